This is an optimization exercise on Yosys and OpenROAD, whose aim is small area, a short achievable clock period and few clock cycles per item, not a production implementation. RTL that was checked went through simulation tests only; none was proved equivalent to the original. Runs are listed by start time; runs that overlapped did not see each other's results, and the first one shown may already differ from the original design. Some runs may be left out. An edit can pass the tests and still lose a function that they never use. No functional check of the RTL was part of runs 6 to 9. No activity file was given, so power comes from the tool's default toggle rates.

[flow/run.sh]
#!/bin/bash
# synth_recipe.tcl (not shown) runs the flow's synth.tcl, then flattens the netlist and writes it again
# the make line also repeats each setting of config.mk as NAME=value (left out here)
make -C /OpenROAD-flow-scripts/flow DESIGN_CONFIG=/design/flow/config.mk WORK_HOME=/design/flow/orfs CLKGATE_MAP_FILE= SYNTH_SCRIPT=/design/flow/synth_recipe.tcl finish
[flow/design.v]
`default_nettype none
package isa_pkg;
    typedef enum logic {
        OP_ALU    = 1'b0,
        OP_BRANCH = 1'b1
    } op_class_t;
    typedef enum logic [2:0] {
        ALU_ADD = 3'd0,
        ALU_SUB = 3'd1,
        ALU_AND = 3'd2,
        ALU_OR  = 3'd3,
        ALU_XOR = 3'd4
    } alu_func_t;
    typedef enum logic {
        BR_EQ  = 1'b0,
        BR_LTU = 1'b1
    } br_cond_t;
    typedef struct packed {
        op_class_t               op_class;
        alu_func_t               func;
        br_cond_t                cond;
        logic [5-1:0]      rd;
        logic [32-1:0]      src_a;
        logic [32-1:0]      src_b;
        logic [32-1:0]      pc;
        logic [32-1:0]      imm;
    } issue_op_t;
endpackage
`default_nettype wire
`default_nettype none
package backend_pkg;
    typedef logic [3-1:0] rob_tag_t;
    typedef struct packed {
        rob_tag_t                tag;
        logic [2:0]              func;
        logic [5-1:0]      rd;
        logic [32-1:0]      src_a;
        logic [32-1:0]      src_b;
    } alu_op_t;
    typedef struct packed {
        rob_tag_t                tag;
        logic                    cond;
        logic [5-1:0]      rd;
        logic [32-1:0]      src_a;
        logic [32-1:0]      src_b;
        logic [32-1:0]      pc;
        logic [32-1:0]      imm;
    } br_op_t;
    typedef struct packed {
        rob_tag_t                tag;
        logic [5-1:0]      rd;
        logic [32-1:0]      value;
    } alu_result_t;
    typedef struct packed {
        rob_tag_t                tag;
        logic [5-1:0]      rd;
        logic [32-1:0]      link;
        logic                    taken;
        logic [32-1:0]      target;
    } br_result_t;
    typedef struct packed {
        rob_tag_t                tag;
        logic [5-1:0]      rd;
        logic [32-1:0]      value;
        logic                    is_branch;
        logic                    taken;
        logic [32-1:0]      target;
    } wb_packet_t;
    typedef struct packed {
        rob_tag_t                tag;
        logic [5-1:0]      rd;
        logic [32-1:0]      value;
        logic                    is_branch;
        logic                    taken;
        logic [32-1:0]      target;
    } commit_rec_t;
endpackage
`default_nettype wire
`default_nettype none
`timescale 1ns/100ps
module ooo_backend_top (
    input  wire logic                  clk_i,
    input  wire logic                  rst_n_i,
    input  wire logic                  op_valid_i,
    input  wire isa_pkg::issue_op_t    op_i,
    output logic                       commit_valid_o,
    output backend_pkg::commit_rec_t   commit_o,
    output logic                       credit_o
);
    logic               is_br;
    logic               sub;
    logic [32-1:0] b_x;
    logic [32:0]   sum;
    logic [32-1:0] a_xor_b;
    logic               taken;
    logic [32-1:0] link;
    logic [32-1:0] value;
    logic [32-1:0] target;
    backend_pkg::rob_tag_t tag_q;
    logic [5-1:0]    rd_q;
    logic [32-1:0]    value_q;
    logic                  is_br_q;
    logic                  taken_q;
    logic [32-1:0]    target_q;
    assign is_br   = (op_i.op_class == isa_pkg::OP_BRANCH);
    assign sub     = is_br || (op_i.func == isa_pkg::ALU_SUB);
    assign b_x     = op_i.src_b ^ {32{sub}};
    assign sum     = {1'b0, op_i.src_a} + {1'b0, b_x} + {{32{1'b0}}, sub};
    assign a_xor_b = op_i.src_a ^ op_i.src_b;
    assign taken = (op_i.cond == isa_pkg::BR_EQ) ? (a_xor_b == '0) : !sum[32];
    assign link  = op_i.pc + 32'(4);
    always_comb begin
        if (is_br) begin
            value  = link;
            target = taken ? (op_i.pc + op_i.imm) : link;
        end else begin
            target = '0;
            case (op_i.func)
                isa_pkg::ALU_ADD,
                isa_pkg::ALU_SUB: value = sum[32-1:0];
                isa_pkg::ALU_AND: value = op_i.src_a & op_i.src_b;
                isa_pkg::ALU_OR:  value = op_i.src_a | op_i.src_b;
                isa_pkg::ALU_XOR: value = a_xor_b;
                default:          value = '0;
            endcase
        end
    end
    assign credit_o = commit_valid_o;
    always_ff @(posedge clk_i or negedge rst_n_i) begin
        if (!rst_n_i) begin
            commit_valid_o <= 1'b0;
            tag_q          <= '1;
        end else begin
            commit_valid_o <= op_valid_i;
            if (op_valid_i) begin
                tag_q <= tag_q + 1'b1;
            end
        end
    end
    always_ff @(posedge clk_i) begin
        rd_q     <= op_i.rd;
        value_q  <= value;
        is_br_q  <= is_br;
        taken_q  <= is_br && taken;
        target_q <= target;
    end
    assign commit_o = {tag_q, rd_q, value_q, is_br_q, taken_q, target_q};
endmodule
`default_nettype wire
[flow/constraint.sdc]
create_clock -name core_clock -period 5.0 [get_ports {clk_i}]
set_input_delay 1.0000 -clock core_clock [delete_from_list [all_inputs] [get_ports {clk_i}]]
set_output_delay 1.0000 -clock core_clock [all_outputs]
set_load 0.01 [all_outputs]
[flow/config.mk]
export PLATFORM = sky130hd
export DESIGN_NAME = ooo_backend_top
export DESIGN_NICKNAME = ooo_backend_top
export VERILOG_FILES = /design/flow/design.v
export SDC_FILE = /design/flow/constraint.sdc
export NUM_CORES = 4
export LEC_CHECK = 0
export CAP_MARGIN = 20
export CORE_MARGIN = 2
export CORE_UTILIZATION = 40
export SLEW_MARGIN = 20
==> results of run 1 <==
## cell usage in the layout, fill, tap and decap left out, types with 7 or more instances in the layout
cell                              netlist  routed
sky130_fd_sc_hd__clkdlybuf4s50_1        0     214
sky130_fd_sc_hd__ha_1                 136     136
sky130_fd_sc_hd__inv_1                101     101
sky130_fd_sc_hd__a21oi_1               82      81
sky130_fd_sc_hd__xnor2_1               77      77
sky130_fd_sc_hd__nor2_1                74      74
sky130_fd_sc_hd__nand2_1               71      71
sky130_fd_sc_hd__dfxtp_1               71      71
sky130_fd_sc_hd__o21ai_0               52      52
sky130_fd_sc_hd__xor2_1                40      40
sky130_fd_sc_hd__nand3_1               34      34
sky130_fd_sc_hd__a21o_1                32      32
sky130_fd_sc_hd__mux2i_1               26      26
sky130_fd_sc_hd__a22oi_1               15      15
sky130_fd_sc_hd__nand4_1               15      15
sky130_fd_sc_hd__a222oi_1              14      14
sky130_fd_sc_hd__o21ai_1               12      12
sky130_fd_sc_hd__nor3_1                12      12
sky130_fd_sc_hd__buf_4                  4      12
sky130_fd_sc_hd__and3_1                11      11
sky130_fd_sc_hd__o21a_1                10      10
sky130_fd_sc_hd__nor2b_1                9       9
sky130_fd_sc_hd__clkbuf_16              0       9
sky130_fd_sc_hd__a31oi_1                8       8
sky130_fd_sc_hd__o221ai_1               8       8
sky130_fd_sc_hd__nand2b_1               8       8
sky130_fd_sc_hd__o22ai_1                8       8
sky130_fd_sc_hd__nor4_1                 8       8
sky130_fd_sc_hd__a211oi_1               7       7
sky130_fd_sc_hd__o211ai_1               7       7
## layout make-up
type	instances	area [sq um]	area share (%)
Sequential cell	75	1530	13.6
Clock inverter	6	71.3	0.636
Tap cell	275	344	3.07
Clock buffer	10	239	2.13
Inverter	101	379	3.38
Multi-Input combinational cell	851	6390	57.0
Timing Repair Buffer	229	2260	20.2
## worst max-delay path: stages
cell and delay, ns:
sky130_fd_sc_hd__clkdlybuf4s50_1 0.43, sky130_fd_sc_hd__nor2_1 0.27, sky130_fd_sc_hd__a21oi_4 0.11, sky130_fd_sc_hd__buf_4 0.23, sky130_fd_sc_hd__xnor2_1 0.22, sky130_fd_sc_hd__ha_1 0.29
sky130_fd_sc_hd__a21o_1 0.20, sky130_fd_sc_hd__a21o_1 0.18, sky130_fd_sc_hd__a221oi_2 0.30, sky130_fd_sc_hd__nand2_1 0.08, sky130_fd_sc_hd__a31oi_1 0.29, sky130_fd_sc_hd__nor3_4 0.13
sky130_fd_sc_hd__nor2_4 0.12, sky130_fd_sc_hd__buf_12 0.24, sky130_fd_sc_hd__mux2_1 0.34, sky130_fd_sc_hd__nor2_1 0.08
## per-stage QoR
| stage | power [mW] | utilization [%] | worst slack [ns] | instances | hold slack, ns |
|---|---|---|---|---|---|
| 5_1_grt | 2.88 | 53.7 | 0.449 | 1547 | 0.508 |
| 3_3_place_gp | 2.03 | 52.2 | 0.495 | 1531 | 0.479 |
| 2_1_floorplan | 1.51 | - | 0.758 | 1068 | 0.493 |
| 6_report | 2.71 | 53.7 | 0.737 | 1547 | 0.489 |
| 4_1_cts | 2.72 | 53.7 | 0.761 | 1547 | 0.492 |
| 3_5_place_dp | 2.03 | 52.2 | 0.435 | 1531 | 0.482 |
## logic make-up after synthesis
kind of cell             share of synthesized area [%]
multiplexers                                      3.73
AO/OA/AOI/OAI                                     23.5
AND/OR/NAND/NOR                                   15.4
flip-flops                                        18.0
XOR/XNOR                                          12.1
adder cells (fa/ha/maj)                           20.5
buffers and inverters                             6.83
## power by group through the flow
| stage | logic (mW) | clock network (mW) | registers [mW] |
|---|---|---|---|
| global placement | 1.30 | 0 | 0.734 |
| CTS | 1.31 | 0.691 | 0.720 |
| floorplan | 0.746 | 0 | 0.763 |
| detailed placement | 1.30 | 0 | 0.733 |
| global route | 1.44 | 0.716 | 0.726 |
| finish | 1.31 | 0.676 | 0.720 |
## worst max path at each step
| stage | from | endpoint | depth (start not counted) | slack, ns |
|---|---|---|---|---|
| finish | op_i[136] | target_q[2]$_SDFF_PN0_ | 16 | 0.74 |
| global route | op_i[136] | target_q[2]$_SDFF_PN0_ | 16 | 0.45 |
| CTS | op_i[136] | target_q[2]$_SDFF_PN0_ | 16 | 0.76 |
| detailed placement | op_i[136] | target_q[12]$_SDFF_PN0_ | 16 | 0.43 |
| global placement | op_i[136] | target_q[2]$_SDFF_PN0_ | 16 | 0.50 |
| floorplan | op_i[136] | value_q[26]$_DFF_P_ | 15 | 0.76 |
## flip-flops by register name, indices dropped and copies added (netlist names)
signal,count
commit_valid_o,1
is_br_q,1
rd_q,5
tag_q,3
taken_q,1
target_q,32
value_q,32
## layer usage
layer  vias up  wire [microns]  part of all wire, %
li1       4207               -                    -
met1      3787           13300                   49
met2       251           12200                   45
met3        17            1510                  5.5
met4         0             351                  1.3
met5         -               0                    0
==> flow_summary_export.csv, run 1 <==
group,metric,value,unit
clock_tree,clkTransAtPathRegs,0.06,ns
run,max_cap_viol_count,0,
power,power.sequential.fraction,26.6,%
synth,synth_edf_count,0,
setup_path,worstPathMaxFanout,43,
clock_tree,cts_tree,"built",
global_route,groute.usage.overall,24.0,%
synth,postSynthNetCount,1347,
floorplanning,design.die.area,22400,sq um
clock_tree,cts.root.buffer_cell,"sky130_fd_sc_hd__clkbuf_16",
setup_path,kind_of_end_point_of_the_critical_path,"flop",
floorplanning,rows,53,
power,power.switching_fraction,36.6,%
power,comb_power_share,48.4,%
sta,finalSetupTns,0,ns
setup_path,crit-reg2reg-capture,"tag_q[1]$_DFFE_PN1P_",
drt,drtIter0Drc,586,
drt,vias,8262,
power,intPower,1.71,mW
sta,achievable-frequency,235,MHz
synth,yosysTopAreaCell,"sky130_fd_sc_hd__ha_1",
placed_design,io_buffer_count,216,
global_route,grt_antenna_before_repair,0,
power,power_frac_clock,25.0,%
sta,worst_slew_margin_rel,33.6,%
setup_path,reg2reg_depth,2,
setup_path,setup.worst_path.class,"in -> reg",
clock_tree,inserted_clock_buffers,9,
final_layout,antennaDiodeCount,0,
run_status,status,"finished clean",
synth,synthTopCellsByArea,"sky130_fd_sc_hd__ha_1, sky130_fd_sc_hd__dfxtp_1, sky130_fd_sc_hd__xnor2_1",
synth,synth_common_cells,"sky130_fd_sc_hd__ha_1, sky130_fd_sc_hd__inv_1, sky130_fd_sc_hd__a21oi_1, sky130_fd_sc_hd__xnor2_1, sky130_fd_sc_hd__nor2_1",
clock_tree,post_cts_sizing,0,
hold_path,hold_start,"tag_q[2]$_DFFE_PN1P_",
clock_tree,cts.hold.buffers_added,0,
clock_tree,setup_buffers_after_cts,0,
power,leakage,4.92,nW
synth,ys_warn_count,1,
drt,drt-total-wl,27400,microns
synth,leading_cell_type_by_number_of_instances_after_synthesis,"sky130_fd_sc_hd__ha_1",
power,powerDensity,241,nW/um^2
drt,drt-pass1-iter-count,5,
floorplanning,placeableCoreArea,20900,sq um
floorplanning,boundaryPins,217,
placed_design,place_area,10900,sq um
floorplanning,initial_core_util,40.6,%
synth,synth-seq-cells,75,
power,switchingPower,0.991,mW
global_route,grt_pass1_wl,42100,microns
final_layout,layout-drive-gt1-share,4.80,%
global_route,grt_start_max_net_pins,45,
setup_path,worstPathArrival,4.52,ns
power,max-vdd-ir-drop,0.136,mV
final_layout,fill_cells,2047,
drt,detail_route.drc_violations,0,
floorplanning,die_h,150,microns
final_layout,nNetsFinal,1546,
synth,synth_cell_type_count,75,
synth,synth_flop_cell,"sky130_fd_sc_hd__dfxtp_1",
clock_tree,ctsHtreeMaxLevel,3,
placed_design,dp.final_hpwl,22400,microns
final_layout,final_design_area_no_fill,11200,sq um
sta,period_minus_slack,4.26,ns
synth,async_reset_ff_share,5.33,%
setup_path,worst_setup_path_start_kind,"primary input",
sta,timing_worst_slew_pin_value,0.996,ns
global_route,grt_pass1_vias,7683,
clock_tree,cts-root-to-sink-buffers,2,
synth,yosysSeqAreaShare,18.0,%
final_layout,syn2layout_area_growth,32.2,%
setup_path,r2r_start,"tag_q[0]$_DFFE_PN1P_",
hold_path,end_point_of_the_worst_hold_path,"tag_q[2]$_DFFE_PN1P_",
synth,synth_cells,1068,
global_route,use_met3,1.83,%
sta,finalHoldViolations,0,
drt,vias_per_cell,5.34,
synth,post_synth_instance_area,8480,sq um
sta,setup_viol,0,
sta,fin_skew,0.000988,ns
clock_tree,clkLatencyLatePin,0.33,ns
global_route,met1_resource_use_gr,35.6,%
hold_path,timing.hold.worst.class,"reg -> reg",
floorplanning,die_x,150,microns
sta,final_max_slew_viol_count,0,
synth,yosys.area.top_type_share,20.1,%
global_route,grt_most_used_layer,"met2",
synth,syn-mean-instance-area,7.94,sq um
placed_design,gp_congestion,0.884,
setup_path,worst_endpoint_required_time,5.26,ns
drt,postRouteAntennaNets,0,
hold_path,min_delay_path_depth,1,
global_route,grt.met2_usage,37.8,%
setup_path,register_to_register_path_setup_slack,3.90,ns
clock_tree,cts_num_sinks,75,
drt,routedWlPerCell,17.7,microns
global_route,gr-total-overflow,0,
sta,final_min_period_over_clock_period,85.3,%
sta,rsz_0062_raised_after_global_routing,"no",
Testbench counts, summed over its fixed seeds: cycles 2,056, items 2,048.
==> inputs of run 2 (changes only) <==
--- a/flow/design.v
+++ b/flow/design.v
@@ -80,2 +80,59 @@
 `timescale 1ns/100ps
+module prefix_carry #(
+    parameter int W = 32
+) (
+    input  wire logic [W-1:0] g_i,
+    input  wire logic [W-1:0] p_i,
+    input  wire logic         cin_i,
+    output logic [W:0]        c_o
+);
+    localparam int L = (W > 16) ? 5 : (W > 8) ? 4 : (W > 4) ? 3 : (W > 2) ? 2 : 1;
+    logic [W-1:0] gg;
+    logic [W-1:0] pp;
+    always_comb begin
+        gg    = g_i;
+        pp    = p_i;
+        gg[0] = g_i[0] | (p_i[0] & cin_i);
+        for (int l = 0; l < L; l++) begin
+            for (int i = (2 << l) - 1; i < W; i += (2 << l)) begin
+                gg[i] = gg[i] | (pp[i] & gg[i - (1 << l)]);
+                pp[i] = pp[i] & pp[i - (1 << l)];
+            end
+        end
+        for (int l = L - 2; l >= 0; l--) begin
+            for (int i = 3 * (1 << l) - 1; i < W; i += (2 << l)) begin
+                gg[i] = gg[i] | (pp[i] & gg[i - (1 << l)]);
+                pp[i] = pp[i] & pp[i - (1 << l)];
+            end
+        end
+    end
+    assign c_o = {gg, cin_i};
+endmodule
+module pc_increment #(
+    parameter int W = 32
+) (
+    input  wire logic [W-1:0] pc_i,
+    output logic [W-1:0]      link_o
+);
+    localparam int N = W - 2;
+    localparam int L = (N > 16) ? 5 : (N > 8) ? 4 : (N > 4) ? 3 : (N > 2) ? 2 : 1;
+    logic [N-1:0] pp;
+    always_comb begin
+        pp = pc_i[W-1:2];
+        for (int l = 0; l < L; l++) begin
+            for (int i = (2 << l) - 1; i < N; i += (2 << l)) begin
+                pp[i] = pp[i] & pp[i - (1 << l)];
+            end
+        end
+        for (int l = L - 2; l >= 0; l--) begin
+            for (int i = 3 * (1 << l) - 1; i < N; i += (2 << l)) begin
+                pp[i] = pp[i] & pp[i - (1 << l)];
+            end
+        end
+    end
+    assign link_o = {pc_i[W-1:2] ^ {pp[N-2:0], 1'b1}, pc_i[1:0]};
+endmodule
+`default_nettype wire
+`default_nettype none
+`timescale 1ns/100ps
 module ooo_backend_top (
@@ -89,24 +146,46 @@
 );
-    logic               is_br;
-    logic               sub;
-    logic [32-1:0] b_x;
-    logic [32:0]   sum;
-    logic [32-1:0] a_xor_b;
-    logic               taken;
-    logic [32-1:0] link;
-    logic [32-1:0] value;
-    logic [32-1:0] target;
+    localparam int W = 32;
+    logic         is_br;
+    logic         sub;
+    logic [W-1:0] b_x;
+    logic [W-1:0] gen;
+    logic [W-1:0] prop;
+    logic [W:0]   carry;
+    logic [W-1:0] sum;
+    logic         taken;
+    logic [W-1:0] link;
+    logic [W:0]   pc_carry;
+    logic [W-1:0] pc_imm;
+    logic [W-1:0] value;
+    logic [W-1:0] target;
     backend_pkg::rob_tag_t tag_q;
     logic [5-1:0]    rd_q;
-    logic [32-1:0]    value_q;
+    logic [W-1:0]          value_q;
     logic                  is_br_q;
     logic                  taken_q;
-    logic [32-1:0]    target_q;
-    assign is_br   = (op_i.op_class == isa_pkg::OP_BRANCH);
-    assign sub     = is_br || (op_i.func == isa_pkg::ALU_SUB);
-    assign b_x     = op_i.src_b ^ {32{sub}};
-    assign sum     = {1'b0, op_i.src_a} + {1'b0, b_x} + {{32{1'b0}}, sub};
-    assign a_xor_b = op_i.src_a ^ op_i.src_b;
-    assign taken = (op_i.cond == isa_pkg::BR_EQ) ? (a_xor_b == '0) : !sum[32];
-    assign link  = op_i.pc + 32'(4);
+    logic [W-1:0]          target_q;
+    assign is_br = (op_i.op_class == isa_pkg::OP_BRANCH);
+    assign sub  = is_br || (op_i.func == isa_pkg::ALU_SUB);
+    assign b_x  = op_i.src_b ^ {W{sub}};
+    assign gen  = op_i.src_a & b_x;
+    assign prop = op_i.src_a ^ b_x;
+    prefix_carry #(.W(W)) alu_carry_inst (
+        .g_i   (gen),
+        .p_i   (prop),
+        .cin_i (sub),
+        .c_o   (carry)
+    );
+    assign sum = prop ^ carry[W-1:0];
+    assign taken = (op_i.cond == isa_pkg::BR_EQ) ? (&prop) : !carry[W];
+    pc_increment #(.W(W)) link_inst (
+        .pc_i   (op_i.pc),
+        .link_o (link)
+    );
+    prefix_carry #(.W(W)) pc_carry_inst (
+        .g_i   (op_i.pc & op_i.imm),
+        .p_i   (op_i.pc ^ op_i.imm),
+        .cin_i (1'b0),
+        .c_o   (pc_carry)
+    );
+    assign pc_imm = op_i.pc ^ op_i.imm ^ pc_carry[W-1:0];
     always_comb begin
@@ -114,3 +193,3 @@
             value  = link;
-            target = taken ? (op_i.pc + op_i.imm) : link;
+            target = taken ? pc_imm : link;
         end else begin
@@ -119,6 +198,6 @@
                 isa_pkg::ALU_ADD,
-                isa_pkg::ALU_SUB: value = sum[32-1:0];
-                isa_pkg::ALU_AND: value = op_i.src_a & op_i.src_b;
-                isa_pkg::ALU_OR:  value = op_i.src_a | op_i.src_b;
-                isa_pkg::ALU_XOR: value = a_xor_b;
+                isa_pkg::ALU_SUB: value = sum;
+                isa_pkg::ALU_AND: value = gen;
+                isa_pkg::ALU_OR:  value = gen | prop;
+                isa_pkg::ALU_XOR: value = prop;
                 default:          value = '0;
==> run 2 against run 1 <==
  * Combinational power down 16%
  * Critical endpoint is now value_q[19]$_DFF_P_
  * Synthesized area shrank 18%
  * Fmax is 11% lower
  * Highest routed layer unchanged
  * Wire length decreased by 25%
  * Clock power grew 4.0%
  * Clock skew is essentially flat
==> flow_summary_export.csv, run 2 <==
group,metric,value,unit
clock_tree,cts.root.buffer_cell,"sky130_fd_sc_hd__clkbuf_16",
final_layout,final_cell_mix,"sky130_fd_sc_hd__clkdlybuf4s50_1, sky130_fd_sc_hd__ha_1, sky130_fd_sc_hd__inv_1",
final_layout,layout-drive-gt1-share,9.27,%
setup_path,worst_setup_path_start_kind,"primary input",
clock_tree,inserted_clock_buffers,9,
synth,synth-seq-cells,75,
sta,final_min_period_over_clock_period,95.3,%
final_layout,antennaDiodeCount,0,
floorplanning,die_x,136,microns
sta,finalHoldViolations,0,
synth,yosysTopAreaCell,"sky130_fd_sc_hd__dfxtp_1",
floorplanning,design.die.area,18500,sq um
setup_path,kind_of_end_point_of_the_critical_path,"flop",
setup_path,path_common_cell,"sky130_fd_sc_hd__nor2_1",
global_route,grt_antenna_before_repair,0,
setup_path,reg2reg_depth,2,
final_layout,final-seq-area,1530,sq um
final_layout,syn2layout_area_growth,45.1,%
synth,async_reset_ff_share,5.33,%
run,max_cap_viol_count,0,
clock_tree,clkTransAtPathRegs,0.06,ns
floorplanning,boundaryPins,217,
final_layout,final_cells,1261,
placed_design,place_area,9740,sq um
sta,worst_slew_margin_rel,42.0,%
setup_path,register_to_register_path_setup_slack,3.90,ns
drt,routedWlPerCell,16.3,microns
setup_path,crit-reg2reg-capture,"tag_q[1]$_DFFE_PN1P_",
setup_path,worstPathMaxFanout,9,
synth,synth_cell_type_count,53,
global_route,grt_start_max_net_pins,36,
clock_tree,cts_tree,"built",
sta,period_minus_slack,4.77,ns
setup_path,setup.worst_path.end,"value_q[19]$_DFF_P_",
drt,drtIter0Drc,299,
sta,fin_skew,0.000502,ns
setup_path,r2r_start,"tag_q[0]$_DFFE_PN1P_",
synth,ys_warn_count,3,
floorplanning,die_h,136,microns
final_layout,final_design_area_no_fill,10100,sq um
placed_design,dp.final_hpwl,16700,microns
drt,drt-pass1-iter-count,4,
global_route,gr-total-overflow,0,
setup_path,worstPathArrival,4.97,ns
placed_design,gp_congestion,0.850,
drt,drt-total-wl,20500,microns
global_route,grt_pass1_wl,31700,microns
synth,postSynthNetCount,1054,
setup_path,critical_path.max_stage_delay,0.56,ns
floorplanning,initial_core_util,40.6,%
sta,rsz_0062_raised_after_global_routing,"no",
clock_tree,clkLatencyLatePin,0.34,ns
sta,achievable-frequency,210,MHz
setup_path,timing.critical_path.from,"op_i[137]",
synth,synth_flop_cell,"sky130_fd_sc_hd__dfxtp_1",
global_route,groute.usage.overall,22.2,%
synth,yosysSeqAreaShare,21.9,%
run_status,status,"finished clean",
setup_path,setup.worst_path.class,"in -> reg",
power,leakage,4.75,nW
final_layout,fill_cells,1618,
sta,setup_viol,0,
sta,final_max_slew_viol_count,0,
final_layout,biggestRegsByFlops,"target_q: 32 flops, value_q: 32 flops, rd_q: 5 flops",
clock_tree,cts-root-to-sink-buffers,2,
setup_path,worst_endpoint_required_time,5.20,ns
floorplanning,placeableCoreArea,17100,sq um
final_layout,commonest_non_fill_non_tap_cell_in_the_layout,"sky130_fd_sc_hd__clkdlybuf4s50_1",
placed_design,io_buffer_count,216,
floorplanning,rows,48,
drt,vias,6302,
global_route,grt_pass1_vias,6076,
synth,syn-mean-instance-area,9.01,sq um
drt,postRouteAntennaNets,0,
final_layout,nNetsFinal,1313,
clock_tree,ctsHtreeMaxLevel,3,
sta,timing_worst_slew_pin_value,0.868,ns
synth,yosys.area.top_type_share,20.4,%
synth,post_synth_instance_area,6950,sq um
synth,leading_cell_type_by_number_of_instances_after_synthesis,"sky130_fd_sc_hd__ha_1",
drt,vias_per_cell,5.00,
power,powerDensity,249,nW/um^2
synth,synthTopCellsByArea,"sky130_fd_sc_hd__dfxtp_1, sky130_fd_sc_hd__ha_1, sky130_fd_sc_hd__fa_1",
final_layout,area_occupied_by_multi_input_gates,5020,sq um
setup_path,cell_by_cell_trace_of_the_critical_path,"clkdlybuf4s50_1 -> a21oi_4 -> buf_6 -> xnor2_1 -> inv_1 -> ha_1 -> a211oi_1 -> nor2_1 -> nor3_2 -> buf_4 -> nor2_1 -> nor2_1 -> o21bai_1 -> a21o_1 -> a21o_1 -> fa_1 -> xor2_1 -> a221oi_1 -> o21ai_0",
setup_path,critical_path.slowest_cell,"sky130_fd_sc_hd__clkdlybuf4s50_1",
power,max-vdd-ir-drop,0.158,mV
synth,synth_edf_count,0,
clock_tree,cts_num_sinks,75,
hold_path,timing.hold.worst.class,"reg -> reg",
synth,synth_cells,772,
clock_tree,cts.hold.buffers_added,0,
synth,synth_common_cells,"sky130_fd_sc_hd__ha_1, sky130_fd_sc_hd__inv_1, sky130_fd_sc_hd__dfxtp_1, sky130_fd_sc_hd__nand2_1, sky130_fd_sc_hd__nor2_1",
placed_design,place.detailed.instances,1244,
drt,detail_route.drc_violations,0,
-- run 2: cell count changes in the layout (fill, tap and decap cells not counted), sizes merged, moves of 14 or more --
cell,previous run,this run
a222oi,14,0
nand3,34,8
inv,103,76
ha,136,109
o21ai,66,43
buf,15,62
a21oi,83,26
a22o,0,17
xnor2,77,38
fa,2,32
nor2,75,45
a221oi,2,18
-- run 2: timing repair --
action	in CTS	in global routing
setup buffers	0	1
resized for setup	0	5
endpoints found under the setup margin	0	3
-- run 2: layer usage --
layer  up-vias  routed length (microns)  GRT usage [%]
met1      2916                    10000           32.1
met4         0                      349           6.77
met5         -                        0              0
met3        19                     1010           2.35
li1       3188                        -              -
met2       179                     9150           34.7
-- run 2: where the power goes --
part | internal, mW | leakage, nW | switching, mW | total, mW
clock | 0.438 | 0.153 | 0.265 | 0.703
combinational | 0.588 | 3.96 | 0.515 | 1.10
sequential | 0.681 | 0.637 | 0.0273 | 0.709
total | 1.71 | 4.75 | 0.808 | 2.51
-- run 2: layout make-up --
cell class	count	area share (%)
multi-input cells	590	49.8
flip-flops and latches	75	15.1
clock inverters	6	0.893
well taps	225	2.79
clock buffers	10	2.27
inverters	77	2.86
repair buffers	278	26.3
-- run 2: logic make-up after synthesis --
logic type,Yosys count,synth area share [%]
simple gates,167,11.5
compound gates,170,16.7
flops,75,21.9
xor+xnor,78,9.83
mux,34,4.91
fa+ha+maj,141,28.8
buf+inv,107,6.26
-- run 2: per-stage QoR --
step	hold slack (ns)	util, %	worst slack [ns]	TNS, ns	total power, mW
floorplan	0.493	-	0.0506	0	1.31
global placement	0.494	56.9	-0.0308	-0.0308	1.82
detailed placement	0.490	56.9	-0.163	-0.479	1.83
CTS	0.503	58.8	0.176	0	2.54
global route	0.505	58.9	0.00699	0	2.68
finish	0.496	58.9	0.234	0	2.51
-- run 2: critical path, delay by kind of cell --
family | cells | cell delay, ns
AOI/OAI and AO/OA | 7 | 1.39
buffers and inverters | 4 | 0.98
adders and majority gates | 2 | 0.74
and+or+nand+nor | 4 | 0.52
xor gates and xnor gates | 2 | 0.32
-- run 2: worst min path at each step --
stage,startpoint,end,cells past startpoint
finish,tag_q[2]$_DFFE_PN1P_,tag_q[2]$_DFFE_PN1P_,1
global route,tag_q[2]$_DFFE_PN1P_,tag_q[2]$_DFFE_PN1P_,1
CTS,tag_q[2]$_DFFE_PN1P_,tag_q[2]$_DFFE_PN1P_,1
detailed placement,tag_q[2]$_DFFE_PN1P_,tag_q[2]$_DFFE_PN1P_,1
global placement,tag_q[2]$_DFFE_PN1P_,tag_q[2]$_DFFE_PN1P_,1
floorplan,tag_q[2]$_DFFE_PN1P_,tag_q[2]$_DFFE_PN1P_,1
Testbench counts for the RTL of run 2, summed over its fixed seeds: cycles 2,056, items 2,048.
==> inputs of run 3 (changes only) <==
==> flow/flow/run.sh (new file) <==
#!/bin/bash
# The standard layout, with the port buffers made from the smallest buffer cell.
set -euo pipefail
bash standard.sh BUFFER_PORTS_ARGS="-buffer_cell sky130_fd_sc_hd__buf_1" finish > make_finish.log 2>&1
==> flow/standard.sh (new file) <==
#!/bin/bash
# synth_recipe.tcl (not shown) runs the flow's synth.tcl, then flattens the netlist and writes it again
# the make line also repeats each setting of config.mk as NAME=value (left out here)
make -C /OpenROAD-flow-scripts/flow DESIGN_CONFIG=/design/flow/config.mk WORK_HOME=/design/flow/orfs CLKGATE_MAP_FILE= SYNTH_SCRIPT=/design/flow/synth_recipe.tcl "${@:-finish}"
removed: flow/run.sh
==> run 3 against run 2 <==
  * Still clean
  * Wire length fell by 4.2%
  * Via count fell by 1.7%
  * Clock power rose by 2%
  * Fmax rose by 4.4%
  * Worst hold slack got worse by 0.020 ns
  * Total power fell by 8.4%
  * Sequential share of layout area rose by 3.0 points
  * Sequential power barely moved
  * Cell count fell by 3.2%
  * Highest routed layer unchanged
==> flow_summary_export.csv, run 3 <==
group,metric,value,unit
run_status,status,"finished clean",
final_layout,layout-drive-gt1-share,5.82,%
sta,finalHoldViolations,0,
setup_path,worstPathMaxFanout,10,
sta,period_minus_slack,4.56,ns
floorplanning,die_h,136,microns
setup_path,worst_setup_path_start_kind,"primary input",
drt,drt-total-wl,19700,microns
drt,postRouteAntennaNets,0,
clock_tree,cts_num_sinks,75,
synth,yosysSeqAreaShare,21.9,%
final_layout,syn2layout_area_growth,21.1,%
setup_path,critical_path.max_stage_delay,0.43,ns
sta,worst_slew_margin_rel,27.9,%
global_route,grt_pass1_vias,5910,
sta,finalSetupTns,0,ns
synth,synth_edf_count,0,
floorplanning,placeableCoreArea,17100,sq um
setup_path,crit_buf_inv,3,
synth,synth-seq-cells,75,
power,power.sequential.fraction,30.8,%
power,power_frac_clock,31.1,%
hold_path,timing.hold.worst.class,"in -> async",
power,leakage,3.98,nW
final_layout,antennaDiodeCount,0,
power,power,2.30,mW
final_layout,commonest_non_fill_non_tap_cell_in_the_layout,"sky130_fd_sc_hd__buf_1",
power,power.switching_fraction,35.0,%
clock_tree,ctsHtreeMaxLevel,3,
drt,detail_route.drc_violations,0,
run,max_cap_viol_count,0,
final_layout,nNetsFinal,1273,
floorplanning,design.die.area,18500,sq um
power,intPower,1.50,mW
synth,synthTopCellsByArea,"sky130_fd_sc_hd__dfxtp_1, sky130_fd_sc_hd__ha_1, sky130_fd_sc_hd__fa_1",
power,max-vdd-ir-drop,0.186,mV
placed_design,dp.final_hpwl,16000,microns
synth,leading_cell_type_by_number_of_instances_after_synthesis,"sky130_fd_sc_hd__ha_1",
sta,rsz_0062_raised_after_global_routing,"no",
drt,drtIter0Drc,323,
power,powerDensity,274,nW/um^2
synth,async_reset_ff_share,5.33,%
synth,postSynthNetCount,1054,
sta,fin_skew,0.000400,ns
setup_path,worstPathArrival,4.77,ns
synth,yosysTopAreaCell,"sky130_fd_sc_hd__dfxtp_1",
sta,final_max_slew_viol_count,0,
floorplanning,boundaryPins,217,
final_layout,biggestRegsByFlops,"target_q: 32 flops, value_q: 32 flops, rd_q: 5 flops",
setup_path,critical_path.slowest_cell,"sky130_fd_sc_hd__fa_1",
global_route,grt_pass1_wl,30300,microns
drt,vias,6198,
clock_tree,cts_tree,"built",
clock_tree,cts.hold.buffers_added,0,
power,switchingPower,0.807,mW
synth,synth_flop_cell,"sky130_fd_sc_hd__dfxtp_1",
drt,drt-pass1-iter-count,4,
clock_tree,inserted_clock_buffers,9,
setup_path,worst_endpoint_required_time,5.21,ns
global_route,grt_antenna_before_repair,0,
floorplanning,die_x,136,microns
drt,routedWlPerCell,16.1,microns
clock_tree,clkLatencyLatePin,0.34,ns
clock_tree,post_cts_sizing,0,
global_route,gr-total-overflow,0,
floorplanning,rows,48,
drt,vias_per_cell,5.08,
synth,synth_common_cells,"sky130_fd_sc_hd__ha_1, sky130_fd_sc_hd__inv_1, sky130_fd_sc_hd__dfxtp_1, sky130_fd_sc_hd__nand2_1, sky130_fd_sc_hd__nor2_1",
setup_path,setup.worst_path.class,"in -> reg",
final_layout,final_cell_mix,"sky130_fd_sc_hd__buf_1, sky130_fd_sc_hd__ha_1, sky130_fd_sc_hd__inv_1",
placed_design,gp_congestion,0.867,
sta,setup_viol,0,
sta,timing_worst_slew_pin_value,1.08,ns
final_layout,fill_cells,1757,
clock_tree,cts.root.buffer_cell,"sky130_fd_sc_hd__clkbuf_16",
global_route,grt_start_max_net_pins,36,
synth,syn-mean-instance-area,9.01,sq um
setup_path,critPathTopFamily,"compound AO/OA/AOI/OAI gates",
sta,final_min_period_over_clock_period,91.3,%
synth,ys_warn_count,3,
synth,synth_cell_type_count,53,
synth,synth_cells,772,
placed_design,io_buffer_count,216,
sta,achievable-frequency,219,MHz
clock_tree,clkTransAtPathRegs,0.06,ns
setup_path,cell_by_cell_trace_of_the_critical_path,"buf_1 -> nor2_1 -> a21oi_4 -> buf_4 -> xnor2_1 -> inv_1 -> ha_1 -> a21oi_1 -> a21oi_1 -> nor3_2 -> o221ai_2 -> a221oi_2 -> o21a_1 -> o21ai_0 -> fa_1 -> xnor2_1 -> o22ai_1 -> a221oi_1 -> o22ai_1",
clock_tree,cts-root-to-sink-buffers,2,
clock_tree,setup_buffers_after_cts,0,
floorplanning,initial_core_util,40.6,%
synth,yosys.area.top_type_share,20.4,%
synth,post_synth_instance_area,6950,sq um
global_route,groute.usage.overall,21.2,%
setup_path,kind_of_end_point_of_the_critical_path,"flop",
power,comb_power_share,38.0,%
## run 3: cell count changes in the layout (fill, tap and decap cells not counted), sizes merged
cell	delta
inv	+2
buf	+175
clkinv	-1
clkdlybuf4s50	-216
## run 3: logic make-up after synthesis
group | synth area share (%)
buffers and inverters | 6.26
multiplexers | 4.91
AO/OA/AOI/OAI | 16.7
adder cells (fa/ha/maj) | 28.8
XOR/XNOR | 9.83
flip-flops | 21.9
AND/OR/NAND/NOR | 11.5
## run 3: area by class of cell
type | count | area [sq um] | share of cell area [%]
Multi-Input combinational cell | 590 | 5020 | 59.6
Sequential cell | 75 | 1530 | 18.1
Timing Repair Buffer | 238 | 977 | 11.6
Inverter | 77 | 289 | 3.43
Tap cell | 225 | 282 | 3.34
Clock buffer | 9 | 225 | 2.68
Clock inverter | 7 | 98.8 | 1.17
## run 3: final timing paths
| path | start | end | slack [ns] | depth (start not counted) |
|---|---|---|---|---|
| max reg2reg | tag_q[0]$_DFFE_PN1P_ | tag_q[1]$_DFFE_PN1P_ | 3.90 | 2 |
| min | rst_n_i | commit_valid_o$_DFF_PN0_ | 0.48 | 1 |
| min in group core_clock | tag_q[2]$_DFFE_PN1P_ | tag_q[2]$_DFFE_PN1P_ | 0.50 | 1 |
| max | op_i[135] | value_q[31]$_DFF_P_ | 0.44 | 19 |
| min reg2reg | tag_q[2]$_DFFE_PN1P_ | tag_q[2]$_DFFE_PN1P_ | 0.50 | 1 |
| max in group asynchronous | rst_n_i | tag_q[2]$_DFFE_PN1P_ | 4.28 | 1 |
## run 3: stage by stage
stage	std cells	hold WS, ns	util [%]	worst slack (ns)	cell area, sq um
2_1_floorplan	772	0.493	-	0.0506	6960
3_3_place_gp	1205	0.495	47.3	0.141	8090
3_5_place_dp	1205	0.494	47.3	0.0419	8090
4_1_cts	1221	0.477	49.2	0.410	8420
5_1_grt	1221	0.479	49.2	0.0483	8420
6_report	1221	0.477	49.2	0.435	8420
## run 3: power groups by stage
stage               Sequential (mW)  Combinational [mW]  Clock (mW)
floorplan                     0.757               0.557           0
global placement              0.725               0.871           0
detailed placement            0.726               0.881           0
CTS                           0.713               0.884       0.733
global route                  0.718               0.995       0.750
finish                        0.710               0.876       0.717
## run 3: worst register-to-register path, stage by stage, from the launching register on
cell                      delay [ns]
sky130_fd_sc_hd__dfstp_2        0.55
sky130_fd_sc_hd__ha_1           0.22
sky130_fd_sc_hd__mux2_2         0.26
## run 3: layer usage
| layer | part of all wire [%] | GRT usage [%] | up-vias |
|---|---|---|---|
| li1 | - | - | 3111 |
| met1 | 49 | 30.6 | 2886 |
| met2 | 44 | 33.2 | 181 |
| met3 | 5.2 | 2.68 | 20 |
| met4 | 1.8 | 6.08 | 0 |
| met5 | 0 | 0 | - |
==> inputs of run 4 (changes only) <==
==> flow/design.v: back to that of run 1 <==
==> flow/flow/run.sh (replaced) <==
#!/bin/bash
# The standard layout, with the port buffers made from the smallest buffer cell
# and adders left to abc as plain logic.
set -euo pipefail
bash standard.sh BUFFER_PORTS_ARGS="-buffer_cell sky130_fd_sc_hd__buf_1" ADDER_MAP_FILE= finish > make_finish.log 2>&1
==> run 4 against run 3 <==
  * Still clean on timing, DRC and antenna
  * Clock-buffer cell count increased by 2
  * Total power increased by 22%
  * Flip-flop and latch count unchanged
  * Die area increased by 44%
  * Register-to-register slack improved by 0.20 ns
  * Cell area increased by 38%
  * Via count increased by 80%
  * Clock power increased by 5.4%
  * Cell count increased by 57%
  * Critical path type unchanged
  * Highest routed layer unchanged
==> flow_summary_export.csv, run 4 <==
group,metric,value,unit
placed_design,gp_congestion,0.932,
power,max-vdd-ir-drop,0.220,mV
clock_tree,ctsHtreeMaxLevel,3,
final_layout,final_cell_mix,"sky130_fd_sc_hd__buf_1, sky130_fd_sc_hd__xnor2_1, sky130_fd_sc_hd__nand2_1",
final_layout,nNetsFinal,1726,
global_route,grt_most_used_layer,"met2",
clock_tree,post_cts_sizing,0,
setup_path,setup.worst_path.class,"in -> reg",
hold_path,timing.hold.worst.class,"in -> async",
clock_tree,cts_tree,"built",
floorplanning,design.die.area,26500,sq um
synth,syn-mean-instance-area,7.02,sq um
sta,final_max_slew_viol_count,0,
drt,vias_per_cell,5.81,
power,intPower,1.74,mW
global_route,grt_pass1_wl,55500,microns
clock_tree,cts-root-to-sink-buffers,2,
floorplanning,die_x,163,microns
synth,synth_cell_type_count,78,
drt,drtIter0Drc,866,
clock_tree,inserted_clock_buffers,9,
sta,achievable-frequency,228,MHz
global_route,grt_antenna_before_repair,0,
run_status,status,"finished clean",
clock_tree,cts.hold.buffers_added,0,
setup_path,worst_endpoint_required_time,5.26,ns
clock_tree,clkLatencyLatePin,0.33,ns
sta,worst_slew_margin_rel,50.4,%
final_layout,commonest_non_fill_non_tap_cell_in_the_layout,"sky130_fd_sc_hd__buf_1",
setup_path,reg2reg_depth,2,
sta,final_min_period_over_clock_period,87.8,%
synth,synth_flop_cell,"sky130_fd_sc_hd__dfxtp_1",
sta,fin_skew,0.000194,ns
global_route,grt_start_max_net_pins,45,
synth,leading_cell_type_by_number_of_instances_after_synthesis,"sky130_fd_sc_hd__xnor2_1",
power,power.sequential.fraction,25.8,%
final_layout,biggestRegsByFlops,"target_q: 32 flops, value_q: 32 flops, rd_q: 5 flops",
global_route,gr-total-overflow,0,
power,switchingPower,1.08,mW
power,powerDensity,242,nW/um^2
synth,yosysTopAreaCell,"sky130_fd_sc_hd__dfxtp_1",
setup_path,r2r_start,"tag_q[0]$_DFFE_PN1P_",
synth,synth_edf_count,0,
drt,vias,11200,
placed_design,dp.final_hpwl,27500,microns
power,power.switching_fraction,38.3,%
drt,drt-total-wl,35100,microns
drt,routedWlPerCell,18.3,microns
final_layout,syn2layout_area_growth,15.1,%
power,comb_power_share,47.3,%
setup_path,worstPathArrival,4.65,ns
sta,finalHoldViolations,0,
run,max_cap_viol_count,0,
setup_path,worstPathMaxFanout,29,
clock_tree,setup_buffers_after_cts,0,
setup_path,critical_path.max_stage_delay,0.44,ns
clock_tree,clkTransAtPathRegs,0.06,ns
synth,synth-seq-cells,75,
synth,synthTopCellsByArea,"sky130_fd_sc_hd__dfxtp_1, sky130_fd_sc_hd__xnor2_1, sky130_fd_sc_hd__xor2_1",
sta,hold_ws,0.486,ns
floorplanning,placeableCoreArea,25000,sq um
global_route,grt.met2_usage,39.9,%
sta,rsz_0062_raised_after_global_routing,"no",
final_layout,layout-drive-gt1-share,7.68,%
setup_path,critPathTopFamily,"compound AO/OA/AOI/OAI gates",
power,power_frac_clock,26.9,%
clock_tree,cts.root.buffer_cell,"sky130_fd_sc_hd__clkbuf_16",
synth,postSynthNetCount,1580,
synth,post_synth_instance_area,10100,sq um
global_route,use_met3,3.39,%
setup_path,cell_by_cell_trace_of_the_critical_path,"buf_1 -> or3b_1 -> nand2_2 -> mux2_2 -> a2bb2oi_1 -> o2bb2ai_1 -> a221oi_4 -> o2111ai_4 -> a211oi_4 -> or2_2 -> buf_12 -> and2_1 -> a221oi_1 -> mux2i_1",
setup_path,critical_path.slowest_cell,"sky130_fd_sc_hd__or3b_1",
setup_path,kind_of_end_point_of_the_critical_path,"flop",
floorplanning,boundaryPins,217,
sta,setup_viol,0,
power,leakage,4.03,nW
synth,async_reset_ff_share,5.33,%
synth,synth_common_cells,"sky130_fd_sc_hd__xnor2_1, sky130_fd_sc_hd__nand2_1, sky130_fd_sc_hd__clkbuf_1, sky130_fd_sc_hd__nor2_1, sky130_fd_sc_hd__o21ai_0",
synth,synth_cells,1439,
synth,yosys.area.top_type_share,14.1,%
floorplanning,initial_core_util,40.5,%
setup_path,register_to_register_path_setup_slack,4.10,ns
synth,yosysSeqAreaShare,15.1,%
floorplanning,die_h,163,microns
sta,period_minus_slack,4.39,ns
sta,timing_worst_slew_pin_value,0.744,ns
floorplanning,rows,58,
setup_path,worst_setup_path_start_kind,"primary input",
setup_path,crit_buf_inv,2,
synth,ys_warn_count,1,
clock_tree,cts_num_sinks,75,
final_layout,antennaDiodeCount,0,
drt,drt-pass1-iter-count,5,
drt,postRouteAntennaNets,0,
drt,detail_route.drc_violations,0,
sta,finalSetupTns,0,ns
placed_design,io_buffer_count,216,
global_route,grt_pass1_vias,10100,
global_route,groute.usage.overall,26.1,%
setup_path,crit-reg2reg-capture,"tag_q[2]$_DFFE_PN1P_",
global_route,met1_resource_use_gr,38.5,%
-- run 4: routing by layer --
layer	vias to the layer above	wire length, microns	share of wire (%)
li1	5494	-	-
met1	5166	16700	47
met2	445	15100	43
met3	47	2700	7.7
met4	0	667	1.9
met5	-	0	0
-- run 4: cell families (layout without fill, tap and decap cells) --
kind of cell / count (synthesis) / count (layout) / synth area share, %
AND/OR/NAND/NOR: 463 / 463 / 22.0
adder cells (fa/ha/maj): 47 / 47 / 4.66
XOR/XNOR: 229 / 229 / 19.9
multiplexers: 28 / 28 / 2.81
buffers and inverters: 182 / 332 / 7.36
AO/OA/AOI/OAI: 415 / 415 / 28.2
flip-flops: 75 / 75 / 15.1
-- run 4: worst register-to-register path, stage by stage, from the launching register on --
cell,delay [ns]
sky130_fd_sc_hd__dfstp_2,0.56
sky130_fd_sc_hd__nand3_1,0.09
sky130_fd_sc_hd__xnor2_1,0.17
-- run 4: how the worst max path moves through the flow --
stage,from,endpoint,slack [ns],cells after the start
after floorplan,op_i[136],target_q[9]$_SDFF_PN0_,0.52,16
after global placement,op_i[135],target_q[5]$_SDFF_PN0_,0.29,14
after detailed placement,op_i[135],target_q[5]$_SDFF_PN0_,0.25,14
after CTS,op_i[135],target_q[24]$_SDFF_PN0_,0.60,14
after global routing,op_i[43],target_q[25]$_SDFF_PN0_,0.28,13
final,op_i[135],target_q[24]$_SDFF_PN0_,0.61,14
-- run 4: cell type report --
cell class                 count  area, sq um
fill                        2641        13300
multi-input combinational   1182         7850
sequential                    75         1530
timing repair buffer         284         1370
tap                          330          413
clock buffer                  11          253
inverter                      33          124
clock inverter                 4         97.6
-- run 4: through the flow --
stage          instances  utilization, %  setup WS [ns]  cell area (sq um)  total power [mW]
6_report            1919            46.6          0.610              11600              2.82
5_1_grt             1919            46.6          0.283              11600              3.00
4_1_cts             1919            46.6          0.599              11600              2.82
3_5_place_dp        1904            45.2          0.252              11300              2.05
3_3_place_gp        1904            45.2          0.288              11300              2.04
2_1_floorplan       1439               -          0.516              10100              1.67
-- run 4: power by group through the flow --
stage          registers, mW  logic, mW  clock network, mW
2_1_floorplan          0.769      0.897                  0
3_3_place_gp           0.740       1.30                  0
3_5_place_dp           0.740       1.31                  0
4_1_cts                0.728       1.32              0.771
5_1_grt                0.733       1.46              0.798
6_report               0.727       1.33              0.756
Testbench counts for the RTL of run 4, summed over its fixed seeds: cycles 2,056, items 2,048.
==> inputs of run 5 (changes only) <==
==> flow/design.v: back to that of run 2 <==
==> run 5 against run 4 <==
  * Still clean on timing, DRC and antenna
  * First-iteration DRC count shrank 26%
  * Sequential share of layout area grew 2.2 points
  * Synthesized cell count shrank 18%
  * Via count shrank 20%
  * Core utilization shrank 0.54 points
  * Die area shrank 13%
  * Critical path depth shrank 1
  * Cell area shrank 14%
  * Wire length shrank 20%
  * Cell count shrank 17%
  * Synthesized area shrank 14%
  * Sequential power shrank 2%
  * Critical path type unchanged
==> flow_summary_export.csv, run 5 <==
group,metric,value,unit
final_layout,fill_cells,2263,
synth,yosysSeqAreaShare,17.5,%
global_route,grt_pass1_wl,43300,microns
clock_tree,clkTransAtPathRegs,0.07,ns
drt,routedWlPerCell,17.6,microns
synth,leading_cell_type_by_number_of_instances_after_synthesis,"sky130_fd_sc_hd__xnor2_1",
synth,synth_cells,1174,
global_route,grt.met2_usage,38.5,%
clock_tree,cts.hold.buffers_added,0,
synth,postSynthNetCount,1315,
setup_path,kind_of_end_point_of_the_critical_path,"flop",
drt,postRouteAntennaNets,0,
clock_tree,cts-root-to-sink-buffers,2,
synth,synth_edf_count,0,
sta,rsz_0062_raised_after_global_routing,"no",
clock_tree,cts.root.buffer_cell,"sky130_fd_sc_hd__clkbuf_16",
sta,hold_ws,0.460,ns
clock_tree,setup_buffers_after_cts,0,
global_route,use_met3,3.53,%
placed_design,io_buffer_count,216,
synth,synth_common_cells,"sky130_fd_sc_hd__xnor2_1, sky130_fd_sc_hd__nand2_1, sky130_fd_sc_hd__nor2_1, sky130_fd_sc_hd__clkbuf_1, sky130_fd_sc_hd__xor2_1",
synth,yosys.area.top_type_share,16.3,%
setup_path,worst_endpoint_required_time,5.24,ns
floorplanning,design.die.area,23000,sq um
synth,syn-mean-instance-area,7.44,sq um
clock_tree,cts_tree,"built",
floorplanning,die_h,152,microns
global_route,grt_antenna_before_repair,2,
synth,yosysTopAreaCell,"sky130_fd_sc_hd__dfxtp_1",
floorplanning,placeableCoreArea,21600,sq um
setup_path,reg2reg_depth,2,
setup_path,setup.worst_path.class,"in -> reg",
floorplanning,boundaryPins,217,
sta,final_min_period_over_clock_period,85.9,%
power,leakage,3.47,nW
floorplanning,rows,54,
placed_design,gp_congestion,0.917,
global_route,gr-total-overflow,0,
global_route,grt_most_used_layer,"met2",
setup_path,r2r_start,"tag_q[0]$_DFFE_PN1P_",
setup_path,worstPathMaxFanout,9,
global_route,grt_start_max_net_pins,41,
setup_path,worst_setup_path_start_kind,"primary input",
clock_tree,inserted_clock_buffers,9,
drt,drtIter0Drc,643,
synth,synth_cell_type_count,89,
final_layout,nNetsFinal,1456,
final_layout,biggestRegsByFlops,"target_q: 32 flops, value_q: 32 flops, rd_q: 5 flops",
sta,achievable-frequency,233,MHz
floorplanning,initial_core_util,40.4,%
hold_path,timing.hold.worst.class,"in -> async",
setup_path,register_to_register_path_setup_slack,4.14,ns
clock_tree,ctsHtreeMaxLevel,3,
drt,drt-pass1-iter-count,5,
power,powerDensity,253,nW/um^2
global_route,groute.usage.overall,24.0,%
final_layout,antennaDiodeCount,0,
drt,vias_per_cell,5.61,
drt,vias,8975,
sta,period_minus_slack,4.29,ns
sta,timing_worst_slew_pin_value,0.953,ns
synth,synthTopCellsByArea,"sky130_fd_sc_hd__dfxtp_1, sky130_fd_sc_hd__xnor2_1, sky130_fd_sc_hd__xor2_1",
synth,ys_warn_count,3,
floorplanning,die_x,152,microns
sta,finalHoldViolations,0,
setup_path,crit-reg2reg-capture,"tag_q[2]$_DFFE_PN1P_",
sta,worst_slew_margin_rel,36.3,%
sta,fin_skew,0.000750,ns
placed_design,dp.final_hpwl,21900,microns
synth,synth-seq-cells,75,
final_layout,final_core_utilization,46.0,%
final_layout,layout-drive-gt1-share,7.12,%
sta,final_max_slew_viol_count,0,
setup_path,worstPathArrival,4.54,ns
power,max-vdd-ir-drop,0.139,mV
drt,detail_route.drc_violations,0,
run,max_cap_viol_count,0,
synth,synth_flop_cell,"sky130_fd_sc_hd__dfxtp_1",
clock_tree,cts_num_sinks,75,
run_status,status,"finished clean",
sta,setup_viol,0,
final_layout,final_cell_mix,"sky130_fd_sc_hd__buf_1, sky130_fd_sc_hd__xnor2_1, sky130_fd_sc_hd__nand2_1",
clock_tree,clkLatencyLatePin,0.35,ns
clock_tree,post_cts_sizing,0,
final_layout,commonest_non_fill_non_tap_cell_in_the_layout,"sky130_fd_sc_hd__buf_1",
synth,post_synth_instance_area,8730,sq um
global_route,met1_resource_use_gr,34.0,%
synth,async_reset_ff_share,5.33,%
global_route,grt_pass1_vias,8022,
sta,finalSetupTns,0,ns
final_layout,syn2layout_area_growth,14.0,%
drt,drt-total-wl,28100,microns
run 5: cells by family after synthesis:
logic type | share of synthesized area (%)
adder cells (fa/ha/maj) | 5.62
XOR/XNOR | 22.8
AO/OA/AOI/OAI | 21.5
buffers and inverters | 7.45
multiplexers | 4.67
AND/OR/NAND/NOR | 20.5
flip-flops | 17.5
run 5: cell type report:
| cell class | instances | area, sq um | area share [%] |
|---|---|---|---|
| clock buffer | 9 | 225 | 2.26 |
| clock inverter | 7 | 98.8 | 0.993 |
| inverter | 22 | 82.6 | 0.829 |
| multi-input combinational | 953 | 6560 | 65.9 |
| sequential | 75 | 1530 | 15.3 |
| tap | 280 | 350 | 3.52 |
| timing repair buffer | 254 | 1110 | 11.1 |
run 5: worst max-delay path: stages:
cell and delay (ns):
sky130_fd_sc_hd__buf_1 0.35, sky130_fd_sc_hd__xnor2_1 0.15, sky130_fd_sc_hd__nor4_1 0.44, sky130_fd_sc_hd__nand2_1 0.13
sky130_fd_sc_hd__a211oi_1 0.60, sky130_fd_sc_hd__nor2_1 0.19, sky130_fd_sc_hd__o311ai_1 0.46, sky130_fd_sc_hd__maj3_1 0.32
sky130_fd_sc_hd__maj3_1 0.23, sky130_fd_sc_hd__maj3_1 0.19, sky130_fd_sc_hd__xor2_1 0.21, sky130_fd_sc_hd__a2bb2oi_1 0.18
sky130_fd_sc_hd__a21oi_1 0.08
run 5: through the flow:
| stage | total power, mW | setup WS, ns | std cells | cell area (sq um) |
|---|---|---|---|---|
| finish | 2.52 | 0.707 | 1600 | 9960 |
| global placement | 1.77 | 0.362 | 1584 | 9630 |
| floorplan | 1.51 | 0.983 | 1174 | 8730 |
| global route | 2.68 | 0.305 | 1600 | 9960 |
| CTS | 2.54 | 0.681 | 1600 | 9960 |
| detailed placement | 1.78 | 0.326 | 1584 | 9630 |
run 5: metal layers:
layer	routed length [microns]	vias to the layer above
li1	-	4429
met1	13100	4215
met2	12600	297
met3	1970	30
met4	405	4
met5	28	-
run 5: worst max-delay path by stage:
stage          slack [ns]  cells after the start  startpoint                       to
3_5_place_dp         0.33                     13    op_i[44]  target_q[31]$_SDFF_PN0_
6_report             0.71                     13    op_i[44]  target_q[31]$_SDFF_PN0_
3_3_place_gp         0.36                     13    op_i[44]  target_q[31]$_SDFF_PN0_
2_1_floorplan        0.98                     18   op_i[134]  target_q[24]$_SDFF_PN0_
5_1_grt              0.30                     13    op_i[44]  target_q[31]$_SDFF_PN0_
4_1_cts              0.68                     13    op_i[44]  target_q[31]$_SDFF_PN0_
run 5: where the power goes:
group | internal [mW] | switching, mW
clock network | 0.442 | 0.309
registers | 0.680 | 0.0311
logic | 0.444 | 0.617
total | 1.57 | 0.957
Testbench counts for the RTL of run 5, summed over its fixed seeds: cycles 2,056, items 2,048.
==> inputs of run 6 (changes only) <==
--- a/flow/design.v
+++ b/flow/design.v
@@ -81,3 +81,4 @@
 module prefix_carry #(
-    parameter int W = 32
+    parameter int W    = 32,
+    parameter int ARCH = 0
 ) (
@@ -95,12 +96,30 @@
         gg[0] = g_i[0] | (p_i[0] & cin_i);
-        for (int l = 0; l < L; l++) begin
-            for (int i = (2 << l) - 1; i < W; i += (2 << l)) begin
-                gg[i] = gg[i] | (pp[i] & gg[i - (1 << l)]);
-                pp[i] = pp[i] & pp[i - (1 << l)];
-            end
-        end
-        for (int l = L - 2; l >= 0; l--) begin
-            for (int i = 3 * (1 << l) - 1; i < W; i += (2 << l)) begin
-                gg[i] = gg[i] | (pp[i] & gg[i - (1 << l)]);
-                pp[i] = pp[i] & pp[i - (1 << l)];
+        if (ARCH == 0) begin
+            for (int l = 0; l < L; l++) begin
+                for (int i = (2 << l) - 1; i < W; i += (2 << l)) begin
+                    gg[i] = gg[i] | (pp[i] & gg[i - (1 << l)]);
+                    pp[i] = pp[i] & pp[i - (1 << l)];
+                end
+            end
+            for (int l = L - 2; l >= 0; l--) begin
+                for (int i = 3 * (1 << l) - 1; i < W; i += (2 << l)) begin
+                    gg[i] = gg[i] | (pp[i] & gg[i - (1 << l)]);
+                    pp[i] = pp[i] & pp[i - (1 << l)];
+                end
+            end
+        end else if (ARCH == 1) begin
+            for (int l = 0; l < L; l++) begin
+                for (int i = 0; i < W; i++) begin
+                    if (((i >> l) & 1) == 1) begin
+                        gg[i] = gg[i] | (pp[i] & gg[((i >> l) << l) - 1]);
+                        pp[i] = pp[i] & pp[((i >> l) << l) - 1];
+                    end
+                end
+            end
+        end else begin
+            for (int l = 0; l < L; l++) begin
+                for (int i = W - 1; i >= (1 << l); i--) begin
+                    gg[i] = gg[i] | (pp[i] & gg[i - (1 << l)]);
+                    pp[i] = pp[i] & pp[i - (1 << l)];
+                end
             end
@@ -159,3 +178,2 @@
     logic [W-1:0] value;
-    logic [W-1:0] target;
     backend_pkg::rob_tag_t tag_q;
@@ -192,6 +210,4 @@
         if (is_br) begin
-            value  = link;
-            target = taken ? pc_imm : link;
+            value = link;
         end else begin
-            target = '0;
             case (op_i.func)
@@ -223,5 +239,6 @@
         taken_q  <= is_br && taken;
-        target_q <= target;
-    end
-    assign commit_o = {tag_q, rd_q, value_q, is_br_q, taken_q, target_q};
+        target_q <= pc_imm;
+    end
+    assign commit_o = {tag_q, rd_q, value_q, is_br_q, taken_q,
+                       taken_q ? target_q : (value_q & {W{is_br_q}})};
 endmodule
==> flow/flow/run.sh (replaced) <==
#!/bin/bash
# The standard layout, with the port buffers made from the smallest buffer cell.
set -euo pipefail
bash standard.sh BUFFER_PORTS_ARGS="-buffer_cell sky130_fd_sc_hd__buf_1" finish > make_finish.log 2>&1
==> run 6 against run 5 <==
  * Still clean
  * Largest cell class unchanged
  * Largest power group unchanged
  * Non-clock buffer count shrank 21
  * Cell area shrank 18%
  * Fmax shrank 8.3%
  * Synthesized cell count shrank 36%
  * Global-route usage shrank 1.9 points
  * Flip-flop and latch count is the same
  * Clock-buffer cell count is the same
  * Die area shrank 22%
==> flow_summary_export.csv, run 6 <==
group,metric,value,unit
final_layout,syn2layout_area_growth,20.6,%
clock_tree,cts_tree,"built",
setup_path,path_common_cell,"sky130_fd_sc_hd__a21oi_1",
setup_path,worst_setup_path_start_kind,"primary input",
floorplanning,die_h,134,microns
sta,worst_slew_margin_rel,31.1,%
final_layout,final_cell_mix,"sky130_fd_sc_hd__buf_1, sky130_fd_sc_hd__ha_1, sky130_fd_sc_hd__inv_1",
synth,synth_edf_count,0,
global_route,grt_start_max_net_pins,36,
synth,async_reset_ff_share,5.33,%
setup_path,timing.critical_path.from,"op_i[135]",
placed_design,dp.final_hpwl,16300,microns
run,max_cap_viol_count,0,
clock_tree,clkLatencyLatePin,0.34,ns
sta,achievable-frequency,214,MHz
floorplanning,rows,47,
setup_path,worstPathArrival,4.87,ns
drt,postRouteAntennaNets,0,
setup_path,critical_path.slowest_cell,"sky130_fd_sc_hd__a221oi_1",
clock_tree,cts-root-to-sink-buffers,2,
power,leakage,3.63,nW
final_layout,final_design_area_no_fill,8150,sq um
global_route,grt_pass1_vias,5841,
drt,routedWlPerCell,16.9,microns
final_layout,commonest_non_fill_non_tap_cell_in_the_layout,"sky130_fd_sc_hd__buf_1",
floorplanning,placeableCoreArea,16600,sq um
final_layout,layout-drive-gt1-share,4.98,%
placed_design,place.detailed.instances,1167,
final_layout,final_cells,1183,
placed_design,gp_congestion,0.878,
setup_path,reg2reg_depth,2,
clock_tree,ctsHtreeMaxLevel,3,
setup_path,crit-reg2reg-capture,"tag_q[1]$_DFFE_PN1P_",
global_route,groute.usage.overall,22.2,%
synth,ys_warn_count,3,
synth,synth-seq-cells,75,
setup_path,setup.worst_path.class,"in -> reg",
power,power,2.25,mW
run_status,status,"finished clean",
clock_tree,cts_num_sinks,75,
sta,final_max_slew_viol_count,0,
global_route,grt_antenna_before_repair,0,
clock_tree,cts.root.buffer_cell,"sky130_fd_sc_hd__clkbuf_16",
sta,period_minus_slack,4.68,ns
sta,hold_ws,0.495,ns
floorplanning,die_x,134,microns
setup_path,register_to_register_path_setup_slack,3.90,ns
synth,post_synth_instance_area,6760,sq um
sta,rsz_0062_raised_after_global_routing,"no",
drt,vias_per_cell,5.24,
final_layout,antennaDiodeCount,0,
clock_tree,inserted_clock_buffers,9,
clock_tree,clkTransAtPathRegs,0.06,ns
synth,synth_common_cells,"sky130_fd_sc_hd__ha_1, sky130_fd_sc_hd__inv_1, sky130_fd_sc_hd__dfxtp_1, sky130_fd_sc_hd__nand2_1, sky130_fd_sc_hd__xnor2_1",
placed_design,place_area,7870,sq um
synth,synth_cell_type_count,49,
setup_path,worst_endpoint_required_time,5.19,ns
drt,drtIter0Drc,354,
synth,postSynthNetCount,1028,
global_route,grt_pass1_wl,31300,microns
setup_path,cell_by_cell_trace_of_the_critical_path,"buf_1 -> nor2_1 -> a21oi_4 -> buf_12 -> xnor2_1 -> inv_1 -> ha_1 -> a21oi_1 -> a21oi_1 -> or3_1 -> a221oi_2 -> o21bai_1 -> fa_1 -> xor2_1 -> a221oi_1 -> o22ai_1",
setup_path,kind_of_end_point_of_the_critical_path,"flop",
synth,yosys.area.top_type_share,21.0,%
setup_path,critical_path.max_stage_delay,0.51,ns
clock_tree,post_cts_sizing,0,
drt,drt-total-wl,20000,microns
sta,final_min_period_over_clock_period,93.6,%
synth,yosysTopAreaCell,"sky130_fd_sc_hd__dfxtp_1",
final_layout,biggestRegsByFlops,"target_q: 32 flops, value_q: 32 flops, rd_q: 5 flops",
sta,timing_worst_slew_pin_value,1.03,ns
placed_design,placement.setup.worst_slack,-0.00474,ns
synth,yosysSeqAreaShare,22.6,%
floorplanning,design.die.area,18000,sq um
synth,leading_cell_type_by_number_of_instances_after_synthesis,"sky130_fd_sc_hd__ha_1",
setup_path,worstPathMaxFanout,17,
drt,drt-pass1-iter-count,4,
setup_path,setup.worst_path.end,"value_q[21]$_DFF_P_",
synth,synth_cells,746,
drt,detail_route.drc_violations,0,
final_layout,nNetsFinal,1240,
placed_design,io_buffer_count,216,
sta,setup_viol,0,
floorplanning,initial_core_util,40.8,%
setup_path,r2r_start,"tag_q[0]$_DFFE_PN1P_",
hold_path,timing.hold.worst.class,"reg -> reg",
clock_tree,cts.hold.buffers_added,0,
clock_tree,setup_buffers_after_cts,0,
sta,fin_skew,0.00136,ns
synth,syn-mean-instance-area,9.07,sq um
sta,finalWorstSetupSlack,0.318,ns
power,max-vdd-ir-drop,0.177,mV
power,powerDensity,277,nW/um^2
synth,synth_flop_cell,"sky130_fd_sc_hd__dfxtp_1",
synth,synthTopCellsByArea,"sky130_fd_sc_hd__dfxtp_1, sky130_fd_sc_hd__ha_1, sky130_fd_sc_hd__fa_1",
sta,finalHoldViolations,0,
drt,vias,6203,
floorplanning,boundaryPins,217,
global_route,gr-total-overflow,0,
-- run 6: changes by cell type in the layout (fill, tap and decap cells not counted), sizes merged, moves of 26 or more --
| cell | previous run | this run |
|---|---|---|
| nand2 | 104 | 59 |
| o221ai | 26 | 0 |
| a22o | 7 | 48 |
| xor2 | 74 | 25 |
| maj3 | 49 | 0 |
| ha | 0 | 109 |
| inv | 24 | 81 |
| mux2i | 34 | 1 |
| nor2 | 102 | 23 |
| nand3 | 35 | 5 |
| xnor2 | 153 | 54 |
| a21oi | 59 | 27 |
| fa | 0 | 32 |
-- run 6: cell families (layout without fill, tap and decap cells) --
family | Yosys count | count (layout) | synth area share, %
adders and majority gates | 141 | 141 | 29.6
buffers and inverters | 111 | 328 | 6.40
xor gates and xnor gates | 79 | 79 | 10.2
and+or+nand+nor | 132 | 132 | 9.38
AOI/OAI and AO/OA | 205 | 205 | 21.3
muxes | 3 | 3 | 0.481
DFF | 75 | 75 | 22.6
-- run 6: layout make-up --
| class | count | area (sq um) |
|---|---|---|
| Multi-Input combinational cell | 560 | 4830 |
| Tap cell | 220 | 275 |
| Timing Repair Buffer | 233 | 951 |
| Clock buffer | 9 | 225 |
| Inverter | 79 | 297 |
| Fill cell | 1650 | 8430 |
| Sequential cell | 75 | 1530 |
| Clock inverter | 7 | 50.0 |
-- run 6: critical path, delay by kind of cell --
| family | cells | cell delay [ns] |
|---|---|---|
| adders and majority gates | 2 | 0.76 |
| AOI/OAI and AO/OA | 7 | 1.78 |
| and+or+nand+nor | 2 | 0.55 |
| xor gates and xnor gates | 2 | 0.32 |
| buffers and inverters | 3 | 0.44 |
-- run 6: how the worst min path moves through the flow --
stage                         startpoint                  endpoint  slack (ns)  cells after the start
floorplan           tag_q[2]$_DFFE_PN1P_      tag_q[2]$_DFFE_PN1P_        0.49                      1
detailed placement  tag_q[2]$_DFFE_PN1P_      tag_q[2]$_DFFE_PN1P_        0.49                      1
global placement    tag_q[2]$_DFFE_PN1P_      tag_q[2]$_DFFE_PN1P_        0.48                      1
finish              tag_q[2]$_DFFE_PN1P_      tag_q[2]$_DFFE_PN1P_        0.49                      1
global route                     rst_n_i  commit_valid_o$_DFF_PN0_        0.50                      1
CTS                              rst_n_i  commit_valid_o$_DFF_PN0_        0.49                      1
-- run 6: where the power goes --
part           internal, mW  switching, mW  total [mW]
sequential            0.710         0.0486       0.759
combinational         0.375          0.515       0.890
clock                 0.337          0.268       0.606
total                  1.42          0.832        2.25
-- run 6: through the flow --
stage / util, % / TNS (ns)
2_1_floorplan: - / 0
3_3_place_gp: 47.5 / 0
3_5_place_dp: 47.5 / -0.00474
4_1_cts: 49.1 / 0
5_1_grt: 49.2 / 0
6_report: 49.2 / 0
-- run 6: per-layer routing --
metal | share of wire (%) | global-route usage [%]
met5 | 0 | 0
met4 | 1.8 | 6.67
met3 | 5.4 | 2.12
met2 | 43 | 33.8
met1 | 50 | 33.2
==> inputs of run 7 (changes only) <==
--- a/flow/design.v
+++ b/flow/design.v
@@ -189,3 +189,3 @@
     assign prop = op_i.src_a ^ b_x;
-    prefix_carry #(.W(W)) alu_carry_inst (
+    prefix_carry #(.W(W), .ARCH(1)) alu_carry_inst (
         .g_i   (gen),
@@ -201,3 +201,3 @@
     );
-    prefix_carry #(.W(W)) pc_carry_inst (
+    prefix_carry #(.W(W), .ARCH(1)) pc_carry_inst (
         .g_i   (op_i.pc & op_i.imm),
==> run 7 against run 6 <==
  * Clock skew is 0.00051 ns lower
  * Sequential power is 0.8% higher
  * Core utilization is 1.2 points lower
  * Worst setup slack better by 0.35 ns
  * Clock power is 0.7% higher
  * Cell count is 8.5% higher
  * Global-route usage is 0.68 points higher
  * Critical path type unchanged
  * Critical endpoint is now value_q[31]$_DFF_P_
==> flow_summary_export.csv, run 7 <==
group,metric,value,unit
synth,synthAdderAreaFrac,21.6,%
global_route,grt_pass1_wl,35500,microns
synth,synthTopCellsByArea,"sky130_fd_sc_hd__dfxtp_1, sky130_fd_sc_hd__ha_1, sky130_fd_sc_hd__xnor2_1",
drt,vias_per_cell,5.42,
clock_tree,post_cts_sizing,0,
synth,synth_edf_count,0,
power,max-vdd-ir-drop,0.169,mV
setup_path,register_to_register_path_setup_slack,3.90,ns
floorplanning,die_h,139,microns
placed_design,placement.setup.worst_slack,0.316,ns
global_route,grt_antenna_before_repair,0,
synth,post_synth_xor_area_fraction,10.3,%
sta,period_minus_slack,4.33,ns
power,intPower,1.46,mW
sta,finalWorstSetupSlack,0.666,ns
power,switchingPower,0.888,mW
synth,post_synth_instance_area,7290,sq um
synth,synth_cell_type_count,71,
global_route,gr-total-overflow,0,
synth,synth-seq-cells,75,
power,leakage,3.85,nW
power,power.sequential.fraction,32.6,%
synth,async_reset_ff_share,5.33,%
setup_path,reg2reg_depth,2,
setup_path,r2r_start,"tag_q[0]$_DFFE_PN1P_",
run,max_cap_viol_count,0,
synth,postSynthNetCount,1115,
sta,rsz_0062_raised_after_global_routing,"no",
clock_tree,cts_num_sinks,75,
clock_tree,clkLatencyLatePin,0.34,ns
setup_path,crit-reg2reg-capture,"tag_q[1]$_DFFE_PN1P_",
power,powerDensity,273,nW/um^2
setup_path,timing.critical_path.from,"op_i[135]",
synth,synth_compound_gate_area_share,26.4,%
floorplanning,design.die.area,19300,sq um
drt,drt-pass1-iter-count,5,
drt,drt-total-wl,22300,microns
placed_design,io_buffer_count,216,
drt,routedWlPerCell,17.3,microns
floorplanning,boundaryPins,217,
placed_design,dp.final_hpwl,17200,microns
setup_path,worst_setup_path_start_kind,"primary input",
global_route,grt_pass1_vias,6734,
setup_path,worstPathMaxFanout,22,
sta,fin_skew,0.000852,ns
synth,synth_cells,854,
synth,syn-mean-instance-area,8.54,sq um
drt,detail_route.drc_violations,0,
final_layout,syn2layout_area_growth,17.9,%
clock_tree,inserted_clock_buffers,9,
final_layout,final_cell_mix,"sky130_fd_sc_hd__buf_1, sky130_fd_sc_hd__ha_1, sky130_fd_sc_hd__inv_1",
synth,synth-simple-area-share,12.1,%
hold_path,timing.hold.worst.class,"in -> async",
synth,largest_family_of_logic_cells_by_synthesized_area,"compound AO/OA/AOI/OAI gates",
power,power_frac_clock,25.9,%
synth,yosysTopAreaCell,"sky130_fd_sc_hd__dfxtp_1",
placed_design,gp_congestion,0.863,
final_layout,layout-drive-gt1-share,5.21,%
run_status,status,"finished clean",
clock_tree,cts.root.buffer_cell,"sky130_fd_sc_hd__clkbuf_16",
drt,vias,6957,
power,comb_power_share,41.5,%
sta,finalHoldViolations,0,
setup_path,setup.worst_path.end,"value_q[31]$_DFF_P_",
global_route,groute.usage.overall,22.8,%
final_layout,antennaDiodeCount,0,
sta,achievable-frequency,231,MHz
synth,yosysSeqAreaShare,20.9,%
floorplanning,rows,49,
sta,timing_worst_slew_pin_value,1.02,ns
power,power.switching_fraction,37.8,%
final_layout,commonest_non_fill_non_tap_cell_in_the_layout,"sky130_fd_sc_hd__buf_1",
floorplanning,die_x,139,microns
final_layout,nNetsFinal,1311,
global_route,grt_start_max_net_pins,42,
final_layout,biggestRegsByFlops,"target_q: 32 flops, value_q: 32 flops, rd_q: 5 flops",
drt,postRouteAntennaNets,0,
sta,final_max_slew_viol_count,0,
sta,worst_slew_margin_rel,32.1,%
synth,synth_common_cells,"sky130_fd_sc_hd__ha_1, sky130_fd_sc_hd__inv_1, sky130_fd_sc_hd__dfxtp_1, sky130_fd_sc_hd__xnor2_1, sky130_fd_sc_hd__a21oi_1",
setup_path,worstPathArrival,4.62,ns
synth,synth_flop_cell,"sky130_fd_sc_hd__dfxtp_1",
setup_path,kind_of_end_point_of_the_critical_path,"flop",
sta,final_min_period_over_clock_period,86.7,%
synth,synth.mux.area_fraction,1.54,%
setup_path,worst_endpoint_required_time,5.28,ns
clock_tree,setup_buffers_after_cts,0,
floorplanning,placeableCoreArea,17900,sq um
setup_path,setup.worst_path.class,"in -> reg",
clock_tree,ctsHtreeMaxLevel,3,
sta,finalSetupTns,0,ns
clock_tree,clkTransAtPathRegs,0.06,ns
drt,drtIter0Drc,367,
floorplanning,initial_core_util,40.7,%
clock_tree,cts-root-to-sink-buffers,2,
clock_tree,cts.hold.buffers_added,0,
synth,leading_cell_type_by_number_of_instances_after_synthesis,"sky130_fd_sc_hd__ha_1",
clock_tree,cts_tree,"built",
synth,ys_warn_count,3,
sta,setup_viol,0,
synth,yosys.area.top_type_share,19.5,%
## run 7: worst min path at each step
stage	startpoint	cells after the start	to	slack (ns)
floorplan	tag_q[2]$_DFFE_PN1P_	1	tag_q[2]$_DFFE_PN1P_	0.49
global placement	tag_q[2]$_DFFE_PN1P_	1	tag_q[2]$_DFFE_PN1P_	0.48
detailed placement	tag_q[2]$_DFFE_PN1P_	1	tag_q[2]$_DFFE_PN1P_	0.48
CTS	rst_n_i	1	commit_valid_o$_DFF_PN0_	0.47
global route	rst_n_i	1	commit_valid_o$_DFF_PN0_	0.48
finish	rst_n_i	1	commit_valid_o$_DFF_PN0_	0.48
## run 7: critical path, cell delays in order
cell	delay [ns]
sky130_fd_sc_hd__buf_1	0.09
sky130_fd_sc_hd__nor2_1	0.09
sky130_fd_sc_hd__a21oi_4	0.80
sky130_fd_sc_hd__buf_4	0.40
sky130_fd_sc_hd__xnor2_1	0.17
sky130_fd_sc_hd__inv_1	0.07
sky130_fd_sc_hd__ha_1	0.39
sky130_fd_sc_hd__a211o_1	0.33
sky130_fd_sc_hd__a21oi_4	0.19
sky130_fd_sc_hd__o21bai_4	0.10
sky130_fd_sc_hd__a2111oi_4	0.36
sky130_fd_sc_hd__a21oi_2	0.11
sky130_fd_sc_hd__or4_1	0.40
sky130_fd_sc_hd__nand3_1	0.09
## run 7: power groups by stage
stage                     clock (mW)  sequential (mW)  combinational, mW
final                          0.610            0.765              0.975
after global placement             0            0.778              0.964
after floorplan                    0            0.786              0.669
after detailed placement           0            0.779              0.973
after global routing           0.659            0.777               1.09
after CTS                      0.630            0.766              0.977
## run 7: per-stage QoR
step | util, % | hold slack [ns] | cells | cell area, sq um | power (mW)
2_1_floorplan | - | 0.493 | 854 | 7290 | 1.45
3_3_place_gp | 46.5 | 0.482 | 1268 | 8320 | 1.74
3_5_place_dp | 46.5 | 0.482 | 1268 | 8320 | 1.75
4_1_cts | 48.0 | 0.472 | 1284 | 8600 | 2.37
5_1_grt | 48.0 | 0.478 | 1284 | 8600 | 2.53
6_report | 48.0 | 0.477 | 1284 | 8600 | 2.35
## run 7: kinds of logic (layout without fill, tap and decap cells)
kind of cell	after synthesis	in the layout
flip-flops	75	75
adder cells (fa/ha/maj)	120	120
multiplexers	11	11
AO/OA/AOI/OAI	270	270
AND/OR/NAND/NOR	161	161
buffers and inverters	131	332
XOR/XNOR	86	86
## run 7: layer usage
| metal | part of all wire (%) | GRT usage (%) |
|---|---|---|
| met1 | 47 | 31.9 |
| met3 | 6.1 | 3.69 |
| met4 | 1.9 | 6.38 |
| met5 | 0 | 0 |
| met2 | 45 | 36.6 |
## run 7: cell type report
type	instances	area, sq um
fillers	1868	9310
repair buffers	228	903
clock inverters	5	38.8
inverters	88	330
multi-input cells	648	5280
flip-flops and latches	75	1530
clock buffers	11	233
well taps	229	287
==> inputs of run 8 (changes only) <==
--- a/flow/design.v
+++ b/flow/design.v
@@ -189,3 +189,3 @@
     assign prop = op_i.src_a ^ b_x;
-    prefix_carry #(.W(W), .ARCH(1)) alu_carry_inst (
+    prefix_carry #(.W(W)) alu_carry_inst (
         .g_i   (gen),
@@ -201,3 +201,3 @@
     );
-    prefix_carry #(.W(W), .ARCH(1)) pc_carry_inst (
+    prefix_carry #(.W(W)) pc_carry_inst (
         .g_i   (op_i.pc & op_i.imm),
--- a/flow/config.mk
+++ b/flow/config.mk
@@ -10,2 +10,3 @@
 export CORE_UTILIZATION = 40
+export SETUP_SLACK_MARGIN = 1.5
 export SLEW_MARGIN = 20
==> run 8 against run 7 <==
  * Sequential share of layout area is 1.0 points lower
  * Worst hold slack better by 0.0085 ns
  * Flip-flop and latch count stayed put
  * Core utilization is 7.0 points higher
  * Worst setup slack better by 0.25 ns
  * Highest routed layer unchanged
  * Combinational power is 9.7% higher
  * Clock-buffer cell count is 1 lower
  * Critical endpoint is now value_q[17]$_DFF_P_
  * Cell count is 6.3% lower
  * Still clean on timing, DRC and antenna
==> flow_summary_export.csv, run 8 <==
group,metric,value,unit
clock_tree,clkTransAtPathRegs,0.06,ns
synth,yosysSeqAreaShare,22.6,%
setup_path,crit-reg2reg-capture,"tag_q[1]$_DFFE_PN1P_",
setup_path,r2r_start,"tag_q[0]$_DFFE_PN1P_",
drt,drtIter0Drc,544,
global_route,grt_start_max_net_pins,36,
floorplanning,boundaryPins,217,
floorplanning,rows,47,
setup_path,critical_path.slowest_cell,"sky130_fd_sc_hd__a221oi_4",
drt,vias,6398,
sta,rsz_0062_raised_after_global_routing,"yes",
final_layout,syn2layout_area_growth,35.0,%
placed_design,dp.final_hpwl,16100,microns
synth,synthTopCellsByArea,"sky130_fd_sc_hd__dfxtp_1, sky130_fd_sc_hd__ha_1, sky130_fd_sc_hd__fa_1",
final_layout,layout-drive-gt1-share,16.0,%
synth,post_synth_instance_area,6760,sq um
sta,worst_slew_margin_rel,35.6,%
floorplanning,placeableCoreArea,16600,sq um
synth,syn-mean-instance-area,9.07,sq um
setup_path,critPathTopFamily,"compound AO/OA/AOI/OAI gates",
setup_path,kind_of_end_point_of_the_critical_path,"flop",
final_layout,final_cells,1203,
setup_path,timing.critical_path.depth,18,
floorplanning,die_h,134,microns
sta,timing_worst_slew_pin_value,0.964,ns
floorplanning,die_x,134,microns
sta,achievable-frequency,245,MHz
synth,async_reset_ff_share,5.33,%
run_status,status,"finished clean",
synth,synth_edf_count,0,
synth,synth_cell_type_count,49,
placed_design,place.detailed.instances,1164,
clock_tree,cts.root.buffer_cell,"sky130_fd_sc_hd__clkbuf_16",
synth,synth_cells,746,
synth,synth_common_cells,"sky130_fd_sc_hd__ha_1, sky130_fd_sc_hd__inv_1, sky130_fd_sc_hd__dfxtp_1, sky130_fd_sc_hd__nand2_1, sky130_fd_sc_hd__xnor2_1",
setup_path,timing.critical_path.from,"op_i[136]",
sta,finalSetupTns,0,ns
final_layout,commonest_non_fill_non_tap_cell_in_the_layout,"sky130_fd_sc_hd__buf_1",
global_route,grt_pass1_vias,6117,
clock_tree,clkLatencyLatePin,0.33,ns
final_layout,biggestRegsByFlops,"target_q: 32 flops, value_q: 32 flops, rd_q: 5 flops",
global_route,grt_antenna_before_repair,1,
setup_path,setup.worst_path.class,"in -> reg",
setup_path,setup.worst_path.end,"value_q[17]$_DFF_P_",
setup_path,worstPathMaxFanout,8,
clock_tree,cts-root-to-sink-buffers,2,
drt,detail_route.drc_violations,0,
final_layout,nNetsFinal,1259,
setup_path,cell_by_cell_trace_of_the_critical_path,"buf_8 -> nor2_4 -> a21oi_4 -> buf_6 -> buf_16 -> xnor2_1 -> inv_1 -> ha_4 -> nand4_1 -> a21oi_1 -> or3_4 -> a221oi_4 -> inv_2 -> fa_2 -> xor2_2 -> a221oi_2 -> buf_4 -> o22ai_2",
setup_path,critical_path.max_stage_delay,0.40,ns
drt,drt-pass1-iter-count,5,
floorplanning,design.die.area,18000,sq um
clock_tree,cts_tree,"built",
clock_tree,ctsHtreeMaxLevel,3,
clock_tree,cts_num_sinks,75,
synth,synth-seq-cells,75,
final_layout,final_cell_mix,"sky130_fd_sc_hd__buf_1, sky130_fd_sc_hd__ha_1, sky130_fd_sc_hd__inv_1",
hold_path,timing.hold.worst.class,"in -> async",
sta,fin_skew,0.000245,ns
drt,drt-total-wl,21200,microns
global_route,groute.usage.overall,22.8,%
synth,yosysTopAreaCell,"sky130_fd_sc_hd__dfxtp_1",
power,leakage,3.98,nW
sta,final_min_period_over_clock_period,81.8,%
synth,yosys.area.top_type_share,21.0,%
power,max-vdd-ir-drop,0.164,mV
run,max_cap_viol_count,0,
sta,final_max_slew_viol_count,0,
drt,vias_per_cell,5.32,
global_route,grt_pass1_wl,32300,microns
setup_path,reg2reg_depth,2,
sta,finalHoldViolations,0,
setup_path,worst_endpoint_required_time,5.19,ns
sta,setup_viol,0,
placed_design,place_area,7980,sq um
drt,postRouteAntennaNets,0,
synth,synth_flop_cell,"sky130_fd_sc_hd__dfxtp_1",
synth,leading_cell_type_by_number_of_instances_after_synthesis,"sky130_fd_sc_hd__ha_1",
power,powerDensity,283,nW/um^2
placed_design,gp_congestion,0.905,
sta,period_minus_slack,4.09,ns
setup_path,worst_setup_path_start_kind,"primary input",
floorplanning,initial_core_util,40.8,%
synth,postSynthNetCount,1028,
final_layout,fill_cells,1543,
final_layout,final_design_area_no_fill,9130,sq um
global_route,gr-total-overflow,0,
setup_path,register_to_register_path_setup_slack,3.88,ns
placed_design,io_buffer_count,216,
setup_path,crit_buf_inv,6,
synth,ys_warn_count,3,
drt,routedWlPerCell,17.6,microns
clock_tree,inserted_clock_buffers,9,
setup_path,worstPathArrival,4.27,ns
## run 8: logic make-up (layout without fill, tap and decap cells)
group	after synthesis	count (layout)	share of synthesized area [%]
flops	75	75	22.6
compound gates	205	205	21.3
mux	3	3	0.481
xor+xnor	79	79	10.2
other cells	0	1	0
fa+ha+maj	141	141	29.6
buf+inv	111	347	6.40
simple gates	132	132	9.38
## run 8: worst min-delay path by stage
stage | from | to | slack, ns | cells after the start
after global placement | tag_q[2]$_DFFE_PN1P_ | tag_q[2]$_DFFE_PN1P_ | 0.48 | 1
after detailed placement | tag_q[2]$_DFFE_PN1P_ | tag_q[2]$_DFFE_PN1P_ | 0.48 | 1
after global routing | rst_n_i | commit_valid_o$_DFF_PN0_ | 0.49 | 1
after floorplan | tag_q[2]$_DFFE_PN1P_ | tag_q[2]$_DFFE_PN1P_ | 0.49 | 1
final | rst_n_i | commit_valid_o$_DFF_PN0_ | 0.49 | 1
after CTS | rst_n_i | commit_valid_o$_DFF_PN0_ | 0.49 | 1
## run 8: what timing repair did
action                     4_1_cts  5_1_grt
cloned                           2        1
pin swaps                       37       37
hold buffers                     0        0
resized for setup               70       40
setup endpoints to repair       29       29
setup buffers                   13        6
## run 8: final cells by class
cell class / count / area, sq um / share of cell area [%]
Antenna cell: 1 / 2.50 / 0.0274
Clock inverter: 6 / 111 / 1.22
Multi-Input combinational cell: 560 / 5470 / 60.0
Sequential cell: 75 / 1530 / 16.7
Timing Repair Buffer: 252 / 1200 / 13.2
Tap cell: 220 / 275 / 3.02
Inverter: 79 / 297 / 3.25
Clock buffer: 10 / 239 / 2.62
## run 8: metrics by stage
stage                     total power, mW  setup WS (ns)  utilization, %  hold WS [ns]
after global placement               1.67          0.206            48.1         0.475
after global routing                 2.75          0.777            55.0         0.493
after CTS                            2.54          0.969            53.4         0.485
after detailed placement             1.68          0.167            48.1         0.478
after floorplan                      1.37          0.812               -         0.493
final                                2.59          0.912            55.0         0.485
## run 8: power by group
group          internal, mW  switching, mW
clock                 0.502          0.256
sequential            0.711         0.0487
combinational         0.477          0.592
## run 8: per-layer routing
layer	track usage [%]	wire, microns
met1	31.6	9540
met2	37.7	9800
met3	2.57	1430
met4	6.67	433
met5	0	0
## run 8: worst reg2reg max path: stages, from the launching register on
cell and delay, ns:
sky130_fd_sc_hd__dfstp_2 0.55, sky130_fd_sc_hd__ha_1 0.23, sky130_fd_sc_hd__mux2_2 0.27
==> inputs of run 9 (changes only) <==
--- a/flow/design.v
+++ b/flow/design.v
@@ -189,3 +189,3 @@
     assign prop = op_i.src_a ^ b_x;
-    prefix_carry #(.W(W)) alu_carry_inst (
+    prefix_carry #(.W(W), .ARCH(2)) alu_carry_inst (
         .g_i   (gen),
@@ -201,3 +201,3 @@
     );
-    prefix_carry #(.W(W)) pc_carry_inst (
+    prefix_carry #(.W(W), .ARCH(2)) pc_carry_inst (
         .g_i   (op_i.pc & op_i.imm),
--- a/flow/config.mk
+++ b/flow/config.mk
@@ -10,3 +10,2 @@
 export CORE_UTILIZATION = 40
-export SETUP_SLACK_MARGIN = 1.5
 export SLEW_MARGIN = 20
==> run 9 against run 8 <==
  * Worst hold slack worse by 0.013 ns
  * First-iteration DRC count is 3.5% lower
  * Critical path type unchanged
  * Non-clock buffer count decreased by 24
  * Sequential share of layout area up 0.40 points
  * Clock-buffer cell count stayed put
  * Register-to-register slack better by 0.02 ns
  * Still clean on timing, DRC and antenna
  * Wire length up 12%
  * Sequential power up 1%
  * Flip-flop and latch count unchanged
  * Total power down 5.4%
  * Clock skew rose by 0.0038 ns
==> flow_summary_export.csv, run 9 <==
group,metric,value,unit
synth,synth_cell_type_count,73,
synth,synth_cells,938,
clock_tree,cts.root.buffer_cell,"sky130_fd_sc_hd__clkbuf_16",
sta,finalSetupTns,0,ns
clock_tree,cts-root-to-sink-buffers,2,
clock_tree,post_cts_sizing,0,
setup_path,kind_of_end_point_of_the_critical_path,"flop",
drt,drt-pass1-iter-count,5,
clock_tree,ctsHtreeMaxLevel,3,
global_route,grt.met2_usage,35.6,%
clock_tree,cts_num_sinks,75,
power,max-vdd-ir-drop,0.127,mV
power,leakage,4.01,nW
hold_path,timing.hold.worst.class,"in -> async",
clock_tree,inserted_clock_buffers,9,
synth,post_synth_instance_area,7620,sq um
setup_path,worstPathMaxFanout,10,
sta,worst_slew_margin_rel,41.2,%
floorplanning,rows,50,
drt,vias_per_cell,5.48,
global_route,use_met3,3.06,%
global_route,grt_pass1_wl,35900,microns
placed_design,place_area,8630,sq um
drt,postRouteAntennaNets,0,
sta,timing_worst_slew_pin_value,0.878,ns
final_layout,nNetsFinal,1383,
global_route,met1_resource_use_gr,32.1,%
power,powerDensity,274,nW/um^2
drt,vias,7504,
final_layout,final_design_area_no_fill,8920,sq um
drt,drt-total-wl,23700,microns
drt,routedWlPerCell,17.3,microns
clock_tree,cts.hold.buffers_added,0,
global_route,gr-total-overflow,0,
final_layout,fill_cells,1915,
synth,yosysTopAreaCell,"sky130_fd_sc_hd__dfxtp_1",
sta,period_minus_slack,4.24,ns
placed_design,io_buffer_count,216,
synth,syn-mean-instance-area,8.12,sq um
floorplanning,die_x,142,microns
floorplanning,placeableCoreArea,18700,sq um
drt,detail_route.drc_violations,0,
placed_design,dp.final_hpwl,19000,microns
final_layout,commonest_non_fill_non_tap_cell_in_the_layout,"sky130_fd_sc_hd__buf_1",
sta,final_max_slew_viol_count,0,
floorplanning,design.die.area,20200,sq um
sta,final_min_period_over_clock_period,84.8,%
setup_path,setup.worst_path.class,"in -> reg",
clock_tree,clkLatencyLatePin,0.35,ns
floorplanning,boundaryPins,217,
final_layout,final_cell_mix,"sky130_fd_sc_hd__buf_1, sky130_fd_sc_hd__ha_1, sky130_fd_sc_hd__inv_1",
synth,synthTopCellsByArea,"sky130_fd_sc_hd__dfxtp_1, sky130_fd_sc_hd__ha_1, sky130_fd_sc_hd__xnor2_1",
setup_path,worst_setup_path_start_kind,"primary input",
synth,synth-seq-cells,75,
synth,yosys.area.top_type_share,18.7,%
run_status,status,"finished clean",
clock_tree,clkTransAtPathRegs,0.07,ns
final_layout,layout-drive-gt1-share,5.29,%
sta,finalHoldViolations,0,
synth,synth_common_cells,"sky130_fd_sc_hd__ha_1, sky130_fd_sc_hd__inv_1, sky130_fd_sc_hd__a21oi_1, sky130_fd_sc_hd__dfxtp_1, sky130_fd_sc_hd__xnor2_1",
sta,fin_skew,0.00406,ns
synth,leading_cell_type_by_number_of_instances_after_synthesis,"sky130_fd_sc_hd__ha_1",
final_layout,biggestRegsByFlops,"target_q: 32 flops, value_q: 32 flops, rd_q: 5 flops",
sta,achievable-frequency,236,MHz
global_route,grt_antenna_before_repair,0,
synth,synth_edf_count,0,
global_route,grt_pass1_vias,6743,
placed_design,gp_congestion,0.904,
drt,drtIter0Drc,525,
floorplanning,die_h,142,microns
clock_tree,cts_tree,"built",
synth,postSynthNetCount,1192,
synth,yosysSeqAreaShare,20.0,%
final_layout,syn2layout_area_growth,17.0,%
setup_path,worstPathArrival,4.48,ns
synth,synth_flop_cell,"sky130_fd_sc_hd__dfxtp_1",
run,max_cap_viol_count,0,
global_route,grt_most_used_layer,"met2",
global_route,grt_start_max_net_pins,40,
setup_path,worst_endpoint_required_time,5.24,ns
synth,async_reset_ff_share,5.33,%
global_route,groute.usage.overall,22.7,%
synth,ys_warn_count,3,
sta,rsz_0062_raised_after_global_routing,"no",
clock_tree,setup_buffers_after_cts,0,
floorplanning,initial_core_util,40.7,%
sta,setup_viol,0,
## run 9: cell types whose count changed after synthesis, sizes merged, moves of 9 or more
cell	change
nor2	+18
o211ai	-9
a21oi	+45
clkbuf	+16
o21a	+9
fa	-30
xor2	+20
a21o	+15
a22o	-14
a22oi	+40
a31oi	+10
a221oi	-14
o21ai	+18
## run 9: layer usage
layer  vias up  wire, microns
li1       3790              -
met1      3433          11400
met2       247          10600
met3        34           1220
met4         0            492
met5         -              0
## run 9: through the flow
stage / std cells / setup WS (ns) / hold slack (ns) / utilization (%) / total power, mW
2_1_floorplan: 938 / 0.698 / 0.493 / - / 1.51
3_3_place_gp: 1352 / 0.556 / 0.479 / 46.1 / 1.82
3_5_place_dp: 1352 / 0.376 / 0.483 / 46.2 / 1.83
4_1_cts: 1368 / 0.757 / 0.465 / 47.7 / 2.46
5_1_grt: 1368 / 0.512 / 0.488 / 47.7 / 2.62
6_report: 1369 / 0.761 / 0.472 / 47.7 / 2.45
## run 9: worst max-delay path: stages
cell,delay [ns]
sky130_fd_sc_hd__buf_1,0.34
sky130_fd_sc_hd__nor3b_2,0.14
sky130_fd_sc_hd__nor2_4,0.33
sky130_fd_sc_hd__buf_4,0.23
sky130_fd_sc_hd__xnor2_1,0.15
sky130_fd_sc_hd__inv_1,0.06
sky130_fd_sc_hd__ha_1,0.36
sky130_fd_sc_hd__a21oi_1,0.22
sky130_fd_sc_hd__o21ai_0,0.19
sky130_fd_sc_hd__a221oi_1,0.34
sky130_fd_sc_hd__o31ai_1,0.11
sky130_fd_sc_hd__a31oi_2,0.27
sky130_fd_sc_hd__o21ai_2,0.13
sky130_fd_sc_hd__a221oi_2,0.26
sky130_fd_sc_hd__nor4b_1,0.08
sky130_fd_sc_hd__a211o_1,0.26
## run 9: path summary, 6_finish.rpt
path / slack (ns) / depth (start not counted) / endpoint / start
hold reg to reg: 0.49 / 1 / tag_q[2]$_DFFE_PN1P_ / tag_q[2]$_DFFE_PN1P_
hold / removal: 0.47 / 1 / commit_valid_o$_DFF_PN0_ / rst_n_i
setup / recovery: 0.76 / 16 / value_q[29]$_DFF_P_ / op_i[135]
min in group core_clock: 0.49 / 1 / tag_q[2]$_DFFE_PN1P_ / tag_q[2]$_DFFE_PN1P_
max in group asynchronous: 4.28 / 1 / tag_q[0]$_DFFE_PN1P_ / rst_n_i
setup reg to reg: 3.90 / 2 / tag_q[1]$_DFFE_PN1P_ / tag_q[0]$_DFFE_PN1P_
## run 9: cell type report
type,count,area [sq um],share of cell area [%]
diodes,1,2.50,0.0281
clock buffers,10,239,2.68
clock inverters,6,41.3,0.463
inverters,84,315,3.54
multi-input cells,731,5600,62.8
flip-flops and latches,75,1530,17.1
well taps,234,293,3.28
repair buffers,228,902,10.1
## run 9: cells by family (layout without fill, tap and decap cells)
| logic type | Yosys count | in the layout | share of synthesized area [%] |
|---|---|---|---|
| AOI/OAI and AO/OA | 339 | 339 | 30.4 |
| and+or+nand+nor | 173 | 173 | 11.8 |
| buffers and inverters | 132 | 328 | 6.78 |
| adders and majority gates | 113 | 113 | 18.7 |
| xor gates and xnor gates | 104 | 104 | 12.0 |
| DFF | 75 | 75 | 20.0 |
| muxes | 2 | 2 | 0.295 |
| other | 0 | 1 | 0 |
## run 9: report_power, final
part	switching [mW]	internal [mW]	leakage [nW]
logic	0.617	0.439	3.24
registers	0.0553	0.712	0.640
clock network	0.273	0.348	0.130
total	0.946	1.50	4.01
==> inputs of run 10 (changes only) <==
--- a/flow/design.v
+++ b/flow/design.v
@@ -165,15 +165,20 @@
 );
-    localparam int W = 32;
-    logic         is_br;
-    logic         sub;
-    logic [W-1:0] b_x;
-    logic [W-1:0] gen;
-    logic [W-1:0] prop;
-    logic [W:0]   carry;
-    logic [W-1:0] sum;
-    logic         taken;
-    logic [W-1:0] link;
-    logic [W:0]   pc_carry;
-    logic [W-1:0] pc_imm;
-    logic [W-1:0] value;
+    localparam int W  = 32;
+    localparam int BW = 8;
+    localparam int NB = W / BW;
+    logic          is_br;
+    logic          sub;
+    logic          sel_sum;
+    logic [W-1:0]  b_x;
+    logic [W-1:0]  gen;
+    logic [W-1:0]  prop;
+    logic [W-1:0]  sum_blk;
+    logic [NB-1:0] blk_g;
+    logic [NB-1:0] blk_p;
+    logic          carry_out;
+    logic          taken;
+    logic [W-1:0]  link;
+    logic [W:0]    pc_carry;
+    logic [W-1:0]  pc_imm;
+    logic [W-1:0]  value;
     backend_pkg::rob_tag_t tag_q;
@@ -184,2 +189,6 @@
     logic [W-1:0]          target_q;
+    logic [NB-2:0]         blk_g_q;
+    logic [NB-2:1]         blk_p_q;
+    logic [NB-1:0]         blk_c;
+    logic [W-1:0]          value_out;
     assign is_br = (op_i.op_class == isa_pkg::OP_BRANCH);
@@ -189,10 +198,16 @@
     assign prop = op_i.src_a ^ b_x;
-    prefix_carry #(.W(W), .ARCH(2)) alu_carry_inst (
-        .g_i   (gen),
-        .p_i   (prop),
-        .cin_i (sub),
-        .c_o   (carry)
-    );
-    assign sum = prop ^ carry[W-1:0];
-    assign taken = (op_i.cond == isa_pkg::BR_EQ) ? (&prop) : !carry[W];
+    for (genvar k = 0; k < NB; k++) begin : g_blk
+        logic [BW:0] c;
+        prefix_carry #(.W(BW), .ARCH(1)) carry_inst (
+            .g_i   (gen[k*BW +: BW]),
+            .p_i   (prop[k*BW +: BW]),
+            .cin_i ((k == 0) ? sub : 1'b0),
+            .c_o   (c)
+        );
+        assign sum_blk[k*BW +: BW] = prop[k*BW +: BW] ^ c[BW-1:0];
+        assign blk_g[k] = c[BW];
+        assign blk_p[k] = &prop[k*BW +: BW];
+    end
+    assign carry_out = blk_g[3] | (blk_p[3] & (blk_g[2] | (blk_p[2] & (blk_g[1] | (blk_p[1] & blk_g[0])))));
+    assign taken = (op_i.cond == isa_pkg::BR_EQ) ? (&prop) : !carry_out;
     pc_increment #(.W(W)) link_inst (
@@ -201,3 +216,3 @@
     );
-    prefix_carry #(.W(W), .ARCH(2)) pc_carry_inst (
+    prefix_carry #(.W(W), .ARCH(1)) pc_carry_inst (
         .g_i   (op_i.pc & op_i.imm),
@@ -208,2 +223,3 @@
     assign pc_imm = op_i.pc ^ op_i.imm ^ pc_carry[W-1:0];
+    assign sel_sum = !is_br && (op_i.func == isa_pkg::ALU_ADD || op_i.func == isa_pkg::ALU_SUB);
     always_comb begin
@@ -214,3 +230,3 @@
                 isa_pkg::ALU_ADD,
-                isa_pkg::ALU_SUB: value = sum;
+                isa_pkg::ALU_SUB: value = sum_blk;
                 isa_pkg::ALU_AND: value = gen;
@@ -240,4 +256,17 @@
         target_q <= pc_imm;
-    end
-    assign commit_o = {tag_q, rd_q, value_q, is_br_q, taken_q,
+        blk_g_q  <= blk_g[NB-2:0] & {(NB-1){sel_sum}};
+        blk_p_q  <= blk_p[NB-2:1];
+    end
+    assign blk_c[0] = 1'b0;
+    assign blk_c[1] = blk_g_q[0];
+    assign blk_c[2] = blk_g_q[1] | (blk_p_q[1] & blk_g_q[0]);
+    assign blk_c[3] = blk_g_q[2] | (blk_p_q[2] & blk_g_q[1]) | (blk_p_q[2] & blk_p_q[1] & blk_g_q[0]);
+    always_comb begin
+        for (int k = 0; k < NB; k++) begin
+            for (int j = 0; j < BW; j++) begin
+                value_out[k*BW + j] = value_q[k*BW + j] ^ (blk_c[k] && ((value_q[k*BW +: BW] | ({BW{1'b1}} << j)) == {BW{1'b1}}));
+            end
+        end
+    end
+    assign commit_o = {tag_q, rd_q, value_out, is_br_q, taken_q,
                        taken_q ? target_q : (value_q & {W{is_br_q}})};
==> run 10 against run 9 <==
  * Core utilization grew 0.33 points
  * Combinational power decreased by 19%
  * Worst setup slack improved by 0.17 ns
  * Critical path type unchanged
  * Clock skew grew 0.0038 ns
  * Critical endpoint is now value_q[23]$_DFF_P_
  * Register-to-register slack got worse by 0.04 ns
  * Synthesized cell count shrank 12%
  * Still clean on timing, DRC and antenna
  * Clock-buffer cell count up 3
  * Via count decreased by 13%
  * Sequential share of layout area is 1.9 points higher
  * Synthesized area fell by 5.7%
==> flow_summary_export.csv, run 10 <==
group,metric,value,unit
floorplanning,boundaryPins,217,
sta,finalSetupTns,0,ns
sta,timing_worst_slew_pin_value,0.996,ns
final_layout,final_cells,1262,
synth,largest_family_of_logic_cells_by_synthesized_area,"adder cells",
setup_path,worstPathArrival,4.25,ns
global_route,grt_antenna_before_repair,0,
setup_path,setup.worst_path.end,"value_q[23]$_DFF_P_",
clock_tree,cts.root.buffer_cell,"sky130_fd_sc_hd__clkbuf_16",
synth,yosysSeqAreaShare,22.6,%
global_route,groute.usage.overall,21.5,%
drt,postRouteAntennaNets,0,
placed_design,placement.setup.worst_slack,0.599,ns
drt,detail_route.drc_violations,0,
floorplanning,die_x,138,microns
setup_path,kind_of_end_point_of_the_critical_path,"flop",
placed_design,io_buffer_count,216,
sta,period_minus_slack,4.06,ns
synth,ys_warn_count,4,
drt,drt-total-wl,21100,microns
power,intPower,1.58,mW
setup_path,r2r_start,"tag_q[0]$_DFFE_PN1P_",
setup_path,setup.worst_path.class,"in -> reg",
clock_tree,cts.hold.buffers_added,0,
global_route,gr-total-overflow,0,
setup_path,timing.critical_path.from,"op_i[135]",
power,power.switching_fraction,33.7,%
final_layout,final_cell_mix,"sky130_fd_sc_hd__buf_1, sky130_fd_sc_hd__ha_1, sky130_fd_sc_hd__inv_1",
power,leakage,3.85,nW
floorplanning,placeableCoreArea,17800,sq um
placed_design,dp.final_hpwl,17100,microns
setup_path,worst_setup_path_start_kind,"primary input",
run_status,status,"finished clean",
sta,worst_slew_margin_rel,33.5,%
synth,synth_edf_count,0,
final_layout,antennaDiodeCount,0,
clock_tree,inserted_clock_buffers,9,
setup_path,reg2reg_depth,2,
run,max_cap_viol_count,0,
power,power_frac_clock,30.2,%
clock_tree,ctsHtreeMaxLevel,3,
setup_path,crit-reg2reg-capture,"tag_q[1]$_DFFE_PN1P_",
clock_tree,setup_buffers_after_cts,0,
synth,synth.mux.area_fraction,0.749,%
synth,postSynthNetCount,1101,
clock_tree,clkTransAtPathRegs,0.06,ns
synth,post_synth_instance_area,7190,sq um
sta,final_max_slew_viol_count,0,
synth,leading_cell_type_by_number_of_instances_after_synthesis,"sky130_fd_sc_hd__ha_1",
sta,achievable-frequency,246,MHz
sta,hold_ws,0.486,ns
sta,finalHoldViolations,0,
power,comb_power_share,36.1,%
floorplanning,die_h,138,microns
synth,async_reset_ff_share,5.00,%
synth,synth_cells,830,
sta,fin_skew,0.00783,ns
global_route,grt_pass1_vias,6240,
drt,drtIter0Drc,398,
synth,synthAdderAreaFrac,24.4,%
drt,routedWlPerCell,16.7,microns
hold_path,timing.hold.worst.class,"in -> async",
final_layout,commonest_non_fill_non_tap_cell_in_the_layout,"sky130_fd_sc_hd__buf_1",
global_route,grt_pass1_wl,33000,microns
clock_tree,cts_tree,"built",
placed_design,gp_congestion,0.875,
clock_tree,cts_num_sinks,80,
synth,synth_cell_type_count,53,
drt,drt-pass1-iter-count,4,
final_layout,syn2layout_area_growth,18.8,%
clock_tree,post_cts_sizing,0,
power,max-vdd-ir-drop,0.209,mV
synth,post_synth_xor_area_fraction,12.4,%
clock_tree,clkLatencyLatePin,0.34,ns
final_layout,nNetsFinal,1299,
power,power.sequential.fraction,33.7,%
synth,synth_common_cells,"sky130_fd_sc_hd__ha_1, sky130_fd_sc_hd__inv_1, sky130_fd_sc_hd__xnor2_1, sky130_fd_sc_hd__dfxtp_1, sky130_fd_sc_hd__a21oi_1",
drt,vias_per_cell,5.16,
floorplanning,rows,49,
synth,yosys.area.top_type_share,21.2,%
clock_tree,cts-root-to-sink-buffers,2,
setup_path,worst_endpoint_required_time,5.18,ns
final_layout,layout-drive-gt1-share,4.45,%
synth,synth-seq-cells,80,
drt,vias,6517,
synth,syn-mean-instance-area,8.66,sq um
synth,synth_flop_cell,"sky130_fd_sc_hd__dfxtp_1",
synth,synthTopCellsByArea,"sky130_fd_sc_hd__dfxtp_1, sky130_fd_sc_hd__ha_1, sky130_fd_sc_hd__xnor2_1",
sta,rsz_0062_raised_after_global_routing,"no",
synth,synth-simple-area-share,10.1,%
sta,finalWorstSetupSlack,0.935,ns
power,switchingPower,0.805,mW
synth,synth_compound_gate_area_share,22.0,%
sta,setup_viol,0,
setup_path,worstPathMaxFanout,9,
synth,yosysTopAreaCell,"sky130_fd_sc_hd__dfxtp_1",
power,powerDensity,279,nW/um^2
global_route,grt_start_max_net_pins,36,
placed_design,place.detailed.instances,1246,
floorplanning,design.die.area,19100,sq um
power,power,2.39,mW
final_layout,biggestRegsByFlops,"target_q: 32 flops, value_q: 32 flops, rd_q: 5 flops",
setup_path,register_to_register_path_setup_slack,3.86,ns
sta,final_min_period_over_clock_period,81.3,%
floorplanning,initial_core_util,40.4,%
run 10: power groups by stage:
stage / sequential (mW) / combinational (mW) / clock (mW)
3_5_place_dp: 0.819 / 0.857 / 0
2_1_floorplan: 0.809 / 0.594 / 0
3_3_place_gp: 0.818 / 0.848 / 0
6_report: 0.804 / 0.860 / 0.721
5_1_grt: 0.817 / 0.961 / 0.761
4_1_cts: 0.805 / 0.861 / 0.736
run 10: worst min path at each step:
stage | start | to | slack, ns
6_report | rst_n_i | commit_valid_o$_DFF_PN0_ | 0.49
3_3_place_gp | tag_q[2]$_DFFE_PN1P_ | tag_q[2]$_DFFE_PN1P_ | 0.48
4_1_cts | rst_n_i | commit_valid_o$_DFF_PN0_ | 0.48
2_1_floorplan | tag_q[2]$_DFFE_PN1P_ | tag_q[2]$_DFFE_PN1P_ | 0.49
5_1_grt | rst_n_i | commit_valid_o$_DFF_PN0_ | 0.48
3_5_place_dp | tag_q[2]$_DFFE_PN1P_ | tag_q[2]$_DFFE_PN1P_ | 0.48
run 10: layer usage:
metal	vias up	wire length, microns	track usage, %
met5	-	0	0
met4	0	329	5.53
met3	22	1090	2.15
met2	214	9140	33.3
met1	2981	10500	32.1
li1	3300	-	-
run 10: cell families after synthesis:
family	after synthesis
adders and majority gates	130
and+or+nand+nor	147
xor gates and xnor gates	102
AOI/OAI and AO/OA	230
DFF	80
buffers and inverters	136
muxes	5
run 10: final cells by class:
| class | instances | area (sq um) |
|---|---|---|
| flip-flops and latches | 80 | 1630 |
| well taps | 229 | 287 |
| clock inverters | 3 | 65.1 |
| repair buffers | 228 | 913 |
| fillers | 1814 | 9250 |
| inverters | 95 | 357 |
| clock buffers | 13 | 260 |
| multi-input cells | 614 | 5030 |
run 10: through the flow:
stage,instance area [sq um],util [%]
after CTS,8530,48.0
after global placement,8210,46.2
after floorplan,7190,-
after detailed placement,8210,46.2
final,8530,48.0
after global routing,8530,48.0
run 10: worst max-delay path, stage by stage:
cell	delay, ns
sky130_fd_sc_hd__buf_1	0.20
sky130_fd_sc_hd__nor2_1	0.13
sky130_fd_sc_hd__a21oi_4	0.42
sky130_fd_sc_hd__xnor2_1	0.16
sky130_fd_sc_hd__ha_1	0.25
sky130_fd_sc_hd__fa_1	0.44
sky130_fd_sc_hd__a21o_1	0.18
sky130_fd_sc_hd__a21oi_1	0.28
sky130_fd_sc_hd__o21bai_1	0.10
sky130_fd_sc_hd__a21oi_1	0.22
sky130_fd_sc_hd__inv_1	0.06
sky130_fd_sc_hd__a21oi_1	0.17
sky130_fd_sc_hd__mux2_2	0.34
sky130_fd_sc_hd__a22oi_1	0.18
sky130_fd_sc_hd__o22ai_1	0.11
Testbench counts for the RTL of run 10, summed over its fixed seeds: cycles 2,056, items 2,048.
==> inputs of run 11 (changes only) <==
==> flow/flow/run.sh (replaced) <==
#!/bin/bash
# The standard layout, with two changes: the port buffers are made from the
# smallest buffer cell, and the full adder cells join the platform's don't-use
# list (flow/dont_use.txt), so that abc maps those adder bits with the rest of
# the logic and sees the whole carry path.
set -euo pipefail
here=$(cd "$(dirname "$0")" && pwd)
dont_use=$(tr '\n' ' ' < "$here/dont_use.txt")
bash standard.sh \
    BUFFER_PORTS_ARGS="-buffer_cell sky130_fd_sc_hd__buf_1" \
    DONT_USE_CELLS="$dont_use" \
    finish > make_finish.log 2>&1
==> flow/flow/dont_use.txt (new file) <==
sky130_fd_sc_hd__probe_p_8
sky130_fd_sc_hd__probec_p_8
sky130_fd_sc_hd__lpflow_bleeder_1
sky130_fd_sc_hd__lpflow_clkbufkapwr_1
sky130_fd_sc_hd__lpflow_clkbufkapwr_16
sky130_fd_sc_hd__lpflow_clkbufkapwr_2
sky130_fd_sc_hd__lpflow_clkbufkapwr_4
sky130_fd_sc_hd__lpflow_clkbufkapwr_8
sky130_fd_sc_hd__lpflow_clkinvkapwr_1
sky130_fd_sc_hd__lpflow_clkinvkapwr_16
sky130_fd_sc_hd__lpflow_clkinvkapwr_2
sky130_fd_sc_hd__lpflow_clkinvkapwr_4
sky130_fd_sc_hd__lpflow_clkinvkapwr_8
sky130_fd_sc_hd__lpflow_decapkapwr_12
sky130_fd_sc_hd__lpflow_decapkapwr_3
sky130_fd_sc_hd__lpflow_decapkapwr_4
sky130_fd_sc_hd__lpflow_decapkapwr_6
sky130_fd_sc_hd__lpflow_decapkapwr_8
sky130_fd_sc_hd__lpflow_inputiso0n_1
sky130_fd_sc_hd__lpflow_inputiso0p_1
sky130_fd_sc_hd__lpflow_inputiso1n_1
sky130_fd_sc_hd__lpflow_inputiso1p_1
sky130_fd_sc_hd__lpflow_inputisolatch_1
sky130_fd_sc_hd__lpflow_isobufsrc_1
sky130_fd_sc_hd__lpflow_isobufsrc_16
sky130_fd_sc_hd__lpflow_isobufsrc_2
sky130_fd_sc_hd__lpflow_isobufsrc_4
sky130_fd_sc_hd__lpflow_isobufsrc_8
sky130_fd_sc_hd__lpflow_isobufsrckapwr_16
sky130_fd_sc_hd__lpflow_lsbuf_lh_hl_isowell_tap_1
sky130_fd_sc_hd__lpflow_lsbuf_lh_hl_isowell_tap_2
sky130_fd_sc_hd__lpflow_lsbuf_lh_hl_isowell_tap_4
sky130_fd_sc_hd__lpflow_lsbuf_lh_isowell_4
sky130_fd_sc_hd__lpflow_lsbuf_lh_isowell_tap_1
sky130_fd_sc_hd__lpflow_lsbuf_lh_isowell_tap_2
sky130_fd_sc_hd__lpflow_lsbuf_lh_isowell_tap_4
sky130_fd_sc_hd__fa_1
sky130_fd_sc_hd__fa_2
sky130_fd_sc_hd__fa_4
--- a/flow/config.mk
+++ b/flow/config.mk
@@ -10,2 +10,3 @@
 export CORE_UTILIZATION = 40
+export SETUP_SLACK_MARGIN = 1.5
 export SLEW_MARGIN = 20
==> run 11 against run 10 <==
  * Flip-flop and latch count unchanged
  * Sequential share of layout area shrank 0.65 points
  * Sequential power about the same
  * Still clean on timing, DRC and antenna
  * Cell count is 1.7% higher
  * Largest power group unchanged
==> flow_summary_export.csv, run 11 <==
group,metric,value,unit
synth,synth_cell_type_count,54,
final_layout,nNetsFinal,1326,
synth,largest_family_of_logic_cells_by_synthesized_area,"compound AO/OA/AOI/OAI gates",
drt,detail_route.drc_violations,0,
placed_design,place_area,8230,sq um
synth,ys_warn_count,4,
sta,period_minus_slack,3.49,ns
final_layout,layout-drive-gt1-share,8.79,%
final_layout,syn2layout_area_growth,23.2,%
clock_tree,cts_num_sinks,80,
global_route,grt_pass1_wl,30800,microns
final_layout,fill_cells,1773,
clock_tree,ctsHtreeMaxLevel,3,
synth,synth_flop_cell,"sky130_fd_sc_hd__dfxtp_1",
setup_path,timing.critical_path.from,"op_i[136]",
sta,final_min_period_over_clock_period,69.7,%
floorplanning,boundaryPins,217,
hold_path,timing.hold.worst.class,"in -> async",
sta,finalSetupTns,0,ns
drt,drt-pass1-iter-count,5,
power,power_frac_clock,30.8,%
clock_tree,cts.root.buffer_cell,"sky130_fd_sc_hd__clkbuf_16",
setup_path,r2r_start,"tag_q[0]$_DFFE_PN1P_",
synth,synth_compound_gate_area_share,22.9,%
synth,syn-mean-instance-area,8.51,sq um
synth,yosysTopAreaCell,"sky130_fd_sc_hd__ha_1",
drt,drt-total-wl,20800,microns
synth,synth_edf_count,0,
clock_tree,cts-root-to-sink-buffers,2,
setup_path,worst_setup_path_start_kind,"primary input",
global_route,grt_start_max_net_pins,35,
final_layout,final_cell_mix,"sky130_fd_sc_hd__buf_1, sky130_fd_sc_hd__ha_1, sky130_fd_sc_hd__inv_1",
global_route,gr-total-overflow,0,
sta,finalHoldViolations,0,
setup_path,worstPathArrival,3.78,ns
floorplanning,rows,48,
floorplanning,die_h,138,microns
power,power.sequential.fraction,33.5,%
synth,yosysSeqAreaShare,22.7,%
floorplanning,placeableCoreArea,17400,sq um
floorplanning,design.die.area,19000,sq um
global_route,groute.usage.overall,21.0,%
power,comb_power_share,35.7,%
sta,final_max_slew_viol_count,0,
synth,synth-simple-area-share,11.8,%
setup_path,setup.worst_path.end,"taken_q$_DFF_P_",
synth,post_synth_xor_area_fraction,12.4,%
power,intPower,1.60,mW
run,max_cap_viol_count,0,
setup_path,crit-reg2reg-capture,"tag_q[1]$_DFFE_PN1P_",
clock_tree,inserted_clock_buffers,9,
synth,synth_cells,843,
synth,post_synth_instance_area,7180,sq um
synth,synthTopCellsByArea,"sky130_fd_sc_hd__ha_1, sky130_fd_sc_hd__dfxtp_1, sky130_fd_sc_hd__xnor2_1",
sta,finalWorstSetupSlack,1.51,ns
placed_design,io_buffer_count,216,
clock_tree,cts.hold.buffers_added,0,
drt,postRouteAntennaNets,0,
power,power.switching_fraction,33.3,%
power,leakage,4.05,nW
clock_tree,cts_tree,"built",
sta,setup_viol,0,
synth,synthAdderAreaFrac,22.8,%
power,max-vdd-ir-drop,0.186,mV
synth,async_reset_ff_share,5.00,%
final_layout,area_occupied_by_multi_input_gates,5260,sq um
final_layout,biggestRegsByFlops,"target_q: 32 flops, value_q: 32 flops, rd_q: 5 flops",
synth,synth_common_cells,"sky130_fd_sc_hd__ha_1, sky130_fd_sc_hd__inv_1, sky130_fd_sc_hd__dfxtp_1, sky130_fd_sc_hd__xnor2_1, sky130_fd_sc_hd__o21ai_0",
synth,leading_cell_type_by_number_of_instances_after_synthesis,"sky130_fd_sc_hd__ha_1",
synth,yosys.area.top_type_share,22.8,%
floorplanning,initial_core_util,41.2,%
final_layout,commonest_non_fill_non_tap_cell_in_the_layout,"sky130_fd_sc_hd__buf_1",
setup_path,reg2reg_depth,2,
synth,synth.mux.area_fraction,0.296,%
synth,postSynthNetCount,1115,
final_layout,antennaDiodeCount,0,
clock_tree,clkTransAtPathRegs,0.06,ns
setup_path,setup.worst_path.class,"in -> reg",
setup_path,worst_endpoint_required_time,5.29,ns
placed_design,gp_congestion,0.873,
floorplanning,die_x,138,microns
power,switchingPower,0.800,mW
drt,vias_per_cell,5.18,
sta,rsz_0062_raised_after_global_routing,"yes",
drt,drtIter0Drc,274,
power,powerDensity,271,nW/um^2
sta,timing_worst_slew_pin_value,0.958,ns
drt,vias,6646,
final_layout,final-seq-area,1630,sq um
drt,routedWlPerCell,16.2,microns
sta,achievable-frequency,287,MHz
placed_design,dp.final_hpwl,16200,microns
synth,synth-seq-cells,80,
sta,worst_slew_margin_rel,36.0,%
final_layout,final_design_area_no_fill,8840,sq um
placed_design,placement.setup.worst_slack,0.785,ns
global_route,grt_pass1_vias,6128,
run_status,status,"finished clean",
global_route,grt_antenna_before_repair,1,
sta,fin_skew,0.00163,ns
setup_path,kind_of_end_point_of_the_critical_path,"flop",
clock_tree,clkLatencyLatePin,0.34,ns
setup_path,worstPathMaxFanout,4,
setup_path,register_to_register_path_setup_slack,3.90,ns
[run 11: changes by cell type in the layout (fill, tap and decap cells not counted), moves of 10 or more]
cell                      delta
sky130_fd_sc_hd__inv_1      -14
sky130_fd_sc_hd__o21ai_1    +11
sky130_fd_sc_hd__ha_1       +10
sky130_fd_sc_hd__a21oi_1    -25
sky130_fd_sc_hd__o21ai_0    +19
sky130_fd_sc_hd__xnor2_1    -10
sky130_fd_sc_hd__fa_1       -17
sky130_fd_sc_hd__buf_4      +11
sky130_fd_sc_hd__o22ai_1    -25
[run 11: logic make-up (layout without fill, tap and decap cells)]
kind of cell               count (synthesis)  count (layout)
AOI/OAI and AO/OA                        237             237
buffers and inverters                    122             337
and+or+nand+nor                          169             169
DFF                                       80              80
muxes                                      2               2
adders and majority gates                131             131
xor gates and xnor gates                 102             102
[run 11: cell type report]
class / count / area share (%)
Timing Repair Buffer: 242 / 11.8
Tap cell: 225 / 3.19
Clock buffer: 11 / 2.86
Inverter: 80 / 3.40
Multi-Input combinational cell: 641 / 59.5
Sequential cell: 80 / 18.4
Clock inverter: 4 / 0.864
[run 11: power groups by stage]
stage | logic (mW) | registers, mW | clock network [mW]
final | 0.856 | 0.804 | 0.739
after CTS | 0.827 | 0.805 | 0.755
after floorplan | 0.587 | 0.810 | 0
after detailed placement | 0.816 | 0.819 | 0
after global routing | 0.960 | 0.813 | 0.779
after global placement | 0.809 | 0.816 | 0
[run 11: how the worst min path moves through the flow]
stage | start | endpoint | slack [ns] | cells past startpoint
2_1_floorplan | tag_q[2]$_DFFE_PN1P_ | tag_q[2]$_DFFE_PN1P_ | 0.49 | 1
3_3_place_gp | tag_q[2]$_DFFE_PN1P_ | tag_q[2]$_DFFE_PN1P_ | 0.48 | 1
3_5_place_dp | tag_q[2]$_DFFE_PN1P_ | tag_q[2]$_DFFE_PN1P_ | 0.49 | 1
4_1_cts | rst_n_i | commit_valid_o$_DFF_PN0_ | 0.47 | 1
5_1_grt | rst_n_i | commit_valid_o$_DFF_PN0_ | 0.48 | 1
6_report | rst_n_i | commit_valid_o$_DFF_PN0_ | 0.47 | 1
[run 11: worst max-delay path, stage by stage]
cell and delay [ns]:
sky130_fd_sc_hd__buf_1 0.08, sky130_fd_sc_hd__buf_6 0.10, sky130_fd_sc_hd__nor2_4 0.04, sky130_fd_sc_hd__a21oi_4 0.25, sky130_fd_sc_hd__buf_6 0.18, sky130_fd_sc_hd__xnor2_4 0.13, sky130_fd_sc_hd__ha_4 0.24, sky130_fd_sc_hd__ha_2 0.15
sky130_fd_sc_hd__or2_1 0.22, sky130_fd_sc_hd__a21o_1 0.16, sky130_fd_sc_hd__a21o_1 0.16, sky130_fd_sc_hd__a221o_1 0.37, sky130_fd_sc_hd__a21oi_2 0.18, sky130_fd_sc_hd__o211ai_1 0.15, sky130_fd_sc_hd__a221oi_2 0.24, sky130_fd_sc_hd__a41o_1 0.11
[run 11: metal layers]
layer / part of all wire [%] / track usage (%)
met5: 0 / 0
met2: 46 / 34.5
met3: 5.6 / 3.58
met4: 2.2 / 7.43
met1: 47 / 27.9
[run 11: what timing repair did]
action,CTS,global route
setup buffers,3,12
hold endpoints to repair,0,0
pin swaps,4,15
gates resized for setup,8,39
setup endpoints to repair,19,15
[run 11: through the flow]
stage	total power, mW	cells	utilization (%)	hold WS, ns
after floorplan	1.40	843	-	0.493
after global placement	1.63	1253	47.2	0.480
after detailed placement	1.63	1253	47.2	0.488
after CTS	2.39	1271	49.4	0.471
after global routing	2.55	1283	50.7	0.483
final	2.40	1283	50.7	0.469
==> inputs of run 12 (changes only) <==
--- a/flow/design.v
+++ b/flow/design.v
@@ -128,26 +128,2 @@
     assign c_o = {gg, cin_i};
-endmodule
-module pc_increment #(
-    parameter int W = 32
-) (
-    input  wire logic [W-1:0] pc_i,
-    output logic [W-1:0]      link_o
-);
-    localparam int N = W - 2;
-    localparam int L = (N > 16) ? 5 : (N > 8) ? 4 : (N > 4) ? 3 : (N > 2) ? 2 : 1;
-    logic [N-1:0] pp;
-    always_comb begin
-        pp = pc_i[W-1:2];
-        for (int l = 0; l < L; l++) begin
-            for (int i = (2 << l) - 1; i < N; i += (2 << l)) begin
-                pp[i] = pp[i] & pp[i - (1 << l)];
-            end
-        end
-        for (int l = L - 2; l >= 0; l--) begin
-            for (int i = 3 * (1 << l) - 1; i < N; i += (2 << l)) begin
-                pp[i] = pp[i] & pp[i - (1 << l)];
-            end
-        end
-    end
-    assign link_o = {pc_i[W-1:2] ^ {pp[N-2:0], 1'b1}, pc_i[1:0]};
 endmodule
@@ -179,3 +155,2 @@
     logic          taken;
-    logic [W-1:0]  link;
     logic [W:0]    pc_carry;
@@ -191,2 +166,3 @@
     logic [NB-2:1]         blk_p_q;
+    logic [NB-2:0]         pc_ones;
     logic [NB-1:0]         blk_c;
@@ -212,6 +188,5 @@
     assign taken = (op_i.cond == isa_pkg::BR_EQ) ? (&prop) : !carry_out;
-    pc_increment #(.W(W)) link_inst (
-        .pc_i   (op_i.pc),
-        .link_o (link)
-    );
+    assign pc_ones[0] = &op_i.pc[7:2];
+    assign pc_ones[1] = pc_ones[0] & (&op_i.pc[15:8]);
+    assign pc_ones[2] = pc_ones[1] & (&op_i.pc[23:16]);
     prefix_carry #(.W(W), .ARCH(1)) pc_carry_inst (
@@ -226,3 +201,3 @@
         if (is_br) begin
-            value = link;
+            value = op_i.pc;
         end else begin
@@ -256,4 +231,4 @@
         target_q <= pc_imm;
-        blk_g_q  <= blk_g[NB-2:0] & {(NB-1){sel_sum}};
-        blk_p_q  <= blk_p[NB-2:1];
+        blk_g_q  <= (blk_g[NB-2:0] & {(NB-1){sel_sum}}) | (pc_ones & {(NB-1){is_br}});
+        blk_p_q  <= blk_p[NB-2:1] & {(NB-2){!is_br}};
     end
@@ -264,3 +239,7 @@
     always_comb begin
-        for (int k = 0; k < NB; k++) begin
+        value_out[1:0] = value_q[1:0];
+        for (int j = 2; j < BW; j++) begin
+            value_out[j] = value_q[j] ^ (is_br_q && ((value_q[BW-1:0] | ({BW{1'b1}} << j) | 2'b11) == {BW{1'b1}}));
+        end
+        for (int k = 1; k < NB; k++) begin
             for (int j = 0; j < BW; j++) begin
@@ -271,3 +250,3 @@
     assign commit_o = {tag_q, rd_q, value_out, is_br_q, taken_q,
-                       taken_q ? target_q : (value_q & {W{is_br_q}})};
+                       taken_q ? target_q : (value_out & {W{is_br_q}})};
 endmodule
--- a/flow/config.mk
+++ b/flow/config.mk
@@ -9,4 +9,5 @@
 export CORE_MARGIN = 2
-export CORE_UTILIZATION = 40
-export SETUP_SLACK_MARGIN = 1.5
+export CORE_UTILIZATION = 70
+export PLACE_DENSITY = 0.8
+export SETUP_SLACK_MARGIN = 2.0
 export SLEW_MARGIN = 20
==> run 12 against run 11 <==
  * The run now fails in global routing
  * Synthesized cell count down 0.71%
  * Synthesized area down 1.1%
==> flow_summary_export.csv, run 12 <==
group,metric,value,unit
clock_tree,cts-root-to-sink-buffers,2,
clock_tree,cts_num_sinks,80,
synth,synthTopCellsByArea,"sky130_fd_sc_hd__dfxtp_1, sky130_fd_sc_hd__ha_1, sky130_fd_sc_hd__xnor2_1",
placed_design,place_area,8230,sq um
placed_design,gp_congestion,0.972,
floorplanning,boundaryPins,217,
run_status,status,"did not finish",
synth,syn-mean-instance-area,8.48,sq um
sta,postGrtWorstEndpoint,"value_q[30]$_DFF_P_/D",
clock_tree,ctsHtreeMaxLevel,3,
synth,postSynthNetCount,1096,
synth,yosysTopAreaCell,"sky130_fd_sc_hd__dfxtp_1",
synth,post_synth_instance_area,7100,sq um
floorplanning,initial_core_util,72.3,%
synth,synth_common_cells,"sky130_fd_sc_hd__ha_1, sky130_fd_sc_hd__inv_1, sky130_fd_sc_hd__dfxtp_1, sky130_fd_sc_hd__xnor2_1, sky130_fd_sc_hd__a22o_1",
sta,kind_of_the_worst_endpoint,"register input",
synth,yosys.area.top_type_share,21.4,%
floorplanning,rows,36,
synth,yosysSeqAreaShare,22.9,%
clock_tree,cts.root.buffer_cell,"sky130_fd_sc_hd__clkbuf_8",
synth,ys_warn_count,3,
placed_design,place.detailed.instances,1159,
synth,synth_cells,837,
floorplanning,die_x,105,microns
floorplanning,die_h,105,microns
synth,synth_edf_count,0,
global_route,grt_start_max_net_pins,41,
synth,synth_cell_type_count,69,
synth,synth-seq-cells,80,
synth,async_reset_ff_share,5.00,%
placed_design,io_buffer_count,216,
run_status,first_reported_error,"[ERROR DPL-0038] Utilization greater than 100%, impossible to legalize",
placed_design,dp.final_hpwl,16100,microns
synth,leading_cell_type_by_number_of_instances_after_synthesis,"sky130_fd_sc_hd__ha_1",
clock_tree,inserted_clock_buffers,9,
run_status,last-stage-reached,"global routing",
synth,synth_flop_cell,"sky130_fd_sc_hd__dfxtp_1",
-- run 12: worst max path at each step --
stage                     cells past startpoint             endpoint
after CTS                                    16  value_q[28]$_DFF_P_
after floorplan                              13   value_q[4]$_DFF_P_
after global placement                       16  value_q[20]$_DFF_P_
after detailed placement                     16  value_q[20]$_DFF_P_
-- run 12: power groups by stage --
stage	Combinational [mW]	Sequential, mW	Clock [mW]
after CTS	1.01	0.799	0.432
after detailed placement	0.916	0.811	0
after global placement	0.882	0.805	0
after floorplan	0.653	0.805	0
-- run 12: through the flow --
stage | worst slack (ns) | util, %
after detailed placement | 1.17 | 83.9
after floorplan | 1.58 | -
after global placement | 1.25 | 83.9
after CTS | 1.79 | 91.5
-- run 12: cell families after synthesis --
logic type               Yosys count  share of synthesized area [%]
adder cells (fa/ha/maj)          118                           20.8
multiplexers                       3                          0.458
buffers and inverters            118                           6.59
flip-flops                        80                           22.9
AO/OA/AOI/OAI                    251                           25.7
XOR/XNOR                          87                           10.7
AND/OR/NAND/NOR                  180                           12.8
-- run 12: repair_timing --
item | CTS
setup buffers | 26
setup endpoints to repair | 72
pin swaps | 41
gates cloned | 1
hold buffers | 0
gates resized for setup | 74
Testbench counts for the RTL of run 12, summed over its fixed seeds: cycles 2,056, items 2,048.
==> inputs of run 13 (changes only) <==
==> flow/flow/run.sh (replaced) <==
#!/bin/bash
# The standard layout, with three changes:
# - the port buffers are made from the smallest buffer cell;
# - the full adder cells join the platform's don't-use list (flow/dont_use.txt),
#   so that abc maps those adder bits with the rest of the logic;
# - the timing repair after clock tree synthesis aims at 2 ns of setup slack,
#   and the later steps only repair violations.
set -euo pipefail
here=$(cd "$(dirname "$0")" && pwd)
dont_use=$(tr '\n' ' ' < "$here/dont_use.txt")
common=(BUFFER_PORTS_ARGS="-buffer_cell sky130_fd_sc_hd__buf_1" DONT_USE_CELLS="$dont_use")
bash standard.sh "${common[@]}" SETUP_SLACK_MARGIN=2.0 cts > make_cts.log 2>&1
bash standard.sh "${common[@]}" finish > make_finish.log 2>&1
--- a/flow/config.mk
+++ b/flow/config.mk
@@ -9,5 +9,3 @@
 export CORE_MARGIN = 2
-export CORE_UTILIZATION = 70
-export PLACE_DENSITY = 0.8
-export SETUP_SLACK_MARGIN = 2.0
+export CORE_UTILIZATION = 60
 export SLEW_MARGIN = 20
==> run 13 against run 12 <==
  * The run now finishes clean
  * Synthesized area unchanged
  * Synthesized cell count unchanged
==> flow_summary_export.csv, run 13 <==
group,metric,value,unit
floorplanning,boundaryPins,217,
final_layout,syn2layout_area_growth,34.8,%
final_layout,antennaDiodeCount,0,
run_status,status,"finished clean",
clock_tree,cts.hold.buffers_added,0,
sta,final_min_period_over_clock_period,68.3,%
setup_path,worstPathArrival,3.67,ns
synth,synth_cells,837,
drt,drtIter0Drc,714,
synth,post_synth_instance_area,7100,sq um
synth,synth-seq-cells,80,
clock_tree,clkLatencyLatePin,0.33,ns
sta,rsz_0062_raised_after_global_routing,"no",
drt,highest-signal-layer,"met4",
setup_path,crit-reg2reg-capture,"tag_q[1]$_DFFE_PN1P_",
sta,timing_worst_slew_pin_value,0.948,ns
drt,routedWlPerCell,18.6,microns
power,power.switching_fraction,34.3,%
final_layout,biggestRegsByFlops,"target_q: 32 flops, value_q: 32 flops, rd_q: 5 flops",
drt,vias,7468,
final_layout,final_cells,1227,
drt,vias_per_cell,6.09,
global_route,grt_pass1_vias,7115,
setup_path,worst_endpoint_required_time,5.25,ns
power,power.sequential.fraction,29.9,%
clock_tree,cts_tree,"built",
synth,postSynthNetCount,1096,
drt,route.layer.met1.wl,9900,microns
synth,synth_common_cells,"sky130_fd_sc_hd__ha_1, sky130_fd_sc_hd__inv_1, sky130_fd_sc_hd__dfxtp_1, sky130_fd_sc_hd__xnor2_1, sky130_fd_sc_hd__a22o_1",
synth,synth_flop_cell,"sky130_fd_sc_hd__dfxtp_1",
synth,async_reset_ff_share,5.00,%
placed_design,io_buffer_count,216,
power,max-vdd-ir-drop,0.278,mV
setup_path,crit_buf_inv,6,
sta,worst_slew_margin_rel,36.8,%
power,comb_power_share,41.5,%
synth,synth_edf_count,0,
setup_path,setup.worst_path.class,"in -> reg",
sta,achievable-frequency,293,MHz
setup_path,kind_of_end_point_of_the_critical_path,"flop",
clock_tree,ctsHtreeMaxLevel,3,
final_layout,final_cell_mix,"sky130_fd_sc_hd__buf_1, sky130_fd_sc_hd__ha_1, sky130_fd_sc_hd__inv_1",
sta,period_minus_slack,3.42,ns
clock_tree,cts.root.buffer_cell,"sky130_fd_sc_hd__clkbuf_16",
hold_path,timing.hold.worst.class,"in -> async",
power,switchingPower,0.917,mW
sta,finalSetupTns,0,ns
sta,finalHoldViolations,0,
clock_tree,cts_num_sinks,80,
global_route,grt_pass1_wl,36200,microns
drt,detail_route.drc_violations,0,
drt,drt-pass1-iter-count,8,
synth,yosys.area.top_type_share,21.4,%
placed_design,gp_congestion,0.880,
setup_path,critical_path.slowest_cell,"sky130_fd_sc_hd__ha_4",
final_layout,commonest_non_fill_non_tap_cell_in_the_layout,"sky130_fd_sc_hd__buf_1",
synth,syn-mean-instance-area,8.48,sq um
power,intPower,1.76,mW
global_route,grt_start_max_net_pins,41,
floorplanning,die_x,113,microns
sta,final_max_slew_viol_count,0,
final_layout,layout-drive-gt1-share,18.5,%
synth,yosysSeqAreaShare,22.9,%
synth,ys_warn_count,3,
floorplanning,initial_core_util,61.9,%
setup_path,worstPathMaxFanout,7,
floorplanning,placeableCoreArea,11500,sq um
floorplanning,design.die.area,12700,sq um
clock_tree,inserted_clock_buffers,9,
global_route,groute.usage.overall,35.3,%
power,power_frac_clock,28.7,%
setup_path,timing.critical_path.depth,18,
clock_tree,clkTransAtPathRegs,0.06,ns
setup_path,cell_by_cell_trace_of_the_critical_path,"buf_1 -> buf_6 -> nor2_4 -> a21oi_4 -> buf_6 -> buf_12 -> xnor2_4 -> inv_2 -> ha_4 -> ha_4 -> o21a_1 -> o21ai_1 -> nand2b_1 -> buf_4 -> a211oi_2 -> o21bai_1 -> xnor2_1 -> o211ai_1",
drt,postRouteAntennaNets,0,
power,powerDensity,280,nW/um^2
floorplanning,rows,39,
setup_path,reg2reg_depth,2,
placed_design,place.detailed.instances,1171,
placed_design,dp.final_hpwl,15700,microns
sta,setup_viol,0,
sta,hold_ws,0.477,ns
final_layout,final-seq-area,1630,sq um
synth,synthTopCellsByArea,"sky130_fd_sc_hd__dfxtp_1, sky130_fd_sc_hd__ha_1, sky130_fd_sc_hd__xnor2_1",
drt,routed-wl-met3,1850,microns
setup_path,critPathTopFamily,"compound AO/OA/AOI/OAI gates",
global_route,grt_antenna_before_repair,0,
synth,synth_cell_type_count,69,
final_layout,fill_cells,715,
run,max_cap_viol_count,0,
clock_tree,cts-root-to-sink-buffers,2,
synth,yosysTopAreaCell,"sky130_fd_sc_hd__dfxtp_1",
final_layout,nNetsFinal,1338,
setup_path,r2r_start,"tag_q[0]$_DFFE_PN1P_",
sta,fin_skew,0.000545,ns
drt,drt-total-wl,22900,microns
power,leakage,4.18,nW
setup_path,worst_setup_path_start_kind,"primary input",
setup_path,critical_path.max_stage_delay,0.24,ns
global_route,gr-total-overflow,0,
final_layout,area_occupied_by_multi_input_gates,5810,sq um
floorplanning,die_h,113,microns
setup_path,register_to_register_path_setup_slack,3.91,ns
power,power,2.68,mW
drt,met2_length,10500,microns
synth,leading_cell_type_by_number_of_instances_after_synthesis,"sky130_fd_sc_hd__ha_1",
[run 13: timing repair]
item | CTS | global route
setup buffers | 38 | 0
setup endpoints to repair | 52 | 0
resized for setup | 114 | 0
[run 13: worst max path at each step]
| stage | from | endpoint | slack, ns |
|---|---|---|---|
| after floorplan | op_i[135] | value_q[4]$_DFF_P_ | 1.58 |
| after global placement | op_i[136] | value_q[20]$_DFF_P_ | 1.21 |
| after detailed placement | op_i[136] | value_q[20]$_DFF_P_ | 1.15 |
| after CTS | op_i[136] | value_q[15]$_DFF_P_ | 1.73 |
| after global routing | op_i[136] | value_q[28]$_DFF_P_ | 1.38 |
| final | op_i[136] | value_q[15]$_DFF_P_ | 1.58 |
[run 13: final cells by class]
class / count / share of cell area, %
multi-input combinational: 639 / 60.7
clock buffer: 11 / 2.54
tap: 143 / 1.87
clock inverter: 5 / 1.09
inverter: 81 / 3.18
timing repair buffer: 268 / 13.6
sequential: 80 / 17.0
[run 13: power by group through the flow]
| stage | logic [mW] | clock network (mW) | registers (mW) |
|---|---|---|---|
| 4_1_cts | 1.06 | 0.765 | 0.799 |
| 6_report | 1.11 | 0.767 | 0.800 |
| 3_3_place_gp | 0.893 | 0 | 0.806 |
| 3_5_place_dp | 0.906 | 0 | 0.809 |
| 2_1_floorplan | 0.653 | 0 | 0.805 |
| 5_1_grt | 1.21 | 0.791 | 0.811 |
[run 13: cell families after synthesis]
family | Yosys count | synth area share [%]
simple gates | 180 | 12.8
flops | 80 | 22.9
fa+ha+maj | 118 | 20.8
compound gates | 251 | 25.7
buf+inv | 118 | 6.59
mux | 3 | 0.458
xor+xnor | 87 | 10.7
[run 13: metrics by stage]
step	instance area (sq um)	worst slack [ns]	utilization [%]
floorplan	7400	1.58	-
global placement	8260	1.21	72.0
detailed placement	8260	1.15	72.0
CTS	9570	1.73	83.4
global route	9570	1.38	83.4
finish	9570	1.58	83.4
[run 13: per-layer routing]
metal	up-vias	global-route usage, %
met2	402	58.6
met3	64	5.41
li1	3503	-
met1	3499	47.5
met5	-	0
met4	0	11.1
[run 13: worst register-to-register path, stage by stage, from the launching register on]
cell and delay, ns:
sky130_fd_sc_hd__dfstp_2 0.55, sky130_fd_sc_hd__ha_1 0.22, sky130_fd_sc_hd__mux2_2 0.26
==> inputs of run 14 (changes only) <==
--- a/flow/flow/run.sh
+++ b/flow/flow/run.sh
@@ -5,4 +5,4 @@
 #   so that abc maps those adder bits with the rest of the logic;
-# - the timing repair after clock tree synthesis aims at 2 ns of setup slack,
-#   and the later steps only repair violations.
+# - the timing repair after clock tree synthesis (and only that one) aims at
+#   2 ns of setup slack; the other repair steps only repair violations.
 set -euo pipefail
@@ -11,2 +11,3 @@
 common=(BUFFER_PORTS_ARGS="-buffer_cell sky130_fd_sc_hd__buf_1" DONT_USE_CELLS="$dont_use")
+bash standard.sh "${common[@]}" place > make_place.log 2>&1
 bash standard.sh "${common[@]}" SETUP_SLACK_MARGIN=2.0 cts > make_cts.log 2>&1
--- a/flow/config.mk
+++ b/flow/config.mk
@@ -9,3 +9,3 @@
 export CORE_MARGIN = 2
-export CORE_UTILIZATION = 60
+export CORE_UTILIZATION = 65
 export SLEW_MARGIN = 20
==> run 14 against run 13 <==
  * Still clean
  * Worst hold slack got worse by 0.027 ns
  * Core utilization increased by 0.17 points
  * Synthesized area did not move
  * Worst setup slack better by 0.19 ns
  * Flip-flop and latch count did not move
==> flow_summary_export.csv, run 14 <==
group,metric,value,unit
drt,postRouteAntennaNets,0,
setup_path,worst_setup_path_start_kind,"primary input",
final_layout,syn2layout_area_growth,26.5,%
clock_tree,cts.hold.buffers_added,0,
final_layout,final_cell_mix,"sky130_fd_sc_hd__buf_1, sky130_fd_sc_hd__ha_1, sky130_fd_sc_hd__inv_1",
sta,period_minus_slack,3.23,ns
synth,yosysTopAreaCell,"sky130_fd_sc_hd__dfxtp_1",
synth,ys_warn_count,3,
clock_tree,clkTransAtPathRegs,0.08,ns
global_route,grt_pass1_vias,6844,
sta,fin_skew,0.000368,ns
synth,syn-mean-instance-area,8.48,sq um
synth,yosysSeqAreaShare,22.9,%
clock_tree,inserted_clock_buffers,9,
sta,rsz_0062_raised_after_global_routing,"no",
power,max-vdd-ir-drop,0.237,mV
floorplanning,design.die.area,11800,sq um
synth,largest_family_of_logic_cells_by_synthesized_area,"compound AO/OA/AOI/OAI gates",
drt,detail_route.drc_violations,0,
floorplanning,die_x,109,microns
run_status,status,"finished clean",
drt,drtIter0Drc,736,
sta,finalSetupTns,0,ns
synth,synth_flop_cell,"sky130_fd_sc_hd__dfxtp_1",
setup_path,setup.worst_path.class,"in -> reg",
sta,setup_viol,0,
sta,hold_ws,0.451,ns
synth,post_synth_xor_area_fraction,10.7,%
final_layout,biggestRegsByFlops,"target_q: 32 flops, value_q: 32 flops, rd_q: 5 flops",
synth,synth_cell_type_count,69,
drt,highest-signal-layer,"met4",
synth,synth_cells,837,
clock_tree,cts.root.buffer_cell,"sky130_fd_sc_hd__clkbuf_8",
sta,final_min_period_over_clock_period,64.6,%
floorplanning,die_h,109,microns
synth,post_synth_instance_area,7100,sq um
setup_path,worstPathArrival,3.53,ns
final_layout,layout-drive-gt1-share,13.5,%
global_route,groute.usage.overall,36.9,%
synth,async_reset_ff_share,5.00,%
floorplanning,initial_core_util,66.1,%
drt,vias_per_cell,6.22,
floorplanning,boundaryPins,217,
drt,vias,7467,
synth,synth-seq-cells,80,
final_layout,commonest_non_fill_non_tap_cell_in_the_layout,"sky130_fd_sc_hd__buf_1",
floorplanning,rows,38,
clock_tree,clkLatencyLatePin,0.35,ns
synth,synth_common_cells,"sky130_fd_sc_hd__ha_1, sky130_fd_sc_hd__inv_1, sky130_fd_sc_hd__dfxtp_1, sky130_fd_sc_hd__xnor2_1, sky130_fd_sc_hd__a22o_1",
synth,synthAdderAreaFrac,20.8,%
synth,yosys.area.top_type_share,21.4,%
synth,synth_compound_gate_area_share,25.7,%
sta,final_max_slew_viol_count,0,
synth,synth-simple-area-share,12.8,%
power,powerDensity,265,nW/um^2
setup_path,worst_endpoint_required_time,5.30,ns
power,power,2.38,mW
drt,routed-wl-met3,2190,microns
floorplanning,placeableCoreArea,10700,sq um
sta,finalHoldViolations,0,
drt,drt-total-wl,22400,microns
sta,timing_worst_slew_pin_value,0.943,ns
final_layout,nNetsFinal,1314,
global_route,grt_pass1_wl,34000,microns
global_route,grt_antenna_before_repair,0,
clock_tree,cts_num_sinks,80,
global_route,gr-total-overflow,0,
clock_tree,ctsHtreeMaxLevel,3,
global_route,grt_start_max_net_pins,41,
setup_path,worstPathMaxFanout,6,
sta,achievable-frequency,310,MHz
setup_path,register_to_register_path_setup_slack,3.87,ns
placed_design,io_buffer_count,216,
clock_tree,cts_tree,"built",
synth,synth.mux.area_fraction,0.458,%
synth,leading_cell_type_by_number_of_instances_after_synthesis,"sky130_fd_sc_hd__ha_1",
drt,routedWlPerCell,18.7,microns
drt,met2_length,10500,microns
synth,synth_edf_count,0,
placed_design,gp_congestion,0.952,
setup_path,kind_of_end_point_of_the_critical_path,"flop",
clock_tree,cts-root-to-sink-buffers,2,
synth,postSynthNetCount,1096,
final_layout,antennaDiodeCount,0,
synth,synthTopCellsByArea,"sky130_fd_sc_hd__dfxtp_1, sky130_fd_sc_hd__ha_1, sky130_fd_sc_hd__xnor2_1",
sta,worst_slew_margin_rel,37.1,%
hold_path,timing.hold.worst.class,"in -> async",
power,leakage,3.93,nW
placed_design,dp.final_hpwl,15600,microns
run,max_cap_viol_count,0,
drt,route.layer.met1.wl,9120,microns
drt,drt-pass1-iter-count,6,
==> run 14: cell counts after synthesis <==
Identical to the previous run, type by type.
==> run 14: layout make-up <==
| type | instances | area (sq um) |
|---|---|---|
| clock buffers | 14 | 173 |
| clock inverters | 2 | 60.1 |
| fillers | 691 | 1760 |
| inverters | 81 | 304 |
| multi-input cells | 639 | 5560 |
| flip-flops and latches | 80 | 1630 |
| well taps | 140 | 175 |
| repair buffers | 244 | 1090 |
==> run 14: final timing paths <==
kind,from,end,depth (start not counted)
min,rst_n_i,commit_valid_o$_DFF_PN0_,1
max,op_i[136],value_q[13]$_DFF_P_,16
max reg2reg,tag_q[0]$_DFFE_PN1P_,tag_q[1]$_DFFE_PN1P_,2
min reg2reg,tag_q[2]$_DFFE_PN1P_,tag_q[2]$_DFFE_PN1P_,1
max in group asynchronous,rst_n_i,tag_q[2]$_DFFE_PN1P_,1
min in group core_clock,tag_q[2]$_DFFE_PN1P_,tag_q[2]$_DFFE_PN1P_,1
==> run 14: metrics by stage <==
step / setup slack, ns / area (sq um) / instances / utilization (%)
3_3_place_gp: 1.16 / 8030 / 1168 / 74.7
4_1_cts: 1.93 / 8980 / 1200 / 83.6
2_1_floorplan: 0.922 / 7100 / 837 / -
3_5_place_dp: 1.09 / 8030 / 1168 / 74.7
5_1_grt: 1.69 / 8980 / 1200 / 83.6
6_report: 1.77 / 8980 / 1200 / 83.6
==> run 14: cells by family (layout without fill, tap and decap cells) <==
| group | Yosys count | after routing |
|---|---|---|
| flip-flops | 80 | 80 |
| AND/OR/NAND/NOR | 180 | 180 |
| buffers and inverters | 118 | 341 |
| multiplexers | 3 | 3 |
| AO/OA/AOI/OAI | 251 | 251 |
| XOR/XNOR | 87 | 87 |
| adder cells (fa/ha/maj) | 118 | 118 |
==> run 14: repair_timing <==
action | in CTS | in global routing
setup buffers | 16 | 0
resized for setup | 106 | 0
hold endpoints to repair | 0 | 0
setup endpoints to repair | 43 | 0
==> run 14: worst max-delay path, stage by stage <==
cell,delay (ns)
sky130_fd_sc_hd__buf_8,0.10
sky130_fd_sc_hd__nor2_4,0.13
sky130_fd_sc_hd__a21oi_4,0.09
sky130_fd_sc_hd__buf_12,0.16
sky130_fd_sc_hd__buf_8,0.15
sky130_fd_sc_hd__xnor2_2,0.14
sky130_fd_sc_hd__ha_2,0.20
sky130_fd_sc_hd__ha_4,0.16
sky130_fd_sc_hd__o21a_1,0.17
sky130_fd_sc_hd__o21ai_1,0.15
sky130_fd_sc_hd__nand2b_1,0.19
sky130_fd_sc_hd__ha_2,0.24
sky130_fd_sc_hd__nor3_1,0.23
sky130_fd_sc_hd__o21ai_0,0.12
sky130_fd_sc_hd__o211ai_1,0.15
sky130_fd_sc_hd__a22o_1,0.14
==> run 14: layer usage <==
| metal | global-route usage [%] | up-vias |
|---|---|---|
| li1 | - | 3444 |
| met1 | 47.2 | 3448 |
| met3 | 6.87 | 75 |
| met5 | 0 | - |
| met2 | 61.7 | 500 |
| met4 | 13.7 | 0 |
==> run 14: power breakdown <==
group / switching [mW] / internal (mW) / total [mW]
clock network: 0.237 / 0.323 / 0.560
registers: 0.0524 / 0.747 / 0.799
logic: 0.574 / 0.450 / 1.02
==> inputs of run 15 (changes only) <==
--- a/flow/design.v
+++ b/flow/design.v
@@ -199,16 +199,8 @@
     assign sel_sum = !is_br && (op_i.func == isa_pkg::ALU_ADD || op_i.func == isa_pkg::ALU_SUB);
-    always_comb begin
-        if (is_br) begin
-            value = op_i.pc;
-        end else begin
-            case (op_i.func)
-                isa_pkg::ALU_ADD,
-                isa_pkg::ALU_SUB: value = sum_blk;
-                isa_pkg::ALU_AND: value = gen;
-                isa_pkg::ALU_OR:  value = gen | prop;
-                isa_pkg::ALU_XOR: value = prop;
-                default:          value = '0;
-            endcase
-        end
-    end
+    logic sel_gen;
+    logic sel_prop;
+    assign sel_gen  = !is_br && (op_i.func == isa_pkg::ALU_AND || op_i.func == isa_pkg::ALU_OR);
+    assign sel_prop = !is_br && (op_i.func == isa_pkg::ALU_XOR || op_i.func == isa_pkg::ALU_OR);
+    assign value = ({W{sel_sum}} & sum_blk) | ({W{sel_gen}} & gen) | ({W{sel_prop}} & prop)
+                 | ({W{is_br}} & op_i.pc);
     assign credit_o = commit_valid_o;
--- a/flow/flow/run.sh
+++ b/flow/flow/run.sh
@@ -6,3 +6,3 @@
 # - the timing repair after clock tree synthesis (and only that one) aims at
-#   2 ns of setup slack; the other repair steps only repair violations.
+#   1.75 ns of setup slack; the other repair steps only repair violations.
 set -euo pipefail
@@ -12,3 +12,3 @@
 bash standard.sh "${common[@]}" place > make_place.log 2>&1
-bash standard.sh "${common[@]}" SETUP_SLACK_MARGIN=2.0 cts > make_cts.log 2>&1
+bash standard.sh "${common[@]}" SETUP_SLACK_MARGIN=1.75 cts > make_cts.log 2>&1
 bash standard.sh "${common[@]}" finish > make_finish.log 2>&1
==> run 15 against run 14 <==
  * Still clean on timing, DRC and antenna
  * Clock skew grew 0.0066 ns
  * Non-clock buffer count is the same
  * Core utilization shrank 1.3 points
  * Wire length shrank 16%
  * Fmax shrank 6.0%
  * Critical path depth shrank 4
  * Clock-buffer cell count shrank 4
  * Critical endpoint is now taken_q$_DFF_P_
==> flow_summary_export.csv, run 15 <==
group,metric,value,unit
sta,finalWorstSetupSlack,1.57,ns
setup_path,register_to_register_path_setup_slack,3.89,ns
power,switchingPower,0.812,mW
synth,yosysTopAreaCell,"sky130_fd_sc_hd__dfxtp_1",
sta,period_minus_slack,3.43,ns
sta,final_min_period_over_clock_period,68.7,%
sta,final_max_slew_viol_count,0,
clock_tree,cts-root-to-sink-buffers,2,
global_route,gr-total-overflow,0,
final_layout,final_cell_mix,"sky130_fd_sc_hd__buf_1, sky130_fd_sc_hd__ha_1, sky130_fd_sc_hd__dfxtp_1",
drt,routedWlPerCell,17.9,microns
floorplanning,die_h,101,microns
global_route,grt_pass1_wl,29700,microns
setup_path,setup.worst_path.class,"in -> reg",
sta,finalSetupTns,0,ns
floorplanning,placeableCoreArea,9240,sq um
sta,worst_slew_margin_rel,34.4,%
floorplanning,rows,35,
hold_path,timing.hold.worst.class,"in -> async",
power,powerDensity,296,nW/um^2
synth,synth_cells,698,
sta,rsz_0062_raised_after_global_routing,"no",
sta,timing_worst_slew_pin_value,0.984,ns
global_route,groute.usage.overall,36.3,%
final_layout,syn2layout_area_growth,23.2,%
synth,async_reset_ff_share,5.00,%
synth,yosysSeqAreaShare,26.3,%
synth,syn-mean-instance-area,8.84,sq um
floorplanning,boundaryPins,217,
synth,postSynthNetCount,925,
synth,ys_warn_count,3,
synth,leading_cell_type_by_number_of_instances_after_synthesis,"sky130_fd_sc_hd__ha_1",
setup_path,worstPathMaxFanout,7,
final_layout,final_design_area_no_fill,7610,sq um
drt,vias_per_cell,6.15,
drt,routed-wl-met3,1430,microns
sta,finalHoldViolations,0,
synth,synth_edf_count,0,
clock_tree,cts_num_sinks,80,
synth,synth_cell_type_count,62,
drt,drtIter0Drc,295,
floorplanning,initial_core_util,66.8,%
floorplanning,design.die.area,10300,sq um
drt,postRouteAntennaNets,0,
power,intPower,1.44,mW
drt,highest-signal-layer,"met4",
placed_design,gp_congestion,0.930,
synth,synthTopCellsByArea,"sky130_fd_sc_hd__dfxtp_1, sky130_fd_sc_hd__ha_1, sky130_fd_sc_hd__xnor2_1",
power,power.switching_fraction,36.0,%
synth,synth-seq-cells,80,
clock_tree,inserted_clock_buffers,9,
drt,met2_length,9340,microns
final_layout,antennaDiodeCount,0,
sta,setup_viol,0,
power,power,2.25,mW
drt,detail_route.drc_violations,0,
drt,drt-total-wl,18900,microns
drt,route.layer.met1.wl,7450,microns
setup_path,worst_setup_path_start_kind,"primary input",
setup_path,kind_of_end_point_of_the_critical_path,"flop",
final_layout,nNetsFinal,1147,
clock_tree,cts.root.buffer_cell,"sky130_fd_sc_hd__clkbuf_8",
run,max_cap_viol_count,0,
drt,vias,6478,
run_status,status,"finished clean",
final_layout,fill_cells,651,
clock_tree,clkLatencyLatePin,0.36,ns
power,leakage,3.31,nW
clock_tree,cts_tree,"built",
synth,post_synth_instance_area,6170,sq um
setup_path,worst_endpoint_required_time,5.29,ns
placed_design,place_area,7110,sq um
synth,synth_flop_cell,"sky130_fd_sc_hd__dfxtp_1",
final_layout,commonest_non_fill_non_tap_cell_in_the_layout,"sky130_fd_sc_hd__buf_1",
synth,synth_common_cells,"sky130_fd_sc_hd__ha_1, sky130_fd_sc_hd__dfxtp_1, sky130_fd_sc_hd__xnor2_1, sky130_fd_sc_hd__nand2_1, sky130_fd_sc_hd__nor2_1",
sta,fin_skew,0.00700,ns
drt,drt-pass1-iter-count,8,
power,max-vdd-ir-drop,0.231,mV
setup_path,crit-reg2reg-capture,"tag_q[1]$_DFFE_PN1P_",
floorplanning,die_x,101,microns
power,comb_power_share,39.9,%
placed_design,dp.final_hpwl,13900,microns
global_route,grt_antenna_before_repair,0,
setup_path,r2r_start,"tag_q[0]$_DFFE_PN1P_",
power,power_frac_clock,24.0,%
clock_tree,clkTransAtPathRegs,0.09,ns
final_layout,biggestRegsByFlops,"target_q: 32 flops, value_q: 32 flops, rd_q: 5 flops",
global_route,grt_start_max_net_pins,44,
global_route,grt_pass1_vias,6465,
power,power.sequential.fraction,36.1,%
setup_path,reg2reg_depth,2,
sta,achievable-frequency,291,MHz
placed_design,io_buffer_count,216,
synth,yosys.area.top_type_share,24.6,%
final_layout,layout-drive-gt1-share,8.86,%
setup_path,worstPathArrival,3.73,ns
clock_tree,ctsHtreeMaxLevel,3,
placed_design,placement.setup.worst_slack,0.704,ns
[run 15: cell types whose count changed after synthesis, moves of 7 or more]
cell	change
sky130_fd_sc_hd__mux2i_1	+13
sky130_fd_sc_hd__nor3_1	+14
sky130_fd_sc_hd__a221o_1	+15
sky130_fd_sc_hd__nand3_1	-7
sky130_fd_sc_hd__o211ai_1	-12
sky130_fd_sc_hd__a21oi_1	-13
sky130_fd_sc_hd__ha_1	-32
sky130_fd_sc_hd__o22ai_1	-11
sky130_fd_sc_hd__a22o_1	-26
sky130_fd_sc_hd__inv_1	-57
sky130_fd_sc_hd__a22oi_1	-20
[run 15: critical path, stage by stage]
cell	delay, ns
sky130_fd_sc_hd__buf_6	0.11
sky130_fd_sc_hd__nor2_4	0.04
sky130_fd_sc_hd__a21oi_4	0.27
sky130_fd_sc_hd__buf_12	0.17
sky130_fd_sc_hd__buf_4	0.13
sky130_fd_sc_hd__xnor2_1	0.07
sky130_fd_sc_hd__ha_1	0.36
sky130_fd_sc_hd__nand4_1	0.12
sky130_fd_sc_hd__or2_2	0.35
sky130_fd_sc_hd__or4b_2	0.67
sky130_fd_sc_hd__o32ai_2	0.27
sky130_fd_sc_hd__o21a_1	0.17
[run 15: cell families after synthesis]
kind of cell / synth area share (%)
AOI/OAI and AO/OA: 24.0
and+or+nand+nor: 14.6
adders and majority gates: 17.4
DFF: 26.3
xor gates and xnor gates: 11.2
buffers and inverters: 3.79
muxes: 2.63
[run 15: area by class of cell]
cell class              instances  area, sq um  share of cell area [%]
flip-flops and latches         80         1630                    21.4
clock inverters                 6         90.1                    1.18
well taps                     129          161                    2.12
repair buffers                244         1100                    14.4
multi-input cells             561         4410                    58.0
clock buffers                  10          128                    1.68
inverters                      24         90.1                    1.18
[run 15: metal layers]
layer,GRT usage [%],up-vias
li1,-,3059
met1,42.6,3005
met2,62.9,354
met3,6.97,60
met4,18.6,0
met5,0,-
[run 15: worst max path at each step]
| stage | startpoint | endpoint | slack (ns) | depth (start not counted) |
|---|---|---|---|---|
| after floorplan | op_i[135] | taken_q$_DFF_P_ | 0.44 | 14 |
| after global placement | op_i[136] | taken_q$_DFF_P_ | 0.80 | 14 |
| after detailed placement | op_i[136] | taken_q$_DFF_P_ | 0.70 | 14 |
| after CTS | op_i[136] | taken_q$_DFF_P_ | 1.66 | 12 |
| after global routing | op_i[136] | taken_q$_DFF_P_ | 1.42 | 12 |
| final | op_i[136] | taken_q$_DFF_P_ | 1.57 | 12 |
[run 15: repair_timing]
action / CTS / global route
hold buffers: 0 / 0
gates resized for setup: 35 / 0
setup endpoints to repair: 39 / 0
setup buffers: 18 / 0
[run 15: power groups by stage]
stage / logic [mW] / registers, mW / clock network, mW
2_1_floorplan: 0.564 / 0.819 / 0
3_3_place_gp: 0.784 / 0.818 / 0
3_5_place_dp: 0.815 / 0.825 / 0
4_1_cts: 0.876 / 0.811 / 0.541
5_1_grt: 0.986 / 0.823 / 0.573
6_report: 0.898 / 0.814 / 0.541
[run 15: per-stage QoR]
stage               hold WS (ns)  utilization (%)  instances
global route               0.438             82.3       1054
floorplan                  0.493                -        698
detailed placement         0.496             76.9       1019
global placement           0.477             76.9       1019
CTS                        0.451             82.3       1054
finish                     0.444             82.3       1054
Testbench counts for the RTL of run 15, summed over its fixed seeds: cycles 2,056, items 2,048.
==> inputs of run 16 (changes only) <==
--- a/flow/flow/run.sh
+++ b/flow/flow/run.sh
@@ -6,3 +6,3 @@
 # - the timing repair after clock tree synthesis (and only that one) aims at
-#   1.75 ns of setup slack; the other repair steps only repair violations.
+#   2 ns of setup slack; the other repair steps only repair violations.
 set -euo pipefail
@@ -12,3 +12,3 @@
 bash standard.sh "${common[@]}" place > make_place.log 2>&1
-bash standard.sh "${common[@]}" SETUP_SLACK_MARGIN=1.75 cts > make_cts.log 2>&1
+bash standard.sh "${common[@]}" SETUP_SLACK_MARGIN=2.0 cts > make_cts.log 2>&1
 bash standard.sh "${common[@]}" finish > make_finish.log 2>&1
--- a/flow/config.mk
+++ b/flow/config.mk
@@ -7,2 +7,3 @@
 export LEC_CHECK = 0
+export ABC_AREA = 1
 export CAP_MARGIN = 20
==> run 16 against run 15 <==
  * Synthesized area is 8.4% higher
  * Combinational power down 6.7%
  * Global-route usage shrank 3.7 points
  * Die area rose by 8.1%
  * Sequential share of layout area down 0.64 points
  * First-iteration DRC count grew 27%
==> flow_summary_export.csv, run 16 <==
group,metric,value,unit
floorplanning,rows,37,
setup_path,worst_setup_path_start_kind,"primary input",
synth,yosys.area.top_type_share,22.7,%
drt,routedWlPerCell,13.4,microns
final_layout,final_core_utilization,77.3,%
sta,final_min_period_over_clock_period,61.7,%
drt,drt-total-wl,18200,microns
hold_path,timing.hold.worst.class,"in -> async",
placed_design,gp_congestion,0.976,
synth,syn-mean-instance-area,6.63,sq um
power,switchingPower,0.813,mW
synth,post_synth_instance_area,6690,sq um
global_route,grt_start_max_net_pins,38,
floorplanning,die_x,105,microns
floorplanning,placeableCoreArea,10100,sq um
global_route,groute.usage.overall,32.6,%
clock_tree,cts_num_sinks,80,
sta,timing_worst_slew_pin_value,0.904,ns
final_layout,final_cells,1361,
sta,finalSetupTns,0,ns
setup_path,worstPathMaxFanout,6,
setup_path,setup.worst_path.class,"in -> reg",
power,power.switching_fraction,37.5,%
run,max_cap_viol_count,0,
drt,detail_route.drc_violations,0,
clock_tree,cts_tree,"built",
run_status,status,"finished clean",
sta,period_minus_slack,3.08,ns
placed_design,io_buffer_count,216,
synth,synthTopCellsByArea,"sky130_fd_sc_hd__dfxtp_1, sky130_fd_sc_hd__nand2_1, sky130_fd_sc_hd__ha_1",
synth,async_reset_ff_share,5.00,%
final_layout,final_cell_mix,"sky130_fd_sc_hd__nand2_1, sky130_fd_sc_hd__buf_1, sky130_fd_sc_hd__inv_1",
floorplanning,die_h,105,microns
synth,yosysTopAreaCell,"sky130_fd_sc_hd__dfxtp_1",
sta,worst_slew_margin_rel,39.7,%
placed_design,placement.setup.worst_slack,1.26,ns
synth,leading_cell_type_by_number_of_instances_after_synthesis,"sky130_fd_sc_hd__nand2_1",
clock_tree,clkLatencyLatePin,0.36,ns
synth,synth_edf_count,0,
setup_path,worstPathArrival,3.39,ns
drt,drt-pass1-iter-count,7,
global_route,grt_antenna_before_repair,0,
setup_path,kind_of_end_point_of_the_critical_path,"flop",
drt,postRouteAntennaNets,0,
final_layout,syn2layout_area_growth,17.1,%
sta,rsz_0062_raised_after_global_routing,"no",
final_layout,nNetsFinal,1447,
final_layout,commonest_non_fill_non_tap_cell_in_the_layout,"sky130_fd_sc_hd__nand2_1",
floorplanning,boundaryPins,217,
synth,synth-seq-cells,80,
clock_tree,clkTransAtPathRegs,0.09,ns
setup_path,register_to_register_path_setup_slack,3.89,ns
setup_path,reg2reg_depth,2,
synth,synth_cell_type_count,44,
power,power,2.17,mW
synth,synth_common_cells,"sky130_fd_sc_hd__nand2_1, sky130_fd_sc_hd__inv_1, sky130_fd_sc_hd__ha_1, sky130_fd_sc_hd__dfxtp_1, sky130_fd_sc_hd__nor2_1",
power,power.sequential.fraction,36.8,%
global_route,grt_pass1_wl,29300,microns
final_layout,fill_cells,865,
sta,finalWorstSetupSlack,1.92,ns
setup_path,worst_endpoint_required_time,5.30,ns
power,comb_power_share,38.6,%
synth,synth_flop_cell,"sky130_fd_sc_hd__dfxtp_1",
synth,synth_cells,1009,
clock_tree,inserted_clock_buffers,9,
global_route,gr-total-overflow,0,
synth,postSynthNetCount,1236,
clock_tree,cts-root-to-sink-buffers,2,
synth,ys_warn_count,3,
global_route,grt_pass1_vias,6416,
power,leakage,3.95,nW
power,max-vdd-ir-drop,0.171,mV
final_layout,antennaDiodeCount,0,
sta,setup_viol,0,
placed_design,place_area,7570,sq um
sta,final_max_slew_viol_count,0,
sta,finalHoldViolations,0,
floorplanning,design.die.area,11100,sq um
drt,drtIter0Drc,376,
final_layout,final_design_area_no_fill,7840,sq um
final_layout,final-seq-area,1630,sq um
clock_tree,cts.root.buffer_cell,"sky130_fd_sc_hd__clkbuf_8",
power,powerDensity,277,nW/um^2
final_layout,layout-drive-gt1-share,5.31,%
placed_design,dp.final_hpwl,14200,microns
synth,yosysSeqAreaShare,24.3,%
clock_tree,cts.hold.buffers_added,0,
drt,vias,7203,
final_layout,area_occupied_by_multi_input_gates,4430,sq um
clock_tree,ctsHtreeMaxLevel,3,
final_layout,biggestRegsByFlops,"target_q: 32 flops, value_q: 32 flops, rd_q: 5 flops",
floorplanning,initial_core_util,66.0,%
sta,hold_ws,0.451,ns
placed_design,place.detailed.instances,1340,
power,power_frac_clock,24.7,%
power,intPower,1.36,mW
sta,fin_skew,0.000189,ns
sta,achievable-frequency,324,MHz
drt,vias_per_cell,5.29,
[run 16: repair_timing]
action	in CTS	in global routing
setup buffers	5	0
resized for setup	4	0
endpoints found under the setup margin	25	0
[run 16: cell families (layout without fill, tap and decap cells)]
family	after synthesis	count (layout)	share of synthesized area, %
AND/OR/NAND/NOR	517	517	32.7
buffers and inverters	157	373	9.66
AO/OA/AOI/OAI	117	117	10.5
adder cells (fa/ha/maj)	86	86	16.1
flip-flops	80	80	24.3
XOR/XNOR	51	51	6.67
multiplexers	1	1	0.168
[run 16: final timing paths]
check,to,startpoint
max,value_q[29]$_DFF_P_,op_i[135]
min,commit_valid_o$_DFF_PN0_,rst_n_i
max reg2reg,tag_q[1]$_DFFE_PN1P_,tag_q[0]$_DFFE_PN1P_
min reg2reg,tag_q[0]$_DFFE_PN1P_,tag_q[0]$_DFFE_PN1P_
max in group asynchronous,tag_q[0]$_DFFE_PN1P_,rst_n_i
min in group core_clock,tag_q[0]$_DFFE_PN1P_,tag_q[0]$_DFFE_PN1P_
[run 16: final cells by class]
class / instances / share of cell area (%)
Multi-Input combinational cell: 772 / 56.6
Clock inverter: 5 / 1.04
Inverter: 131 / 6.32
Timing Repair Buffer: 226 / 11.5
Sequential cell: 80 / 20.7
Clock buffer: 11 / 1.68
Tap cell: 136 / 2.17
[run 16: power by group through the flow]
stage | logic [mW] | registers, mW | clock network (mW)
2_1_floorplan | 0.581 | 0.809 | 0
5_1_grt | 0.944 | 0.809 | 0.567
6_report | 0.838 | 0.799 | 0.536
4_1_cts | 0.831 | 0.798 | 0.537
3_5_place_dp | 0.817 | 0.813 | 0
3_3_place_gp | 0.802 | 0.810 | 0
[run 16: routing by layer]
| layer | up-vias | share of wire (%) | global-route usage [%] | routed length (microns) |
|---|---|---|---|---|
| met2 | 295 | 47 | 55.8 | 8510 |
| met1 | 3195 | 44 | 40.8 | 7970 |
| met3 | 39 | 7.4 | 6.43 | 1340 |
| li1 | 3674 | - | - | - |
| met4 | 0 | 2.2 | 11.1 | 401 |
| met5 | - | 0 | 0 | 0 |
[run 16: worst max-delay path, cell delays in order]
cell and delay [ns]:
sky130_fd_sc_hd__buf_1 0.18, sky130_fd_sc_hd__nor2_2 0.08, sky130_fd_sc_hd__a21oi_4 0.20, sky130_fd_sc_hd__buf_12 0.15, sky130_fd_sc_hd__xnor2_1 0.12, sky130_fd_sc_hd__ha_1 0.28, sky130_fd_sc_hd__ha_1 0.21, sky130_fd_sc_hd__or2_2 0.29
sky130_fd_sc_hd__nand2_1 0.06, sky130_fd_sc_hd__nand2_1 0.07, sky130_fd_sc_hd__ha_1 0.20, sky130_fd_sc_hd__o21ai_0 0.16, sky130_fd_sc_hd__nand2_1 0.08, sky130_fd_sc_hd__o22ai_1 0.14, sky130_fd_sc_hd__a21oi_1 0.07, sky130_fd_sc_hd__nand2_1 0.09
==> inputs of run 17 (changes only) <==
--- a/flow/design.v
+++ b/flow/design.v
@@ -242,3 +242,3 @@
     assign commit_o = {tag_q, rd_q, value_out, is_br_q, taken_q,
-                       taken_q ? target_q : (value_out & {W{is_br_q}})};
+                       ({W{taken_q}} & target_q) | ({W{is_br_q && !taken_q}} & value_out)};
 endmodule
--- a/flow/config.mk
+++ b/flow/config.mk
@@ -7,3 +7,2 @@
 export LEC_CHECK = 0
-export ABC_AREA = 1
 export CAP_MARGIN = 20
==> run 17 against run 16 <==
  * Clock power is 18% lower
  * Worst hold slack improved by 0.0050 ns
  * First-iteration DRC count rose by 18%
  * Sequential share of layout area up 0.90 points
  * Still clean
  * Sequential power increased by 2%
  * Flip-flop and latch count did not move
  * Total power decreased by 1.7%
  * Critical path depth decreased by 3
  * Core utilization grew 5.0 points
  * Non-clock buffer count up 25
  * Critical path type unchanged
  * Largest power group unchanged
==> flow_summary_export.csv, run 17 <==
group,metric,value,unit
final_layout,final_cell_mix,"sky130_fd_sc_hd__buf_1, sky130_fd_sc_hd__ha_1, sky130_fd_sc_hd__dfxtp_1",
floorplanning,initial_core_util,66.1,%
drt,drtIter0Drc,445,
global_route,groute.usage.overall,36.2,%
run,max_cap_viol_count,0,
drt,postRouteAntennaNets,0,
synth,synth_edf_count,0,
setup_path,register_to_register_path_setup_slack,3.86,ns
global_route,grt_start_max_net_pins,43,
final_layout,final_cells,1023,
sta,timing_worst_slew_pin_value,1.00,ns
clock_tree,cts-root-to-sink-buffers,2,
clock_tree,cts_tree,"built",
setup_path,reg2reg_depth,2,
setup_path,worst_setup_path_start_kind,"primary input",
final_layout,area_occupied_by_multi_input_gates,4370,sq um
sta,period_minus_slack,3.14,ns
final_layout,syn2layout_area_growth,24.6,%
sta,setup_viol,0,
placed_design,dp.final_hpwl,13900,microns
sta,fin_skew,0.000111,ns
final_layout,fill_cells,602,
clock_tree,cts.hold.buffers_added,0,
floorplanning,design.die.area,10100,sq um
setup_path,kind_of_end_point_of_the_critical_path,"flop",
drt,detail_route.drc_violations,0,
placed_design,gp_congestion,0.971,
final_layout,commonest_non_fill_non_tap_cell_in_the_layout,"sky130_fd_sc_hd__buf_1",
global_route,gr-total-overflow,0,
final_layout,nNetsFinal,1133,
global_route,grt_antenna_before_repair,0,
floorplanning,rows,35,
setup_path,worst_endpoint_required_time,5.25,ns
synth,yosys.area.top_type_share,25.1,%
drt,vias_per_cell,6.20,
synth,yosysSeqAreaShare,26.9,%
synth,synth_compound_gate_area_share,23.9,%
clock_tree,inserted_clock_buffers,9,
power,powerDensity,283,nW/um^2
synth,synth_cells,676,
synth,synth_cell_type_count,58,
sta,finalHoldViolations,0,
final_layout,biggestRegsByFlops,"target_q: 32 flops, value_q: 32 flops, rd_q: 5 flops",
synth,post_synth_xor_area_fraction,12.2,%
synth,leading_cell_type_by_number_of_instances_after_synthesis,"sky130_fd_sc_hd__ha_1",
setup_path,worstPathMaxFanout,4,
synth,synth-seq-cells,80,
power,leakage,3.25,nW
clock_tree,clkTransAtPathRegs,0.09,ns
drt,drt-pass1-iter-count,6,
floorplanning,boundaryPins,217,
setup_path,worstPathArrival,3.39,ns
synth,synth-simple-area-share,13.9,%
sta,finalWorstSetupSlack,1.86,ns
synth,synth_common_cells,"sky130_fd_sc_hd__ha_1, sky130_fd_sc_hd__dfxtp_1, sky130_fd_sc_hd__xnor2_1, sky130_fd_sc_hd__nor2_1, sky130_fd_sc_hd__nand2_1",
hold_path,timing.hold.worst.class,"in -> async",
global_route,grt_pass1_vias,6117,
floorplanning,die_h,100,microns
synth,yosysTopAreaCell,"sky130_fd_sc_hd__dfxtp_1",
synth,synthAdderAreaFrac,17.6,%
final_layout,antennaDiodeCount,0,
sta,final_max_slew_viol_count,0,
sta,rsz_0062_raised_after_global_routing,"no",
synth,post_synth_instance_area,6050,sq um
sta,achievable-frequency,318,MHz
setup_path,setup.worst_path.class,"in -> reg",
placed_design,io_buffer_count,216,
clock_tree,cts_num_sinks,80,
sta,final_min_period_over_clock_period,62.9,%
global_route,grt_pass1_wl,28700,microns
synth,synth.mux.area_fraction,2.34,%
run_status,status,"finished clean",
clock_tree,cts.root.buffer_cell,"sky130_fd_sc_hd__clkbuf_8",
synth,async_reset_ff_share,5.00,%
synth,synthTopCellsByArea,"sky130_fd_sc_hd__dfxtp_1, sky130_fd_sc_hd__ha_1, sky130_fd_sc_hd__xnor2_1",
final_layout,final-seq-area,1630,sq um
synth,largest_family_of_logic_cells_by_synthesized_area,"compound AO/OA/AOI/OAI gates",
sta,worst_slew_margin_rel,33.1,%
synth,syn-mean-instance-area,8.95,sq um
drt,routedWlPerCell,18.2,microns
drt,drt-total-wl,18700,microns
drt,vias,6345,
floorplanning,die_x,100,microns
clock_tree,ctsHtreeMaxLevel,3,
floorplanning,placeableCoreArea,9150,sq um
synth,postSynthNetCount,902,
final_layout,layout-drive-gt1-share,12.1,%
synth,synth_flop_cell,"sky130_fd_sc_hd__dfxtp_1",
sta,finalSetupTns,0,ns
power,max-vdd-ir-drop,0.166,mV
placed_design,place.detailed.instances,981,
clock_tree,clkLatencyLatePin,0.35,ns
synth,ys_warn_count,3,
placed_design,placement.setup.worst_slack,0.842,ns
==> run 17: report_power, final <==
group	total (mW)	internal, mW	switching [mW]	leakage [nW]
logic	0.879	0.396	0.483	2.49
registers	0.817	0.757	0.0604	0.682
clock network	0.438	0.192	0.246	0.0813
total	2.13	1.35	0.789	3.25
==> run 17: metrics by stage <==
| step | instance area [sq um] | power, mW | hold WS (ns) | utilization [%] |
|---|---|---|---|---|
| 6_report | 7540 | 2.13 | 0.456 | 82.4 |
| 5_1_grt | 7540 | 2.26 | 0.461 | 82.4 |
| 3_5_place_dp | 6950 | 1.62 | 0.479 | 76.0 |
| 4_1_cts | 7540 | 2.11 | 0.456 | 82.4 |
| 2_1_floorplan | 6050 | 1.37 | 0.493 | - |
| 3_3_place_gp | 6950 | 1.58 | 0.477 | 76.0 |
==> run 17: critical path, cell delays in order <==
cell and delay, ns:
sky130_fd_sc_hd__buf_8 0.11, sky130_fd_sc_hd__a21oi_4 0.25, sky130_fd_sc_hd__buf_6 0.16, sky130_fd_sc_hd__xnor2_2 0.11, sky130_fd_sc_hd__ha_1 0.27, sky130_fd_sc_hd__ha_2 0.18, sky130_fd_sc_hd__or2_4 0.25, sky130_fd_sc_hd__a21oi_2 0.14
sky130_fd_sc_hd__o21bai_2 0.11, sky130_fd_sc_hd__ha_1 0.31, sky130_fd_sc_hd__mux2i_1 0.16, sky130_fd_sc_hd__nor2_1 0.07, sky130_fd_sc_hd__a221o_1 0.27
==> run 17: layout make-up <==
cell class	count	area share, %
repair buffers	251	15.4
flip-flops and latches	80	21.6
well taps	111	1.84
inverters	16	0.797
multi-input cells	549	58.0
clock buffers	11	1.88
clock inverters	5	0.431
==> run 17: what timing repair did <==
item                       CTS  global route
setup endpoints to repair   62             0
resized for setup           61             0
setup buffers               26             0
==> run 17: logic make-up (layout without fill, tap and decap cells) <==
family | count (synthesis) | count (layout)
compound gates | 195 | 195
flops | 80 | 80
simple gates | 171 | 171
buf+inv | 47 | 283
mux | 14 | 14
fa+ha+maj | 85 | 85
xor+xnor | 84 | 84
==> run 17: metal layers <==
metal / vias to the layer above / track usage, % / share of wire [%]
met3: 67 / 6.24 / 8.1
met1: 2930 / 43.6 / 40
li1: 2987 / - / -
met4: 0 / 19.0 / 3.6
met5: - / 0 / 0
met2: 361 / 61.7 / 48
==> run 17: worst paths after layout <==
check	startpoint	to
hold reg to reg	tag_q[2]$_DFFE_PN1P_	tag_q[2]$_DFFE_PN1P_
hold / removal	rst_n_i	commit_valid_o$_DFF_PN0_
setup / recovery	op_i[134]	value_q[28]$_DFF_P_
min in group core_clock	tag_q[2]$_DFFE_PN1P_	tag_q[2]$_DFFE_PN1P_
max in group asynchronous	rst_n_i	tag_q[0]$_DFFE_PN1P_
setup reg to reg	tag_q[0]$_DFFE_PN1P_	tag_q[1]$_DFFE_PN1P_
Testbench counts for the RTL of run 17, summed over its fixed seeds: cycles 2,056, items 2,048.
==> inputs of run 18 (changes only) <==
==> flow/flow/run.sh (replaced) <==
#!/bin/bash
# The standard layout, with two changes: the port buffers are made from the
# smallest buffer cell, and the full adder cells join the platform's don't-use
# list (flow/dont_use.txt), so that abc maps those adder bits with the rest of
# the logic and sees the whole carry path.
set -euo pipefail
here=$(cd "$(dirname "$0")" && pwd)
dont_use=$(tr '\n' ' ' < "$here/dont_use.txt")
bash standard.sh \
    BUFFER_PORTS_ARGS="-buffer_cell sky130_fd_sc_hd__buf_1" \
    DONT_USE_CELLS="$dont_use" \
    finish > make_finish.log 2>&1
--- a/flow/config.mk
+++ b/flow/config.mk
@@ -10,2 +10,3 @@
 export CORE_UTILIZATION = 65
+export SETUP_SLACK_MARGIN = 1.8
 export SLEW_MARGIN = 20
==> run 18 against run 17 <==
  * Flip-flop and latch count stayed put
  * Fmax is 2.3% lower
  * Worst setup slack worse by 0.075 ns
  * Critical path type unchanged
  * Critical endpoint is now value_q[27]$_DFF_P_
  * Largest cell class unchanged
  * Highest routed layer unchanged
==> flow_summary_export.csv, run 18 <==
group,metric,value,unit
synth,ys_warn_count,3,
drt,routedWlPerCell,18.1,microns
run,max_cap_viol_count,0,
synth,synth_cells,676,
placed_design,placement.setup.worst_slack,0.990,ns
global_route,groute.usage.overall,34.2,%
clock_tree,clkTransAtPathRegs,0.09,ns
floorplanning,design.die.area,10100,sq um
final_layout,antennaDiodeCount,0,
final_layout,nNetsFinal,1131,
sta,setup_viol,0,
sta,period_minus_slack,3.22,ns
floorplanning,boundaryPins,217,
final_layout,final_design_area_no_fill,7630,sq um
sta,finalWorstSetupSlack,1.78,ns
setup_path,worstPathMaxFanout,6,
final_layout,fill_cells,588,
global_route,grt_antenna_before_repair,0,
setup_path,worst_endpoint_required_time,5.26,ns
placed_design,place_area,7000,sq um
synth,synthTopCellsByArea,"sky130_fd_sc_hd__dfxtp_1, sky130_fd_sc_hd__ha_1, sky130_fd_sc_hd__xnor2_1",
clock_tree,cts_tree,"built",
synth,synth-seq-cells,80,
global_route,grt_pass1_vias,5917,
synth,async_reset_ff_share,5.00,%
clock_tree,inserted_clock_buffers,9,
drt,vias_per_cell,6.24,
sta,final_min_period_over_clock_period,64.4,%
synth,post_synth_instance_area,6050,sq um
power,power,2.23,mW
clock_tree,ctsHtreeMaxLevel,3,
setup_path,register_to_register_path_setup_slack,3.89,ns
setup_path,crit_buf_inv,5,
final_layout,area_occupied_by_multi_input_gates,4470,sq um
drt,drt-total-wl,18500,microns
sta,rsz_0062_raised_after_global_routing,"yes",
synth,leading_cell_type_by_number_of_instances_after_synthesis,"sky130_fd_sc_hd__ha_1",
final_layout,final-seq-area,1630,sq um
setup_path,setup.worst_path.class,"in -> reg",
drt,postRouteAntennaNets,0,
synth,yosys.area.top_type_share,25.1,%
synth,yosysTopAreaCell,"sky130_fd_sc_hd__dfxtp_1",
final_layout,commonest_non_fill_non_tap_cell_in_the_layout,"sky130_fd_sc_hd__buf_1",
synth,postSynthNetCount,902,
synth,synth_common_cells,"sky130_fd_sc_hd__ha_1, sky130_fd_sc_hd__dfxtp_1, sky130_fd_sc_hd__xnor2_1, sky130_fd_sc_hd__nor2_1, sky130_fd_sc_hd__nand2_1",
setup_path,timing.critical_path.from,"op_i[135]",
floorplanning,placeableCoreArea,9150,sq um
setup_path,worstPathArrival,3.47,ns
final_layout,layout-drive-gt1-share,12.4,%
clock_tree,cts_num_sinks,80,
sta,final_max_slew_viol_count,0,
setup_path,r2r_start,"tag_q[0]$_DFFE_PN1P_",
setup_path,critical_path.slowest_cell,"sky130_fd_sc_hd__a221o_1",
power,powerDensity,292,nW/um^2
global_route,grt_pass1_wl,27400,microns
placed_design,io_buffer_count,216,
floorplanning,rows,35,
run_status,status,"finished clean",
setup_path,worst_setup_path_start_kind,"primary input",
setup_path,reg2reg_depth,2,
floorplanning,initial_core_util,66.1,%
sta,finalHoldViolations,0,
drt,vias,6372,
final_layout,syn2layout_area_growth,26.0,%
synth,synth_flop_cell,"sky130_fd_sc_hd__dfxtp_1",
final_layout,biggestRegsByFlops,"target_q: 32 flops, value_q: 32 flops, rd_q: 5 flops",
clock_tree,cts.root.buffer_cell,"sky130_fd_sc_hd__clkbuf_8",
placed_design,dp.final_hpwl,13700,microns
power,leakage,3.26,nW
clock_tree,cts-root-to-sink-buffers,2,
hold_path,timing.hold.worst.class,"in -> async",
drt,drt-pass1-iter-count,5,
synth,synth_cell_type_count,58,
sta,worst_slew_margin_rel,29.3,%
clock_tree,cts.hold.buffers_added,0,
drt,drtIter0Drc,393,
synth,synth_edf_count,0,
setup_path,cell_by_cell_trace_of_the_critical_path,"buf_6 -> buf_12 -> nor2_4 -> a21oi_4 -> buf_12 -> buf_8 -> xnor2_2 -> ha_2 -> ha_2 -> or2_4 -> buf_4 -> ha_1 -> o21ai_0 -> o21ai_0 -> a221o_1",
sta,fin_skew,0.0000461,ns
setup_path,kind_of_end_point_of_the_critical_path,"flop",
setup_path,crit-reg2reg-capture,"tag_q[1]$_DFFE_PN1P_",
global_route,grt_start_max_net_pins,46,
setup_path,critPathTopFamily,"compound AO/OA/AOI/OAI gates",
setup_path,critical_path.max_stage_delay,0.28,ns
global_route,gr-total-overflow,0,
floorplanning,die_x,100,microns
sta,finalSetupTns,0,ns
final_layout,final_cells,1021,
placed_design,place.detailed.instances,981,
clock_tree,clkLatencyLatePin,0.36,ns
drt,detail_route.drc_violations,0,
floorplanning,die_h,100,microns
final_layout,final_cell_mix,"sky130_fd_sc_hd__buf_1, sky130_fd_sc_hd__ha_1, sky130_fd_sc_hd__dfxtp_1",
synth,syn-mean-instance-area,8.95,sq um
power,max-vdd-ir-drop,0.150,mV
synth,yosysSeqAreaShare,26.9,%
sta,timing_worst_slew_pin_value,1.05,ns
sta,achievable-frequency,311,MHz
placed_design,gp_congestion,1.00,
-- run 18: changes by cell type in the layout (fill, tap and decap cells not counted), sizes merged --
cell,delta
clkbuf,+2
clkinvlp,-2
bufinv,+2
buf,-4
-- run 18: per-stage QoR --
stage | hold WS, ns | util (%)
CTS | 0.449 | 80.6
global route | 0.463 | 83.3
global placement | 0.477 | 76.4
floorplan | 0.493 | -
detailed placement | 0.488 | 76.4
finish | 0.446 | 83.3
-- run 18: per-layer routing --
layer  up-vias  GRT usage, %  share of wire (%)
li1       2980             -                  -
met1      2944          40.2                 39
met2       373          59.8                 49
met3        75          5.83                7.3
met4         0          17.5                4.6
met5         -             0                  0
-- run 18: final cells by class --
cell class | count | share of cell area, %
flip-flops and latches | 80 | 21.4
inverters | 16 | 0.788
repair buffers | 249 | 14.7
well taps | 111 | 1.82
clock inverters | 5 | 1.07
multi-input cells | 549 | 58.6
clock buffers | 11 | 1.72
-- run 18: logic make-up (layout without fill, tap and decap cells) --
kind of cell    count (synthesis)  after routing  share of synthesized area, %
fa+ha+maj                      85             85                          17.6
buf+inv                        47            281                          3.31
mux                            14             14                          2.34
flops                          80             80                          26.9
simple gates                  171            171                          13.9
xor+xnor                       84             84                          12.2
compound gates                195            195                          23.9
-- run 18: worst max path at each step --
stage	to	depth (start not counted)
finish	value_q[27]$_DFF_P_	15
global route	value_q[23]$_DFF_P_	14
CTS	value_q[23]$_DFF_P_	15
detailed placement	value_q[23]$_DFF_P_	15
global placement	value_q[23]$_DFF_P_	15
floorplan	value_q[23]$_DFF_P_	14
-- run 18: power breakdown --
part / internal (mW) / switching, mW
logic: 0.399 / 0.487
registers: 0.757 / 0.0562
clock network: 0.282 / 0.246
-- run 18: repair_timing --
item	4_1_cts	5_1_grt
setup buffers	14	10
endpoints found under the setup margin	31	25
resized for setup	18	32
pin swaps	10	28
cloned	0	0
==> inputs of run 19 (changes only) <==
==> flow/flow/run.sh (replaced) <==
#!/bin/bash
# The standard layout, with three changes:
# - the port buffers are made from the smallest buffer cell;
# - the full adder cells join the platform's don't-use list (flow/dont_use.txt),
#   so that abc maps those adder bits with the rest of the logic;
# - the timing repair after clock tree synthesis (and only that one) aims at
#   2 ns of setup slack; the other repair steps only repair violations.
set -euo pipefail
here=$(cd "$(dirname "$0")" && pwd)
dont_use=$(tr '\n' ' ' < "$here/dont_use.txt")
common=(BUFFER_PORTS_ARGS="-buffer_cell sky130_fd_sc_hd__buf_1" DONT_USE_CELLS="$dont_use")
bash standard.sh "${common[@]}" place > make_place.log 2>&1
bash standard.sh "${common[@]}" SETUP_SLACK_MARGIN=2.0 cts > make_cts.log 2>&1
bash standard.sh "${common[@]}" finish > make_finish.log 2>&1
--- a/flow/config.mk
+++ b/flow/config.mk
@@ -7,2 +7,3 @@
 export LEC_CHECK = 0
+export ABC_AREA = 1
 export CAP_MARGIN = 20
@@ -10,3 +11,2 @@
 export CORE_UTILIZATION = 65
-export SETUP_SLACK_MARGIN = 1.8
 export SLEW_MARGIN = 20
==> run 19 against run 18 <==
  * Wire length increased by 0.80%
  * Synthesized area increased by 9.9%
  * Clock power decreased by 4%
  * Sequential power decreased by 1%
  * Highest routed layer unchanged
  * Synthesized cell count increased by 47%
==> flow_summary_export.csv, run 19 <==
group,metric,value,unit
drt,drt-total-wl,18600,microns
setup_path,worstPathMaxFanout,10,
synth,yosys.area.top_type_share,22.9,%
synth,synth_flop_cell,"sky130_fd_sc_hd__dfxtp_1",
setup_path,worst_setup_path_start_kind,"primary input",
clock_tree,cts_num_sinks,80,
final_layout,layout-drive-gt1-share,5.39,%
drt,drt-pass1-iter-count,5,
sta,rsz_0062_raised_after_global_routing,"no",
final_layout,final_design_area_no_fill,7780,sq um
sta,finalHoldViolations,0,
drt,detail_route.drc_violations,0,
setup_path,critPathTopFamily,"simple AND/OR/NAND/NOR gates",
synth,async_reset_ff_share,5.00,%
drt,vias,7121,
global_route,grt_pass1_wl,29800,microns
drt,postRouteAntennaNets,0,
setup_path,setup.worst_path.class,"in -> reg",
synth,synth_common_cells,"sky130_fd_sc_hd__nand2_1, sky130_fd_sc_hd__inv_1, sky130_fd_sc_hd__ha_1, sky130_fd_sc_hd__dfxtp_1, sky130_fd_sc_hd__nor2_1",
clock_tree,cts_tree,"built",
final_layout,biggestRegsByFlops,"target_q: 32 flops, value_q: 32 flops, rd_q: 5 flops",
floorplanning,rows,36,
global_route,groute.usage.overall,33.5,%
sta,fin_skew,0.000132,ns
sta,worst_slew_margin_rel,45.1,%
synth,synth-seq-cells,80,
sta,setup_viol,0,
synth,post_synth_instance_area,6650,sq um
final_layout,final_cell_mix,"sky130_fd_sc_hd__nand2_1, sky130_fd_sc_hd__buf_1, sky130_fd_sc_hd__inv_1",
synth,leading_cell_type_by_number_of_instances_after_synthesis,"sky130_fd_sc_hd__nand2_1",
floorplanning,initial_core_util,67.4,%
global_route,grt_pass1_vias,6211,
clock_tree,cts-root-to-sink-buffers,2,
sta,final_max_slew_viol_count,0,
global_route,grt_most_used_layer,"met2",
clock_tree,inserted_clock_buffers,9,
final_layout,syn2layout_area_growth,17.0,%
clock_tree,clkTransAtPathRegs,0.09,ns
global_route,grt_antenna_before_repair,0,
run_status,status,"finished clean",
floorplanning,die_x,105,microns
setup_path,critical_path.slowest_cell,"sky130_fd_sc_hd__ha_1",
synth,synth_cell_type_count,43,
placed_design,dp.final_hpwl,15200,microns
synth,postSynthNetCount,1217,
clock_tree,cts.root.buffer_cell,"sky130_fd_sc_hd__clkbuf_8",
drt,drtIter0Drc,509,
floorplanning,design.die.area,11100,sq um
global_route,gr-total-overflow,0,
power,powerDensity,277,nW/um^2
hold_path,timing.hold.worst.class,"in -> async",
synth,yosysTopAreaCell,"sky130_fd_sc_hd__dfxtp_1",
placed_design,gp_congestion,0.959,
sta,final_min_period_over_clock_period,61.2,%
global_route,grt_start_max_net_pins,38,
sta,period_minus_slack,3.06,ns
sta,finalSetupTns,0,ns
setup_path,cell_by_cell_trace_of_the_critical_path,"buf_1 -> nor2_2 -> a21oi_4 -> buf_12 -> xnor2_1 -> ha_1 -> ha_1 -> or2_2 -> nand2_1 -> nand2_1 -> ha_1 -> o21ai_0 -> nand2_1 -> o22ai_1 -> a21oi_1 -> nand2_1",
clock_tree,ctsHtreeMaxLevel,3,
final_layout,commonest_non_fill_non_tap_cell_in_the_layout,"sky130_fd_sc_hd__nand2_1",
placed_design,place_area,7510,sq um
synth,synth_edf_count,0,
final_layout,nNetsFinal,1427,
global_route,use_met3,6.05,%
power,max-vdd-ir-drop,0.145,mV
setup_path,worst_endpoint_required_time,5.31,ns
sta,achievable-frequency,327,MHz
final_layout,antennaDiodeCount,0,
setup_path,kind_of_end_point_of_the_critical_path,"flop",
drt,vias_per_cell,5.32,
setup_path,worstPathArrival,3.36,ns
sta,hold_ws,0.436,ns
global_route,met1_resource_use_gr,48.4,%
setup_path,crit_buf_inv,2,
synth,yosysSeqAreaShare,24.4,%
sta,timing_worst_slew_pin_value,0.823,ns
placed_design,io_buffer_count,216,
run,max_cap_viol_count,0,
synth,synthTopCellsByArea,"sky130_fd_sc_hd__dfxtp_1, sky130_fd_sc_hd__nand2_1, sky130_fd_sc_hd__ha_1",
drt,routedWlPerCell,13.9,microns
power,leakage,3.92,nW
clock_tree,clkLatencyLatePin,0.36,ns
global_route,grt.met2_usage,51.2,%
setup_path,path_common_cell,"sky130_fd_sc_hd__nand2_1",
floorplanning,die_h,105,microns
synth,ys_warn_count,3,
setup_path,critical_path.max_stage_delay,0.33,ns
floorplanning,boundaryPins,217,
synth,synth_cells,991,
synth,syn-mean-instance-area,6.71,sq um
floorplanning,placeableCoreArea,9860,sq um
run 19: changes by cell type after synthesis, sizes merged, moves of 16 or more:
cell / delta
inv: +107
a21o: -17
a22o: -16
a221o: -17
nand3: +38
nand2: +315
xnor2: -24
run 19: what timing repair did:
item | CTS | global route
hold buffers | 0 | 0
endpoints found under the setup margin | 31 | 0
resized for setup | 5 | 0
setup buffers | 4 | 0
run 19: routing by layer:
layer  wire, microns  vias up
met5               0        -
met3            1670       26
li1                -     3644
met1            8760     3134
met4             253        0
met2            7970      317
run 19: area by class of cell:
class                      count  area, sq um
fill                         787         2080
tap                          133          166
sequential                    80         1630
inverter                     124          470
timing repair buffer         224          888
multi-input combinational    762         4420
clock buffer                  10          138
clock inverter                 6         75.1
run 19: path summary, 6_finish.rpt:
path | slack (ns) | cells after the start | endpoint | start
min in group core_clock | 0.54 | 1 | tag_q[0]$_DFFE_PN1P_ | tag_q[0]$_DFFE_PN1P_
worst max register to register | 3.89 | 2 | tag_q[1]$_DFFE_PN1P_ | tag_q[0]$_DFFE_PN1P_
worst min-delay path | 0.44 | 1 | commit_valid_o$_DFF_PN0_ | rst_n_i
max in group asynchronous | 4.32 | 1 | tag_q[2]$_DFFE_PN1P_ | rst_n_i
worst min register to register | 0.54 | 1 | tag_q[0]$_DFFE_PN1P_ | tag_q[0]$_DFFE_PN1P_
worst max-delay path | 1.94 | 16 | value_q[29]$_DFF_P_ | op_i[135]
run 19: cell families after synthesis:
kind of cell / after synthesis / share of synthesized area, %
adder cells (fa/ha/maj): 85 / 16.0
AO/OA/AOI/OAI: 116 / 10.8
buffers and inverters: 149 / 9.28
AND/OR/NAND/NOR: 508 / 32.4
XOR/XNOR: 52 / 6.85
multiplexers: 1 / 0.169
flip-flops: 80 / 24.4
run 19: per-stage QoR:
stage / total power [mW] / std cells / util [%] / setup slack, ns
after global routing: 2.31 / 1339 / 78.9 / 1.73
after floorplan: 1.39 / 991 / - / 1.72
after CTS: 2.15 / 1339 / 78.9 / 1.97
after detailed placement: 1.64 / 1319 / 76.2 / 1.33
final: 2.16 / 1339 / 78.9 / 1.94
after global placement: 1.62 / 1319 / 76.2 / 1.39
run 19: power by group:
part | leakage, nW | internal (mW) | switching [mW] | total [mW]
registers | 0.682 | 0.752 | 0.0523 | 0.804
logic | 3.13 | 0.325 | 0.522 | 0.847
clock network | 0.105 | 0.251 | 0.258 | 0.509
total | 3.92 | 1.33 | 0.832 | 2.16
==> inputs of run 20 (changes only) <==
--- a/flow/flow/run.sh
+++ b/flow/flow/run.sh
@@ -6,3 +6,3 @@
 # - the timing repair after clock tree synthesis (and only that one) aims at
-#   2 ns of setup slack; the other repair steps only repair violations.
+#   2.2 ns of setup slack; the other repair steps only repair violations.
 set -euo pipefail
@@ -12,3 +12,3 @@
 bash standard.sh "${common[@]}" place > make_place.log 2>&1
-bash standard.sh "${common[@]}" SETUP_SLACK_MARGIN=2.0 cts > make_cts.log 2>&1
+bash standard.sh "${common[@]}" SETUP_SLACK_MARGIN=2.2 cts > make_cts.log 2>&1
 bash standard.sh "${common[@]}" finish > make_finish.log 2>&1
--- a/flow/config.mk
+++ b/flow/config.mk
@@ -7,3 +7,2 @@
 export LEC_CHECK = 0
-export ABC_AREA = 1
 export CAP_MARGIN = 20
==> run 20 against run 19 <==
  * Global-route usage is 7.2 points higher
  * Non-clock buffer count grew 47
  * Fmax fell by 3.8%
  * Highest routed layer unchanged
  * Worst setup slack got worse by 0.12 ns
  * Largest cell class unchanged
  * Clock skew hardly changed
==> flow_summary_export.csv, run 20 <==
group,metric,value,unit
synth,yosys.area.top_type_share,25.1,%
drt,routedWlPerCell,20.0,microns
power,leakage,3.51,nW
setup_path,critical_path.max_stage_delay,0.29,ns
drt,drt-total-wl,20900,microns
setup_path,worstPathArrival,3.41,ns
floorplanning,initial_core_util,66.1,%
synth,synth_cells,676,
power,powerDensity,278,nW/um^2
power,switchingPower,0.847,mW
final_layout,layout-drive-gt1-share,20.5,%
synth,synthAdderAreaFrac,17.6,%
final_layout,syn2layout_area_growth,33.6,%
setup_path,worstPathMaxFanout,4,
synth,postSynthNetCount,902,
synth,synth_edf_count,0,
synth,synthTopCellsByArea,"sky130_fd_sc_hd__dfxtp_1, sky130_fd_sc_hd__ha_1, sky130_fd_sc_hd__xnor2_1",
synth,yosysSeqAreaShare,26.9,%
floorplanning,rows,35,
final_layout,antennaDiodeCount,0,
sta,finalSetupTns,0,ns
synth,yosysTopAreaCell,"sky130_fd_sc_hd__dfxtp_1",
synth,leading_cell_type_by_number_of_instances_after_synthesis,"sky130_fd_sc_hd__ha_1",
floorplanning,die_h,100,microns
global_route,gr-total-overflow,0,
final_layout,nNetsFinal,1153,
sta,final_max_slew_viol_count,0,
synth,synth-seq-cells,80,
setup_path,cell_by_cell_trace_of_the_critical_path,"buf_8 -> a21oi_4 -> buf_6 -> xnor2_2 -> ha_1 -> ha_2 -> or2_4 -> a21oi_2 -> o21bai_2 -> ha_2 -> nor2_1 -> nor3_1 -> a221oi_1 -> nand2_1",
setup_path,reg2reg_depth,2,
setup_path,setup.worst_path.end,"value_q[29]$_DFF_P_",
setup_path,critical_path.slowest_cell,"sky130_fd_sc_hd__a221oi_1",
setup_path,register_to_register_path_setup_slack,3.87,ns
clock_tree,cts_num_sinks,80,
drt,routed-wl-met3,1880,microns
synth,async_reset_ff_share,5.00,%
power,comb_power_share,43.4,%
setup_path,crit_buf_inv,2,
placed_design,gp_congestion,0.971,
clock_tree,clkTransAtPathRegs,0.09,ns
synth,synth_compound_gate_area_share,23.9,%
setup_path,crit-reg2reg-capture,"tag_q[1]$_DFFE_PN1P_",
sta,period_minus_slack,3.18,ns
setup_path,setup.worst_path.class,"in -> reg",
global_route,grt_pass1_vias,6718,
synth,syn-mean-instance-area,8.95,sq um
drt,route.layer.met1.wl,7860,microns
clock_tree,cts_tree,"built",
sta,achievable-frequency,315,MHz
power,max-vdd-ir-drop,0.174,mV
synth,synth_cell_type_count,58,
drt,highest-signal-layer,"met4",
synth,largest_family_of_logic_cells_by_synthesized_area,"compound AO/OA/AOI/OAI gates",
synth,ys_warn_count,3,
final_layout,final_cell_mix,"sky130_fd_sc_hd__buf_1, sky130_fd_sc_hd__dfxtp_1, sky130_fd_sc_hd__ha_1",
power,power_frac_clock,19.8,%
setup_path,critPathTopFamily,"compound AO/OA/AOI/OAI gates",
synth,synth_common_cells,"sky130_fd_sc_hd__ha_1, sky130_fd_sc_hd__dfxtp_1, sky130_fd_sc_hd__xnor2_1, sky130_fd_sc_hd__nor2_1, sky130_fd_sc_hd__nand2_1",
sta,setup_viol,0,
sta,timing_worst_slew_pin_value,1.12,ns
power,power.sequential.fraction,36.9,%
run_status,status,"finished clean",
global_route,grt_start_max_net_pins,43,
drt,met2_length,10100,microns
synth,synth.mux.area_fraction,2.34,%
floorplanning,boundaryPins,217,
global_route,groute.usage.overall,40.6,%
clock_tree,clkLatencyLatePin,0.35,ns
sta,hold_ws,0.449,ns
global_route,grt_pass1_wl,32300,microns
power,power.switching_fraction,37.7,%
floorplanning,placeableCoreArea,9150,sq um
drt,vias,6747,
sta,worst_slew_margin_rel,25.0,%
placed_design,dp.final_hpwl,13900,microns
final_layout,biggestRegsByFlops,"target_q: 32 flops, value_q: 32 flops, rd_q: 5 flops",
sta,fin_skew,0.000340,ns
setup_path,timing.critical_path.from,"op_i[134]",
final_layout,final_core_utilization,88.4,%
floorplanning,design.die.area,10100,sq um
synth,post_synth_instance_area,6050,sq um
clock_tree,inserted_clock_buffers,9,
global_route,grt_antenna_before_repair,0,
drt,detail_route.drc_violations,0,
clock_tree,cts.hold.buffers_added,0,
clock_tree,cts-root-to-sink-buffers,2,
setup_path,kind_of_end_point_of_the_critical_path,"flop",
sta,final_min_period_over_clock_period,63.6,%
synth,synth_flop_cell,"sky130_fd_sc_hd__dfxtp_1",
setup_path,r2r_start,"tag_q[0]$_DFFE_PN1P_",
placed_design,io_buffer_count,216,
setup_path,worst_endpoint_required_time,5.23,ns
sta,rsz_0062_raised_after_global_routing,"no",
hold_path,timing.hold.worst.class,"in -> async",
setup_path,worst_setup_path_start_kind,"primary input",
drt,postRouteAntennaNets,0,
drt,drtIter0Drc,499,
setup_path,path_common_cell,"sky130_fd_sc_hd__ha_2",
clock_tree,cts.root.buffer_cell,"sky130_fd_sc_hd__clkbuf_8",
run,max_cap_viol_count,0,
power,intPower,1.40,mW
floorplanning,die_x,100,microns
drt,drt-pass1-iter-count,7,
final_layout,commonest_non_fill_non_tap_cell_in_the_layout,"sky130_fd_sc_hd__buf_1",
setup_path,timing.critical_path.depth,14,
clock_tree,ctsHtreeMaxLevel,3,
sta,finalHoldViolations,0,
synth,synth-simple-area-share,13.9,%
synth,post_synth_xor_area_fraction,12.2,%
drt,vias_per_cell,6.47,
## run 20: cell types whose count changed after synthesis, sizes merged, moves of 16 or more
cell   previous run  this run
xnor2            38        62
a221o             0        17
nand2           358        43
nand3            48        10
a21o              4        21
a22o             12        28
inv             123        16
## run 20: kinds of logic after synthesis
kind of cell	after synthesis
AO/OA/AOI/OAI	195
XOR/XNOR	84
adder cells (fa/ha/maj)	85
buffers and inverters	47
flip-flops	80
multiplexers	14
AND/OR/NAND/NOR	171
## run 20: metal layers
metal	GRT usage, %	vias to the layer above
met5	0	-
met2	69.7	464
met1	48.3	3150
met3	6.87	109
li1	-	3024
met4	22.7	0
## run 20: layout make-up
class | instances | area, sq um
clock inverters | 5 | 32.5
fillers | 449 | 1070
well taps | 111 | 139
repair buffers | 271 | 1400
inverters | 16 | 60.1
clock buffers | 11 | 141
multi-input cells | 549 | 4680
flip-flops and latches | 80 | 1630
## run 20: how the worst min path moves through the flow
stage / startpoint / to / slack (ns) / cells after the start
global route: rst_n_i / commit_valid_o$_DFF_PN0_ / 0.46 / 1
global placement: tag_q[2]$_DFFE_PN1P_ / tag_q[2]$_DFFE_PN1P_ / 0.48 / 1
floorplan: tag_q[2]$_DFFE_PN1P_ / tag_q[2]$_DFFE_PN1P_ / 0.49 / 1
finish: rst_n_i / commit_valid_o$_DFF_PN0_ / 0.45 / 1
detailed placement: tag_q[2]$_DFFE_PN1P_ / tag_q[2]$_DFFE_PN1P_ / 0.48 / 1
CTS: rst_n_i / commit_valid_o$_DFF_PN0_ / 0.46 / 1
## run 20: power groups by stage
stage / clock network (mW) / logic, mW / registers (mW)
after floorplan: 0 / 0.547 / 0.820
after global placement: 0 / 0.762 / 0.821
after detailed placement: 0 / 0.792 / 0.828
after CTS: 0.438 / 0.931 / 0.821
after global routing: 0.472 / 1.05 / 0.836
final: 0.444 / 0.974 / 0.827
## run 20: stage by stage
| stage | std cells | setup slack (ns) | power, mW | instance area (sq um) |
|---|---|---|---|---|
| after floorplan | 676 | 0.891 | 1.37 | 6050 |
| after global placement | 981 | 0.945 | 1.58 | 6950 |
| after detailed placement | 981 | 0.842 | 1.62 | 6950 |
| after CTS | 1043 | 1.96 | 2.19 | 8090 |
| after global routing | 1043 | 1.76 | 2.36 | 8090 |
| final | 1043 | 1.82 | 2.24 | 8090 |
## run 20: repair_timing
action | CTS | global route
setup endpoints to repair | 87 | 0
setup buffers | 46 | 0
resized for setup | 164 | 0

-- what the ideal ports hide --
Ports are ideal in the flow. The routed layouts listed here were re-timed in OpenROAD.
Step 1 assumes that a clkbuf_16 drives the clock port and a buf_2 every other input.
Step 2 also shifts input and output timing later by t, the mid clock arrival at the registers, as if the neighbouring blocks saw the same clock.
a / b / c = ideal / step 1 / step 2; a / b = the first two.
run	shift t [ns]	setup slack, ns	pins driven straight from the clock port
run 1	0.375	0.737 / 0.755 / 0.380	1
run 2	0.371	0.234 / 0.246 / -0.125	1
run 3	0.378	0.435 / 0.453 / 0.075	1
run 4	0.371	0.610 / 0.597 / 0.226	1
run 5	0.396	0.707 / 0.722 / 0.326	1
run 6	0.372	0.318 / 0.334 / -0.039	1
run 7	0.382	0.666 / 0.689 / 0.307	1
run 8	0.365	0.912 / 0.900 / 0.535	1
run 9	0.392	0.761 / 0.781 / 0.389	1
run 10	0.368	0.935 / 0.951 / 0.582	1
run 11	0.382	1.513 / 1.529 / 1.147	1
run 13	0.369	1.583 / 1.596 / 1.226	1
run 14	0.390	1.771 / 1.767 / 1.377	1
run 15	0.389	1.566 / 1.558 / 1.169	1
run 16	0.394	1.916 / 1.931 / 1.537	1
run 17	0.383	1.855 / 1.837 / 1.454	1
run 18	0.389	1.781 / 1.786 / 1.398	1
run 19	0.388	1.942 / 1.939 / 1.564	1
run 20	0.383	1.821 / 1.792 / 1.409	1
With both steps, setup timing fails in run 2 and run 6, where it was met with ideal ports. The setup slack of run 20, which loses most, moves by -0.029 ns with the drivers and by -0.412 ns with both steps.
